Source: an optimization exercise on an open RTL-to-GDS flow (aim: a short achievable clock period and few clock cycles per item). Production flows keep margins and buffers that such runs may drop.
At most, simulation tests tie the RTL to the original design; equivalence was not proved.
Runs are listed by start time; runs that overlapped did not see each other's results, and the first one shown may already differ from the original design.
Some runs may be left out. An edit can pass the tests and still lose a function that they never use.
Function not checked in runs 4 to 12 and 16: the RTL went through the layout flow alone.
The clock cells of runs 8 and 10 to 27 come from the design's own scripts or RTL, not from TritonCTS.
The clock input has no modelled driver; a real chip could not lean on it and would need a root buffer or a full tree.
Power figures rest on the tool's default switching activity, not on a simulated workload.

==> flow/design.v <==
`default_nettype none
package ssmt_pkg;
  localparam int unsigned OP_W           = 2;
  localparam int unsigned VALUE_W        = 16;
  localparam int unsigned COUNT_W        = 7;
  localparam int unsigned DEF_CAPACITY   = 64;
  localparam int unsigned DEF_ELEM_WIDTH = 16;
  typedef enum logic [OP_W-1:0] {
    OP_INSERT = 2'd0,
    OP_DELETE = 2'd1,
    OP_QUERY  = 2'd2,
    OP_CLEAR  = 2'd3
  } ssmt_op_e;
  typedef struct packed {
    logic ins_en;
    logic del_en;
  } ssmt_ctl_t;
endpackage
`default_nettype wire
`default_nettype none
module ssmt_cell #(
  parameter int unsigned IDX        = 0,
  parameter int unsigned CNT_W      = ssmt_pkg::COUNT_W,
  parameter int unsigned ELEM_WIDTH = ssmt_pkg::DEF_ELEM_WIDTH
) (
  input  wire logic                   clk_i,
  input  wire ssmt_pkg::ssmt_ctl_t    ctl_i,
  input  wire logic [CNT_W-1:0]       count_i,
  input  wire logic [ELEM_WIDTH-1:0]  elem_i,
  input  wire logic [ELEM_WIDTH-1:0]  nbr_i,
  input  wire logic                   hit_i,
  output logic                        hit_o,
  output logic [ELEM_WIDTH-1:0]       entry_o
);
  logic [ELEM_WIDTH-1:0] entry_q;
  logic                  valid;
  logic                  match;
  logic                  at_tail;
  assign valid   = CNT_W'(IDX) < count_i;
  assign match   = valid && (entry_q == elem_i);
  assign hit_o   = hit_i || match;
  assign at_tail = CNT_W'(IDX) == count_i;
  assign entry_o = entry_q;
  always_ff @(posedge clk_i) begin
    if (ctl_i.del_en && hit_o) begin
      entry_q <= nbr_i;
    end else if (ctl_i.ins_en && at_tail) begin
      entry_q <= elem_i;
    end
  end
endmodule
`default_nettype wire
`default_nettype none
module small_set_membership_table #(
  parameter int unsigned CAPACITY   = ssmt_pkg::DEF_CAPACITY,
  parameter int unsigned ELEM_WIDTH = ssmt_pkg::DEF_ELEM_WIDTH
) (
  input  wire logic                          clk_i,
  input  wire logic                          rst_ni,
  input  wire logic                          start_i,
  output logic                               busy_o,
  input  wire logic [ssmt_pkg::OP_W-1:0]     op_i,
  input  wire logic [ssmt_pkg::VALUE_W-1:0]  value_i,
  output logic                               valid_o,
  output logic                               was_member_o,
  output logic [ssmt_pkg::COUNT_W-1:0]       count_o,
  output logic                               empty_res_o,
  output logic                               full_res_o,
  output logic                               rejected_o
);
  localparam int unsigned CNT_W = $clog2(CAPACITY + 1);
  logic [CNT_W-1:0]      count_q, count_d;
  logic                  valid_q;
  logic                  was_q, empty_q, full_q, rej_q;
  logic [ssmt_pkg::COUNT_W-1:0]    cnt_res_q;
  logic                  rej_d;
  logic                  accept;
  logic                  member;
  logic                  full_now;
  logic [ELEM_WIDTH-1:0] elem;
  ssmt_pkg::ssmt_op_e              op;
  ssmt_pkg::ssmt_ctl_t             ctl;
  logic [CAPACITY:0]       hit;
  logic [ELEM_WIDTH-1:0]   entry [CAPACITY];
  assign busy_o   = 1'b0;
  assign accept   = start_i && !busy_o;
  assign elem     = ELEM_WIDTH'(value_i);
  assign op       = ssmt_pkg::ssmt_op_e'(op_i);
  assign full_now = count_q == CNT_W'(CAPACITY);
  assign hit[0]   = 1'b0;
  assign member   = hit[CAPACITY];
  for (genvar i = 0; i < CAPACITY; i++) begin : g_cell
    logic [ELEM_WIDTH-1:0] nbr;
    if (i == CAPACITY - 1) begin : g_last
      assign nbr = entry[i];
    end else begin : g_mid
      assign nbr = entry[i+1];
    end
    ssmt_cell #(
      .IDX       (i),
      .CNT_W     (CNT_W),
      .ELEM_WIDTH(ELEM_WIDTH)
    ) u_cell (
      .clk_i  (clk_i),
      .ctl_i  (ctl),
      .count_i(count_q),
      .elem_i (elem),
      .nbr_i  (nbr),
      .hit_i  (hit[i]),
      .hit_o  (hit[i+1]),
      .entry_o(entry[i])
    );
  end
  always_comb begin
    count_d    = count_q;
    rej_d      = 1'b0;
    ctl.ins_en = 1'b0;
    ctl.del_en = 1'b0;
    if (accept) begin
      unique case (op)
        ssmt_pkg::OP_INSERT: begin
          if (!member) begin
            if (full_now) begin
              rej_d = 1'b1;
            end else begin
              ctl.ins_en = 1'b1;
              count_d    = count_q + CNT_W'(1);
            end
          end
        end
        ssmt_pkg::OP_DELETE: begin
          if (member) begin
            ctl.del_en = 1'b1;
            count_d    = count_q - CNT_W'(1);
          end
        end
        ssmt_pkg::OP_QUERY: begin
        end
        ssmt_pkg::OP_CLEAR: begin
          count_d = '0;
        end
        default: begin
        end
      endcase
    end
  end
  always_ff @(posedge clk_i or negedge rst_ni) begin
    if (!rst_ni) begin
      count_q <= '0;
      valid_q <= 1'b0;
    end else begin
      count_q <= count_d;
      valid_q <= accept;
    end
  end
  always_ff @(posedge clk_i) begin
    if (accept) begin
      was_q     <= member;
      cnt_res_q <= ssmt_pkg::COUNT_W'(count_d);
      empty_q   <= count_d == '0;
      full_q    <= count_d == CNT_W'(CAPACITY);
      rej_q     <= rej_d;
    end
  end
  assign valid_o      = valid_q;
  assign was_member_o = was_q;
  assign count_o      = cnt_res_q;
  assign empty_res_o  = empty_q;
  assign full_res_o   = full_q;
  assign rejected_o   = rej_q;
endmodule
`default_nettype wire
==> flow/run.sh <==
#!/bin/bash
# synth_recipe.tcl (not shown) runs the flow's synth.tcl, then flattens the netlist and writes it again
# the make line also repeats each setting of config.mk as NAME=value (left out here)
make -C /OpenROAD-flow-scripts/flow DESIGN_CONFIG=/design/flow/config.mk WORK_HOME=/design/flow/orfs CLKGATE_MAP_FILE= SYNTH_SCRIPT=/design/flow/synth_recipe.tcl finish
==> flow/config.mk <==
export PLATFORM = sky130hd
export DESIGN_NAME = small_set_membership_table
export DESIGN_NICKNAME = small_set_membership_table
export VERILOG_FILES = /design/flow/design.v
export SDC_FILE = /design/flow/constraint.sdc
export NUM_CORES = 4
export LEC_CHECK = 0
export CAP_MARGIN = 20
export CORE_MARGIN = 2
export CORE_UTILIZATION = 40
export SLEW_MARGIN = 20
==> flow/constraint.sdc <==
create_clock -name core_clock -period 6.0 [get_ports {clk_i}]
set_input_delay 1.2000 -clock core_clock [delete_from_list [all_inputs] [get_ports {clk_i}]]
set_output_delay 1.2000 -clock core_clock [all_outputs]
set_load 0.01 [all_outputs]
==> notes.md, run 1 <==
first-pass GRT wire length = 283000 µm
Netlist Area Pre-Place = 62000 µm²
nets = 5084
adder-cell share of the synthesized area = 0.00121
Sequential Power Share = 0.455
total CTS buffers = 115
clock sinks = 1043
most frequent cells in the layout = edfxtp_1, mux2_2, xor2_1
# DRC = 0
root buffer cell = clkbuf_16
Hold Fails Final Rpt = 0
drt total wl = 192000 µm
most common cell after layout, fill and taps aside = edfxtp_1
RSZ-0062 raised after global routing = no
DP HPWL = 141000 µm
clock power share = 0.389
Cells after Synth = 4825
sw frac = 0.280
Placed Instances = 6984
min Tclk post-route = 5.59 ns
Worst-Margin Slew = 1.02 ns
total power = 18.0 mW
CTS resizes = 0
worst rel slew slack = 0.317
initial DRC count = 3993
CORE AREA = 154000 µm²
number of enable flip-flop cells after synthesis = 1035
Die Footprint = 158000 µm²
initial antenna violation count = 3
setup repair bufs after CTS = 0
period utilisation layout = 0.932
startpoint types = flop
worst vdd ir = 272 µV
clk_skew = 0.0723 ns
# IOs = 34
maxcap violations = 0
CP endpoint kind = flop
share of layout cells above drive strength 1 = 0.288
Mean Syn Cell Area = 12.8 µm²
IO Port Bufs = 32
CTS tree = done
Reg clk slew, reported paths = 0.06 ns
ys flop type = edfxtp_1
CTS Buffer Depth = 3
CP Max Fanout = 24
Simple-Gate Fraction of Synth Area = 0.104
XOR/XNOR share of the synthesized area = 0.145
largest net degree at the start of global routing = 44
Setup Viol. Count Final = 0
top cells by area, synth = edfxtp_1, mux2_2, xor2_1, xnor2_1, mux2_1
top-area cell type share of the netlist area = 0.502
antenna viol nets, final = 0
Skew-Pair Late Insertion Delay = 0.77 ns
CTS H-tree depth = 3
leakage = 24.0 nW
Final Util = 0.466
Hold/Removal Path Class = reg2reg
Yosys top cell by area = edfxtp_1
dpl ws = -0.0582 ns
Chip Width = 398 µm
WP data required = 6.50 ns
internal power = 13.0 mW
f_max = 0.179 GHz
total track usage = 0.239
PnR worst setup slack = 0.407 ns
outcome = timing/DRC/antenna clean
WL/cell = 26.6 µm
register area share after synthesis = 0.505
DR vias/cell = 5.75
largest family of logic cells by synthesized area = multiplexers
Post-Layout Cell Count = 7198
Filler Cell Count = 13746
asr flop ratio synth = 0.00767
gp weighted congestion = 0.975
CP arrival = 6.10 ns
Rows = 144
part of the power in combinational logic = 0.156
DRT Pass-1 Iters = 5
Initial Utilization = 0.402
final slew viol count = 0
post-synth cell types = 96
Hold Buf Count CTS = 0
synth-to-layout area growth = 15.8%
Yosys warning count = 66
Net Sw Power = 5.06 mW
vias in the first global route = 42041
die height = 398 µm
multiplexer share of the synthesized area = 0.183
Pwr Density = 251 nW/µm²
critical path type = reg2reg
Seq cells post-synth = 1043
GRT overflow = 0
post-synthesis compound-gate area fraction = 0.0270
vias = 41356
-- cell families after synthesis --
logic type	after synthesis
multiplexers	1008
buffers and inverters	371
other	1
AND/OR/NAND/NOR	1127
AO/OA/AOI/OAI	244
flip-flops	1043
XOR/XNOR	1025
adder cells (fa/ha/maj)	6
-- per-layer routing --
metal | vias up | global-route usage | share of wire
li1 | 18593 | - | -
met1 | 20825 | 0.330 | 0.43
met2 | 1616 | 0.382 | 0.46
met3 | 318 | 0.0380 | 0.071
met4 | 4 | 0.0782 | 0.033
met5 | - | 0 | 0.00011
-- Yosys cell counts (6+ instances only) --
cell type	instances
a2111oi_0	6
a21oi_1	28
a31oi_1	7
and2_1	6
and3_1	15
and4_1	11
buf_1	21
buf_2	118
buf_4	37
buf_6	52
clkbuf_1	113
dfrtp_1	8
edfxtp_1	1035
ha_1	6
inv_1	20
mux2_1	212
mux2_2	794
nand2_1	161
nand2b_1	21
nand3_1	125
nand3b_1	7
nand4_1	130
nand4b_1	17
nor2_1	133
nor2b_1	9
nor3_1	94
nor3b_1	11
nor4_1	253
nor4b_1	19
o2111ai_1	7
o21ai_0	70
o21ai_1	11
o21ai_2	8
o21bai_1	6
o22ai_1	21
o31ai_1	16
or2_2	9
or3_1	13
or3b_1	8
or4_1	33
or4b_1	8
xnor2_1	325
xor2_1	699
-- cell type report --
type,count,area (µm²),share of cell area
Clock inverter,56,484,0.00675
Sequential cell,1043,31300,0.436
Inverter,23,86.3,0.00120
Antenna cell,2,5.00,0.0000697
Timing Repair Buffer,463,5540,0.0772
Clock buffer,156,3170,0.0441
Multi-Input combinational cell,3411,28700,0.399
Tap cell,2044,2560,0.0356
-- worst paths after layout --
| kind | from | end | slack [ns] | cells past startpoint |
|---|---|---|---|---|
| min in group asynchronous | rst_ni | count_q[0] | 0.89 | 1 |
| worst min-delay path | g_cell[10].u_cell.entry_q[6] | g_cell[9].u_cell.entry_q[6] | 0.54 | 1 |
| worst max register to register | count_q[3] | g_cell[24].u_cell.entry_q[1] | 0.41 | 17 |
| worst min register to register | g_cell[10].u_cell.entry_q[6] | g_cell[9].u_cell.entry_q[6] | 0.54 | 1 |
| max in group asynchronous | rst_ni | count_q[3] | 4.55 | 1 |
| worst max-delay path | count_q[3] | g_cell[24].u_cell.entry_q[1] | 0.41 | 17 |
-- worst max-delay path, cell delays in order, from the launching register on --
cell,delay (ns)
dfrtp_2,0.86
buf_4,0.35
buf_4,0.21
nor4b_2,0.07
buf_4,0.17
a211oi_1,0.32
nand2_1,0.10
nor4_1,0.50
buf_4,0.22
nor4_1,0.08
nor3b_1,0.24
and4_1,0.19
and4_1,0.25
nand2b_1,0.28
buf_4,0.26
buf_4,0.17
a21oi_2,0.67
mux2_2,0.42
-- power by group through the flow --
stage	logic, mW	clock network, mW	registers (mW)
after floorplan	1.53	0	8.27
after global placement	2.73	0	8.35
after detailed placement	2.74	0	8.35
after CTS	2.76	7.13	8.20
after global routing	2.94	7.37	8.21
final	2.81	7.02	8.21
-- metrics by stage --
stage	TNS (ns)	hold WS, ns	cell area, µm²
2_1_floorplan	0	0.543	62000
3_3_place_gp	0	0.561	68100
3_5_place_dp	-0.865	0.565	68100
4_1_cts	0	0.530	71800
5_1_grt	0	0.549	71800
6_report	0	0.542	71800
-- flip-flops by register name, indices dropped and copies added (netlist names) --
| signal | cells |
|---|---|
| g_cell.u_cell.entry_q | 1024 |
| full_q | 1 |
| count_q | 7 |
| cnt_res_q | 7 |
| valid_q | 1 |
| rej_q | 1 |
| was_q | 1 |
| empty_q | 1 |
Testbench counts, summed over its fixed seeds: cycles 32,008, items 32,000.
==> run 2: changes to the inputs <==
==> flow/design.v (replaced) <==
`default_nettype none
package ssmt_pkg;
  localparam int unsigned OP_W           = 2;
  localparam int unsigned VALUE_W        = 16;
  localparam int unsigned COUNT_W        = 7;
  localparam int unsigned DEF_CAPACITY   = 64;
  localparam int unsigned DEF_ELEM_WIDTH = 16;
  typedef enum logic [OP_W-1:0] {
    OP_INSERT = 2'd0,
    OP_DELETE = 2'd1,
    OP_QUERY  = 2'd2,
    OP_CLEAR  = 2'd3
  } ssmt_op_e;
  typedef struct packed {
    logic ins_en;
    logic del_en;
  } ssmt_ctl_t;
endpackage
`default_nettype wire
`default_nettype none
module ssmt_cell #(
  parameter int unsigned ELEM_WIDTH = ssmt_pkg::DEF_ELEM_WIDTH
) (
  input  wire logic                   clk_i,
  input  wire logic                   we_i,
  input  wire logic [ELEM_WIDTH-1:0]  wdata_i,
  input  wire logic [ELEM_WIDTH-1:0]  elem_i,
  output logic                        match_o
);
  logic [ELEM_WIDTH-1:0] entry_q;
  assign match_o = entry_q == elem_i;
  always_ff @(posedge clk_i) begin
    if (we_i) begin
      entry_q <= wdata_i;
    end
  end
endmodule
`default_nettype wire
`default_nettype none
module small_set_membership_table #(
  parameter int unsigned CAPACITY   = ssmt_pkg::DEF_CAPACITY,
  parameter int unsigned ELEM_WIDTH = ssmt_pkg::DEF_ELEM_WIDTH
) (
  input  wire logic                          clk_i,
  input  wire logic                          rst_ni,
  input  wire logic                          start_i,
  output logic                               busy_o,
  input  wire logic [ssmt_pkg::OP_W-1:0]     op_i,
  input  wire logic [ssmt_pkg::VALUE_W-1:0]  value_i,
  output logic                               valid_o,
  output logic                               was_member_o,
  output logic [ssmt_pkg::COUNT_W-1:0]       count_o,
  output logic                               empty_res_o,
  output logic                               full_res_o,
  output logic                               rejected_o
);
  localparam int unsigned CNT_W = $clog2(CAPACITY + 1);
  localparam int unsigned PHYS  = CAPACITY + 3;
  assign busy_o = 1'b0;
  logic                          a_vld_q;
  logic [ssmt_pkg::OP_W-1:0]     a_op_q;
  logic [ELEM_WIDTH-1:0]         a_v_q;
  always_ff @(posedge clk_i or negedge rst_ni) begin
    if (!rst_ni) begin
      a_vld_q <= 1'b0;
    end else begin
      a_vld_q <= start_i;
    end
  end
  always_ff @(posedge clk_i) begin
    a_op_q <= op_i;
    a_v_q  <= ELEM_WIDTH'(value_i);
  end
  logic [PHYS-1:0]       match;
  logic [PHYS-1:0]       fs_q;        
  logic                  b_ins;
  logic [ELEM_WIDTH-1:0] b_v_q;
  for (genvar i = 0; i < PHYS; i++) begin : g_cell
    ssmt_cell #(
      .ELEM_WIDTH(ELEM_WIDTH)
    ) u_cell (
      .clk_i  (clk_i),
      .we_i   (b_ins && fs_q[i]),
      .wdata_i(b_v_q),
      .elem_i (a_v_q),
      .match_o(match[i])
    );
  end
  logic                          b_vld_q;
  logic [ssmt_pkg::OP_W-1:0]     b_op_q;
  logic [PHYS-1:0]               b_m_q;
  logic                          b_eqp_q;
  always_ff @(posedge clk_i or negedge rst_ni) begin
    if (!rst_ni) begin
      b_vld_q <= 1'b0;
    end else begin
      b_vld_q <= a_vld_q;
    end
  end
  always_ff @(posedge clk_i) begin
    b_op_q  <= a_op_q;
    b_v_q   <= a_v_q;
    b_m_q   <= match;
    b_eqp_q <= a_v_q == b_v_q;
  end
  logic [PHYS-1:0]  valid_q, valid_d;
  logic [PHYS-1:0]  pslot_q;          
  logic             pend_q;           
  logic [PHYS-1:0]  fs_d;
  logic [CNT_W-1:0] count_q, count_d;
  logic             full_q;
  logic [PHYS-1:0]  hitv;
  logic             member;
  logic             b_del, b_clr;
  logic             ins_ok;
  logic [PHYS-1:0]  used;
  logic [PHYS:0]    seen;
  assign b_ins = b_vld_q && b_op_q == ssmt_pkg::OP_INSERT;
  assign b_del = b_vld_q && b_op_q == ssmt_pkg::OP_DELETE;
  assign b_clr = b_vld_q && b_op_q == ssmt_pkg::OP_CLEAR;
  assign hitv   = (valid_q & b_m_q) | (pslot_q & {PHYS{pend_q && b_eqp_q}});
  assign member = (|(valid_q & b_m_q)) || (pend_q && b_eqp_q);
  assign ins_ok = b_ins && !member && !full_q;
  always_comb begin
    if (b_clr) begin
      valid_d = '0;
    end else begin
      valid_d = (valid_q | (pslot_q & {PHYS{pend_q}})) & ~(hitv & {PHYS{b_del}});
    end
  end
  assign used    = valid_q | pslot_q | fs_q;
  assign seen[0] = 1'b0;
  for (genvar i = 0; i < PHYS; i++) begin : g_free
    assign fs_d[i]   = !used[i] && !seen[i];
    assign seen[i+1] = seen[i] || !used[i];
  end
  logic [CNT_W-1:0] cnt_mem, cnt_non;
  always_comb begin
    if (b_clr) begin
      cnt_mem = '0;
      cnt_non = '0;
    end else begin
      cnt_mem = b_del ? count_q - CNT_W'(1) : count_q;
      cnt_non = (b_ins && !full_q) ? count_q + CNT_W'(1) : count_q;
    end
  end
  assign count_d = member ? cnt_mem : cnt_non;
  always_ff @(posedge clk_i or negedge rst_ni) begin
    if (!rst_ni) begin
      valid_q <= '0;
      pslot_q <= '0;
      pend_q  <= 1'b0;
      fs_q    <= PHYS'(1);
      count_q <= '0;
      full_q  <= 1'b0;
    end else begin
      valid_q <= valid_d;
      pslot_q <= fs_q;
      pend_q  <= ins_ok;
      fs_q    <= fs_d;
      count_q <= count_d;
      full_q  <= count_d == CNT_W'(CAPACITY);
    end
  end
  logic                          valid_q_r;
  logic                          was_q, empty_q, full_r_q, rej_q;
  logic [ssmt_pkg::COUNT_W-1:0]  cnt_res_q;
  always_ff @(posedge clk_i or negedge rst_ni) begin
    if (!rst_ni) begin
      valid_q_r <= 1'b0;
    end else begin
      valid_q_r <= b_vld_q;
    end
  end
  always_ff @(posedge clk_i) begin
    was_q     <= member;
    cnt_res_q <= ssmt_pkg::COUNT_W'(count_d);
    empty_q   <= count_d == '0;
    full_r_q  <= count_d == CNT_W'(CAPACITY);
    rej_q     <= b_ins && !member && full_q;
  end
  assign valid_o      = valid_q_r;
  assign was_member_o = was_q;
  assign count_o      = cnt_res_q;
  assign empty_res_o  = empty_q;
  assign full_res_o   = full_r_q;
  assign rejected_o   = rej_q;
endmodule
`default_nettype wire
==> run 2 against run 1 <==
  * Still clean on timing, DRC and antenna
  * Clock skew is 0.043 ns lower
  * Routed wire length is 21% lower
  * Cell area down 12%
  * First-iteration DRC count fell by 22%
  * Critical path type unchanged
  * Critical endpoint is now fs_q[51]
==> notes.md, run 2 <==
dpl ws = 2.46 ns (+2.52 ns)
CP endpoint kind = flop
outcome = timing/DRC/antenna clean
max reg flops = 1072 (+4.7%)
Hold Startpoint = a_op_q[0]
CTS resizes = 0 (unchanged)
Seq cells post-synth = 1400 (+34%)
most common cell after layout, fill and taps aside = xnor2_1
root buffer cell = clkbuf_16
register area share after synthesis = 0.713 (+0.208)
die height = 378 µm (-5.0%)
global routing's busiest layer = met2
synth-to-layout area growth = 13.5%
WL/cell = 26.2 µm (-1.7%)
most frequent cells in the layout = xnor2_1, edfxtp_1, nand4_1
register area = 39900 µm² (+28%)
critical path type = reg2reg
Antenna diodes = 0 (-2)
Hold Buf Count CTS = 0 (unchanged)
initial antenna violation count = 8 (+5)
share of layout cells above drive strength 1 = 0.0808 (-0.207)
Yosys top cell by area = edfxtp_1
antenna viol nets, final = 0 (unchanged)
RSZ-0062 raised after global routing = no
DRT Pass-1 Iters = 5 (unchanged)
worst vdd ir = 257 µV (-5.2%)
post-synth cell types = 45 (-53%)
clock sinks = 1400 (+34%)
nets = 3783 (-26%)
Worst R2R End = fs_q[51]
register with the highest flop count = g_cell.u_cell.entry_q
vias = 30860 (-25%)
startpoint types = flop
CP Max Fanout = 8 (-67%)
Rows = 137 (-4.9%)
top cells by area, synth = edfxtp_1, xnor2_1, dfrtp_1, dfxtp_1, nand4_1
Hold Fails Final Rpt = 0 (unchanged)
leakage = 19.7 nW (-18%)
setup repair bufs after CTS = 0 (unchanged)
CTS H-tree depth = 4 (+1)
commonest cells in the netlist = xnor2_1, edfxtp_1, nand4_1
CTS Buffer Depth = 3 (unchanged)
WHS Path Cells = 0 (-1)
final slew viol count = 0 (unchanged)
total track usage = 0.213 (-0.0255)
WP data required = 6.66 ns (+0.16 ns)
# IOs = 34 (unchanged)
period utilisation layout = 0.601 (-0.331)
largest net degree at the start of global routing = 143 (+230%)
# DRC = 0 (unchanged)
top-area cell type share of the netlist area = 0.576 (+0.0749)
Die Footprint = 143000 µm² (-9.8%)
R2R cell count = 8 (-9)
Pwr Density = 326 nW/µm² (+30%)
design area = 63400 µm² (-12%)
Worst-Margin Slew = 1.02 ns (-0.000519 ns)
Hold Crit Endpoint = b_op_q[0]
Mean Syn Cell Area = 15.2 µm² (+18%)
most frequent cell after synthesis = xnor2_1
Netlist Area Pre-Place = 55800 µm² (-9.9%)
CP arrival = 4.27 ns (-1.83 ns)
IO Port Bufs = 32 (unchanged)
number of enable flip-flop cells after synthesis = 1072 (+3.6%)
worst rel slew slack = 0.317 (+0.000346)
CTS tree = done
area of the multi-input gates = 15400 µm² (-46%)
min Tclk post-route = 3.61 ns (-1.99 ns)
reg2reg setup slack = 2.39 ns (+1.99 ns)
Skew-Pair Late Insertion Delay = 0.77 ns (about the same)
Initial Utilization = 0.402 (-0.000562)
f_max = 0.277 GHz (+55%)
total CTS buffers = 149 (+30%)
Setup Viol. Count Final = 0 (unchanged)
Worst R2R Start = fs_q[0]
clk_skew = 0.0290 ns (-0.0433 ns)
gp weighted congestion = 0.830 (-15%)
Cells after Synth = 3678 (-24%)
initial DRC count = 3116 (-22%)
first-pass GRT wire length = 218000 µm (-23%)
Chip Width = 378 µm (-5.0%)
PnR worst setup slack = 2.39 ns (+1.99 ns)
DP HPWL = 80600 µm (-43%)
Hold/Removal Path Class = reg2reg
CORE AREA = 139000 µm² (-9.8%)
dpl cell area = 58700 µm² (-14%)
Post-Route Setup TNS = 0 ns (unchanged)
DR vias/cell = 5.35 (-6.8%)
ys flop type = edfxtp_1
Reg clk slew, reported paths = 0.06 ns (about the same)
Yosys warning count = 2 (-97%)
Global Route met2 Usage = 0.334 (-0.0483)
drt total wl = 151000 µm (-21%)
met1 Track Usage GR = 0.304 (-0.0253)
Final Util = 0.456 (-0.0102)
maxcap violations = 0 (unchanged)
worst hold slack = 0.338 ns (-0.203 ns)
met3 Use GR = 0.0332 (-0.00481)
Filler Cell Count = 12103 (-12%)
GRT overflow = 0 (unchanged)
vias in the first global route = 30448 (-28%)
asr flop ratio synth = 0.152 (+0.144)
run 2: power by group:
group | switching, mW | internal [mW]
Clock | 3.79 | 5.09
Combinational | 0.628 | 0.372
Sequential | 0.232 | 10.5
Total | 4.65 | 16.0
run 2: per-stage QoR:
stage / cells / power [mW]
2_1_floorplan: 3678 / 11.5
3_3_place_gp: 5485 / 12.0
3_5_place_dp: 5485 / 12.0
4_1_cts: 5764 / 20.8
5_1_grt: 5764 / 21.3
6_report: 5764 / 20.6
run 2: layout make-up:
cell class	instances	area share
Sequential cell	1400	0.630
Multi-Input combinational cell	2101	0.243
Clock inverter	54	0.00711
Timing Repair Buffer	99	0.0156
Inverter	9	0.000533
Tap cell	1876	0.0370
Clock buffer	225	0.0666
run 2: worst max path at each step:
stage,startpoint,endpoint,cells past startpoint
2_1_floorplan,fs_q[0],fs_q[66],8
3_3_place_gp,fs_q[0],fs_q[66],8
3_5_place_dp,fs_q[0],fs_q[66],8
4_1_cts,fs_q[0],fs_q[66],8
5_1_grt,fs_q[0],fs_q[53],8
6_report,fs_q[0],fs_q[51],8
run 2: cells by family after synthesis:
kind of cell	synth area share
XOR/XNOR	0.171
other	0.0000672
AO/OA/AOI/OAI	0.0168
AND/OR/NAND/NOR	0.0869
buffers and inverters	0.0120
flip-flops	0.713
adder cells (fa/ha/maj)	0.000448
run 2: layer usage:
metal	wire length, µm	vias to the layer above
li1	-	13578
met1	67200	15992
met2	70000	1053
met3	9820	233
met4	3790	4
met5	25	-
run 2: worst max-delay path, cell delays in order (launching register included):
cell and delay [ns]:
dfstp_2 0.53, nor3_1 0.08, or4_4 0.59, nor4_2 0.35, o311a_2 0.38, nand2_1 0.23, nor3_1 0.53, nand4_1 0.41
nor4b_1 0.39
Testbench counts for the RTL of run 2, summed over its fixed seeds: cycles 32,024, items 32,000.
==> run 3: changes to the inputs <==
--- a/flow/config.mk
+++ b/flow/config.mk
@@ -5,7 +5,9 @@
 export SDC_FILE = /design/flow/constraint.sdc
 export NUM_CORES = 4
 export LEC_CHECK = 0
+export ABC_CLOCK_PERIOD_IN_PS = 2000
 export CAP_MARGIN = 20
 export CORE_MARGIN = 2
 export CORE_UTILIZATION = 40
+export SETUP_SLACK_MARGIN = 3.6
 export SLEW_MARGIN = 20
==> run 3 against run 2 <==
  * Critical path depth up 1
  * Still clean on timing, DRC and antenna
  * Largest power group unchanged
  * First-iteration DRC count shrank 13%
  * Global-route usage up 0.15 points
  * Hold slack got worse by 0.016 ns
==> notes.md, run 3 <==
nets = 3832 (+1.3%)
DR vias/cell = 5.39 (+0.71%)
maxcap violations = 0 (unchanged)
WP data required = 6.69 ns (+0.03 ns)
Netlist Area Pre-Place = 55800 µm² (unchanged)
CTS Buffer Depth = 3 (unchanged)
clock power share = 0.434 (+0.004)
CP arrival = 3.71 ns (-0.56 ns)
total CTS buffers = 147 (-1.3%)
post-synth cell types = 45 (unchanged)
Net Sw Power = 4.67 mW (+0.47%)
Filler Cell Count = 11985 (-0.97%)
internal power = 16.2 mW (+1.5%)
Global Route met2 Usage = 0.353 (+0.0195)
CP endpoint kind = flop
Die Footprint = 143000 µm² (unchanged)
most frequent cells in the layout = xnor2_1, edfxtp_1, nand4_1
number of enable flip-flop cells after synthesis = 1072 (unchanged)
startpoint types = flop
period utilisation layout = 0.503 (-0.0982)
DRT Pass-1 Iters = 5 (unchanged)
top-area cell type share of the netlist area = 0.576 (unchanged)
met3 Use GR = 0.0326 (-0.000683)
final slew viol count = 0 (unchanged)
outcome = timing/DRC/antenna clean
CTS tree = done
WL/cell = 26.4 µm (+0.82%)
Rows = 137 (unchanged)
leakage = 20.4 nW (+3.5%)
Worst-Margin Slew = 1.11 ns (+0.0825 ns)
Setup Viol. Count Final = 0 (unchanged)
reg2reg setup slack = 2.98 ns (+0.59 ns)
Seq cells post-synth = 1400 (unchanged)
Crit-path slowest cell = or4b_4
Simple-Gate Fraction of Synth Area = 0.0869 (unchanged)
GRT overflow = 0 (unchanged)
Reg clk slew, reported paths = 0.06 ns (about the same)
met1 Track Usage GR = 0.297 (-0.00681)
register area share after synthesis = 0.713 (unchanged)
worst rel slew slack = 0.262 (-0.0550)
Mean Syn Cell Area = 15.2 µm² (unchanged)
Skew-Pair Late Insertion Delay = 0.77 ns (about the same)
total track usage = 0.215 (+0.00153)
most frequent CP cell = or4b_4
worst vdd ir = 264 µV (+2.4%)
critical path type = reg2reg
Hold Fails Final Rpt = 0 (unchanged)
global routing's busiest layer = met2
XOR/XNOR share of the synthesized area = 0.171 (unchanged)
most frequent cell after synthesis = xnor2_1
Chip Width = 378 µm (unchanged)
Pwr Density = 322 nW/µm² (-1.0%)
Hold/Removal Path Class = in2async
synth-to-layout area growth = 16.1%
Buf/Inv on CP = 1 (+1)
part of the power in combinational logic = 0.051 (+0.003)
Yosys top cell by area = edfxtp_1
Yosys warning count = 2 (unchanged)
kind of cell adding the most delay to the critical path = simple AND/OR/NAND/NOR gates
slowest stage delay, CP = 0.54 ns (-0.05 ns)
R2R cell count = 9 (+1)
min Tclk post-route = 3.02 ns (-0.589 ns)
vias = 31315 (+1.5%)
# IOs = 34 (unchanged)
top cells by area, synth = edfxtp_1, xnor2_1, dfrtp_1, dfxtp_1, nand4_1
CORE AREA = 139000 µm² (unchanged)
Worst R2R End = fs_q[66]
initial antenna violation count = 5 (-3)
Hold Buf Count CTS = 0 (unchanged)
share of layout cells above drive strength 1 = 0.136 (+0.0553)
post-synthesis compound-gate area fraction = 0.0168 (unchanged)
max reg flops = 1072 (unchanged)
worst-path cell chain = or3_1 -> nand3b_1 -> or4b_4 -> nor4_4 -> buf_4 -> nand3_4 -> or4_4 -> or4b_4 -> and4bb_1
Critical Path Stages = 9 (+1)
Worst R2R Start = pslot_q[51]
initial DRC count = 2703 (-13%)
vias in the first global route = 30781 (+1.1%)
drt total wl = 153000 µm (+1.6%)
die height = 378 µm (unchanged)
root buffer cell = clkbuf_16
gp weighted congestion = 0.804 (-3.2%)
Post-Route Setup TNS = 0 ns (unchanged)
f_max = 0.331 GHz (+20%)
IO Port Bufs = 32 (unchanged)
register with the highest flop count = g_cell.u_cell.entry_q
commonest cells in the netlist = xnor2_1, edfxtp_1, nand4_1
antenna viol nets, final = 0 (unchanged)
DP HPWL = 75800 µm (-5.9%)
clock sinks = 1400 (unchanged)
asr flop ratio synth = 0.152 (unchanged)
most common cell after layout, fill and taps aside = xnor2_1
first-pass GRT wire length = 220000 µm (+1.0%)
RSZ-0062 raised after global routing = yes
total power = 20.9 mW (+1.3%)
adder-cell share of the synthesized area = 0.000448 (unchanged)
CP Max Fanout = 3 (-5)
Sequential Power Share = 0.515 (-0.006)
Cells after Synth = 3678 (unchanged)
multiplexer share of the synthesized area = 0 (unchanged)
clk_skew = 0.0313 ns (+0.00222 ns)
ys flop type = edfxtp_1
largest net degree at the start of global routing = 174 (+22%)
largest family of logic cells by synthesized area = XOR/XNOR gates
sw frac = 0.223 (-0.00186)
# DRC = 0 (unchanged)
CTS H-tree depth = 4 (unchanged)
Initial Utilization = 0.402 (unchanged)
==> run 3: cell counts after synthesis <==
Identical to the previous run, type by type.
==> run 3: final cells by class <==
cell class                 instances  area [µm²]  area share
clock buffer                     205        4230      0.0652
sequential                      1400       40000       0.616
antenna                            1        2.50   0.0000386
tap                             1876        2350      0.0362
clock inverter                    66         606     0.00934
inverter                           9        33.8    0.000521
timing repair buffer             150        1580      0.0244
multi-input combinational       2101       16100       0.248
==> run 3: stage by stage <==
stage               hold WS, ns  cell area (µm²)  worst slack (ns)  std cells   util
finish                    0.322            64900              2.98       5808  0.467
global route              0.318            64900              2.88       5807  0.467
CTS                       0.289            64400              3.02       5786  0.463
detailed placement        0.315            58600              2.26       5470  0.422
global placement          0.340            58600              2.35       5470  0.422
floorplan                 0.310            55900              3.13       3678      -
==> run 3: worst max-delay path by stage <==
stage	slack (ns)	end	start
finish	2.98	fs_q[66]	pslot_q[51]
global route	2.88	fs_q[66]	fs_q[23]
CTS	3.02	fs_q[66]	fs_q[0]
detailed placement	2.26	full_q	pend_q
global placement	2.35	full_q	pend_q
floorplan	3.13	fs_q[66]	fs_q[0]
==> run 3: logic make-up (layout without fill, tap and decap cells) <==
kind of cell | Yosys count | after routing
compound gates | 164 | 164
fa+ha+maj | 2 | 2
flops | 1400 | 1400
xor+xnor | 1088 | 1088
other cells | 1 | 2
buf+inv | 177 | 430
simple gates | 846 | 846
==> run 3: power groups by stage <==
stage	Combinational (mW)	Sequential (mW)	Clock (mW)
floorplan	0.623	10.8	0
global placement	0.971	11.0	0
detailed placement	0.976	11.0	0
CTS	1.04	10.8	9.23
global route	1.14	10.8	9.61
finish	1.06	10.8	9.09
==> run 3: routing by layer <==
layer | up-vias | share of wire
li1 | 13663 | -
met1 | 16398 | 0.44
met2 | 1025 | 0.48
met3 | 227 | 0.061
met4 | 2 | 0.022
met5 | - | 0.000085
==> run 3: repair_timing <==
action                     4_1_cts  5_1_grt
setup buffers                   45       21
gates resized for setup        202       53
setup endpoints to repair     1077      937
pin swaps                       26       24
==> run 4: changes to the inputs <==
--- a/flow/design.v
+++ b/flow/design.v
@@ -55,22 +55,12 @@
   output logic                               rejected_o
 );
   localparam int unsigned CNT_W = $clog2(CAPACITY + 1);
-  localparam int unsigned PHYS  = CAPACITY + 3;
+  localparam int unsigned GRP   = 4;                       
+  localparam int unsigned NGRP  = (CAPACITY + 3 + GRP - 1) / GRP;
+  localparam int unsigned PHYS  = NGRP * GRP;
   assign busy_o = 1'b0;
-  logic                          a_vld_q;
-  logic [ssmt_pkg::OP_W-1:0]     a_op_q;
-  logic [ELEM_WIDTH-1:0]         a_v_q;
-  always_ff @(posedge clk_i or negedge rst_ni) begin
-    if (!rst_ni) begin
-      a_vld_q <= 1'b0;
-    end else begin
-      a_vld_q <= start_i;
-    end
-  end
-  always_ff @(posedge clk_i) begin
-    a_op_q <= op_i;
-    a_v_q  <= ELEM_WIDTH'(value_i);
-  end
+  logic [ELEM_WIDTH-1:0] elem;
+  assign elem = ELEM_WIDTH'(value_i);
   logic [PHYS-1:0]       match;
   logic [PHYS-1:0]       fs_q;        
   logic                  b_ins;
@@ -82,7 +72,7 @@
       .clk_i  (clk_i),
       .we_i   (b_ins && fs_q[i]),
       .wdata_i(b_v_q),
-      .elem_i (a_v_q),
+      .elem_i (elem),
       .match_o(match[i])
     );
   end
@@ -94,27 +84,26 @@
     if (!rst_ni) begin
       b_vld_q <= 1'b0;
     end else begin
-      b_vld_q <= a_vld_q;
+      b_vld_q <= start_i;
     end
   end
   always_ff @(posedge clk_i) begin
-    b_op_q  <= a_op_q;
-    b_v_q   <= a_v_q;
+    b_op_q  <= op_i;
+    b_v_q   <= elem;
     b_m_q   <= match;
-    b_eqp_q <= a_v_q == b_v_q;
+    b_eqp_q <= elem == b_v_q;
   end
   logic [PHYS-1:0]  valid_q, valid_d;
   logic [PHYS-1:0]  pslot_q;          
   logic             pend_q;           
   logic [PHYS-1:0]  fs_d;
   logic [CNT_W-1:0] count_q, count_d;
-  logic             full_q;
+  logic             full_q, full_d;
+  logic             empty_d;
   logic [PHYS-1:0]  hitv;
   logic             member;
   logic             b_del, b_clr;
   logic             ins_ok;
-  logic [PHYS-1:0]  used;
-  logic [PHYS:0]    seen;
   assign b_ins = b_vld_q && b_op_q == ssmt_pkg::OP_INSERT;
   assign b_del = b_vld_q && b_op_q == ssmt_pkg::OP_DELETE;
   assign b_clr = b_vld_q && b_op_q == ssmt_pkg::OP_CLEAR;
@@ -128,11 +117,24 @@
       valid_d = (valid_q | (pslot_q & {PHYS{pend_q}})) & ~(hitv & {PHYS{b_del}});
     end
   end
-  assign used    = valid_q | pslot_q | fs_q;
-  assign seen[0] = 1'b0;
-  for (genvar i = 0; i < PHYS; i++) begin : g_free
-    assign fs_d[i]   = !used[i] && !seen[i];
-    assign seen[i+1] = seen[i] || !used[i];
+  logic [PHYS-1:0] freev;
+  logic [NGRP-1:0] gfree;
+  logic [NGRP-1:0] gfirst;
+  assign freev = ~(valid_q | pslot_q | fs_q);
+  for (genvar g = 0; g < NGRP; g++) begin : g_grp
+    assign gfree[g]  = |freev[g*GRP +: GRP];
+    if (g == 0) begin : g_first
+      assign gfirst[g] = gfree[g];
+    end else begin : g_rest
+      assign gfirst[g] = gfree[g] && !(|gfree[g-1:0]);
+    end
+    for (genvar j = 0; j < GRP; j++) begin : g_slot
+      if (j == 0) begin : g_j0
+        assign fs_d[g*GRP+j] = gfirst[g] && freev[g*GRP+j];
+      end else begin : g_jn
+        assign fs_d[g*GRP+j] = gfirst[g] && freev[g*GRP+j] && !(|freev[g*GRP +: j]);
+      end
+    end
   end
   logic [CNT_W-1:0] cnt_mem, cnt_non;
   always_comb begin
@@ -145,6 +147,8 @@
     end
   end
   assign count_d = member ? cnt_mem : cnt_non;
+  assign full_d  = member ? cnt_mem == CNT_W'(CAPACITY) : cnt_non == CNT_W'(CAPACITY);
+  assign empty_d = member ? cnt_mem == '0 : cnt_non == '0;
   always_ff @(posedge clk_i or negedge rst_ni) begin
     if (!rst_ni) begin
       valid_q <= '0;
@@ -159,7 +163,7 @@
       pend_q  <= ins_ok;
       fs_q    <= fs_d;
       count_q <= count_d;
-      full_q  <= count_d == CNT_W'(CAPACITY);
+      full_q  <= full_d;
     end
   end
   logic                          valid_q_r;
@@ -175,8 +179,8 @@
   always_ff @(posedge clk_i) begin
     was_q     <= member;
     cnt_res_q <= ssmt_pkg::COUNT_W'(count_d);
-    empty_q   <= count_d == '0;
-    full_r_q  <= count_d == CNT_W'(CAPACITY);
+    empty_q   <= empty_d;
+    full_r_q  <= full_d;
     rej_q     <= b_ins && !member && full_q;
   end
   assign valid_o      = valid_q_r;
==> run 4 against run 3 <==
  * Power about the same
  * Sequential share of layout area grew 0.47 points
  * Die area up 0.90%
==> notes.md, run 4 <==
DRT Pass-1 Iters = 5 (unchanged)
Filler Cell Count = 12080 (+0.79%)
Setup Viol. Count Final = 0 (unchanged)
Reg clk slew, reported paths = 0.06 ns (about the same)
antenna viol nets, final = 0 (unchanged)
asr flop ratio synth = 0.153 (+0.00132)
# DRC = 0 (unchanged)
Critical Path End = full_q
CP arrival = 3.51 ns (-0.20 ns)
nets = 3726 (-2.8%)
most common cell after layout, fill and taps aside = xnor2_1
Antenna diodes = 0 (-1)
design area = 64600 µm² (-0.41%)
Skew-Pair Late Insertion Delay = 0.75 ns (-0.02 ns)
commonest cells in the netlist = xnor2_1, edfxtp_1, nand4_1
IO Port Bufs = 32 (unchanged)
dpl ws = 2.30 ns (+0.0365 ns)
initial antenna violation count = 5 (unchanged)
number of enable flip-flop cells after synthesis = 1088 (+1.5%)
slowest stage delay, CP = 0.75 ns (+0.21 ns)
gp weighted congestion = 0.805 (+0.11%)
Pwr Density = 324 nW/µm² (+0.51%)
total CTS buffers = 147 (unchanged)
Die Footprint = 144000 µm² (+0.90%)
Post-Route Setup TNS = 0 ns (unchanged)
R2R cell count = 7 (-2)
CTS tree = done
dpl cell area = 58800 µm² (+0.39%)
f_max = 0.344 GHz (+3.9%)
# IOs = 34 (unchanged)
worst rel slew slack = 0.186 (-0.0766)
Initial Utilization = 0.403 (+0.00167)
reg2reg setup slack = 3.09 ns (+0.11 ns)
period utilisation layout = 0.484 (-0.0188)
GRT overflow = 0 (unchanged)
vias in the first global route = 30149 (-2.1%)
worst setup path startpoint = valid_q[8]
register with the highest flop count = g_cell.u_cell.entry_q
Yosys warning count = 2 (unchanged)
startpoint types = flop
DP HPWL = 73200 µm (-3.5%)
total power = 20.9 mW (about the same)
Seq cells post-synth = 1401 (+0.071%)
initial DRC count = 3024 (+12%)
Netlist Area Pre-Place = 56400 µm² (+0.91%)
ys flop type = edfxtp_1
CP Max Fanout = 3 (unchanged)
CTS H-tree depth = 4 (unchanged)
leakage = 20.6 nW (+0.65%)
vias = 30701 (-2.0%)
outcome = timing/DRC/antenna clean
PnR worst setup slack = 3.09 ns (+0.113 ns)
worst vdd ir = 226 µV (-14%)
Hold Buf Count CTS = 0 (unchanged)
min Tclk post-route = 2.91 ns (-0.113 ns)
Cells after Synth = 3618 (-1.6%)
top cells by area, synth = edfxtp_1, xnor2_1, dfrtp_1, dfxtp_1, nand4_1
Yosys top cell by area = edfxtp_1
clk_skew = 0.0243 ns (-0.00692 ns)
Hold/Removal Path Class = reg2reg
clock sinks = 1401 (+0.071%)
Hold Fails Final Rpt = 0 (unchanged)
most frequent cells in the layout = xnor2_1, edfxtp_1, nand4_1
Crit-path slowest cell = a222oi_1
CP endpoint kind = flop
worst-path cell chain = a222oi_1 -> nand4_1 -> or4_4 -> nor2_4 -> mux2i_1 -> mux2i_2 -> a211oi_2
DR vias/cell = 5.39 (-0.10%)
post-synth cell types = 58 (+29%)
drt total wl = 145000 µm (-5.6%)
Worst R2R Start = valid_q[8]
CORE AREA = 140000 µm² (+0.49%)
Placed Instances = 5394 (-1.4%)
Chip Width = 379 µm (+0.45%)
RSZ-0062 raised after global routing = yes
most frequent cell after synthesis = xnor2_1
root buffer cell = clkbuf_16
area of the multi-input gates = 16200 µm² (+0.57%)
die height = 379 µm (+0.45%)
Rows = 137 (unchanged)
register area share after synthesis = 0.710 (-0.00307)
Worst R2R End = full_q
worst hold slack = 0.387 ns (+0.0645 ns)
final slew viol count = 0 (unchanged)
WL/cell = 25.4 µm (-3.8%)
Worst-Margin Slew = 1.21 ns (+0.106 ns)
synth-to-layout area growth = 14.6%
total track usage = 0.202 (-0.0129)
critical path type = reg2reg
WP data required = 6.61 ns (-0.08 ns)
max reg flops = 1088 (+1.5%)
Post-Layout Cell Count = 5700 (-1.9%)
maxcap violations = 0 (unchanged)
Mean Syn Cell Area = 15.6 µm² (+2.6%)
largest net degree at the start of global routing = 126 (-28%)
CTS Buffer Depth = 3 (unchanged)
first-pass GRT wire length = 211000 µm (-4.2%)
register area = 40100 µm² (+0.34%)
top-area cell type share of the netlist area = 0.580 (+0.00332)
Final Util = 0.462 (-0.00420)
share of layout cells above drive strength 1 = 0.121 (-0.0148)
run 4: cell count changes in the layout (fill, tap and decap cells not counted), sizes merged, moves of 13 or more:
cell | previous run | this run
a21oi | 115 | 141
edfxtp | 1072 | 1088
a22oi | 31 | 18
a221o | 0 | 68
nor2 | 32 | 17
nand2 | 108 | 24
nor3 | 132 | 66
dfxtp | 115 | 98
nor4 | 94 | 81
clkinv | 49 | 19
clkbuf | 205 | 240
clkdlybuf4s50 | 19 | 3
xnor2 | 1088 | 1106
buf | 131 | 104
run 4: area by class of cell:
type / count / area share
inverters: 5 / 0.000291
well taps: 1876 / 0.0363
clock inverters: 31 / 0.00539
flip-flops and latches: 1401 / 0.621
clock buffers: 239 / 0.0701
multi-input cells: 2040 / 0.251
repair buffers: 108 / 0.0164
run 4: how the worst min path moves through the flow:
stage / start / to / slack, ns / cells after the start
after floorplan: fs_q[16] / pslot_q[16] / 0.36 / 0
after global placement: fs_q[17] / pslot_q[17] / 0.37 / 0
after detailed placement: fs_q[7] / pslot_q[7] / 0.38 / 0
after CTS: fs_q[7] / pslot_q[7] / 0.38 / 0
after global routing: fs_q[7] / pslot_q[7] / 0.40 / 0
final: fs_q[7] / pslot_q[7] / 0.39 / 0
run 4: worst max-delay path, delay by kind of cell, from the launching register on:
kind / cells / cell delay, ns
simple gates: 3 / 0.92
mux: 2 / 0.62
flops: 1 / 0.39
compound gates: 2 / 0.82
run 4: layer usage:
layer,wire length [µm],global-route usage,vias to the layer above
li1,-,-,13544
met2,69100,0.329,894
met3,7830,0.0271,208
met1,64500,0.284,16055
met4,3250,0.0539,0
met5,0,0,-
run 4: cells by family (layout without fill, tap and decap cells):
logic type      count (synthesis)  count (layout)  synth area share
other cells                     1               1         0.0000665
flops                        1401            1401             0.710
simple gates                  658             660            0.0721
buf+inv                       179             383            0.0120
mux                             7               7           0.00124
fa+ha+maj                       2               2          0.000444
compound gates                259             259            0.0314
xor+xnor                     1111            1111             0.173
run 4: power by group:
group          leakage (nW)  total, mW  internal [mW]  switching [mW]
Sequential             13.6       10.7           10.5           0.161
Combinational          4.62       1.12          0.408           0.712
Clock                  2.38       9.11           5.44            3.66
Total                  20.6       20.9           16.4            4.54
run 4: timing repair:
item | in CTS | in global routing
setup buffers | 22 | 12
pin swaps | 12 | 11
setup endpoints to repair | 793 | 106
resized for setup | 169 | 53
endpoints found under the hold margin | 0 | 0
gates cloned | 2 | 0
==> run 5: changes to the inputs <==
--- a/flow/config.mk
+++ b/flow/config.mk
@@ -5,9 +5,9 @@
 export SDC_FILE = /design/flow/constraint.sdc
 export NUM_CORES = 4
 export LEC_CHECK = 0
-export ABC_CLOCK_PERIOD_IN_PS = 2000
+export ABC_CLOCK_PERIOD_IN_PS = 1500
 export CAP_MARGIN = 20
 export CORE_MARGIN = 2
-export CORE_UTILIZATION = 40
-export SETUP_SLACK_MARGIN = 3.6
+export CORE_UTILIZATION = 60
+export SETUP_SLACK_MARGIN = 3.8
 export SLEW_MARGIN = 20
==> run 5 against run 4 <==
  * Still clean
  * Setup slack improved by 0.061 ns
  * Cell count decreased by 10%
  * Hold slack got worse by 0.0041 ns
  * Cell area decreased by 0.23%
  * Clock skew decreased by 0.0049 ns
  * Clock-buffer cell count decreased by 11
  * Utilization increased by 23 points
  * Die area decreased by 33%
  * Maximum frequency increased by 2.1%
  * Clock power decreased by 2.6%
  * Global-route usage increased by 12 points
  * Power decreased by 0.60%
  * Largest power group unchanged
==> notes.md, run 5 <==
outcome = timing/DRC/antenna clean
# DRC = 0 (unchanged)
worst-path cell chain = a22o_1 -> a221oi_4 -> nand4_1 -> or4_4 -> nor2_4 -> mux2i_2 -> mux2i_2 -> a211oi_2
Die Footprint = 96400 µm² (-33%)
top cells by area, synth = edfxtp_1, xnor2_1, dfrtp_1, dfxtp_1, nand4_1
Post-Route Setup TNS = 0 ns (unchanged)
total CTS buffers = 144 (-2.0%)
GRT overflow = 0 (unchanged)
Rows = 112 (-18%)
IO Port Bufs = 32 (unchanged)
nets = 3749 (+0.62%)
leakage = 20.9 nW (+1.6%)
asr flop ratio synth = 0.153 (unchanged)
met1 Track Usage GR = 0.449 (+0.164)
startpoint types = flop
Seq cells post-synth = 1401 (unchanged)
WP data required = 6.61 ns (about the same)
most frequent cells in the layout = xnor2_1, edfxtp_1, nand4_1
clk_skew = 0.0195 ns (-0.00488 ns)
clock power share = 0.426 (-0.009)
Hold Buf Count CTS = 0 (unchanged)
total track usage = 0.323 (+0.122)
CTS tree = done
dpl ws = 2.04 ns (-0.258 ns)
top-area cell type share of the netlist area = 0.580 (unchanged)
CP endpoint kind = flop
post-synth cell types = 58 (unchanged)
vias = 31959 (+4.1%)
WL/cell = 30.2 µm (+19%)
RSZ-0062 raised after global routing = yes
CORE AREA = 93200 µm² (-33%)
Skew-Pair Late Insertion Delay = 0.75 ns (about the same)
initial DRC count = 3828 (+27%)
Worst-Margin Slew = 1.10 ns (-0.116 ns)
worst rel slew slack = 0.264 (+0.0782)
ys flop type = edfxtp_1
Crit-path slowest cell = or4_4
# IOs = 34 (unchanged)
gp weighted congestion = 0.839 (+4.2%)
internal power = 16.2 mW (-0.94%)
Cells after Synth = 3618 (unchanged)
CTS H-tree depth = 4 (unchanged)
max reg flops = 1088 (unchanged)
CP Max Fanout = 4 (+1)
sw frac = 0.219 (+0.00264)
dpl cell area = 58200 µm² (-1.1%)
Initial Utilization = 0.605 (+0.201)
Hold Fails Final Rpt = 0 (unchanged)
period utilisation layout = 0.474 (-0.0102)
Pwr Density = 323 nW/µm² (-0.37%)
root buffer cell = clkbuf_16
total power = 20.8 mW (-0.60%)
largest net degree at the start of global routing = 120 (-4.8%)
Yosys top cell by area = edfxtp_1
design area = 64400 µm² (-0.23%)
CTS Buffer Depth = 3 (unchanged)
f_max = 0.352 GHz (+2.1%)
first-pass GRT wire length = 221000 µm (+4.7%)
Post-Layout Cell Count = 5103 (-10%)
Placed Instances = 4784 (-11%)
commonest cells in the netlist = xnor2_1, edfxtp_1, nand4_1
register with the highest flop count = g_cell.u_cell.entry_q
global routing's busiest layer = met2
number of enable flip-flop cells after synthesis = 1088 (unchanged)
most common cell after layout, fill and taps aside = xnor2_1
CP arrival = 3.45 ns (-0.06 ns)
Sequential Power Share = 0.515 (+0.004)
maxcap violations = 0 (unchanged)
Yosys warning count = 2 (unchanged)
Hold/Removal Path Class = reg2reg
synth-to-layout area growth = 14.3%
antenna viol nets, final = 0 (unchanged)
worst vdd ir = 318 µV (+41%)
critical path type = reg2reg
Netlist Area Pre-Place = 56400 µm² (unchanged)
Chip Width = 310 µm (-18%)
clock sinks = 1401 (unchanged)
Filler Cell Count = 6216 (-49%)
most frequent cell after synthesis = xnor2_1
R2R cell count = 8 (+1)
share of layout cells above drive strength 1 = 0.142 (+0.0211)
DR vias/cell = 6.26 (+16%)
DRT Pass-1 Iters = 8 (+3)
final slew viol count = 0 (unchanged)
min Tclk post-route = 2.84 ns (-0.0610 ns)
DP HPWL = 77300 µm (+5.6%)
Reg clk slew, reported paths = 0.06 ns (about the same)
Global Route met2 Usage = 0.529 (+0.200)
initial antenna violation count = 4 (-1)
part of the power in combinational logic = 0.059 (+0.005)
die height = 310 µm (-18%)
Setup Viol. Count Final = 0 (unchanged)
register area share after synthesis = 0.710 (unchanged)
Mean Syn Cell Area = 15.6 µm² (unchanged)
drt total wl = 154000 µm (+6.5%)
most frequent CP cell = mux2i_2
vias in the first global route = 32207 (+6.8%)
Net Sw Power = 4.57 mW (+0.61%)
WHS Path Cells = 0 (unchanged)
PnR worst setup slack = 3.16 ns (+0.0610 ns)
slowest stage delay, CP = 0.59 ns (-0.16 ns)
met3 Use GR = 0.0524 (+0.0253)
run 5: worst paths after layout:
check / startpoint / endpoint / slack (ns)
min in group asynchronous: rst_ni / b_vld_q / 0.46
min reg2reg: fs_q[4] / pslot_q[4] / 0.38
min: fs_q[4] / pslot_q[4] / 0.38
max in group asynchronous: rst_ni / pslot_q[3] / 4.27
max: valid_q[1] / full_q / 3.16
max reg2reg: valid_q[1] / full_q / 3.16
run 5: stage by stage:
step                      utilization  hold WS (ns)
after floorplan                     -         0.359
after global placement          0.625         0.368
after detailed placement        0.625         0.375
after CTS                       0.684         0.385
after global routing            0.691         0.398
final                           0.691         0.383
run 5: logic make-up (layout without fill, tap and decap cells):
| family | after synthesis | count (layout) | share of synthesized area |
|---|---|---|---|
| flip-flops | 1401 | 1401 | 0.710 |
| XOR/XNOR | 1111 | 1111 | 0.173 |
| AND/OR/NAND/NOR | 658 | 660 | 0.0721 |
| AO/OA/AOI/OAI | 259 | 259 | 0.0314 |
| buffers and inverters | 179 | 407 | 0.0120 |
| multiplexers | 7 | 7 | 0.00124 |
| adder cells (fa/ha/maj) | 2 | 2 | 0.000444 |
| other | 1 | 2 | 0.0000665 |
run 5: worst max-delay path: cells and delay by family (launching register included):
kind             cells  cell delay, ns
flip-flops           1            0.40
AO/OA/AOI/OAI        3            0.68
multiplexers         2            0.62
AND/OR/NAND/NOR      3            0.99
run 5: routing by layer:
layer,share of wire,vias to the layer above
li1,-,13605
met4,0.030,0
met2,0.48,1389
met5,0,-
met1,0.41,16666
met3,0.074,299
run 5: final cells by class:
class                           instances  area [µm²]  area share
Timing Repair Buffer                  134        1520      0.0236
Inverter                                5        21.3    0.000330
Multi-Input combinational cell       2040       16500       0.256
Sequential cell                      1401       40100       0.622
Clock inverter                         40         328     0.00509
Tap cell                             1254        1570      0.0243
Clock buffer                          228        4410      0.0684
Antenna cell                            1        2.50   0.0000388
run 5: power by group through the flow:
stage / Combinational [mW] / Clock (mW) / Sequential, mW
2_1_floorplan: 0.714 / 0 / 10.9
4_1_cts: 1.17 / 8.97 / 10.7
3_3_place_gp: 1.09 / 0 / 10.9
6_report: 1.22 / 8.87 / 10.7
5_1_grt: 1.29 / 9.35 / 10.7
3_5_place_dp: 1.11 / 0 / 10.9
run 5: repair_timing:
action | in CTS | in global routing
pin swaps | 24 | 35
resized for setup | 237 | 99
cloned | 2 | 2
setup buffers | 28 | 18
setup endpoints to repair | 1284 | 243
==> run 6: changes to the inputs <==
--- a/flow/design.v
+++ b/flow/design.v
@@ -55,14 +55,20 @@
   output logic                               rejected_o
 );
   localparam int unsigned CNT_W = $clog2(CAPACITY + 1);
-  localparam int unsigned GRP   = 4;                       
-  localparam int unsigned NGRP  = (CAPACITY + 3 + GRP - 1) / GRP;
+  localparam int unsigned NGRP  = 4;
+  localparam int unsigned GRP   = (CAPACITY + 2 + NGRP + 1 + NGRP - 1) / NGRP;
   localparam int unsigned PHYS  = NGRP * GRP;
   assign busy_o = 1'b0;
   logic [ELEM_WIDTH-1:0] elem;
   assign elem = ELEM_WIDTH'(value_i);
+  logic [PHYS-1:0]  valid_q, valid_d;
+  logic [PHYS-1:0]  pslot_q;          
+  logic             pend_q;           
+  logic [PHYS-1:0]  fs_q, fs_d;       
+  logic [NGRP-1:0]  gsel_q, gsel_d;   
+  logic [PHYS-1:0]  live;             
+  assign live = valid_q | (pslot_q & {PHYS{pend_q}});
   logic [PHYS-1:0]       match;
-  logic [PHYS-1:0]       fs_q;        
   logic                  b_ins;
   logic [ELEM_WIDTH-1:0] b_v_q;
   for (genvar i = 0; i < PHYS; i++) begin : g_cell
@@ -78,8 +84,10 @@
   end
   logic                          b_vld_q;
   logic [ssmt_pkg::OP_W-1:0]     b_op_q;
-  logic [PHYS-1:0]               b_m_q;
-  logic                          b_eqp_q;
+  logic [PHYS-1:0]               b_m_q;     
+  logic                          b_eqp_q;   
+  logic                          delok_q;   
+  logic                          clr_q;     
   always_ff @(posedge clk_i or negedge rst_ni) begin
     if (!rst_ni) begin
       b_vld_q <= 1'b0;
@@ -90,50 +98,49 @@
   always_ff @(posedge clk_i) begin
     b_op_q  <= op_i;
     b_v_q   <= elem;
-    b_m_q   <= match;
+    b_m_q   <= match & live;
     b_eqp_q <= elem == b_v_q;
   end
-  logic [PHYS-1:0]  valid_q, valid_d;
-  logic [PHYS-1:0]  pslot_q;          
-  logic             pend_q;           
-  logic [PHYS-1:0]  fs_d;
   logic [CNT_W-1:0] count_q, count_d;
   logic             full_q, full_d;
   logic             empty_d;
-  logic [PHYS-1:0]  hitv;
   logic             member;
   logic             b_del, b_clr;
-  logic             ins_ok;
+  logic             ins_ok, del_ok;
   assign b_ins = b_vld_q && b_op_q == ssmt_pkg::OP_INSERT;
   assign b_del = b_vld_q && b_op_q == ssmt_pkg::OP_DELETE;
   assign b_clr = b_vld_q && b_op_q == ssmt_pkg::OP_CLEAR;
-  assign hitv   = (valid_q & b_m_q) | (pslot_q & {PHYS{pend_q && b_eqp_q}});
-  assign member = (|(valid_q & b_m_q)) || (pend_q && b_eqp_q);
+  assign member = ((|b_m_q) && !clr_q && !(delok_q && b_eqp_q)) || (pend_q && b_eqp_q);
   assign ins_ok = b_ins && !member && !full_q;
+  assign del_ok = b_del && member;
   always_comb begin
     if (b_clr) begin
       valid_d = '0;
     end else begin
-      valid_d = (valid_q | (pslot_q & {PHYS{pend_q}})) & ~(hitv & {PHYS{b_del}});
+      valid_d = live & ~({PHYS{b_del}} & (b_m_q | (pslot_q & {PHYS{pend_q && b_eqp_q}})));
     end
   end
   logic [PHYS-1:0] freev;
-  logic [NGRP-1:0] gfree;
-  logic [NGRP-1:0] gfirst;
+  logic [NGRP-1:0] two;
   assign freev = ~(valid_q | pslot_q | fs_q);
   for (genvar g = 0; g < NGRP; g++) begin : g_grp
-    assign gfree[g]  = |freev[g*GRP +: GRP];
+    logic [GRP-1:0] f;
+    logic [GRP:0]   any, more;
+    assign f       = freev[g*GRP +: GRP];
+    assign any[0]  = 1'b0;
+    assign more[0] = 1'b0;
+    for (genvar j = 0; j < GRP; j++) begin : g_slot
+      assign fs_d[g*GRP+j] = gsel_q[g] && f[j] && !any[j];
+      assign any[j+1]      = any[j] || f[j];
+      assign more[j+1]     = more[j] || (any[j] && f[j]);
+    end
+    assign two[g] = more[GRP];
+  end
+  for (genvar g = 0; g < NGRP; g++) begin : g_gsel
     if (g == 0) begin : g_first
-      assign gfirst[g] = gfree[g];
+      assign gsel_d[g] = two[g];
     end else begin : g_rest
-      assign gfirst[g] = gfree[g] && !(|gfree[g-1:0]);
-    end
-    for (genvar j = 0; j < GRP; j++) begin : g_slot
-      if (j == 0) begin : g_j0
-        assign fs_d[g*GRP+j] = gfirst[g] && freev[g*GRP+j];
-      end else begin : g_jn
-        assign fs_d[g*GRP+j] = gfirst[g] && freev[g*GRP+j] && !(|freev[g*GRP +: j]);
-      end
+      assign gsel_d[g] = two[g] && !(|two[g-1:0]);
     end
   end
   logic [CNT_W-1:0] cnt_mem, cnt_non;
@@ -154,14 +161,20 @@
       valid_q <= '0;
       pslot_q <= '0;
       pend_q  <= 1'b0;
+      delok_q <= 1'b0;
+      clr_q   <= 1'b0;
       fs_q    <= PHYS'(1);
+      gsel_q  <= NGRP'(1);
       count_q <= '0;
       full_q  <= 1'b0;
     end else begin
       valid_q <= valid_d;
       pslot_q <= fs_q;
       pend_q  <= ins_ok;
+      delok_q <= del_ok;
+      clr_q   <= b_clr;
       fs_q    <= fs_d;
+      gsel_q  <= gsel_d;
       count_q <= count_d;
       full_q  <= full_d;
     end
--- a/flow/config.mk
+++ b/flow/config.mk
@@ -8,6 +8,6 @@
 export ABC_CLOCK_PERIOD_IN_PS = 1500
 export CAP_MARGIN = 20
 export CORE_MARGIN = 2
-export CORE_UTILIZATION = 60
+export CORE_UTILIZATION = 50
 export SETUP_SLACK_MARGIN = 3.8
 export SLEW_MARGIN = 20
==> run 6 against run 5 <==
  * Flip-flop and latch count rose by 86
  * Non-clock buffer count up 3
  * Power increased by 6.9%
  * Register-to-register slack improved by 0.16 ns
  * Still clean on timing, DRC and antenna
  * Sequential power increased by 6%
  * Global-route usage shrank 5.0 points
  * Die area increased by 28%
  * Largest cell class unchanged
  * Critical path type unchanged
  * Critical endpoint unchanged
  * Critical path depth increased by 1
  * Largest power group unchanged
==> notes.md, run 6 <==
outcome = timing/DRC/antenna clean
most frequent cells in the layout = xor2_1, edfxtp_1, nor4_1
synth-to-layout area growth = 14.8%
CP endpoint kind = flop
drt total wl = 170000 µm (+10%)
Cells after Synth = 3992 (+10%)
period utilisation layout = 0.448 (-0.0264)
leakage = 25.0 nW (+20%)
CP Max Fanout = 8 (+4)
DRT Pass-1 Iters = 8 (unchanged)
WL/cell = 29.0 µm (-4.0%)
Setup Viol. Count Final = 0 (unchanged)
CTS Buffer Depth = 3 (unchanged)
Initial Utilization = 0.504 (-0.101)
Skew-Pair Late Insertion Delay = 0.79 ns (+0.04 ns)
DR vias/cell = 5.84 (-6.8%)
total CTS buffers = 157 (+9.0%)
Hold Fails Final Rpt = 0 (unchanged)
CORE AREA = 120000 µm² (+29%)
top-area cell type share of the netlist area = 0.573 (-0.00650)
register area share after synthesis = 0.704 (-0.00630)
DP HPWL = 84200 µm (+9.0%)
met3 Use GR = 0.0401 (-0.0123)
gp weighted congestion = 0.808 (-3.7%)
min Tclk post-route = 2.69 ns (-0.159 ns)
maxcap violations = 0 (unchanged)
vias in the first global route = 33385 (+3.7%)
# IOs = 34 (unchanged)
root buffer cell = clkbuf_16
die height = 351 µm (+13%)
clk_skew = 0.0269 ns (+0.00740 ns)
commonest cells in the netlist = xor2_1, edfxtp_1, nor4_1
Hold/Removal Path Class = in2async
Seq cells post-synth = 1487 (+6.1%)
Filler Cell Count = 9276 (+49%)
Chip Width = 351 µm (+13%)
Netlist Area Pre-Place = 60300 µm² (+7.1%)
most common cell after layout, fill and taps aside = xor2_1
top cells by area, synth = edfxtp_1, xor2_1, dfrtp_1, dfxtp_1, nor4_1
Rows = 127 (+13%)
total track usage = 0.273 (-0.0500)
clock sinks = 1487 (+6.1%)
worst rel slew slack = 0.303 (+0.0396)
post-synth cell types = 64 (+10%)
final slew viol count = 0 (unchanged)
IO Port Bufs = 32 (unchanged)
Placed Instances = 5520 (+15%)
Global Route met2 Usage = 0.438 (-0.0910)
Worst-Margin Slew = 1.04 ns (-0.0510 ns)
worst vdd ir = 288 µV (-9.6%)
Post-Route Setup TNS = 0 ns (unchanged)
first-pass GRT wire length = 240000 µm (+8.6%)
Post-Layout Cell Count = 5861 (+15%)
RSZ-0062 raised after global routing = yes
CP arrival = 3.33 ns (-0.12 ns)
startpoint types = flop
number of enable flip-flop cells after synthesis = 1152 (+5.9%)
# DRC = 0 (unchanged)
critical path type = reg2reg
vias = 34215 (+7.1%)
GRT overflow = 0 (unchanged)
WP data required = 6.65 ns (+0.04 ns)
register with the highest flop count = g_cell.u_cell.entry_q
f_max = 0.372 GHz (+5.9%)
nets = 4133 (+10%)
most frequent cell after synthesis = xor2_1
Pwr Density = 321 nW/µm² (-0.65%)
global routing's busiest layer = met2
R2R cell count = 9 (+1)
CTS tree = done
Yosys warning count = 2 (unchanged)
share of layout cells above drive strength 1 = 0.130 (-0.0121)
met1 Track Usage GR = 0.395 (-0.0532)
asr flop ratio synth = 0.157 (+0.00323)
initial antenna violation count = 6 (+2)
Mean Syn Cell Area = 15.1 µm² (-2.9%)
max reg flops = 1152 (+5.9%)
CTS H-tree depth = 4 (unchanged)
Die Footprint = 123000 µm² (+28%)
ys flop type = edfxtp_1
Reg clk slew, reported paths = 0.06 ns (about the same)
total power = 22.2 mW (+6.9%)
Yosys top cell by area = edfxtp_1
initial DRC count = 3548 (-7.3%)
antenna viol nets, final = 0 (unchanged)
largest net degree at the start of global routing = 125 (+4.2%)
run 6: cell count changes after synthesis, sizes merged, moves of 20 or more:
cell,previous run,this run
xor2,5,1156
xnor2,1106,20
nand4,287,88
nor4,81,251
nor3,66,212
a211o,0,73
a221o,68,0
edfxtp,1088,1152
nor2,17,48
nand2,24,46
a21oi,141,161
run 6: what timing repair did:
| action | in CTS | in global routing |
|---|---|---|
| pin swaps | 22 | 25 |
| hold buffers | 0 | 0 |
| gates resized for setup | 260 | 102 |
| endpoints found under the setup margin | 976 | 1043 |
| cloned | 3 | 6 |
| setup buffers | 16 | 18 |
run 6: final timing paths:
kind	endpoint	start	slack, ns
min reg2reg	pslot_q[34]	fs_q[34]	0.38
max reg2reg	full_q	b_m_q[61]	3.31
max	full_q	b_m_q[61]	3.31
min in group core_clock	pslot_q[34]	fs_q[34]	0.38
min	pslot_q[70]	rst_ni	0.33
max in group asynchronous	valid_q[17]	rst_ni	4.39
run 6: final cells by class:
cell class | instances | area, µm² | area share
flip-flops and latches | 1487 | 42500 | 0.614
multi-input cells | 2322 | 17800 | 0.257
clock buffers | 235 | 4650 | 0.0671
well taps | 1612 | 2020 | 0.0291
repair buffers | 137 | 1770 | 0.0256
clock inverters | 59 | 494 | 0.00713
inverters | 5 | 21.3 | 0.000307
diodes | 4 | 10.0 | 0.000144
run 6: cell families (layout without fill, tap and decap cells):
family | count (synthesis) | count (layout) | share of synthesized area
simple gates | 839 | 841 | 0.0803
xor+xnor | 1176 | 1176 | 0.171
flops | 1487 | 1487 | 0.704
fa+ha+maj | 9 | 9 | 0.00158
other cells | 1 | 5 | 0.0000621
compound gates | 287 | 287 | 0.0300
buf+inv | 185 | 436 | 0.0122
mux | 8 | 8 | 0.00135
run 6: critical path, cell delays in order, from the launching register on:
cell       delay (ns)
dfxtp_2          0.34
nor4_4           0.46
nand4_1          0.39
nor3_2           0.24
buf_6            0.17
a21o_4           0.21
buf_6            0.12
mux2i_2          0.20
xor2_1           0.12
a2111oi_2        0.27
run 6: layer usage:
metal	vias up	wire, µm
met5	-	0
met4	0	3450
met3	242	11300
met1	17849	74800
li1	14882	-
met2	1242	80200
run 6: power breakdown:
part | internal [mW] | switching, mW
sequential | 11.2 | 0.145
clock | 5.66 | 4.01
combinational | 0.390 | 0.847
total | 17.2 | 5.01
run 6: through the flow:
| step | setup WS [ns] | util | hold WS, ns | area (µm²) |
|---|---|---|---|---|
| final | 3.31 | 0.578 | 0.326 | 69300 |
| after global routing | 3.25 | 0.578 | 0.345 | 69300 |
| after CTS | 3.31 | 0.573 | 0.314 | 68600 |
| after detailed placement | 2.47 | 0.523 | 0.371 | 62600 |
| after global placement | 2.49 | 0.522 | 0.366 | 62600 |
| after floorplan | 3.78 | - | 0.358 | 61900 |
==> run 7: changes to the inputs <==
--- a/flow/config.mk
+++ b/flow/config.mk
@@ -8,6 +8,7 @@
 export ABC_CLOCK_PERIOD_IN_PS = 1500
 export CAP_MARGIN = 20
 export CORE_MARGIN = 2
-export CORE_UTILIZATION = 50
+export CORE_UTILIZATION = 65
+export PLACE_DENSITY = 0.75
 export SETUP_SLACK_MARGIN = 3.8
 export SLEW_MARGIN = 20
==> run 7 against run 6 <==
  * Routed wire length fell by 5.1%
  * Flip-flop and latch count did not move
  * Hold slack improved by 0.055 ns
  * Power decreased by 2.4%
  * First-iteration DRC count rose by 23%
==> notes.md, run 7 <==
initial DRC count = 4364 (+23%)
post-synth cell types = 64 (unchanged)
max reg flops = 1152 (unchanged)
GRT overflow = 0 (unchanged)
WHS Path Cells = 0
register with the highest flop count = g_cell.u_cell.entry_q
share of layout cells above drive strength 1 = 0.122 (-0.00863)
number of enable flip-flop cells after synthesis = 1152 (unchanged)
outcome = timing/DRC/antenna clean
period utilisation layout = 0.436 (-0.0117)
drt total wl = 161000 µm (-5.1%)
clk_skew = 0.0276 ns (+0.000788 ns)
Rows = 111 (-13%)
most common cell after layout, fill and taps aside = xor2_1
Worst R2R Start = b_m_q[21]
die height = 309 µm (-12%)
CTS Buffer Depth = 3 (unchanged)
nets = 4102 (-0.75%)
most frequent cell after synthesis = xor2_1
Yosys top cell by area = edfxtp_1
most frequent cells in the layout = xor2_1, edfxtp_1, nor4_1
root buffer cell = clkbuf_16
CP Max Fanout = 6 (-2)
Mean Syn Cell Area = 15.1 µm² (unchanged)
f_max = 0.382 GHz (+2.7%)
# DRC = 0 (unchanged)
DR vias/cell = 6.39 (+9.4%)
largest net degree at the start of global routing = 115 (-8.0%)
Skew-Pair Late Insertion Delay = 0.75 ns (-0.04 ns)
worst vdd ir = 307 µV (+6.8%)
Pwr Density = 318 nW/µm² (-0.94%)
Worst-Margin Slew = 1.21 ns (+0.163 ns)
Placed Instances = 5138 (-6.9%)
Worst R2R End = full_q
DRT Pass-1 Iters = 5 (-3)
leakage = 24.8 nW (-1.1%)
WP data required = 6.62 ns (-0.03 ns)
Filler Cell Count = 5495 (-41%)
min Tclk post-route = 2.62 ns (-0.0704 ns)
critical path type = reg2reg
vias in the first global route = 33323 (-0.19%)
DP HPWL = 78000 µm (-7.5%)
gp weighted congestion = 0.866 (+7.2%)
startpoint types = flop
PnR worst setup slack = 3.38 ns (+0.0704 ns)
IO Port Bufs = 32 (unchanged)
dpl ws = 2.27 ns (-0.203 ns)
clock sinks = 1487 (unchanged)
Reg clk slew, reported paths = 0.06 ns (about the same)
Cells after Synth = 3992 (unchanged)
antenna viol nets, final = 0 (unchanged)
R2R cell count = 8 (-1)
worst rel slew slack = 0.195 (-0.108)
Hold Startpoint = fs_q[2]
vias = 34785 (+1.7%)
Seq cells post-synth = 1487 (unchanged)
# IOs = 34 (unchanged)
RSZ-0062 raised after global routing = yes
register area = 42500 µm² (about the same)
total CTS buffers = 146 (-7.0%)
top cells by area, synth = edfxtp_1, xor2_1, dfrtp_1, dfxtp_1, nor4_1
area of the multi-input gates = 17700 µm² (-0.64%)
synth-to-layout area growth = 13.1%
initial antenna violation count = 5 (-1)
maxcap violations = 0 (unchanged)
Chip Width = 309 µm (-12%)
total track usage = 0.333 (+0.0600)
Post-Route Setup TNS = 0 ns (unchanged)
Hold Crit Endpoint = pslot_q[2]
CP endpoint kind = flop
commonest cells in the netlist = xor2_1, edfxtp_1, nor4_1
asr flop ratio synth = 0.157 (unchanged)
Hold Fails Final Rpt = 0 (unchanged)
Setup Viol. Count Final = 0 (unchanged)
register area share after synthesis = 0.704 (unchanged)
first-pass GRT wire length = 225000 µm (-6.0%)
reg2reg setup slack = 3.38 ns (+0.07 ns)
CTS H-tree depth = 4 (unchanged)
Netlist Area Pre-Place = 60300 µm² (unchanged)
CP arrival = 3.23 ns (-0.10 ns)
ys flop type = edfxtp_1
Initial Utilization = 0.657 (+0.154)
Hold/Removal Path Class = reg2reg
Yosys warning count = 2 (unchanged)
CORE AREA = 91800 µm² (-23%)
final slew viol count = 0 (unchanged)
Post-Layout Cell Count = 5446 (-7.1%)
worst hold slack = 0.381 ns (+0.0553 ns)
WL/cell = 29.6 µm (+2.2%)
top-area cell type share of the netlist area = 0.573 (unchanged)
CTS tree = done
Die Footprint = 95300 µm² (-23%)
[run 7: timing repair]
item | 4_1_cts | 5_1_grt
pin swaps | 12 | 21
setup buffers | 12 | 15
gates cloned | 3 | 6
resized for setup | 229 | 61
setup endpoints to repair | 1295 | 82
hold buffers | 0 | 0
[run 7: area by class of cell]
type / instances / area share
clock inverters: 50 / 0.00636
well taps: 1243 / 0.0228
multi-input cells: 2320 / 0.259
clock buffers: 220 / 0.0642
diodes: 2 / 0.0000733
repair buffers: 119 / 0.0242
inverters: 5 / 0.000312
flip-flops and latches: 1487 / 0.623
[run 7: per-layer routing]
metal  share of wire  track usage  up-vias
met5        0.000081            0        -
met2            0.46        0.519     2007
met4           0.037        0.111        2
met1            0.39        0.477    17612
met3            0.11       0.0684      350
li1                -            -    14814
[run 7: through the flow]
stage | total power, mW | area, µm² | util
global placement | 12.6 | 62100 | 0.677
global route | 22.2 | 68300 | 0.744
finish | 21.7 | 68300 | 0.744
CTS | 21.7 | 67700 | 0.738
floorplan | 12.3 | 61900 | -
detailed placement | 12.6 | 62100 | 0.677
[run 7: report_power, final]
group          switching (mW)  internal (mW)
registers               0.148           11.2
logic                   0.840          0.388
clock network            3.80           5.35
total                    4.79           16.9
[run 7: worst max-delay path, cell delays in order, from the launching register on]
cell,delay (ns)
dfxtp_2,0.35
nor4_4,0.45
nand4_1,0.37
nor3_4,0.27
buf_12,0.16
a21o_4,0.18
mux2i_1,0.23
a21oi_2,0.09
a2111oi_2,0.37
[run 7: worst max-delay path by stage]
stage                endpoint        from  cells after the start  slack, ns
finish                 full_q   b_m_q[21]                      8       3.38
detailed placement     full_q   b_m_q[21]                      7       2.27
global placement       full_q   b_m_q[21]                      7       1.84
floorplan           b_m_q[67]  value_i[7]                      6       3.78
global route           full_q   b_m_q[21]                      8       3.32
CTS                    full_q   b_m_q[21]                      8       3.43
[run 7: kinds of logic (layout without fill, tap and decap cells)]
kind of cell	count (synthesis)	count (layout)	share of synthesized area
other cells	1	3	0.0000621
buf+inv	185	394	0.0122
mux	8	8	0.00135
fa+ha+maj	9	9	0.00158
xor+xnor	1176	1176	0.171
compound gates	287	287	0.0300
simple gates	839	839	0.0803
flops	1487	1487	0.704
==> run 8: changes to the inputs <==
==> flow/flow/run.sh (new file) <==
#!/bin/bash
# The standard layout, with the clock tree built by flow/clock_tree.tcl in
# place of TritonCTS (hooked in through ORFS's PRE_CTS_TCL).
set -euo pipefail
W=$(pwd)
{
  echo "export PRE_CTS_TCL = $W/flow/cts_hook.tcl"
  echo "export BT_CLUSTER = 24"
  echo "export BT_NROOT = 4"
} >> config.mk
bash standard.sh finish > "$W/standard_flow.log" 2>&1
==> flow/flow/clock_tree.tcl (new file) <==
# Build a two-level clock tree by hand: the clock port drives NROOT root
# buffers, each drives a group of leaf buffers, each leaf buffer drives a
# cluster of about CLUSTER flip-flop clock pins that lie close together.
proc bt_env {name default} {
  if {[info exists ::env($name)] && $::env($name) ne ""} { return $::env($name) }
  return $default
}

# Split items ({x y payload}) into k groups of near-equal size that are
# compact: sort into s vertical strips by x, then each strip by y into chunks.
proc bt_split {items k} {
  set n [llength $items]
  if {$k <= 1 || $n <= 1} { return [list $items] }
  set s [expr {max(1, int(round(sqrt($k))))}]
  set byx [lsort -real -index 0 $items]
  set groups {}
  set start 0
  set kleft $k
  for {set i 0} {$i < $s} {incr i} {
    # groups in this strip
    set kstrip [expr {int(round(double($kleft) / ($s - $i)))}]
    if {$kstrip < 1} { set kstrip 1 }
    set nstrip [expr {int(round(double($n - $start) * $kstrip / $kleft))}]
    set strip [lrange $byx $start [expr {$start + $nstrip - 1}]]
    set start [expr {$start + $nstrip}]
    set kleft [expr {$kleft - $kstrip}]
    set byy [lsort -real -index 1 $strip]
    set m [llength $byy]
    set b 0
    for {set j 0} {$j < $kstrip} {incr j} {
      set e [expr {int(round(double($m) * ($j + 1) / $kstrip))}]
      set g [lrange $byy $b [expr {$e - 1}]]
      if {[llength $g]} { lappend groups $g }
      set b $e
    }
  }
  return $groups
}

proc bt_centroid {g} {
  set sx 0.0; set sy 0.0
  foreach it $g { set sx [expr {$sx + [lindex $it 0]}]; set sy [expr {$sy + [lindex $it 1]}] }
  return [list [expr {$sx / [llength $g]}] [expr {$sy / [llength $g]}]]
}

proc bt_place {inst x y} {
  set m [$inst getMaster]
  set block [ord::get_db_block]
  set core [$block getCoreArea]
  set w [$m getWidth]; set h [$m getHeight]
  set px [expr {int($x - $w / 2)}]
  set py [expr {int($y - $h / 2)}]
  set px [expr {max([$core xMin], min([$core xMax] - $w, $px))}]
  set py [expr {max([$core yMin], min([$core yMax] - $h, $py))}]
  $inst setLocation $px $py
  $inst setPlacementStatus PLACED
}

proc build_clock_tree {args} {
  set block [ord::get_db_block]
  set db [ord::get_db]
  set cluster [bt_env BT_CLUSTER 32]
  set nroot [bt_env BT_NROOT 4]
  set leafm [$db findMaster [bt_env BT_LEAF sky130_fd_sc_hd__clkbuf_16]]
  set rootm [$db findMaster [bt_env BT_ROOT sky130_fd_sc_hd__clkbuf_16]]
  set clk [$block findNet [bt_env BT_CLK clk_i]]
  set sinks {}
  foreach it [$clk getITerms] {
    set inst [$it getInst]
    set bb [$inst getBBox]
    lappend sinks [list [expr {([$bb xMin] + [$bb xMax]) / 2.0}] [expr {([$bb yMin] + [$bb yMax]) / 2.0}] $it]
  }
  set n [llength $sinks]
  set k [expr {max(1, int(ceil(double($n) / $cluster)))}]
  puts "build_clock_tree: $n sinks, $k leaf buffers, $nroot root buffers"
  set leaves {}
  set i 0
  foreach g [bt_split $sinks $k] {
    set c [bt_centroid $g]
    set inst [odb::dbInst_create $block $leafm "clkbuf_leaf_$i\_clk"]
    set net [odb::dbNet_create $block "clknet_leaf_$i\_clk"]
    $net setSigType CLOCK
    bt_place $inst [lindex $c 0] [lindex $c 1]
    [$inst findITerm X] connect $net
    foreach s $g {
      set it [lindex $s 2]
      $it disconnect
      $it connect $net
    }
    lappend leaves [list [lindex $c 0] [lindex $c 1] $inst]
    incr i
  }
  set j 0
  foreach g [bt_split $leaves $nroot] {
    set c [bt_centroid $g]
    set inst [odb::dbInst_create $block $rootm "clkbuf_root_$j\_clk"]
    set net [odb::dbNet_create $block "clknet_root_$j\_clk"]
    $net setSigType CLOCK
    bt_place $inst [lindex $c 0] [lindex $c 1]
    [$inst findITerm X] connect $net
    [$inst findITerm A] connect $clk
    foreach l $g { [[lindex $l 2] findITerm A] connect $net }
    incr j
  }
}
==> flow/flow/cts_hook.tcl (new file) <==
# PRE_CTS hook: replace TritonCTS with the two-level tree of clock_tree.tcl.
# The rest of the CTS step (legalisation, timing repair) runs as usual.
source [file join [file dirname [info script]] clock_tree.tcl]
rename clock_tree_synthesis tritoncts_clock_tree_synthesis
proc clock_tree_synthesis {args} {
  build_clock_tree
}
==> flow/standard.sh (new file) <==
#!/bin/bash
# synth_recipe.tcl (not shown) runs the flow's synth.tcl, then flattens the netlist and writes it again
# the make line also repeats each setting of config.mk as NAME=value (left out here)
make -C /OpenROAD-flow-scripts/flow DESIGN_CONFIG=/design/flow/config.mk WORK_HOME=/design/flow/orfs CLKGATE_MAP_FILE= SYNTH_SCRIPT=/design/flow/synth_recipe.tcl "${@:-finish}"
--- a/flow/config.mk
+++ b/flow/config.mk
@@ -8,7 +8,9 @@
 export ABC_CLOCK_PERIOD_IN_PS = 1500
 export CAP_MARGIN = 20
 export CORE_MARGIN = 2
-export CORE_UTILIZATION = 65
-export PLACE_DENSITY = 0.75
+export CORE_UTILIZATION = 50
 export SETUP_SLACK_MARGIN = 3.8
 export SLEW_MARGIN = 20
+export PRE_CTS_TCL = /design/flow/flow/cts_hook.tcl
+export BT_CLUSTER = 24
+export BT_NROOT = 4
removed: flow/run.sh
==> run 8 against run 7 <==
  * Combinational power grew 44%
  * Highest routed layer unchanged
  * Hold slack gained 0.017 ns
  * Power shrank 17%
  * Critical endpoint unchanged
  * Register-to-register slack lost 0.16 ns
  * Still clean
  * Synthesized cell count is the same
==> notes.md, run 8 <==
Die Footprint = 123000 µm² (+30%)
critical path type = reg2reg
antenna viol nets, final = 0 (unchanged)
outcome = timing/DRC/antenna clean
largest net degree at the start of global routing = 63 (-45%)
synth-to-layout area growth = 17.1%
initial antenna violation count = 9 (+4)
Hold Startpoint = fs_q[34]
Setup Viol. Count Final = 0 (unchanged)
nets = 4261 (+3.9%)
max reg flops = 1152 (unchanged)
drt total wl = 203000 µm (+26%)
Filler Cell Count = 9107 (+66%)
Netlist Area Pre-Place = 60300 µm² (unchanged)
R2R cell count = 8 (unchanged)
Yosys top cell by area = edfxtp_1
number of enable flip-flop cells after synthesis = 1152 (unchanged)
# DRC = 0 (unchanged)
WP data required = 6.38 ns (-0.24 ns)
min Tclk post-route = 2.77 ns (+0.159 ns)
CP Max Fanout = 8 (+2)
f_max = 0.360 GHz (-5.7%)
vias = 36312 (+4.4%)
Worst R2R End = full_q
total track usage = 0.326 (-0.00770)
register area = 42500 µm² (about the same)
die height = 351 µm (+14%)
final slew viol count = 0 (unchanged)
period utilisation layout = 0.462 (+0.0265)
Seq cells post-synth = 1487 (unchanged)
clk_skew = 0.0324 ns (+0.00479 ns)
top-area cell type share of the netlist area = 0.573 (unchanged)
top cells by area, synth = edfxtp_1, xor2_1, dfrtp_1, dfxtp_1, nor4_1
CORE AREA = 120000 µm² (+31%)
Critical Path End = full_q
Hold Fails Final Rpt = 0 (unchanged)
DR vias/cell = 6.21 (-2.8%)
Post-Layout Cell Count = 5849 (+7.4%)
Placed Instances = 5520 (+7.4%)
CP arrival = 3.15 ns (-0.08 ns)
post-synth cell types = 64 (unchanged)
Reg clk slew, reported paths = 0.09 ns (+0.03 ns)
commonest cells in the netlist = xor2_1, edfxtp_1, nor4_1
Yosys warning count = 2 (unchanged)
gp weighted congestion = 0.808 (-6.7%)
maxcap violations = 0 (unchanged)
DP HPWL = 84200 µm (+8.1%)
worst rel slew slack = 0.281 (+0.0860)
vias in the first global route = 34144 (+2.5%)
Initial Utilization = 0.504 (-0.154)
IO Port Bufs = 32 (unchanged)
most frequent cell after synthesis = xor2_1
asr flop ratio synth = 0.157 (unchanged)
dpl cell area = 62600 µm² (+0.81%)
Rows = 127 (+14%)
Chip Width = 351 µm (+14%)
Mean Syn Cell Area = 15.1 µm² (unchanged)
# IOs = 34 (unchanged)
RSZ-0062 raised after global routing = yes
first-pass GRT wire length = 277000 µm (+23%)
total power = 18.1 mW (-17%)
initial DRC count = 4479 (+2.6%)
design area = 70700 µm² (+3.5%)
Final Util = 0.590 (-0.154)
reg2reg setup slack = 3.23 ns (-0.16 ns)
GRT overflow = 0 (unchanged)
Hold/Removal Path Class = reg2reg
Cells after Synth = 3992 (unchanged)
worst vdd ir = 246 µV (-20%)
area of the multi-input gates = 18400 µm² (+4.1%)
register area share after synthesis = 0.704 (unchanged)
startpoint types = flop
WL/cell = 34.8 µm (+17%)
most frequent cells in the layout = edfxtp_1, xor2_1, dfrtp_1
leakage = 25.7 nW (+3.7%)
WHS Path Cells = 0 (unchanged)
Pwr Density = 256 nW/µm² (-20%)
ys flop type = edfxtp_1
Post-Route Setup TNS = 0 ns (unchanged)
most common cell after layout, fill and taps aside = edfxtp_1
register with the highest flop count = g_cell.u_cell.entry_q
Worst R2R Start = b_m_q[61]
worst setup path startpoint = b_m_q[61]
share of layout cells above drive strength 1 = 0.160 (+0.0379)
CP endpoint kind = flop
DRT Pass-1 Iters = 5 (unchanged)
Worst-Margin Slew = 1.08 ns (-0.129 ns)
Skew-Pair Late Insertion Delay = 0.52 ns (-0.23 ns)
==> run 8: stage by stage <==
stage | hold WS [ns] | setup WS (ns)
6_report | 0.398 | 3.23
5_1_grt | 0.406 | 3.19
4_1_cts | 0.374 | 3.32
3_5_place_dp | 0.371 | 2.47
3_3_place_gp | 0.366 | 2.49
2_1_floorplan | 0.358 | 3.78
==> run 8: kinds of logic (layout without fill, tap and decap cells) <==
family,count (synthesis),after routing,share of synthesized area
adders and majority gates,9,9,0.00158
DFF,1487,1487,0.704
buffers and inverters,185,428,0.0122
muxes,8,8,0.00135
and+or+nand+nor,839,840,0.0803
other,1,2,0.0000621
AOI/OAI and AO/OA,287,287,0.0300
xor gates and xnor gates,1176,1176,0.171
==> run 8: what timing repair did <==
item,4_1_cts,5_1_grt
endpoints found under the setup margin,1137,1184
resized for setup,506,84
pin swaps,234,24
gates cloned,79,1
setup buffers,156,26
hold buffers,0,0
==> run 8: where the power goes <==
part	internal [mW]	leakage, nW	switching (mW)
registers	11.2	14.4	0.151
logic	0.690	10.4	1.07
clock network	1.96	0.813	3.03
==> run 8: worst max-delay path, stage by stage (launching register included) <==
cell and delay [ns]:
dfxtp_2 0.35, nor4_4 0.49, nand4_1 0.40, nor3_2 0.25, buf_6 0.18, a21o_4 0.22, mux2i_1 0.24, a21oi_2 0.10
a2111oi_2 0.38
==> run 8: how the worst min path moves through the flow <==
stage | endpoint
after floorplan | pslot_q[1]
after detailed placement | pslot_q[9]
after CTS | pslot_q[34]
after global routing | pslot_q[34]
after global placement | pslot_q[68]
final | pslot_q[34]
==> run 8: cell type report <==
class | count | share of cell area
well taps | 1612 | 0.0285
diodes | 1 | 0.0000354
plain buffers | 66 | 0.0234
flip-flops and latches | 1487 | 0.602
inverters | 5 | 0.000301
multi-input cells | 2321 | 0.260
repair buffers | 357 | 0.0857
==> run 8: routing by layer <==
layer | routed length [µm] | global-route usage | vias up | part of all wire
met5 | 13 | 0 | - | 0.000064
met4 | 8440 | 0.104 | 2 | 0.041
met3 | 18100 | 0.0450 | 340 | 0.089
met2 | 93400 | 0.517 | 1887 | 0.46
met1 | 83500 | 0.467 | 19054 | 0.41
li1 | - | - | 15029 | -
==> run 9: changes to the inputs <==
--- a/flow/design.v
+++ b/flow/design.v
@@ -59,8 +59,20 @@
   localparam int unsigned GRP   = (CAPACITY + 2 + NGRP + 1 + NGRP - 1) / NGRP;
   localparam int unsigned PHYS  = NGRP * GRP;
   assign busy_o = 1'b0;
-  logic [ELEM_WIDTH-1:0] elem;
-  assign elem = ELEM_WIDTH'(value_i);
+  logic                          a_vld_q;
+  logic [ssmt_pkg::OP_W-1:0]     a_op_q;
+  logic [ELEM_WIDTH-1:0]         a_v_q;
+  always_ff @(posedge clk_i or negedge rst_ni) begin
+    if (!rst_ni) begin
+      a_vld_q <= 1'b0;
+    end else begin
+      a_vld_q <= start_i;
+    end
+  end
+  always_ff @(posedge clk_i) begin
+    a_op_q <= op_i;
+    a_v_q   <= ELEM_WIDTH'(value_i);
+  end
   logic [PHYS-1:0]  valid_q, valid_d;
   logic [PHYS-1:0]  pslot_q;          
   logic             pend_q;           
@@ -78,7 +90,7 @@
       .clk_i  (clk_i),
       .we_i   (b_ins && fs_q[i]),
       .wdata_i(b_v_q),
-      .elem_i (elem),
+      .elem_i (a_v_q),
       .match_o(match[i])
     );
   end
@@ -92,14 +104,14 @@
     if (!rst_ni) begin
       b_vld_q <= 1'b0;
     end else begin
-      b_vld_q <= start_i;
-    end
-  end
-  always_ff @(posedge clk_i) begin
-    b_op_q  <= op_i;
-    b_v_q   <= elem;
+      b_vld_q <= a_vld_q;
+    end
+  end
+  always_ff @(posedge clk_i) begin
+    b_op_q  <= a_op_q;
+    b_v_q   <= a_v_q;
     b_m_q   <= match & live;
-    b_eqp_q <= elem == b_v_q;
+    b_eqp_q <= a_v_q == b_v_q;
   end
   logic [CNT_W-1:0] count_q, count_d;
   logic             full_q, full_d;
@@ -144,6 +156,11 @@
     end
   end
   logic [CNT_W-1:0] cnt_mem, cnt_non;
+  logic             at_one, at_top;    
+  logic             empty_q_s;         
+  assign at_one    = count_q == CNT_W'(1);
+  assign at_top    = count_q == CNT_W'(CAPACITY - 1);
+  assign empty_q_s = count_q == '0;
   always_comb begin
     if (b_clr) begin
       cnt_mem = '0;
@@ -154,8 +171,8 @@
     end
   end
   assign count_d = member ? cnt_mem : cnt_non;
-  assign full_d  = member ? cnt_mem == CNT_W'(CAPACITY) : cnt_non == CNT_W'(CAPACITY);
-  assign empty_d = member ? cnt_mem == '0 : cnt_non == '0;
+  assign full_d  = !b_clr && (member ? (!b_del && full_q) : (full_q || (b_ins && at_top)));
+  assign empty_d = b_clr || (member ? (b_del && at_one) : (empty_q_s && !b_ins));
   always_ff @(posedge clk_i or negedge rst_ni) begin
     if (!rst_ni) begin
       valid_q <= '0;
==> flow/run.sh (new file) <==
#!/bin/bash
# synth_recipe.tcl (not shown) runs the flow's synth.tcl, then flattens the netlist and writes it again
# the make line also repeats each setting of config.mk as NAME=value (left out here)
make -C /OpenROAD-flow-scripts/flow DESIGN_CONFIG=/design/flow/config.mk WORK_HOME=/design/flow/orfs CLKGATE_MAP_FILE= SYNTH_SCRIPT=/design/flow/synth_recipe.tcl finish
--- a/flow/config.mk
+++ b/flow/config.mk
@@ -8,9 +8,7 @@
 export ABC_CLOCK_PERIOD_IN_PS = 1500
 export CAP_MARGIN = 20
 export CORE_MARGIN = 2
-export CORE_UTILIZATION = 50
+export CORE_UTILIZATION = 65
+export PLACE_DENSITY = 0.75
 export SETUP_SLACK_MARGIN = 3.8
 export SLEW_MARGIN = 20
-export PRE_CTS_TCL = /design/flow/flow/cts_hook.tcl
-export BT_CLUSTER = 24
-export BT_NROOT = 4
removed: flow/flow/run.sh
removed: flow/flow/clock_tree.tcl
removed: flow/flow/cts_hook.tcl
removed: flow/standard.sh
==> run 9 against run 8 <==
  * Clock power increased by 85%
  * Utilization increased by 15 points
  * Maximum frequency increased by 9.2%
  * Setup slack improved by 0.23 ns
  * Sequential share of layout area increased by 2.1 points
  * First-iteration DRC count increased by 1.5%
  * Hold slack got worse by 0.076 ns
  * Via count decreased by 0.82%
  * Cell area decreased by 2.3%
  * Routed wire length decreased by 16%
  * Flip-flop and latch count increased by 19
  * Clock skew decreased by 0.0080 ns
==> notes.md, run 9 <==
top-area cell type share of the netlist area = 0.571 (-0.00259)
period utilisation layout = 0.424 (-0.0390)
commonest cells in the netlist = xor2_1, edfxtp_1, nor4_1
dpl cell area = 62500 µm² (-0.24%)
asr flop ratio synth = 0.155 (-0.00131)
DP HPWL = 76600 µm (-9.1%)
total track usage = 0.351 (+0.0256)
min Tclk post-route = 2.54 ns (-0.234 ns)
Cells after Synth = 3987 (-0.13%)
vias in the first global route = 34630 (+1.4%)
Die Footprint = 95700 µm² (-22%)
Yosys warning count = 2 (unchanged)
clock sinks = 1506
GRT overflow = 0 (unchanged)
Hold Startpoint = a_op_q[1]
most common cell after layout, fill and taps aside = xor2_1
post-synth cell types = 64 (unchanged)
CTS tree = done
Placed Instances = 5139 (-6.9%)
WL met1 = 66600 µm (-20%)
total CTS buffers = 150
worst setup path startpoint = b_m_q[11]
Buf/Inv on CP = 0 (-1)
RSZ-0062 raised after global routing = yes
Met3 Wirelength = 18900 µm (+4.6%)
initial antenna violation count = 4 (-5)
Skew-Pair Late Insertion Delay = 0.76 ns (+0.24 ns)
Setup Viol. Count Final = 0 (unchanged)
final slew viol count = 0 (unchanged)
CTS H-tree depth = 4
Worst R2R Start = b_m_q[11]
clk_skew = 0.0245 ns (-0.00798 ns)
Pwr Density = 319 nW/µm² (+25%)
register area share after synthesis = 0.707 (+0.00318)
root buffer cell = clkbuf_16
Chip Width = 309 µm (-12%)
worst rel slew slack = 0.250 (-0.0314)
CORE AREA = 92900 µm² (-22%)
register with the highest flop count = g_cell.u_cell.entry_q
Seq cells post-synth = 1506 (+1.3%)
antenna viol nets, final = 0 (unchanged)
Critical Path Stages = 7 (-1)
nets = 4144 (-2.7%)
share of layout cells above drive strength 1 = 0.135 (-0.0249)
Mean Syn Cell Area = 15.2 µm² (+0.58%)
area of the multi-input gates = 17600 µm² (-4.3%)
startpoint types = flop
register area = 43000 µm² (+1.1%)
Worst-Margin Slew = 1.13 ns (+0.0471 ns)
Post-Layout Cell Count = 5503 (-5.9%)
die height = 309 µm (-12%)
Yosys top cell by area = edfxtp_1
DR WL met2 = 78100 µm (-16%)
Hold/Removal Path Class = reg2reg
leakage = 25.3 nW (-1.3%)
vias = 36015 (-0.82%)
CTS Buffer Depth = 3
Filler Cell Count = 5531 (-39%)
synth-to-layout area growth = 13.9%
drt total wl = 170000 µm (-16%)
WL/cell = 30.9 µm (-11%)
initial DRC count = 4545 (+1.5%)
Initial Utilization = 0.652 (+0.149)
DRT Pass-1 Iters = 5 (unchanged)
# DRC = 0 (unchanged)
largest net degree at the start of global routing = 132 (+110%)
most frequent cell after synthesis = xor2_1
critical path type = reg2reg
Hold Fails Final Rpt = 0 (unchanged)
most frequent cells in the layout = xor2_1, edfxtp_1, nor4_1
Post-Route Setup TNS = 0 ns (unchanged)
Reg clk slew, reported paths = 0.06 ns (-0.03 ns)
Hold Buf Count CTS = 0 (unchanged)
gp weighted congestion = 0.859 (+6.4%)
Netlist Area Pre-Place = 60600 µm² (+0.45%)
Crit-path slowest cell = nor4_1
CP Max Fanout = 6 (-2)
DR vias/cell = 6.54 (+5.4%)
# IOs = 34 (unchanged)
ys flop type = edfxtp_1
top sig layer = met5
max reg flops = 1152 (unchanged)
WP data required = 6.66 ns (+0.28 ns)
outcome = timing/DRC/antenna clean
CP endpoint kind = flop
WHS Path Cells = 0 (unchanged)
worst-path cell chain = nor4_1 -> nand4_1 -> nor4_4 -> a21oi_4 -> nor3_4 -> a41oi_2 -> mux2i_1
slowest stage delay, CP = 0.51 ns (+0.02 ns)
R2R cell count = 7 (-1)
Rows = 112 (-12%)
f_max = 0.394 GHz (+9.2%)
top cells by area, synth = edfxtp_1, xor2_1, dfrtp_1, dfxtp_1, nor4_1
IO Port Bufs = 32 (unchanged)
CP arrival = 3.20 ns (+0.05 ns)
first-pass GRT wire length = 237000 µm (-14%)
maxcap violations = 0 (unchanged)
design area = 69100 µm² (-2.3%)
worst vdd ir = 336 µV (+37%)
kind of cell adding the most delay to the critical path = simple AND/OR/NAND/NOR gates
number of enable flip-flop cells after synthesis = 1152 (unchanged)
[run 9: changes by cell type in the layout (fill, tap and decap cells not counted), sizes merged, moves of 21 or more]
cell	change
and2	-71
and3	+75
buf	-180
bufbuf	-21
clkbuf	+144
clkinv	+50
or3	+21
[run 9: worst register-to-register path, stage by stage, from the launching register on]
cell and delay [ns]:
dfxtp_1 0.31, nor4_1 0.51, nand4_1 0.33, nor4_4 0.44
a21oi_4 0.18, nor3_4 0.27, a41oi_2 0.16, mux2i_1 0.24
[run 9: final cells by class]
| class | instances | share of cell area |
|---|---|---|
| antenna | 2 | 0.0000725 |
| clock inverter | 67 | 0.00812 |
| timing repair buffer | 163 | 0.0292 |
| tap | 1254 | 0.0227 |
| sequential | 1506 | 0.623 |
| inverter | 6 | 0.000326 |
| multi-input combinational | 2292 | 0.255 |
| clock buffer | 213 | 0.0622 |
[run 9: metal layers]
| metal | vias up | GRT usage |
|---|---|---|
| met5 | - | 0 |
| met4 | 2 | 0.122 |
| met3 | 403 | 0.0697 |
| met2 | 2185 | 0.545 |
| met1 | 18498 | 0.505 |
| li1 | 14927 | - |
[run 9: cell families (layout without fill, tap and decap cells)]
group,count (synthesis),count (layout),share of synthesized area
AOI/OAI and AO/OA,276,276,0.0285
xor gates and xnor gates,1170,1170,0.169
adders and majority gates,12,12,0.00215
buffers and inverters,189,449,0.0121
DFF,1506,1506,0.707
muxes,7,7,0.00118
other,1,3,0.0000619
and+or+nand+nor,826,826,0.0801
[run 9: report_power, final]
group / internal (mW) / switching (mW)
clock network: 5.31 / 3.92
registers: 11.3 / 0.202
logic: 0.421 / 0.859
total: 17.0 / 4.98
[run 9: final timing paths]
path	endpoint	slack (ns)
setup / recovery	count_q[4]	3.46
hold / removal	b_op_q[1]	0.32
setup reg to reg	count_q[4]	3.46
hold reg to reg	b_op_q[1]	0.32
max in group asynchronous	valid_q[46]	4.24
min in group asynchronous	valid_q_r	0.47
[run 9: stage by stage]
stage                     power [mW]  hold WS (ns)   util  setup slack (ns)
after floorplan                 12.3         0.310      -              4.03
after global placement          12.8         0.312  0.672              2.17
after detailed placement        12.8         0.313  0.672              2.45
after CTS                       22.0         0.326  0.738              3.53
after global routing            22.5         0.338  0.743              3.39
final                           22.0         0.323  0.743              3.46
[run 9: timing repair]
item / CTS / global route
gates resized for setup: 188 / 69
endpoints found under the setup margin: 1340 / 435
setup buffers: 59 / 17
gates cloned: 2 / 4
pin swaps: 24 / 20
==> run 10: changes to the inputs <==
==> flow/flow/run.sh (new file) <==
#!/bin/bash
# The standard layout, with the clock tree built by flow/clock_tree.tcl in
# place of TritonCTS (hooked in through ORFS's PRE_CTS_TCL).
set -euo pipefail
W=$(pwd)
{
  echo "export PRE_CTS_TCL = $W/flow/cts_hook.tcl"
  echo "export BT_CLUSTER = 24"
  echo "export BT_NROOT = 4"
} >> config.mk
bash standard.sh finish > "$W/standard_flow.log" 2>&1
==> flow/flow/clock_tree.tcl: back to that of run 8 <==
==> flow/flow/cts_hook.tcl (new file) <==
# PRE_CTS hook: replace TritonCTS with the two-level tree of clock_tree.tcl.
# The rest of the CTS step (legalisation, timing repair) runs as usual.
source [file join [file dirname [info script]] clock_tree.tcl]
rename clock_tree_synthesis tritoncts_clock_tree_synthesis
proc clock_tree_synthesis {args} {
  build_clock_tree
}
==> flow/standard.sh (new file) <==
#!/bin/bash
# synth_recipe.tcl (not shown) runs the flow's synth.tcl, then flattens the netlist and writes it again
# the make line also repeats each setting of config.mk as NAME=value (left out here)
make -C /OpenROAD-flow-scripts/flow DESIGN_CONFIG=/design/flow/config.mk WORK_HOME=/design/flow/orfs CLKGATE_MAP_FILE= SYNTH_SCRIPT=/design/flow/synth_recipe.tcl "${@:-finish}"
--- a/flow/config.mk
+++ b/flow/config.mk
@@ -12,3 +12,6 @@
 export PLACE_DENSITY = 0.75
 export SETUP_SLACK_MARGIN = 3.8
 export SLEW_MARGIN = 20
+export PRE_CTS_TCL = /design/flow/flow/cts_hook.tcl
+export BT_CLUSTER = 24
+export BT_NROOT = 4
removed: flow/run.sh
==> run 10 against run 9 <==
  * Still clean
  * Critical path depth rose by 2
  * Via count fell by 3.3%
  * Cell area fell by 4.5%
  * First-iteration DRC count fell by 0.88%
  * Power fell by 20%
==> notes.md, run 10 <==
maxcap violations = 0 (unchanged)
part of the power in combinational logic = 0.072 (+0.014)
RSZ-0062 raised after global routing = yes
reg2reg setup slack = 3.44 ns (-0.02 ns)
synth-to-layout area growth = 8.78%
DP HPWL = 76600 µm (unchanged)
number of enable flip-flop cells after synthesis = 1152 (unchanged)
total power = 17.7 mW (-20%)
commonest cells in the netlist = xor2_1, edfxtp_1, nor4_1
leakage = 23.8 nW (-5.9%)
slowest stage delay, CP = 0.58 ns (+0.07 ns)
Hold Fails Final Rpt = 0 (unchanged)
Setup Viol. Count Final = 0 (unchanged)
Worst-Margin Slew = 1.13 ns (+0.00536 ns)
worst hold slack = 0.337 ns (+0.0148 ns)
total track usage = 0.335 (-0.0168)
Yosys warning count = 2 (unchanged)
Sequential Power Share = 0.649 (+0.126)
# DRC = 0 (unchanged)
top cells by area, synth = edfxtp_1, xor2_1, dfrtp_1, dfxtp_1, nor4_1
Seq cells post-synth = 1506 (unchanged)
Filler Cell Count = 5924 (+7.1%)
startpoint types = flop
Chip Width = 309 µm (unchanged)
Netlist Area Pre-Place = 60600 µm² (unchanged)
DRT Pass-1 Iters = 6 (+1)
post-synth cell types = 64 (unchanged)
largest net degree at the start of global routing = 106 (-20%)
die height = 309 µm (unchanged)
most common cell after layout, fill and taps aside = xor2_1
Rows = 112 (unchanged)
Post-Route Setup TNS = 0 ns (unchanged)
vias = 34842 (-3.3%)
Worst R2R Start = b_m_q[30]
CP endpoint kind = flop
share of layout cells above drive strength 1 = 0.104 (-0.0302)
worst vdd ir = 283 µV (-16%)
CP arrival = 2.95 ns (-0.25 ns)
top-area cell type share of the netlist area = 0.571 (unchanged)
initial antenna violation count = 5 (+1)
Pwr Density = 268 nW/µm² (-16%)
final slew viol count = 0 (unchanged)
most frequent cells in the layout = xor2_1, edfxtp_1, nor4_1
drt total wl = 164000 µm (-3.5%)
first-pass GRT wire length = 229000 µm (-3.3%)
Skew-Pair Late Insertion Delay = 0.52 ns (-0.24 ns)
Hold Startpoint = a_op_q[1]
Hold/Removal Path Class = reg2reg
register with the highest flop count = g_cell.u_cell.entry_q
internal power = 13.7 mW (-20%)
PnR worst setup slack = 3.44 ns (-0.0226 ns)
sw frac = 0.226 (about the same)
Worst R2R End = count_q[0]
Hold Crit Endpoint = b_op_q[1]
area of the multi-input gates = 17600 µm² (about the same)
CP Max Fanout = 6 (unchanged)
clk_skew = 0.0346 ns (+0.0102 ns)
Initial Utilization = 0.652 (unchanged)
IO Port Bufs = 32 (unchanged)
Cells after Synth = 3987 (unchanged)
Net Sw Power = 4.00 mW (-20%)
CORE AREA = 92900 µm² (unchanged)
R2R cell count = 9 (+2)
min Tclk post-route = 2.56 ns (+0.0226 ns)
register area share after synthesis = 0.707 (unchanged)
gp weighted congestion = 0.859 (unchanged)
vias in the first global route = 33477 (-3.3%)
period utilisation layout = 0.427 (+0.00377)
asr flop ratio synth = 0.155 (unchanged)
f_max = 0.390 GHz (-0.88%)
max reg flops = 1152 (unchanged)
# IOs = 34 (unchanged)
Reg clk slew, reported paths = 0.09 ns (+0.03 ns)
Yosys top cell by area = edfxtp_1
DR vias/cell = 6.58 (+0.52%)
Final Util = 0.710 (-0.0336)
register area = 43000 µm² (about the same)
antenna viol nets, final = 0 (unchanged)
Crit-path slowest cell = nor4_4
WP data required = 6.39 ns (-0.27 ns)
GRT overflow = 0 (unchanged)
worst rel slew slack = 0.246 (-0.00357)
initial DRC count = 4505 (-0.88%)
ys flop type = edfxtp_1
dpl ws = 2.45 ns (unchanged)
WHS Path Cells = 0 (unchanged)
critical path type = reg2reg
most frequent cell after synthesis = xor2_1
clock power share = 0.279 (-0.140)
Die Footprint = 95700 µm² (unchanged)
Mean Syn Cell Area = 15.2 µm² (unchanged)
WL/cell = 31.0 µm (+0.29%)
outcome = timing/DRC/antenna clean
nets = 4066 (-1.9%)
worst-path cell chain = nor4_4 -> nand4_1 -> nor4_4 -> a21oi_4 -> nor3_4 -> buf_6 -> buf_6 -> nor2_4 -> mux2i_1
[run 10: cell counts after synthesis]
Identical to the previous run, type by type.
[run 10: logic make-up after synthesis]
kind of cell               count (synthesis)  share of synthesized area
muxes                                      7                    0.00118
DFF                                     1506                      0.707
buffers and inverters                    189                     0.0121
adders and majority gates                 12                    0.00215
AOI/OAI and AO/OA                        276                     0.0285
other                                      1                  0.0000619
and+or+nand+nor                          826                     0.0801
xor gates and xnor gates                1170                      0.169
[run 10: power groups by stage]
stage               registers (mW)  clock network (mW)  logic [mW]
floorplan                     11.6                   0       0.630
global placement              11.8                   0       0.967
detailed placement            11.8                   0       0.982
CTS                           11.7                3.78        1.19
global route                  11.5                5.28        1.33
finish                        11.5                4.95        1.27
[run 10: routing by layer]
| layer | vias to the layer above | routed length [µm] | GRT usage |
|---|---|---|---|
| li1 | 14625 | - | - |
| met1 | 17910 | 65000 | 0.501 |
| met2 | 1966 | 75600 | 0.527 |
| met3 | 337 | 17500 | 0.0437 |
| met4 | 4 | 6020 | 0.0894 |
| met5 | - | 27 | 0 |
[run 10: worst max-delay path by stage]
stage | from | to | slack (ns) | cells past startpoint
global route | b_m_q[30] | count_q[0] | 3.45 | 9
floorplan | fs_q[0] | gsel_q[3] | 4.03 | 7
finish | b_m_q[30] | count_q[0] | 3.44 | 9
detailed placement | b_m_q[55] | count_q[1] | 2.45 | 7
CTS | b_m_q[12] | count_q[5] | 3.56 | 9
global placement | b_m_q[15] | count_q[1] | 2.17 | 7
[run 10: final cells by class]
| cell class | count | share of cell area |
|---|---|---|
| Multi-Input combinational cell | 2292 | 0.267 |
| Inverter | 6 | 0.000342 |
| Buffer | 67 | 0.0254 |
| Tap cell | 1254 | 0.0238 |
| Sequential cell | 1506 | 0.652 |
| Timing Repair Buffer | 168 | 0.0317 |
| Antenna cell | 3 | 0.000114 |
[run 10: timing repair]
action	in CTS	in global routing
hold buffers	0	0
cloned	3	4
pin swaps	21	32
gates resized for setup	151	81
setup endpoints to repair	1459	150
setup buffers	57	23
[run 10: worst max-delay path, delay by kind of cell, from the launching register on]
| kind | cells | cell delay [ns] |
|---|---|---|
| and+or+nand+nor | 5 | 1.57 |
| DFF | 1 | 0.35 |
| buffers and inverters | 2 | 0.24 |
| AOI/OAI and AO/OA | 1 | 0.18 |
| muxes | 1 | 0.12 |
[run 10: stage by stage]
stage	cell area, µm²	instances
floorplan	60600	3987
global placement	62500	5138
detailed placement	62500	5139
CTS	65400	5266
global route	65900	5293
finish	65900	5296
==> run 11: changes to the inputs <==
--- a/flow/design.v
+++ b/flow/design.v
@@ -19,7 +19,8 @@
 `default_nettype wire
 `default_nettype none
 module ssmt_cell #(
-  parameter int unsigned ELEM_WIDTH = ssmt_pkg::DEF_ELEM_WIDTH
+  parameter int unsigned ELEM_WIDTH = ssmt_pkg::DEF_ELEM_WIDTH,
+  parameter bit          INV        = 1'b0
 ) (
   input  wire logic                   clk_i,
   input  wire logic                   we_i,
@@ -28,7 +29,11 @@
   output logic                        match_o
 );
   logic [ELEM_WIDTH-1:0] entry_q;
-  assign match_o = entry_q == elem_i;
+  if (INV) begin : g_inv
+    assign match_o = entry_q == ~elem_i;
+  end else begin : g_true
+    assign match_o = entry_q == elem_i;
+  end
   always_ff @(posedge clk_i) begin
     if (we_i) begin
       entry_q <= wdata_i;
@@ -56,12 +61,16 @@
 );
   localparam int unsigned CNT_W = $clog2(CAPACITY + 1);
   localparam int unsigned NGRP  = 4;
-  localparam int unsigned GRP   = (CAPACITY + 2 + NGRP + 1 + NGRP - 1) / NGRP;
+  localparam int unsigned GRP   = (CAPACITY + 2 + 2 * NGRP + 1 + NGRP - 1) / NGRP;
   localparam int unsigned PHYS  = NGRP * GRP;
+  localparam int unsigned OR_W  = 4;                       
+  localparam int unsigned NOR   = (PHYS + OR_W - 1) / OR_W;
+  localparam int unsigned NCOPY = 4;                       
   assign busy_o = 1'b0;
   logic                          a_vld_q;
   logic [ssmt_pkg::OP_W-1:0]     a_op_q;
-  logic [ELEM_WIDTH-1:0]         a_v_q;
+  logic [ELEM_WIDTH-1:0]         a_v_q;        
+  logic [NCOPY-1:0][ELEM_WIDTH-1:0] a_vc_q;
   always_ff @(posedge clk_i or negedge rst_ni) begin
     if (!rst_ni) begin
       a_vld_q <= 1'b0;
@@ -70,59 +79,81 @@
     end
   end
   always_ff @(posedge clk_i) begin
-    a_op_q <= op_i;
-    a_v_q   <= ELEM_WIDTH'(value_i);
-  end
+    a_op_q    <= op_i;
+    a_v_q     <= ELEM_WIDTH'(value_i);
+    a_vc_q[0] <= ELEM_WIDTH'(value_i);
+    a_vc_q[1] <= ~(ELEM_WIDTH'(value_i));
+    if (start_i) begin
+      a_vc_q[2] <= ELEM_WIDTH'(value_i);
+      a_vc_q[3] <= ~(ELEM_WIDTH'(value_i));
+    end
+  end
+  logic a_ins, a_del, a_clr;
+  assign a_ins = a_vld_q && a_op_q == ssmt_pkg::OP_INSERT;
+  assign a_del = a_vld_q && a_op_q == ssmt_pkg::OP_DELETE;
+  assign a_clr = a_vld_q && a_op_q == ssmt_pkg::OP_CLEAR;
   logic [PHYS-1:0]  valid_q, valid_d;
   logic [PHYS-1:0]  pslot_q;          
   logic             pend_q;           
   logic [PHYS-1:0]  fs_q, fs_d;       
-  logic [NGRP-1:0]  gsel_q, gsel_d;   
+  logic [PHYS-1:0]  we_q;             
   logic [PHYS-1:0]  live;             
   assign live = valid_q | (pslot_q & {PHYS{pend_q}});
   logic [PHYS-1:0]       match;
-  logic                  b_ins;
   logic [ELEM_WIDTH-1:0] b_v_q;
   for (genvar i = 0; i < PHYS; i++) begin : g_cell
+    localparam int unsigned C = i * NCOPY / PHYS;
     ssmt_cell #(
-      .ELEM_WIDTH(ELEM_WIDTH)
+      .ELEM_WIDTH(ELEM_WIDTH),
+      .INV       (C % 2 == 1)
     ) u_cell (
       .clk_i  (clk_i),
-      .we_i   (b_ins && fs_q[i]),
+      .we_i   (we_q[i]),
       .wdata_i(b_v_q),
-      .elem_i (a_v_q),
+      .elem_i (a_vc_q[C]),
       .match_o(match[i])
     );
   end
   logic                          b_vld_q;
-  logic [ssmt_pkg::OP_W-1:0]     b_op_q;
+  logic                          b_ins, b_del, b_clr;
   logic [PHYS-1:0]               b_m_q;     
+  logic [NOR-1:0]                b_g_q;     
   logic                          b_eqp_q;   
   logic                          delok_q;   
   logic                          clr_q;     
+  logic [PHYS-1:0]               hit;
+  assign hit = match & live;
   always_ff @(posedge clk_i or negedge rst_ni) begin
     if (!rst_ni) begin
       b_vld_q <= 1'b0;
+      b_ins   <= 1'b0;
+      b_del   <= 1'b0;
+      b_clr   <= 1'b0;
     end else begin
       b_vld_q <= a_vld_q;
-    end
-  end
-  always_ff @(posedge clk_i) begin
-    b_op_q  <= a_op_q;
+      b_ins   <= a_ins;
+      b_del   <= a_del;
+      b_clr   <= a_clr;
+    end
+  end
+  always_ff @(posedge clk_i) begin
     b_v_q   <= a_v_q;
-    b_m_q   <= match & live;
+    b_m_q   <= hit;
     b_eqp_q <= a_v_q == b_v_q;
+  end
+  for (genvar j = 0; j < NOR; j++) begin : g_or
+    localparam int unsigned LO = j * OR_W;
+    localparam int unsigned HI = (LO + OR_W < PHYS) ? LO + OR_W : PHYS;
+    always_ff @(posedge clk_i) begin
+      b_g_q[j] <= |hit[HI-1:LO];
+    end
   end
   logic [CNT_W-1:0] count_q, count_d;
   logic             full_q, full_d;
   logic             empty_d;
   logic             member;
-  logic             b_del, b_clr;
   logic             ins_ok, del_ok;
-  assign b_ins = b_vld_q && b_op_q == ssmt_pkg::OP_INSERT;
-  assign b_del = b_vld_q && b_op_q == ssmt_pkg::OP_DELETE;
-  assign b_clr = b_vld_q && b_op_q == ssmt_pkg::OP_CLEAR;
-  assign member = ((|b_m_q) && !clr_q && !(delok_q && b_eqp_q)) || (pend_q && b_eqp_q);
+  assign member = ((|b_g_q) && !clr_q && !(delok_q && b_eqp_q)) || (pend_q && b_eqp_q);
   assign ins_ok = b_ins && !member && !full_q;
   assign del_ok = b_del && member;
   always_comb begin
@@ -133,34 +164,35 @@
     end
   end
   logic [PHYS-1:0] freev;
-  logic [NGRP-1:0] two;
+  logic [NGRP-1:0] short_q, short_d;
+  logic [NGRP-1:0] gsel_q, gsel_d;
   assign freev = ~(valid_q | pslot_q | fs_q);
   for (genvar g = 0; g < NGRP; g++) begin : g_grp
     logic [GRP-1:0] f;
-    logic [GRP:0]   any, more;
-    assign f       = freev[g*GRP +: GRP];
-    assign any[0]  = 1'b0;
-    assign more[0] = 1'b0;
+    logic [GRP:0]   one, two, three;
+    assign f        = freev[g*GRP +: GRP];
+    assign one[0]   = 1'b0;
+    assign two[0]   = 1'b0;
+    assign three[0] = 1'b0;
     for (genvar j = 0; j < GRP; j++) begin : g_slot
-      assign fs_d[g*GRP+j] = gsel_q[g] && f[j] && !any[j];
-      assign any[j+1]      = any[j] || f[j];
-      assign more[j+1]     = more[j] || (any[j] && f[j]);
-    end
-    assign two[g] = more[GRP];
-  end
-  for (genvar g = 0; g < NGRP; g++) begin : g_gsel
+      assign fs_d[g*GRP+j] = gsel_q[g] && f[j] && !one[j];
+      assign one[j+1]      = one[j] || f[j];
+      assign two[j+1]      = two[j] || (one[j] && f[j]);
+      assign three[j+1]    = three[j] || (two[j] && f[j]);
+    end
+    assign short_d[g] = !three[GRP];
     if (g == 0) begin : g_first
-      assign gsel_d[g] = two[g];
+      assign gsel_d[g] = !short_q[g];
     end else begin : g_rest
-      assign gsel_d[g] = two[g] && !(|two[g-1:0]);
+      assign gsel_d[g] = !short_q[g] && (&short_q[g-1:0]);
     end
   end
   logic [CNT_W-1:0] cnt_mem, cnt_non;
   logic             at_one, at_top;    
-  logic             empty_q_s;         
-  assign at_one    = count_q == CNT_W'(1);
-  assign at_top    = count_q == CNT_W'(CAPACITY - 1);
-  assign empty_q_s = count_q == '0;
+  logic             at_zero;           
+  assign at_one  = count_q == CNT_W'(1);
+  assign at_top  = count_q == CNT_W'(CAPACITY - 1);
+  assign at_zero = count_q == '0;
   always_comb begin
     if (b_clr) begin
       cnt_mem = '0;
@@ -172,7 +204,7 @@
   end
   assign count_d = member ? cnt_mem : cnt_non;
   assign full_d  = !b_clr && (member ? (!b_del && full_q) : (full_q || (b_ins && at_top)));
-  assign empty_d = b_clr || (member ? (b_del && at_one) : (empty_q_s && !b_ins));
+  assign empty_d = b_clr || (member ? (b_del && at_one) : (at_zero && !b_ins));
   always_ff @(posedge clk_i or negedge rst_ni) begin
     if (!rst_ni) begin
       valid_q <= '0;
@@ -180,7 +212,8 @@
       pend_q  <= 1'b0;
       delok_q <= 1'b0;
       clr_q   <= 1'b0;
-      fs_q    <= PHYS'(1);
+      fs_q    <= '0;
+      short_q <= '0;
       gsel_q  <= NGRP'(1);
       count_q <= '0;
       full_q  <= 1'b0;
@@ -191,10 +224,14 @@
       delok_q <= del_ok;
       clr_q   <= b_clr;
       fs_q    <= fs_d;
+      short_q <= short_d;
       gsel_q  <= gsel_d;
       count_q <= count_d;
       full_q  <= full_d;
     end
+  end
+  always_ff @(posedge clk_i) begin
+    we_q <= fs_d & {PHYS{a_ins}};
   end
   logic                          valid_q_r;
   logic                          was_q, empty_q, full_r_q, rej_q;
==> run 11 against run 10 <==
  * Global-route usage fell by 1.8 points
  * Highest routed layer unchanged
  * Critical path type unchanged
  * Critical endpoint is now count_q[3]
  * Largest power group unchanged
  * Largest cell class unchanged
  * Combinational power up 28%
  * Register-to-register slack better by 0.23 ns
==> notes.md, run 11 <==
initial antenna violation count = 3 (-2)
Crit-path slowest cell = nor4_4
Mean Syn Cell Area = 15.0 µm² (-1.5%)
Seq cells post-synth = 1734 (+15%)
Post-Route Setup TNS = 0 ns (unchanged)
Cells after Synth = 4577 (+15%)
asr flop ratio synth = 0.146 (-0.00947)
antenna viol nets, final = 0 (unchanged)
Worst R2R Start = b_g_q[10]
Post-Layout Cell Count = 6051 (+14%)
share of layout cells above drive strength 1 = 0.0942 (-0.0103)
most frequent cells in the layout = edfxtp_1, xnor2_1, xor2_1
worst-path cell chain = nor4_4 -> nand2_2 -> o31a_1 -> nor4_4 -> buf_6 -> a41oi_2 -> xor2_1 -> nor2_1
CP arrival = 2.72 ns (-0.23 ns)
f_max = 0.428 GHz (+9.7%)
startpoint types = flop
drt total wl = 172000 µm (+4.8%)
Yosys top cell by area = edfxtp_1
initial DRC count = 4437 (-1.5%)
Yosys warning count = 3 (+1)
WL/cell = 28.4 µm (-8.3%)
top-area cell type share of the netlist area = 0.547 (-0.0237)
Chip Width = 329 µm (+6.2%)
Hold Startpoint = fs_q[12]
DRT Pass-1 Iters = 5 (-1)
maxcap violations = 0 (unchanged)
vias in the first global route = 37325 (+11%)
WHS Path Cells = 0 (unchanged)
Hold Fails Final Rpt = 0 (unchanged)
worst vdd ir = 282 µV (-0.25%)
outcome = timing/DRC/antenna clean
min Tclk post-route = 2.34 ns (-0.227 ns)
gp weighted congestion = 0.897 (+4.4%)
Placed Instances = 5884 (+14%)
vias = 38689 (+11%)
Die Footprint = 108000 µm² (+13%)
critical path type = reg2reg
RSZ-0062 raised after global routing = yes
Pwr Density = 276 nW/µm² (+2.9%)
Buf/Inv on CP = 1 (-1)
largest net degree at the start of global routing = 89 (-16%)
worst rel slew slack = 0.197 (-0.0491)
synth-to-layout area growth = 7.87%
first-pass GRT wire length = 249000 µm (+8.5%)
R2R cell count = 8 (-1)
Initial Utilization = 0.653 (about the same)
ys flop type = edfxtp_1
commonest cells in the netlist = edfxtp_1, xnor2_1, xor2_1
CORE AREA = 105000 µm² (+13%)
slowest stage delay, CP = 0.44 ns (-0.14 ns)
Worst R2R End = count_q[3]
reg2reg setup slack = 3.66 ns (+0.23 ns)
GRT overflow = 0 (unchanged)
clk_skew = 0.0384 ns (+0.00376 ns)
DP HPWL = 94100 µm (+23%)
final slew viol count = 0 (unchanged)
Netlist Area Pre-Place = 68500 µm² (+13%)
Setup Viol. Count Final = 0 (unchanged)
design area = 73900 µm² (+12%)
WP data required = 6.39 ns (about the same)
Hold/Removal Path Class = reg2reg
most frequent cell after synthesis = edfxtp_1
DR vias/cell = 6.39 (-2.8%)
most frequent CP cell = nor4_4
Skew-Pair Late Insertion Delay = 0.55 ns (+0.03 ns)
# IOs = 34 (unchanged)
register with the highest flop count = g_cell.u_cell.entry_q
register area share after synthesis = 0.707 (about the same)
Hold Crit Endpoint = pslot_q[12]
most common cell after layout, fill and taps aside = edfxtp_1
Worst-Margin Slew = 1.20 ns (+0.0736 ns)
IO Port Bufs = 32 (unchanged)
worst setup path startpoint = b_g_q[10]
Filler Cell Count = 6935 (+17%)
Rows = 119 (+6.3%)
total track usage = 0.317 (-0.0180)
top cells by area, synth = edfxtp_1, dfrtp_1, xnor2_1, xor2_1, dfxtp_1
period utilisation layout = 0.389 (-0.0379)
leakage = 25.4 nW (+6.4%)
max reg flops = 1216 (+5.6%)
dpl cell area = 70400 µm² (+13%)
kind of cell adding the most delay to the critical path = simple AND/OR/NAND/NOR gates
post-synth cell types = 78 (+22%)
CP Max Fanout = 7 (+1)
number of enable flip-flop cells after synthesis = 1248 (+8.3%)
die height = 329 µm (+6.2%)
CP endpoint kind = flop
Reg clk slew, reported paths = 0.09 ns (about the same)
# DRC = 0 (unchanged)
nets = 4686 (+15%)
## run 11: through the flow
| stage | util | worst slack [ns] | total power [mW] | hold WS, ns |
|---|---|---|---|---|
| after global routing | 0.704 | 3.58 | 20.9 | 0.383 |
| after CTS | 0.697 | 3.80 | 19.3 | 0.353 |
| final | 0.704 | 3.66 | 20.4 | 0.373 |
| after floorplan | - | 3.82 | 14.3 | 0.331 |
| after detailed placement | 0.671 | 3.07 | 14.9 | 0.353 |
| after global placement | 0.671 | 3.06 | 14.8 | 0.351 |
## run 11: how the worst max path moves through the flow
stage                     slack, ns          to  depth (start not counted)
final                          3.66  count_q[3]                          8
after global routing           3.58  count_q[3]                          8
after detailed placement       3.07  count_q[6]                          7
after global placement         3.06     empty_q                          7
after CTS                      3.80  short_q[0]                          7
after floorplan                3.82  short_q[2]                          7
## run 11: cell families after synthesis
kind of cell / count (synthesis) / share of synthesized area
AOI/OAI and AO/OA: 374 / 0.0365
xor gates and xnor gates: 1238 / 0.158
adders and majority gates: 15 / 0.00236
buffers and inverters: 235 / 0.0151
DFF: 1734 / 0.707
muxes: 1 / 0.000146
other: 1 / 0.0000547
and+or+nand+nor: 979 / 0.0801
## run 11: what timing repair did
| action | 4_1_cts | 5_1_grt |
|---|---|---|
| resized for setup | 95 | 145 |
| hold buffers | 0 | 0 |
| cloned | 3 | 0 |
| setup endpoints to repair | 307 | 81 |
| pin swaps | 20 | 43 |
| hold endpoints to repair | 0 | 0 |
| setup buffers | 42 | 44 |
## run 11: cell type report
| type | instances | area [µm²] | share of cell area |
|---|---|---|---|
| flip-flops and latches | 1734 | 48600 | 0.657 |
| multi-input cells | 2610 | 19700 | 0.266 |
| plain buffers | 77 | 1930 | 0.0261 |
| repair buffers | 209 | 1880 | 0.0254 |
| well taps | 1391 | 1740 | 0.0235 |
| inverters | 29 | 116 | 0.00157 |
| diodes | 1 | 2.50 | 0.0000339 |
## run 11: worst reg2reg max path, cell delays in order (launching register included)
cell	delay, ns
dfxtp_4	0.38
nor4_4	0.45
nand2_2	0.19
o31a_1	0.32
nor4_4	0.24
buf_6	0.19
a41oi_2	0.15
xor2_1	0.21
nor2_1	0.08
## run 11: where the power goes
group	switching [mW]	total [mW]	internal, mW
combinational	1.06	1.63	0.576
sequential	0.201	13.2	13.0
clock	3.36	5.63	2.27
total	4.62	20.4	15.8
## run 11: per-layer routing
layer / global-route usage / part of all wire / wire, µm
met5: 0 / 0.00015 / 26
met1: 0.459 / 0.40 / 69300
met2: 0.503 / 0.47 / 81100
met3: 0.0623 / 0.099 / 17000
met4: 0.0704 / 0.027 / 4570
==> run 12: changes to the inputs <==
--- a/flow/config.mk
+++ b/flow/config.mk
@@ -8,9 +8,9 @@
 export ABC_CLOCK_PERIOD_IN_PS = 1500
 export CAP_MARGIN = 20
 export CORE_MARGIN = 2
-export CORE_UTILIZATION = 65
-export PLACE_DENSITY = 0.75
-export SETUP_SLACK_MARGIN = 3.8
+export CORE_UTILIZATION = 75
+export PLACE_DENSITY = 0.85
+export SETUP_SLACK_MARGIN = 4.0
 export SLEW_MARGIN = 20
 export PRE_CTS_TCL = /design/flow/flow/cts_hook.tcl
 export BT_CLUSTER = 24
==> run 12 against run 11 <==
  * First-iteration DRC count rose by 49%
  * Via count grew 8.2%
  * Highest routed layer unchanged
  * Global-route usage grew 6.1 points
  * Utilization rose by 14 points
==> notes.md, run 12 <==
PnR worst setup slack = 3.60 ns (-0.0596 ns)
Initial Utilization = 0.759 (+0.106)
Seq cells post-synth = 1734 (unchanged)
IO Port Bufs = 32 (unchanged)
Hold Startpoint = fs_q[15]
WL/cell = 31.8 µm (+12%)
most frequent cells in the layout = edfxtp_1, xor2_1, xnor2_1
R2R cell count = 8 (unchanged)
# DRC = 0 (unchanged)
post-synth cell types = 78 (unchanged)
vias = 41869 (+8.2%)
vias in the first global route = 40170 (+7.6%)
maxcap violations = 0 (unchanged)
Reg clk slew, reported paths = 0.09 ns (about the same)
critical path type = reg2reg
ys flop type = edfxtp_1
clk_skew = 0.0285 ns (-0.00992 ns)
Mean Syn Cell Area = 15.0 µm² (unchanged)
Skew-Pair Late Insertion Delay = 0.54 ns (about the same)
area of the multi-input gates = 20700 µm² (+5.1%)
Hold/Removal Path Class = reg2reg
Pwr Density = 273 nW/µm² (-1.2%)
asr flop ratio synth = 0.146 (unchanged)
top-area cell type share of the netlist area = 0.547 (unchanged)
Worst R2R Start = b_g_q[1]
worst-path cell chain = nor4_4 -> nand2_2 -> buf_4 -> o31ai_4 -> a21oi_2 -> a22oi_1 -> xor2_1 -> nor2_1
kind of cell adding the most delay to the critical path = compound AO/OA/AOI/OAI gates
Netlist Area Pre-Place = 68500 µm² (unchanged)
Filler Cell Count = 4067 (-41%)
register area share after synthesis = 0.707 (unchanged)
max reg flops = 1216 (unchanged)
gp weighted congestion = 0.899 (+0.20%)
worst rel slew slack = 0.230 (+0.0331)
initial DRC count = 6598 (+49%)
first-pass GRT wire length = 259000 µm (+3.9%)
synth-to-layout area growth = 10.8%
DR vias/cell = 7.06 (+10%)
Worst-Margin Slew = 1.15 ns (-0.0496 ns)
worst vdd ir = 327 µV (+16%)
Rows = 110 (-7.6%)
total track usage = 0.377 (+0.0607)
Hold Crit Endpoint = pslot_q[15]
initial antenna violation count = 9 (+6)
nets = 4777 (+1.9%)
CP arrival = 2.78 ns (+0.06 ns)
startpoint types = flop
RSZ-0062 raised after global routing = yes
drt total wl = 189000 µm (+9.6%)
Post-Route Setup TNS = 0 ns (unchanged)
WP data required = 6.38 ns (about the same)
top cells by area, synth = edfxtp_1, dfrtp_1, xnor2_1, xor2_1, dfxtp_1
Yosys warning count = 3 (unchanged)
worst hold slack = 0.377 ns (+0.00437 ns)
CORE AREA = 90300 µm² (-14%)
final slew viol count = 0 (unchanged)
most common cell after layout, fill and taps aside = edfxtp_1
dpl ws = 3.12 ns (+0.0580 ns)
Chip Width = 306 µm (-6.8%)
min Tclk post-route = 2.40 ns (+0.0596 ns)
DRT Pass-1 Iters = 6 (+1)
reg2reg setup slack = 3.60 ns (-0.06 ns)
Hold Fails Final Rpt = 0 (unchanged)
GRT overflow = 0 (unchanged)
commonest cells in the netlist = edfxtp_1, xnor2_1, xor2_1
CP Max Fanout = 5 (-2)
Setup Viol. Count Final = 0 (unchanged)
leakage = 26.3 nW (+3.7%)
outcome = timing/DRC/antenna clean
die height = 306 µm (-6.8%)
Buf/Inv on CP = 1 (unchanged)
period utilisation layout = 0.399 (+0.00993)
f_max = 0.417 GHz (-2.5%)
register area = 48600 µm² (about the same)
WHS Path Cells = 0 (unchanged)
share of layout cells above drive strength 1 = 0.145 (+0.0508)
Hold Buf Count CTS = 0 (unchanged)
Crit-path slowest cell = nor4_4
antenna viol nets, final = 0 (unchanged)
number of enable flip-flop cells after synthesis = 1248 (unchanged)
Yosys top cell by area = edfxtp_1
largest net degree at the start of global routing = 72 (-19%)
# IOs = 34 (unchanged)
Die Footprint = 93800 µm² (-13%)
total power = 20.7 mW (+1.5%)
slowest stage delay, CP = 0.43 ns (about the same)
register with the highest flop count = g_cell.u_cell.entry_q
Worst R2R End = count_q[2]
most frequent cell after synthesis = edfxtp_1
DP HPWL = 94700 µm (+0.56%)
CP endpoint kind = flop
Cells after Synth = 4577 (unchanged)
## run 12: cell counts after synthesis
No cell type changed its count.
## run 12: where the power goes
group / switching, mW / internal (mW)
clock: 3.37 / 2.27
combinational: 1.23 / 0.695
sequential: 0.205 / 13.0
## run 12: kinds of logic after synthesis
family          after synthesis  synth area share
flops                      1734             0.707
xor+xnor                   1238             0.158
simple gates                979            0.0801
compound gates              374            0.0365
buf+inv                     235            0.0151
fa+ha+maj                    15           0.00236
other cells                   1         0.0000547
mux                           1          0.000146
## run 12: layer usage
| layer | part of all wire | vias up | track usage |
|---|---|---|---|
| met5 | 0.00013 | - | 0 |
| met4 | 0.062 | 4 | 0.147 |
| met3 | 0.14 | 793 | 0.0786 |
| met2 | 0.46 | 3332 | 0.598 |
| met1 | 0.34 | 20745 | 0.523 |
| li1 | - | 16995 | - |
## run 12: repair_timing
action	4_1_cts	5_1_grt
setup buffers	83	85
cloned	5	7
pin swaps	65	82
setup endpoints to repair	518	191
resized for setup	252	334
## run 12: worst max-delay path by stage
| stage | startpoint | to | cells after the start |
|---|---|---|---|
| 6_report | b_g_q[1] | count_q[2] | 8 |
| 5_1_grt | b_g_q[2] | count_q[2] | 8 |
| 4_1_cts | valid_q[19] | short_q[1] | 8 |
| 3_5_place_dp | b_g_q[1] | count_q[3] | 7 |
| 3_3_place_gp | b_g_q[1] | count_q[4] | 7 |
| 2_1_floorplan | pslot_q[46] | short_q[2] | 7 |
## run 12: through the flow
stage	utilization	instances	cell area, µm²
after global placement	0.778	5669	70200
after floorplan	-	4577	68600
final	0.841	5927	75900
after global routing	0.841	5926	75900
after CTS	0.817	5834	73800
after detailed placement	0.778	5669	70200
## run 12: area by class of cell
type	instances	area share
Antenna cell	1	0.0000330
Tap cell	1176	0.0194
Inverter	29	0.00147
Sequential cell	1734	0.640
Multi-Input combinational cell	2610	0.272
Timing Repair Buffer	300	0.0414
Buffer	77	0.0254
==> run 13: changes to the inputs <==
--- a/flow/design.v
+++ b/flow/design.v
@@ -42,6 +42,30 @@
 endmodule
 `default_nettype wire
 `default_nettype none
+module ssmt_member #(
+  parameter int unsigned N = 1
+) (
+  input  wire logic [N-1:0] grp_i,     
+  input  wire logic         clr_i,     
+  input  wire logic         delok_i,   
+  input  wire logic         pend_i,    
+  input  wire logic         eqp_i,     
+  output logic              member_o
+);
+  assign member_o = ((|grp_i) && !clr_i && !(delok_i && eqp_i)) || (pend_i && eqp_i);
+endmodule
+module ssmt_pick #(
+  parameter int unsigned W = 1
+) (
+  input  wire logic         sel_i,
+  input  wire logic [W-1:0] one_i,     
+  input  wire logic [W-1:0] zero_i,    
+  output logic      [W-1:0] y_o
+);
+  assign y_o = sel_i ? one_i : zero_i;
+endmodule
+`default_nettype wire
+`default_nettype none
 module small_set_membership_table #(
   parameter int unsigned CAPACITY   = ssmt_pkg::DEF_CAPACITY,
   parameter int unsigned ELEM_WIDTH = ssmt_pkg::DEF_ELEM_WIDTH
@@ -101,6 +125,7 @@
   assign live = valid_q | (pslot_q & {PHYS{pend_q}});
   logic [PHYS-1:0]       match;
   logic [ELEM_WIDTH-1:0] b_v_q;
+  logic [ELEM_WIDTH-1:0] b_vn_q;     
   for (genvar i = 0; i < PHYS; i++) begin : g_cell
     localparam int unsigned C = i * NCOPY / PHYS;
     ssmt_cell #(
@@ -138,8 +163,9 @@
   end
   always_ff @(posedge clk_i) begin
     b_v_q   <= a_v_q;
+    b_vn_q  <= ~a_v_q;
     b_m_q   <= hit;
-    b_eqp_q <= a_v_q == b_v_q;
+    b_eqp_q <= a_v_q == ~b_vn_q;
   end
   for (genvar j = 0; j < NOR; j++) begin : g_or
     localparam int unsigned LO = j * OR_W;
@@ -153,9 +179,16 @@
   logic             empty_d;
   logic             member;
   logic             ins_ok, del_ok;
-  assign member = ((|b_g_q) && !clr_q && !(delok_q && b_eqp_q)) || (pend_q && b_eqp_q);
-  assign ins_ok = b_ins && !member && !full_q;
-  assign del_ok = b_del && member;
+  ssmt_member #(
+    .N(NOR)
+  ) u_member (
+    .grp_i   (b_g_q),
+    .clr_i   (clr_q),
+    .delok_i (delok_q),
+    .pend_i  (pend_q),
+    .eqp_i   (b_eqp_q),
+    .member_o(member)
+  );
   always_comb begin
     if (b_clr) begin
       valid_d = '0;
@@ -202,9 +235,17 @@
       cnt_non = (b_ins && !full_q) ? count_q + CNT_W'(1) : count_q;
     end
   end
-  assign count_d = member ? cnt_mem : cnt_non;
-  assign full_d  = !b_clr && (member ? (!b_del && full_q) : (full_q || (b_ins && at_top)));
-  assign empty_d = b_clr || (member ? (b_del && at_one) : (at_zero && !b_ins));
+  logic rej_d;
+  ssmt_pick #(
+    .W(CNT_W + 5)
+  ) u_pick (
+    .sel_i (member),
+    .one_i ({cnt_mem, !b_clr && !b_del && full_q, b_clr || (b_del && at_one),
+             1'b0, b_del, 1'b0}),
+    .zero_i({cnt_non, !b_clr && (full_q || (b_ins && at_top)), b_clr || (at_zero && !b_ins),
+             b_ins && !full_q, 1'b0, b_ins && full_q}),
+    .y_o   ({count_d, full_d, empty_d, ins_ok, del_ok, rej_d})
+  );
   always_ff @(posedge clk_i or negedge rst_ni) begin
     if (!rst_ni) begin
       valid_q <= '0;
@@ -248,7 +289,7 @@
     cnt_res_q <= ssmt_pkg::COUNT_W'(count_d);
     empty_q   <= empty_d;
     full_r_q  <= full_d;
-    rej_q     <= b_ins && !member && full_q;
+    rej_q     <= rej_d;
   end
   assign valid_o      = valid_q_r;
   assign was_member_o = was_q;
==> flow/config.mk (replaced) <==
export PLATFORM = sky130hd
export DESIGN_NAME = small_set_membership_table
export DESIGN_NICKNAME = small_set_membership_table
export VERILOG_FILES = /design/flow/design.v
export SDC_FILE = /design/flow/constraint.sdc
export NUM_CORES = 4
export LEC_CHECK = 0
export ABC_CLOCK_PERIOD_IN_PS = 1000
export CAP_MARGIN = 20
export CORE_MARGIN = 2
export CORE_UTILIZATION = 65
export PLACE_DENSITY = 0.75
export SETUP_SLACK_MARGIN = 3.8
export SLEW_MARGIN = 20
export SYNTH_HIERARCHICAL = 1
export PRE_CTS_TCL = /design/flow/flow/cts_hook.tcl
export BT_CLUSTER = 24
export BT_NROOT = 4
==> run 13 against run 12 <==
  * Routed wire length decreased by 11%
  * Synthesized area increased by 0.55%
  * Die area is 16% higher
  * Global-route usage shrank 7.0 points
  * Maximum frequency increased by 0.28%
  * Register-to-register slack better by 0.02 ns
  * Still clean on timing, DRC and antenna
  * First-iteration DRC count shrank 30%
  * Highest routed layer unchanged
  * Cell count grew 1.6%
  * Critical path depth is 7 lower
  * Utilization decreased by 14 points
  * Synthesized cell count fell by 2.3%
  * Largest cell class unchanged
==> notes.md, run 13 <==
Final Util = 0.704 (-0.137)
synth-to-layout area growth = 7.50%
leakage = 25.3 nW (-4.0%)
internal power = 15.8 mW (-0.55%)
first-pass GRT wire length = 243000 µm (-5.9%)
initial antenna violation count = 9 (unchanged)
antenna viol nets, final = 0 (unchanged)
Die Footprint = 109000 µm² (+16%)
nets = 4653 (-2.6%)
dpl ws = 3.40 ns (+0.277 ns)
clock power share = 0.276 (+0.004)
Rows = 119 (+8.2%)
Hold Fails Final Rpt = 0 (unchanged)
CP arrival = 1.19 ns (-1.59 ns)
design area = 74100 µm² (-2.5%)
Hold Buf Count CTS = 0 (unchanged)
IO Port Bufs = 32 (unchanged)
slowest stage delay, CP = 0.47 ns (+0.04 ns)
drt total wl = 167000 µm (-11%)
period utilisation layout = 0.398 (-0.00110)
ys flop type = edfxtp_1
worst hold slack = 0.373 ns (-0.00387 ns)
register with the highest flop count = g_cell.u_cell.entry_q
CP Max Fanout = 1 (-4)
vias = 38136 (-8.9%)
Filler Cell Count = 6887 (+69%)
Setup Viol. Count Final = 0 (unchanged)
vias in the first global route = 36975 (-8.0%)
RSZ-0062 raised after global routing = yes
final slew viol count = 0 (unchanged)
most frequent cell after synthesis = edfxtp_1
CP endpoint kind = output port
CORE AREA = 105000 µm² (+17%)
Reg clk slew, reported paths = 0.09 ns (about the same)
kind of cell adding the most delay to the critical path = flip-flops
die height = 330 µm (+7.6%)
DRT Pass-1 Iters = 5 (-1)
dpl cell area = 71400 µm² (+1.8%)
min Tclk post-route = 2.39 ns (-0.00661 ns)
# DRC = 0 (unchanged)
gp weighted congestion = 0.911 (+1.4%)
WP data required = 4.80 ns (-1.58 ns)
Buf/Inv on CP = 1 (unchanged)
asr flop ratio synth = 0.145 (-0.00133)
top cells by area, synth = edfxtp_1, dfrtp_1, xor2_1, xnor2_1, dfxtp_1
Yosys top cell by area = edfxtp_1
critical path type = reg2out
most frequent cells in the layout = edfxtp_1, xor2_1, xnor2_1
max reg flops = 1216 (unchanged)
worst rel slew slack = 0.313 (+0.0828)
Netlist Area Pre-Place = 68900 µm² (+0.55%)
maxcap violations = 0 (unchanged)
Mean Syn Cell Area = 15.4 µm² (+3.0%)
part of the power in combinational logic = 0.073 (-0.020)
top-area cell type share of the netlist area = 0.544 (-0.00301)
Pwr Density = 275 nW/µm² (+0.92%)
Worst-Margin Slew = 1.03 ns (-0.124 ns)
commonest cells in the netlist = edfxtp_1, xor2_1, xnor2_1
Seq cells post-synth = 1750 (+0.92%)
share of layout cells above drive strength 1 = 0.0895 (-0.0556)
# IOs = 34 (unchanged)
number of enable flip-flop cells after synthesis = 1248 (unchanged)
Net Sw Power = 4.58 mW (-4.9%)
Initial Utilization = 0.654 (-0.104)
DP HPWL = 90700 µm (-4.2%)
WL/cell = 27.8 µm (-13%)
Sequential Power Share = 0.651 (+0.016)
Yosys warning count = 9 (+6)
most common cell after layout, fill and taps aside = edfxtp_1
worst-path cell chain = dlymetal6s2s_1
PnR worst setup slack = 3.61 ns (+0.00661 ns)
outcome = timing/DRC/antenna clean
Hold/Removal Path Class = reg2reg
post-synth cell types = 68 (-13%)
startpoint types = flop
Skew-Pair Late Insertion Delay = 0.53 ns (about the same)
clk_skew = 0.0125 ns (-0.0159 ns)
Post-Route Setup TNS = 0 ns (unchanged)
f_max = 0.419 GHz (+0.28%)
largest net degree at the start of global routing = 90 (+25%)
Chip Width = 330 µm (+7.6%)
worst vdd ir = 277 µV (-16%)
sw frac = 0.224 (-0.00792)
total track usage = 0.308 (-0.0696)
register area share after synthesis = 0.708 (+0.000756)
DR vias/cell = 6.33 (-10%)
Crit-path slowest cell = dfrtp_2
Cells after Synth = 4470 (-2.3%)
GRT overflow = 0 (unchanged)
initial DRC count = 4631 (-30%)
run 13: cell types whose count changed after synthesis, moves of 17 or more:
cell	previous run	this run
nand4_1	90	321
nor4_1	264	47
nor3_1	283	129
buf_2	101	5
nor2b_1	0	76
nor4_2	4	80
clkbuf_1	91	60
xor2_1	612	629
run 13: timing repair:
item | CTS | global route
resized for setup | 43 | 113
cloned | 1 | 0
pin swaps | 13 | 16
setup buffers | 17 | 14
setup endpoints to repair | 287 | 82
run 13: kinds of logic (layout without fill, tap and decap cells):
| family | count (synthesis) | in the layout | share of synthesized area |
|---|---|---|---|
| flip-flops | 1750 | 1750 | 0.708 |
| XOR/XNOR | 1242 | 1242 | 0.158 |
| AND/OR/NAND/NOR | 981 | 981 | 0.0881 |
| AO/OA/AOI/OAI | 349 | 349 | 0.0339 |
| buffers and inverters | 118 | 271 | 0.00668 |
| adder cells (fa/ha/maj) | 17 | 17 | 0.00263 |
| multiplexers | 12 | 12 | 0.00251 |
| other | 1 | 7 | 0.0000544 |
run 13: path summary, 6_finish.rpt:
kind                        startpoint          end  slack (ns)  cells past startpoint
max in group asynchronous       rst_ni       pend_q        4.47                      2
hold / removal                fs_q[72]  pslot_q[72]        0.37                      0
hold reg to reg               fs_q[72]  pslot_q[72]        0.37                      0
min in group asynchronous       rst_ni  valid_q[11]        0.56                      1
setup / recovery             valid_q_r      valid_o        3.61                      1
setup reg to reg           valid_q[19]   short_q[1]        3.62                      7
run 13: stage by stage:
stage	cells	total power [mW]
floorplan	4473	14.3
global placement	5908	14.9
detailed placement	5908	15.0
CTS	6003	19.4
global route	6017	20.9
finish	6020	20.4
run 13: area by class of cell:
class	count	area, µm²	area share
Tap cell	1391	1740	0.0235
Buffer	77	1930	0.0260
Antenna cell	3	7.51	0.000101
Multi-Input combinational cell	2605	20100	0.271
Inverter	46	176	0.00238
Sequential cell	1750	48900	0.660
Timing Repair Buffer	148	1260	0.0170
run 13: layer usage:
| layer | up-vias | global-route usage | wire length, µm |
|---|---|---|---|
| li1 | 16727 | - | - |
| met1 | 19583 | 0.459 | 69700 |
| met2 | 1542 | 0.494 | 79200 |
| met3 | 276 | 0.0377 | 14300 |
| met4 | 8 | 0.0677 | 4330 |
| met5 | - | 0 | 46 |
run 13: power by group through the flow:
stage	clock network (mW)	registers, mW	logic (mW)
floorplan	0	13.7	0.663
global route	6.07	13.3	1.57
CTS	4.37	13.5	1.44
detailed placement	0	13.5	1.42
finish	5.64	13.3	1.48
global placement	0	13.5	1.40
Testbench counts for the RTL of run 13, summed over its fixed seeds: cycles 32,024, items 32,000.
==> run 14: changes to the inputs <==
--- a/flow/config.mk
+++ b/flow/config.mk
@@ -12,7 +12,6 @@
 export PLACE_DENSITY = 0.75
 export SETUP_SLACK_MARGIN = 3.8
 export SLEW_MARGIN = 20
-export SYNTH_HIERARCHICAL = 1
 export PRE_CTS_TCL = /design/flow/flow/cts_hook.tcl
 export BT_CLUSTER = 24
 export BT_NROOT = 4
==> run 14 against run 13 <==
  * Clock power about the same
  * Hold slack got worse by 0.00052 ns
  * Power increased by 0.47%
  * Critical path depth increased by 7
==> notes.md, run 14 <==
clk_skew = 0.0181 ns (+0.00561 ns)
Simple-Gate Fraction of Synth Area = 0.0807 (-0.00737)
worst setup path startpoint = b_g_q[9]
Netlist Area Pre-Place = 68800 µm² (-0.12%)
register with the highest flop count = g_cell.u_cell.entry_q
DRT Pass-1 Iters = 5 (unchanged)
# IOs = 34 (unchanged)
critical path type = reg2reg
worst vdd ir = 305 µV (+10%)
adder-cell share of the synthesized area = 0.00262 (-0.0000151)
worst rel slew slack = 0.225 (-0.0883)
WP data required = 6.37 ns (+1.57 ns)
WL/cell = 28.7 µm (+3.3%)
Worst-Margin Slew = 1.16 ns (+0.132 ns)
Cells after Synth = 4585 (+2.6%)
Placed Instances = 5886 (-0.37%)
CP Max Fanout = 5 (+4)
Yosys warning count = 3 (-6)
Chip Width = 329 µm (about the same)
outcome = timing/DRC/antenna clean
Seq cells post-synth = 1750 (unchanged)
Hold Fails Final Rpt = 0 (unchanged)
Hold Buf Count CTS = 0 (unchanged)
ys flop type = edfxtp_1
Yosys top cell by area = edfxtp_1
Filler Cell Count = 6995 (+1.6%)
post-synth cell types = 73 (+7.4%)
final slew viol count = 0 (unchanged)
GRT overflow = 0 (unchanged)
most common cell after layout, fill and taps aside = edfxtp_1
startpoint types = flop
number of enable flip-flop cells after synthesis = 1248 (unchanged)
register area share after synthesis = 0.709 (+0.000824)
DP HPWL = 92200 µm (+1.7%)
share of layout cells above drive strength 1 = 0.0941 (+0.00461)
f_max = 0.422 GHz (+0.79%)
leakage = 25.6 nW (+1.2%)
antenna viol nets, final = 0 (unchanged)
CORE AREA = 105000 µm² (-0.14%)
largest net degree at the start of global routing = 73 (-19%)
XOR/XNOR share of the synthesized area = 0.158 (-0.000325)
Worst R2R Start = b_g_q[9]
multiplexer share of the synthesized area = 0 (-0.00251)
reg2reg setup slack = 3.63 ns (about the same)
total track usage = 0.316 (+0.00789)
vias in the first global route = 37348 (+1.0%)
largest family of logic cells by synthesized area = XOR/XNOR gates
min Tclk post-route = 2.37 ns (-0.0187 ns)
first-pass GRT wire length = 250000 µm (+2.5%)
# DRC = 0 (unchanged)
initial DRC count = 4552 (-1.7%)
initial antenna violation count = 5 (-4)
commonest cells in the netlist = edfxtp_1, xor2_1, xnor2_1
CP arrival = 2.74 ns (+1.55 ns)
Setup Viol. Count Final = 0 (unchanged)
dpl ws = 2.96 ns (-0.440 ns)
DR vias/cell = 6.46 (+2.0%)
IO Port Bufs = 32 (unchanged)
Post-Layout Cell Count = 6025 (+0.083%)
PnR worst setup slack = 3.63 ns (+0.0187 ns)
post-synthesis compound-gate area fraction = 0.0341 (+0.000167)
asr flop ratio synth = 0.145 (unchanged)
Skew-Pair Late Insertion Delay = 0.54 ns (about the same)
vias = 38945 (+2.1%)
period utilisation layout = 0.395 (-0.00312)
nets = 4660 (+0.15%)
gp weighted congestion = 0.869 (-4.6%)
Mean Syn Cell Area = 15.0 µm² (-2.6%)
Initial Utilization = 0.655 (about the same)
Post-Route Setup TNS = 0 ns (unchanged)
max reg flops = 1216 (unchanged)
most frequent cells in the layout = edfxtp_1, xor2_1, xnor2_1
Pwr Density = 277 nW/µm² (+0.43%)
maxcap violations = 0 (unchanged)
top-area cell type share of the netlist area = 0.545 (+0.000633)
die height = 329 µm (about the same)
Rows = 119 (unchanged)
drt total wl = 173000 µm (+3.4%)
RSZ-0062 raised after global routing = yes
Hold Startpoint = fs_q[72]
synth-to-layout area growth = 7.66%
CP endpoint kind = flop
Hold/Removal Path Class = reg2reg
top cells by area, synth = edfxtp_1, dfrtp_1, xor2_1, xnor2_1, dfxtp_1
Die Footprint = 108000 µm² (-0.12%)
most frequent cell after synthesis = edfxtp_1
Reg clk slew, reported paths = 0.09 ns (about the same)
## run 14: cell count changes after synthesis, moves of 9 or more
cell     delta
buf_2     +126
nor3_1    +147
mux2_4     -10
nand2_1    -10
nand4_1   -233
nor4_2     -75
nor2b_1    -76
nor4_1    +239
or3_1       -9
nor2_1     -14
## run 14: worst paths after layout
| check | endpoint | cells after the start |
|---|---|---|
| setup / recovery | count_q[3] | 8 |
| hold / removal | pslot_q[72] | 0 |
| setup reg to reg | count_q[3] | 8 |
| hold reg to reg | pslot_q[72] | 0 |
| max in group asynchronous | pslot_q[41] | 2 |
| min in group asynchronous | valid_q[74] | 1 |
## run 14: power by group
group / internal (mW) / switching [mW]
Clock: 2.27 / 3.38
Combinational: 0.517 / 0.991
Sequential: 13.1 / 0.269
## run 14: critical path, cell delays in order (launching register included)
cell and delay (ns):
dfxtp_2 0.34, nor4_4 0.40, nand4_1 0.26, o41ai_4 0.40
nand2_2 0.18, and3b_1 0.21, a41oi_1 0.20, xor2_1 0.17
nor2_1 0.07
## run 14: cells by family (layout without fill, tap and decap cells)
kind of cell,after synthesis,count (layout)
other cells,1,2
buf+inv,246,292
xor+xnor,1238,1238
compound gates,358,358
fa+ha+maj,16,16
flops,1750,1750
simple gates,976,978
## run 14: area by class of cell
type / instances / area [µm²] / area share
sequential: 1750 / 48900 / 0.660
multi-input combinational: 2591 / 19700 / 0.266
buffer: 77 / 1930 / 0.0260
tap: 1391 / 1740 / 0.0235
timing repair buffer: 172 / 1610 / 0.0217
inverter: 43 / 165 / 0.00223
antenna: 1 / 2.50 / 0.0000338
## run 14: stage by stage
stage / hold WS, ns / cell area [µm²] / util / power [mW]
global route: 0.390 / 74100 / 0.705 / 21.0
finish: 0.373 / 74100 / 0.705 / 20.5
floorplan: 0.329 / 68800 / - / 14.3
global placement: 0.350 / 70600 / 0.672 / 14.9
CTS: 0.354 / 73100 / 0.696 / 19.4
detailed placement: 0.357 / 70600 / 0.672 / 15.0
## run 14: routing by layer
| layer | track usage | up-vias | share of wire |
|---|---|---|---|
| li1 | - | 16715 | - |
| met1 | 0.470 | 20095 | 0.41 |
| met2 | 0.512 | 1858 | 0.48 |
| met3 | 0.0328 | 277 | 0.088 |
| met4 | 0.0693 | 0 | 0.026 |
| met5 | 0 | - | 0 |
## run 14: timing repair
item                                    4_1_cts  5_1_grt
resized for setup                           105      192
gates cloned                                  3        0
endpoints found under the setup margin      336       68
pin swaps                                    23       52
setup buffers                                16       42
==> run 15: changes to the inputs <==
--- a/flow/config.mk
+++ b/flow/config.mk
@@ -10,8 +10,9 @@
 export CORE_MARGIN = 2
 export CORE_UTILIZATION = 65
 export PLACE_DENSITY = 0.75
-export SETUP_SLACK_MARGIN = 3.8
+export SETUP_SLACK_MARGIN = 4.3
 export SLEW_MARGIN = 20
+export SYNTH_HIERARCHICAL = 1
 export PRE_CTS_TCL = /design/flow/flow/cts_hook.tcl
 export BT_CLUSTER = 24
 export BT_NROOT = 4
==> run 15 against run 14 <==
  * Still clean
  * Synthesized cell count fell by 2.5%
  * Critical path depth fell by 7
  * Routed wire length rose by 17%
  * Critical path type is now reg2out
  * Largest cell class unchanged
==> notes.md, run 15 <==
Yosys top cell by area = edfxtp_1
commonest cells in the netlist = edfxtp_1, xor2_1, xnor2_1
initial antenna violation count = 12 (+7)
Initial Utilization = 0.654 (about the same)
worst-path cell chain = buf_6
synth-to-layout area growth = 18.3%
f_max = 0.423 GHz (+0.35%)
# IOs = 34 (unchanged)
clk_skew = 0.0451 ns (+0.0270 ns)
vias = 41825 (+7.4%)
CP arrival = 1.16 ns (-1.58 ns)
first-pass GRT wire length = 270000 µm (+8.4%)
total power = 21.1 mW (+3.0%)
asr flop ratio synth = 0.145 (unchanged)
Hold/Removal Path Class = reg2reg
vias in the first global route = 39520 (+5.8%)
Cells after Synth = 4470 (-2.5%)
CORE AREA = 105000 µm² (+0.14%)
worst vdd ir = 264 µV (-13%)
gp weighted congestion = 0.886 (+1.9%)
nets = 4955 (+6.3%)
Seq cells post-synth = 1750 (unchanged)
Pwr Density = 259 nW/µm² (-6.4%)
largest net degree at the start of global routing = 58 (-21%)
Hold Fails Final Rpt = 0 (unchanged)
Mean Syn Cell Area = 15.4 µm² (+2.7%)
IO Port Bufs = 32 (unchanged)
critical path type = reg2out
Hold Buf Count CTS = 0 (unchanged)
maxcap violations = 0 (unchanged)
# DRC = 0 (unchanged)
Die Footprint = 109000 µm² (+0.12%)
outcome = timing/DRC/antenna clean
min Tclk post-route = 2.36 ns (-0.00819 ns)
die height = 330 µm (about the same)
Post-Route Setup TNS = 0 ns (unchanged)
GRT overflow = 0 (unchanged)
max reg flops = 1216 (unchanged)
leakage = 28.8 nW (+13%)
share of layout cells above drive strength 1 = 0.218 (+0.123)
antenna viol nets, final = 0 (unchanged)
CP Max Fanout = 1 (-4)
Crit-path slowest cell = dfrtp_2
ys flop type = edfxtp_1
Setup Viol. Count Final = 0 (unchanged)
final slew viol count = 0 (unchanged)
WL/cell = 32.0 µm (+11%)
Buf/Inv on CP = 1 (+1)
post-synth cell types = 68 (-6.8%)
DRT Pass-1 Iters = 8 (+3)
register with the highest flop count = g_cell.u_cell.entry_q
Rows = 119 (unchanged)
kind of cell adding the most delay to the critical path = flip-flops
top cells by area, synth = edfxtp_1, dfrtp_1, xor2_1, xnor2_1, dfxtp_1
top-area cell type share of the netlist area = 0.544 (-0.000633)
Reg clk slew, reported paths = 0.10 ns (about the same)
Yosys warning count = 9 (+6)
startpoint types = flop
RSZ-0062 raised after global routing = yes
Worst-Margin Slew = 1.03 ns (-0.133 ns)
initial DRC count = 5760 (+27%)
Chip Width = 330 µm (about the same)
Netlist Area Pre-Place = 68900 µm² (+0.12%)
slowest stage delay, CP = 0.48 ns (+0.08 ns)
worst rel slew slack = 0.308 (+0.0832)
CP endpoint kind = output port
DR vias/cell = 6.61 (+2.3%)
drt total wl = 202000 µm (+17%)
period utilisation layout = 0.394 (-0.00137)
Skew-Pair Late Insertion Delay = 0.56 ns (+0.02 ns)
WP data required = 4.80 ns (-1.57 ns)
DP HPWL = 89000 µm (-3.5%)
most common cell after layout, fill and taps aside = edfxtp_1
total track usage = 0.347 (+0.0317)
number of enable flip-flop cells after synthesis = 1248 (unchanged)
register area share after synthesis = 0.708 (-0.000824)
most frequent cells in the layout = edfxtp_1, xor2_1, xnor2_1
most frequent cell after synthesis = edfxtp_1
## run 15: cell types whose count changed in the layout (fill, tap and decap cells not counted), moves of 51 or more
| cell | previous run | this run |
|---|---|---|
| nor4_4 | 9 | 63 |
| nor4_1 | 275 | 10 |
| buf_4 | 97 | 182 |
| buf_12 | 1 | 107 |
| xnor2_1 | 609 | 558 |
| nand4_1 | 88 | 321 |
| nor3_1 | 240 | 67 |
## run 15: cell families (layout without fill, tap and decap cells)
family          Yosys count  in the layout  synth area share
compound gates          349            350            0.0339
xor+xnor               1242           1242             0.158
fa+ha+maj                17             17           0.00263
buf+inv                 118            562           0.00668
flops                  1750           1750             0.708
mux                      12             12           0.00251
other cells               1             11         0.0000544
simple gates            981            991            0.0881
## run 15: report_power, final
group | total, mW | switching [mW] | leakage (nW) | internal [mW]
clock network | 5.73 | 3.46 | 0.949 | 2.27
registers | 13.3 | 0.236 | 16.8 | 13.1
logic | 2.08 | 1.23 | 11.1 | 0.844
## run 15: per-stage QoR
step,instance area (µm²),std cells,hold slack (ns),util,setup WS [ns]
after floorplan,69200,4473,0.331,-,3.76
after global placement,71400,5880,0.335,0.679,3.10
after detailed placement,71400,5880,0.348,0.679,3.03
after CTS,78400,6197,0.348,0.745,3.58
after global routing,81500,6319,0.377,0.774,3.58
final,81500,6326,0.370,0.774,3.64
## run 15: path summary, 6_finish.rpt
| path | start | end | slack [ns] | cells past startpoint |
|---|---|---|---|---|
| worst min register to register | b_vld_q | valid_q_r | 0.37 | 0 |
| worst max register to register | pslot_q[20] | short_q[1] | 3.67 | 7 |
| max in group asynchronous | rst_ni | pslot_q[4] | 4.87 | 2 |
| worst max-delay path | valid_q_r | valid_o | 3.64 | 1 |
| worst min-delay path | b_vld_q | valid_q_r | 0.37 | 0 |
| min in group asynchronous | rst_ni | b_clr | 0.51 | 1 |
## run 15: area by class of cell
type / count / area (µm²)
sequential: 1750 / 49000
fill: 5813 / 23800
multi-input combinational: 2616 / 22600
timing repair buffer: 439 / 6000
buffer: 77 / 1930
tap: 1391 / 1740
inverter: 46 / 173
antenna: 7 / 17.5
## run 15: layer usage
layer | vias to the layer above | track usage | wire, µm
li1 | 17331 | - | -
met1 | 21084 | 0.487 | 74400
met2 | 2734 | 0.553 | 92900
met3 | 674 | 0.0615 | 23200
met4 | 2 | 0.126 | 11700
met5 | - | 0 | 13
## run 15: timing repair
action | in CTS | in global routing
resized for setup | 551 | 346
setup buffers | 213 | 93
pin swaps | 128 | 215
setup endpoints to repair | 1382 | 327
gates cloned | 27 | 29
==> run 16: changes to the inputs <==
--- a/flow/design.v
+++ b/flow/design.v
@@ -66,6 +66,50 @@
 endmodule
 `default_nettype wire
 `default_nettype none
+module ssmt_ffz #(
+  parameter int unsigned W   = 4,
+  parameter int unsigned SUB = 4
+) (
+  input  wire logic         sel_i,
+  input  wire logic [W-1:0] free_i,
+  output logic      [W-1:0] first_o
+);
+  localparam int unsigned NS = W / SUB;
+  logic [NS-1:0] any;
+  logic [NS-1:0] lead;    
+  for (genvar s = 0; s < NS; s++) begin : g_sub
+    assign any[s] = |free_i[s*SUB +: SUB];
+    if (s == 0) begin : g_s0
+      assign lead[s] = sel_i && any[s];
+    end else begin : g_sn
+      assign lead[s] = sel_i && any[s] && !(|any[s-1:0]);
+    end
+    for (genvar j = 0; j < SUB; j++) begin : g_slot
+      if (j == 0) begin : g_j0
+        assign first_o[s*SUB+j] = lead[s] && free_i[s*SUB+j];
+      end else begin : g_jn
+        assign first_o[s*SUB+j] = lead[s] && free_i[s*SUB+j] && !(|free_i[s*SUB +: j]);
+      end
+    end
+  end
+endmodule
+module ssmt_atleast4 #(
+  parameter int unsigned NS = 1
+) (
+  input  wire logic [NS-1:0][3:0] th_i,
+  output logic                    ok_o
+);
+  logic [$clog2(4*NS+1)-1:0] sum;
+  always_comb begin
+    sum = '0;
+    for (int s = 0; s < NS; s++) begin
+      sum = sum + th_i[s][0] + th_i[s][1] + th_i[s][2] + th_i[s][3];
+    end
+  end
+  assign ok_o = sum >= 4;
+endmodule
+`default_nettype wire
+`default_nettype none
 module small_set_membership_table #(
   parameter int unsigned CAPACITY   = ssmt_pkg::DEF_CAPACITY,
   parameter int unsigned ELEM_WIDTH = ssmt_pkg::DEF_ELEM_WIDTH
@@ -85,8 +129,10 @@
 );
   localparam int unsigned CNT_W = $clog2(CAPACITY + 1);
   localparam int unsigned NGRP  = 4;
-  localparam int unsigned GRP   = (CAPACITY + 2 + 2 * NGRP + 1 + NGRP - 1) / NGRP;
+  localparam int unsigned SUB   = 4;                       
+  localparam int unsigned GRP   = ((CAPACITY + 2 + 3 * NGRP + 1 + NGRP * SUB - 1) / (NGRP * SUB)) * SUB;
   localparam int unsigned PHYS  = NGRP * GRP;
+  localparam int unsigned NSUB  = PHYS / SUB;
   localparam int unsigned OR_W  = 4;                       
   localparam int unsigned NOR   = (PHYS + OR_W - 1) / OR_W;
   localparam int unsigned NCOPY = 4;                       
@@ -196,24 +242,44 @@
       valid_d = live & ~({PHYS{b_del}} & (b_m_q | (pslot_q & {PHYS{pend_q && b_eqp_q}})));
     end
   end
-  logic [PHYS-1:0] freev;
-  logic [NGRP-1:0] short_q, short_d;
-  logic [NGRP-1:0] gsel_q, gsel_d;
+  logic [PHYS-1:0]           freev;
+  logic [NSUB-1:0][3:0]      lack_q, lack_d;    
+  logic [NGRP-1:0]           short_q, short_d;
+  logic [NGRP-1:0]           gsel_q, gsel_d;
   assign freev = ~(valid_q | pslot_q | fs_q);
-  for (genvar g = 0; g < NGRP; g++) begin : g_grp
-    logic [GRP-1:0] f;
-    logic [GRP:0]   one, two, three;
-    assign f        = freev[g*GRP +: GRP];
+  for (genvar s = 0; s < NSUB; s++) begin : g_cnt
+    logic [SUB-1:0] f;
+    logic [SUB:0]   one, two, three, four;
+    assign f        = freev[s*SUB +: SUB];
     assign one[0]   = 1'b0;
     assign two[0]   = 1'b0;
     assign three[0] = 1'b0;
-    for (genvar j = 0; j < GRP; j++) begin : g_slot
-      assign fs_d[g*GRP+j] = gsel_q[g] && f[j] && !one[j];
-      assign one[j+1]      = one[j] || f[j];
-      assign two[j+1]      = two[j] || (one[j] && f[j]);
-      assign three[j+1]    = three[j] || (two[j] && f[j]);
+    assign four[0]  = 1'b0;
+    for (genvar j = 0; j < SUB; j++) begin : g_slot
+      assign one[j+1]   = one[j] || f[j];
+      assign two[j+1]   = two[j] || (one[j] && f[j]);
+      assign three[j+1] = three[j] || (two[j] && f[j]);
+      assign four[j+1]  = four[j] || (three[j] && f[j]);
     end
-    assign short_d[g] = !three[GRP];
+    assign lack_d[s] = ~{four[SUB], three[SUB], two[SUB], one[SUB]};
+  end
+  for (genvar g = 0; g < NGRP; g++) begin : g_grp
+    logic ok;
+    ssmt_atleast4 #(
+      .NS(GRP / SUB)
+    ) u_atleast4 (
+      .th_i(~lack_q[g*(GRP/SUB) +: GRP/SUB]),
+      .ok_o(ok)
+    );
+    assign short_d[g] = !ok;
+    ssmt_ffz #(
+      .W  (GRP),
+      .SUB(SUB)
+    ) u_ffz (
+      .sel_i  (gsel_q[g]),
+      .free_i (freev[g*GRP +: GRP]),
+      .first_o(fs_d[g*GRP +: GRP])
+    );
     if (g == 0) begin : g_first
       assign gsel_d[g] = !short_q[g];
     end else begin : g_rest
@@ -254,6 +320,7 @@
       delok_q <= 1'b0;
       clr_q   <= 1'b0;
       fs_q    <= '0;
+      lack_q  <= '0;
       short_q <= '0;
       gsel_q  <= NGRP'(1);
       count_q <= '0;
@@ -265,6 +332,7 @@
       delok_q <= del_ok;
       clr_q   <= b_clr;
       fs_q    <= fs_d;
+      lack_q  <= lack_d;
       short_q <= short_d;
       gsel_q  <= gsel_d;
       count_q <= count_d;
--- a/flow/config.mk
+++ b/flow/config.mk
@@ -10,7 +10,7 @@
 export CORE_MARGIN = 2
 export CORE_UTILIZATION = 65
 export PLACE_DENSITY = 0.75
-export SETUP_SLACK_MARGIN = 4.3
+export SETUP_SLACK_MARGIN = 3.8
 export SLEW_MARGIN = 20
 export SYNTH_HIERARCHICAL = 1
 export PRE_CTS_TCL = /design/flow/flow/cts_hook.tcl
==> run 16 against run 15 <==
  * Flip-flop and latch count up 165
  * Critical endpoint is now short_q[3]
  * Maximum frequency decreased by 43%
  * Register-to-register slack got worse by 1.8 ns
  * Highest routed layer is now met4
  * Cell area up 0.35%
  * Clock power increased by 7.5%
==> notes.md, run 16 <==
most common cell after layout, fill and taps aside = edfxtp_1
Crit-path slowest cell = fa_1
Die Footprint = 120000 µm² (+11%)
Filler Cell Count = 7762 (+34%)
leakage = 29.4 nW (+1.9%)
WL/cell = 27.8 µm (-13%)
Initial Utilization = 0.656 (+0.00141)
Placed Instances = 6514 (+11%)
IO Port Bufs = 32 (unchanged)
antenna viol nets, final = 0 (unchanged)
Cells after Synth = 4910 (+9.8%)
ys flop type = edfxtp_1
vias = 40882 (-2.3%)
worst-path cell chain = inv_1 -> inv_1 -> fa_1 -> fa_1 -> fa_1 -> fa_1 -> fa_1 -> inv_1 -> ha_2 -> inv_1 -> fa_2 -> a211oi_2 -> mux2_4 -> nand3_2 -> inv_1
die height = 347 µm (+5.2%)
final slew viol count = 0 (unchanged)
Post-Route Setup TNS = 0 ns (unchanged)
first-pass GRT wire length = 266000 µm (-1.6%)
Seq cells post-synth = 1915 (+9.4%)
Yosys warning count = 10 (+1)
worst vdd ir = 288 µV (+8.9%)
# IOs = 34 (unchanged)
Skew-Pair Late Insertion Delay = 0.56 ns (about the same)
Reg clk slew, reported paths = 0.09 ns (about the same)
Hold Buf Count CTS = 0 (unchanged)
R2R cell count = 15 (+8)
synth-to-layout area growth = 7.16%
worst rel slew slack = 0.218 (-0.0898)
Hold/Removal Path Class = reg2reg
maxcap violations = 0 (unchanged)
WL met1 = 73700 µm (-0.97%)
initial antenna violation count = 7 (-5)
kind of cell adding the most delay to the critical path = adder cells
Critical Path End = short_q[3]
critical path type = reg2reg
Hold Fails Final Rpt = 0 (unchanged)
CP Max Fanout = 2 (+1)
Post-Layout Cell Count = 6617 (+4.6%)
slowest stage delay, CP = 0.56 ns (+0.08 ns)
nets = 5202 (+5.0%)
PnR worst setup slack = 1.89 ns (-1.75 ns)
DR WL met2 = 88000 µm (-5.3%)
drt total wl = 184000 µm (-9.1%)
Yosys top cell by area = edfxtp_1
Worst-Margin Slew = 1.17 ns (+0.143 ns)
f_max = 0.243 GHz (-43%)
asr flop ratio synth = 0.180 (+0.0356)
Mean Syn Cell Area = 15.5 µm² (+0.85%)
Netlist Area Pre-Place = 76300 µm² (+11%)
initial DRC count = 4421 (-23%)
min Tclk post-route = 4.11 ns (+1.75 ns)
DR vias/cell = 6.18 (-6.6%)
Setup Viol. Count Final = 0 (unchanged)
most frequent cells in the layout = edfxtp_1, xor2_1, xnor2_1
outcome = timing/DRC/antenna clean
# DRC = 0 (unchanged)
Final Util = 0.703 (-0.0713)
commonest cells in the netlist = edfxtp_1, xor2_1, xnor2_1
Buf/Inv on CP = 5 (+4)
startpoint types = flop
GRT overflow = 0 (unchanged)
dpl cell area = 79200 µm² (+11%)
most frequent cell after synthesis = edfxtp_1
max reg flops = 1280 (+5.3%)
RSZ-0062 raised after global routing = yes
dpl ws = 1.89 ns (-1.14 ns)
number of enable flip-flop cells after synthesis = 1312 (+5.1%)
Critical Path Stages = 15 (+14)
Worst R2R Start = lack_q[60]
total track usage = 0.304 (-0.0435)
vias in the first global route = 40182 (+1.7%)
clk_skew = 0.0187 ns (-0.0265 ns)
gp weighted congestion = 0.789 (-11%)
register area share after synthesis = 0.697 (-0.0112)
Pwr Density = 274 nW/µm² (+5.7%)
area of the multi-input gates = 22100 µm² (-2.5%)
reg2reg setup slack = 1.89 ns (-1.78 ns)
worst setup path startpoint = lack_q[60]
Rows = 125 (+5.0%)
DRT Pass-1 Iters = 5 (-3)
register area = 53300 µm² (+8.8%)
period utilisation layout = 0.686 (+0.292)
top sig layer = met4
register with the highest flop count = g_cell.u_cell.entry_q
Met3 Wirelength = 16800 µm (-28%)
CP endpoint kind = flop
top-area cell type share of the netlist area = 0.516 (-0.0277)
post-synth cell types = 57 (-16%)
CP arrival = 4.61 ns (+3.45 ns)
Worst R2R End = short_q[3]
DP HPWL = 97000 µm (+8.9%)
CORE AREA = 116000 µm² (+11%)
WP data required = 6.49 ns (+1.69 ns)
Chip Width = 347 µm (+5.2%)
share of layout cells above drive strength 1 = 0.0866 (-0.131)
design area = 81800 µm² (+0.35%)
largest net degree at the start of global routing = 99 (+71%)
top cells by area, synth = edfxtp_1, dfrtp_1, xor2_1, xnor2_1, dfxtp_1
==> run 16: changes by cell type after synthesis, sizes merged, moves of 34 or more <==
cell	previous run	this run
fa	0	56
inv	44	270
and2	8	109
edfxtp	1248	1312
nor4	128	94
nand2	76	15
dfrtp	252	344
nor2	107	60
or3	74	23
==> run 16: kinds of logic (layout without fill, tap and decap cells) <==
family,after synthesis,in the layout,synth area share
mux,17,17,0.00318
xor+xnor,1301,1301,0.149
compound gates,306,306,0.0267
other cells,1,6,0.0000491
fa+ha+maj,108,108,0.0226
simple gates,940,942,0.0851
flops,1915,1915,0.697
buf+inv,322,498,0.0161
==> run 16: final cells by class <==
class / count / area share
Buffer: 84 / 0.0257
Multi-Input combinational cell: 2678 / 0.270
Antenna cell: 2 / 0.0000612
Timing Repair Buffer: 144 / 0.0168
Sequential cell: 1915 / 0.652
Tap cell: 1524 / 0.0233
Inverter: 270 / 0.0124
==> run 16: worst reg2reg max path, stage by stage (launching register included) <==
cell and delay (ns):
dfrtp_1 0.37, inv_1 0.05, inv_1 0.05, fa_1 0.56, fa_1 0.45, fa_1 0.49
fa_1 0.52, fa_1 0.42, inv_1 0.07, ha_2 0.18, inv_1 0.06, fa_2 0.35
a211oi_2 0.20, mux2_4 0.17, nand3_2 0.07, inv_1 0.05
==> run 16: metal layers <==
metal / global-route usage / up-vias
met5: 0 / -
met4: 0.0735 / 0
met3: 0.0494 / 281
met2: 0.495 / 1747
met1: 0.434 / 21003
li1: - / 17851
==> run 16: per-stage QoR <==
stage,power (mW),hold WS [ns]
finish,22.4,0.368
detailed placement,16.5,0.341
floorplan,15.7,0.331
global placement,16.4,0.337
CTS,21.2,0.348
global route,23.0,0.375
==> run 16: what timing repair did <==
item                       4_1_cts  5_1_grt
setup endpoints to repair      431       59
gates resized for setup         48       83
setup buffers                    7        8
pin swaps                       10       17
cloned                           2        0
==> run 16: report_power, final <==
group | switching [mW] | leakage (nW) | internal [mW]
registers | 0.253 | 18.7 | 14.2
logic | 1.10 | 9.63 | 0.612
clock network | 3.69 | 1.04 | 2.47
total | 5.04 | 29.4 | 17.3
==> run 16: worst min-delay path by stage <==
| stage | start | to | slack (ns) | depth (start not counted) |
|---|---|---|---|---|
| 2_1_floorplan | b_vld_q | valid_q_r | 0.33 | 0 |
| 6_report | b_vld_q | valid_q_r | 0.37 | 0 |
| 5_1_grt | b_vld_q | valid_q_r | 0.37 | 0 |
| 3_3_place_gp | b_vld_q | valid_q_r | 0.34 | 0 |
| 4_1_cts | b_vld_q | valid_q_r | 0.35 | 0 |
| 3_5_place_dp | b_vld_q | valid_q_r | 0.34 | 0 |
==> run 17: changes to the inputs <==
--- a/flow/design.v
+++ b/flow/design.v
@@ -99,14 +99,34 @@
   input  wire logic [NS-1:0][3:0] th_i,
   output logic                    ok_o
 );
-  logic [$clog2(4*NS+1)-1:0] sum;
-  always_comb begin
-    sum = '0;
-    for (int s = 0; s < NS; s++) begin
-      sum = sum + th_i[s][0] + th_i[s][1] + th_i[s][2] + th_i[s][3];
+  localparam int unsigned LV = (NS > 1) ? $clog2(NS) : 1;
+  localparam int unsigned NP = 1 << LV;
+  logic [LV:0][NP-1:0][4:1] node;
+  for (genvar n = 0; n < NP; n++) begin : g_leaf
+    if (n < NS) begin : g_in
+      assign node[0][n] = th_i[n];
+    end else begin : g_pad
+      assign node[0][n] = '0;
+    end
+  end
+  for (genvar l = 0; l < LV; l++) begin : g_lv
+    for (genvar n = 0; n < (NP >> (l + 1)); n++) begin : g_node
+      logic [4:0] a, b;
+      assign a = {node[l][2*n], 1'b1};
+      assign b = {node[l][2*n+1], 1'b1};
+      for (genvar k = 1; k <= 4; k++) begin : g_k
+        logic [k:0] t;
+        for (genvar i = 0; i <= k; i++) begin : g_i
+          assign t[i] = a[i] && b[k-i];
+        end
+        assign node[l+1][n][k] = |t;
+      end
+    end
+    for (genvar n = (NP >> (l + 1)); n < NP; n++) begin : g_unused
+      assign node[l+1][n] = '0;
     end
   end
-  assign ok_o = sum >= 4;
+  assign ok_o = node[LV][0][4];
 endmodule
 `default_nettype wire
 `default_nettype none
@@ -315,24 +335,18 @@
   always_ff @(posedge clk_i or negedge rst_ni) begin
     if (!rst_ni) begin
       valid_q <= '0;
-      pslot_q <= '0;
       pend_q  <= 1'b0;
       delok_q <= 1'b0;
       clr_q   <= 1'b0;
-      fs_q    <= '0;
-      lack_q  <= '0;
       short_q <= '0;
       gsel_q  <= NGRP'(1);
       count_q <= '0;
       full_q  <= 1'b0;
     end else begin
       valid_q <= valid_d;
-      pslot_q <= fs_q;
       pend_q  <= ins_ok;
       delok_q <= del_ok;
       clr_q   <= b_clr;
-      fs_q    <= fs_d;
-      lack_q  <= lack_d;
       short_q <= short_d;
       gsel_q  <= gsel_d;
       count_q <= count_d;
@@ -340,7 +354,10 @@
     end
   end
   always_ff @(posedge clk_i) begin
-    we_q <= fs_d & {PHYS{a_ins}};
+    pslot_q <= fs_q;
+    fs_q    <= fs_d;
+    lack_q  <= lack_d;
+    we_q    <= fs_d & {PHYS{a_ins}};
   end
   logic                          valid_q_r;
   logic                          was_q, empty_q, full_r_q, rej_q;
--- a/flow/flow/run.sh
+++ b/flow/flow/run.sh
@@ -1,5 +1,6 @@
 #!/bin/bash
-# The standard layout, with the clock tree built by flow/clock_tree.tcl in
+# The standard layout, with the output registers moved next to their port
+# buffers (flow/place_tweak.tcl) and the clock tree built by flow/clock_tree.tcl in
 # place of TritonCTS (hooked in through ORFS's PRE_CTS_TCL).
 set -euo pipefail
 W=$(pwd)
==> flow/flow/cts_hook.tcl (replaced) <==
# PRE_CTS hook: move the output registers next to their port buffers, then
# replace TritonCTS with the two-level tree of clock_tree.tcl. The rest of the
# CTS step (legalisation, timing repair) runs as usual.
source [file join [file dirname [info script]] place_tweak.tcl]
source [file join [file dirname [info script]] clock_tree.tcl]
rename clock_tree_synthesis tritoncts_clock_tree_synthesis
proc clock_tree_synthesis {args} {
  pull_output_registers
  build_clock_tree
}
==> flow/flow/place_tweak.tcl (new file) <==
# Move each register that drives an output port's buffer next to that
# buffer, so the register's output wire is short; legalisation follows.
proc pull_output_registers {} {
  set block [ord::get_db_block]
  set n 0
  foreach bt [$block getBTerms] {
    if {[$bt getIoType] ne "OUTPUT"} { continue }
    set net [$bt getNet]
    if {$net eq "NULL"} { continue }
    set buf ""
    foreach it [$net getITerms] {
      if {[$it isOutputSignal]} { set buf [$it getInst] }
    }
    if {$buf eq ""} { continue }
    set src ""
    foreach it [$buf getITerms] {
      if {[$it isInputSignal]} {
        set n2 [$it getNet]
        if {$n2 eq "NULL"} { continue }
        foreach it2 [$n2 getITerms] {
          if {[$it2 isOutputSignal]} { set src [$it2 getInst] }
        }
      }
    }
    if {$src eq ""} { continue }
    if {![[$src getMaster] isSequential]} { continue }
    set loc [$buf getLocation]
    $src setLocation [lindex $loc 0] [lindex $loc 1]
    $src setPlacementStatus PLACED
    incr n
  }
  puts "pull_output_registers: moved $n registers"
}
--- a/flow/config.mk
+++ b/flow/config.mk
@@ -10,7 +10,7 @@
 export CORE_MARGIN = 2
 export CORE_UTILIZATION = 65
 export PLACE_DENSITY = 0.75
-export SETUP_SLACK_MARGIN = 3.8
+export SETUP_SLACK_MARGIN = 4.3
 export SLEW_MARGIN = 20
 export SYNTH_HIERARCHICAL = 1
 export PRE_CTS_TCL = /design/flow/flow/cts_hook.tcl
==> run 17 against run 16 <==
  * Utilization increased by 7.2 points
  * Global-route usage up 3.8 points
  * Still clean
  * Die area decreased by 3.5%
  * Largest power group unchanged
==> notes.md, run 17 <==
period utilisation layout = 0.378 (-0.307)
top sig layer = met5
Setup Viol. Count Final = 0 (unchanged)
most frequent cells in the layout = edfxtp_1, xor2_1, xnor2_1
antenna viol nets, final = 0 (unchanged)
vias in the first global route = 41651 (+3.7%)
Worst-Margin Slew = 0.897 ns (-0.276 ns)
commonest cells in the netlist = edfxtp_1, xor2_1, xnor2_1
leakage = 30.5 nW (+4.0%)
vias = 44175 (+8.1%)
post-synthesis compound-gate area fraction = 0.0331 (+0.00634)
Hold Fails Final Rpt = 0 (unchanged)
clk_skew = 0.0240 ns (+0.00535 ns)
WL met1 = 79800 µm (+8.3%)
Yosys warning count = 9 (-1)
Crit-path slowest cell = dfrtp_1
share of layout cells above drive strength 1 = 0.215 (+0.128)
most frequent cell after synthesis = edfxtp_1
DR WL met2 = 99300 µm (+13%)
adder-cell share of the synthesized area = 0.00340 (-0.0192)
Mean Syn Cell Area = 15.4 µm² (-0.93%)
register with the highest flop count = g_cell.u_cell.entry_q
final slew viol count = 0 (unchanged)
top cells by area, synth = edfxtp_1, dfxtp_1, xor2_1, xnor2_1, dfrtp_1
RSZ-0062 raised after global routing = yes
f_max = 0.441 GHz (+81%)
min Tclk post-route = 2.27 ns (-1.84 ns)
register area share after synthesis = 0.706 (+0.00903)
critical path type = reg2out
Reg clk slew, reported paths = 0.09 ns (about the same)
number of enable flip-flop cells after synthesis = 1312 (unchanged)
startpoint types = flop
drt total wl = 217000 µm (+18%)
largest family of logic cells by synthesized area = XOR/XNOR gates
worst vdd ir = 377 µV (+31%)
Chip Width = 341 µm (-1.7%)
Met3 Wirelength = 26200 µm (+56%)
# DRC = 0 (unchanged)
Simple-Gate Fraction of Synth Area = 0.0905 (+0.00540)
initial antenna violation count = 8 (+1)
IO Port Bufs = 32 (unchanged)
top-area cell type share of the netlist area = 0.535 (+0.0188)
nets = 5312 (+2.1%)
synth-to-layout area growth = 18.3%
Pwr Density = 264 nW/µm² (-3.5%)
Hold/Removal Path Class = reg2reg
multiplexer share of the synthesized area = 0.00248 (-0.000700)
Initial Utilization = 0.655 (-0.00128)
reg2reg setup slack = 3.91 ns (+2.02 ns)
CORE AREA = 112000 µm² (-3.3%)
Filler Cell Count = 6025 (-22%)
CP Max Fanout = 1 (-1)
WL/cell = 32.0 µm (+15%)
GRT overflow = 0 (unchanged)
dpl cell area = 76200 µm² (-3.8%)
outcome = timing/DRC/antenna clean
kind of cell adding the most delay to the critical path = flip-flops
Hold Buf Count CTS = 0 (unchanged)
WP data required = 4.80 ns (-1.69 ns)
ys flop type = edfxtp_1
total power = 23.0 mW (+2.8%)
largest net degree at the start of global routing = 69 (-30%)
post-synth cell types = 58 (+1.8%)
gp weighted congestion = 0.806 (+2.2%)
design area = 87200 µm² (+6.6%)
maxcap violations = 0 (unchanged)
Cells after Synth = 4782 (-2.6%)
XOR/XNOR share of the synthesized area = 0.155 (+0.00543)
Rows = 123 (-1.6%)
initial DRC count = 5972 (+35%)
Skew-Pair Late Insertion Delay = 0.58 ns (+0.02 ns)
Post-Route Setup TNS = 0 ns (unchanged)
Buf/Inv on CP = 1 (-4)
# IOs = 34 (unchanged)
worst rel slew slack = 0.401 (+0.183)
Yosys top cell by area = edfxtp_1
DP HPWL = 94000 µm (-3.1%)
DRT Pass-1 Iters = 6 (+1)
die height = 341 µm (-1.7%)
most common cell after layout, fill and taps aside = edfxtp_1
first-pass GRT wire length = 286000 µm (+7.5%)
DR vias/cell = 6.51 (+5.3%)
Seq cells post-synth = 1915 (unchanged)
Final Util = 0.775 (+0.0718)
dpl ws = 3.22 ns (+1.32 ns)
max reg flops = 1280 (unchanged)
Die Footprint = 116000 µm² (-3.5%)
worst-path cell chain = buf_2
total track usage = 0.342 (+0.0382)
Netlist Area Pre-Place = 73600 µm² (-3.5%)
PnR worst setup slack = 3.73 ns (+1.84 ns)
CP arrival = 1.07 ns (-3.54 ns)
CP endpoint kind = output port
slowest stage delay, CP = 0.37 ns (-0.19 ns)
asr flop ratio synth = 0.0548 (-0.125)
-- run 17: cell types whose count changed after synthesis, sizes merged, moves of 8 or more --
cell	previous run	this run
nand2	15	31
inv	270	134
ha	32	4
dfxtp	258	498
fa	56	0
a21oi	89	97
a211oi	85	101
nor4	94	106
o21ai	23	35
dfrtp	344	104
o211ai	0	8
-- run 17: final timing paths --
| check | end | from | cells past startpoint |
|---|---|---|---|
| max in group asynchronous | gsel_q[0] | rst_ni | 2 |
| worst min-delay path | pslot_q[63] | fs_q[63] | 0 |
| worst min register to register | pslot_q[63] | fs_q[63] | 0 |
| worst max-delay path | valid_o | valid_q_r | 1 |
| min in group asynchronous | b_del | rst_ni | 1 |
| worst max register to register | b_g_q[19] | a_vc_q[58] | 8 |
-- run 17: report_power, final --
part | internal (mW) | leakage [nW] | switching, mW
Sequential | 14.2 | 17.3 | 0.243
Clock | 2.47 | 1.04 | 3.84
Combinational | 0.911 | 12.2 | 1.31
-- run 17: stage by stage --
step / std cells / hold WS, ns
6_report: 6788 / 0.353
5_1_grt: 6785 / 0.359
4_1_cts: 6651 / 0.337
3_5_place_dp: 6329 / 0.337
3_3_place_gp: 6329 / 0.333
2_1_floorplan: 4785 / 0.331
-- run 17: kinds of logic (layout without fill, tap and decap cells) --
logic type,Yosys count,in the layout
flops,1915,1915
xor+xnor,1301,1301
buf+inv,186,683
compound gates,362,363
mux,13,13
other cells,1,7
simple gates,980,982
fa+ha+maj,24,24
-- run 17: layout make-up --
cell class	instances	area, µm²	area share
inverter	134	503	0.00577
buffer	84	2100	0.0241
multi-input combinational	2687	24000	0.275
antenna	3	7.51	0.0000861
tap	1500	1880	0.0215
sequential	1915	52200	0.599
timing repair buffer	465	6460	0.0741
-- run 17: timing repair --
action / in CTS / in global routing
gates resized for setup: 534 / 420
pin swaps: 114 / 244
setup buffers: 224 / 100
endpoints found under the setup margin: 1335 / 433
cloned: 14 / 34
-- run 17: metal layers --
metal / up-vias / global-route usage
met5: - / 0
met4: 2 / 0.110
met3: 581 / 0.0575
met2: 2837 / 0.545
met1: 22388 / 0.487
li1: 18367 / -
Testbench counts for the RTL of run 17, summed over its fixed seeds: cycles 32,024, items 32,000.
==> run 18: changes to the inputs <==
--- a/flow/config.mk
+++ b/flow/config.mk
@@ -10,7 +10,7 @@
 export CORE_MARGIN = 2
 export CORE_UTILIZATION = 65
 export PLACE_DENSITY = 0.75
-export SETUP_SLACK_MARGIN = 4.3
+export SETUP_SLACK_MARGIN = 3.8
 export SLEW_MARGIN = 20
 export SYNTH_HIERARCHICAL = 1
 export PRE_CTS_TCL = /design/flow/flow/cts_hook.tcl
==> run 18 against run 17 <==
  * Critical path depth unchanged
  * First-iteration DRC count down 26%
  * Sequential share of layout area up 6.3 points
  * Maximum frequency up 0.40%
  * Register-to-register slack worse by 0.09 ns
  * Utilization down 7.5 points
  * Clock skew down 0.011 ns
  * Die area unchanged
  * Flip-flop and latch count unchanged
  * Sequential power about the same
==> notes.md, run 18 <==
RSZ-0062 raised after global routing = yes
clk_skew = 0.0127 ns (-0.0113 ns)
WP data required = 4.80 ns (about the same)
ys flop type = edfxtp_1
period utilisation layout = 0.377 (-0.00150)
commonest cells in the netlist = edfxtp_1, xor2_1, xnor2_1
DRT Pass-1 Iters = 8 (+2)
DP HPWL = 93000 µm (-1.0%)
Mean Syn Cell Area = 15.4 µm² (unchanged)
max reg flops = 1280 (unchanged)
Die Footprint = 116000 µm² (unchanged)
Netlist Area Pre-Place = 73600 µm² (unchanged)
worst vdd ir = 363 µV (-3.8%)
kind of cell adding the most delay to the critical path = flip-flops
slowest stage delay, CP = 0.38 ns (about the same)
total track usage = 0.294 (-0.0480)
Skew-Pair Late Insertion Delay = 0.56 ns (-0.02 ns)
Hold Fails Final Rpt = 0 (unchanged)
post-synth cell types = 58 (unchanged)
gp weighted congestion = 0.829 (+2.9%)
Rows = 123 (unchanged)
PnR worst setup slack = 3.74 ns (+0.00901 ns)
share of layout cells above drive strength 1 = 0.0814 (-0.133)
CP arrival = 1.06 ns (about the same)
number of enable flip-flop cells after synthesis = 1312 (unchanged)
Setup Viol. Count Final = 0 (unchanged)
Yosys top cell by area = edfxtp_1
asr flop ratio synth = 0.0548 (unchanged)
Post-Route Setup TNS = 0 ns (unchanged)
leakage = 26.2 nW (-14%)
most frequent cell after synthesis = edfxtp_1
Final Util = 0.700 (-0.0751)
Pwr Density = 280 nW/µm² (+6.2%)
drt total wl = 173000 µm (-20%)
# DRC = 0 (unchanged)
Post-Layout Cell Count = 6437 (-5.2%)
Yosys warning count = 9 (unchanged)
die height = 341 µm (unchanged)
CORE AREA = 112000 µm² (unchanged)
initial DRC count = 4394 (-26%)
most frequent cells in the layout = edfxtp_1, xor2_1, xnor2_1
maxcap violations = 0 (unchanged)
Crit-path slowest cell = dfrtp_1
largest net degree at the start of global routing = 82 (+19%)
Filler Cell Count = 7531 (+25%)
# IOs = 34 (unchanged)
worst rel slew slack = 0.226 (-0.175)
Initial Utilization = 0.655 (unchanged)
register with the highest flop count = g_cell.u_cell.entry_q
Chip Width = 341 µm (unchanged)
vias in the first global route = 38445 (-7.7%)
Worst-Margin Slew = 1.16 ns (+0.263 ns)
top-area cell type share of the netlist area = 0.535 (unchanged)
Buf/Inv on CP = 1 (unchanged)
register area share after synthesis = 0.706 (unchanged)
dpl ws = 2.85 ns (-0.367 ns)
CP Max Fanout = 1 (unchanged)
outcome = timing/DRC/antenna clean
WL/cell = 26.9 µm (-16%)
most common cell after layout, fill and taps aside = edfxtp_1
min Tclk post-route = 2.26 ns (-0.00901 ns)
f_max = 0.442 GHz (+0.40%)
vias = 39783 (-9.9%)
antenna viol nets, final = 0 (unchanged)
nets = 4963 (-6.6%)
Hold/Removal Path Class = reg2reg
startpoint types = flop
worst-path cell chain = clkbuf_2
DR vias/cell = 6.18 (-5.0%)
critical path type = reg2out
Placed Instances = 6343 (+0.22%)
CP endpoint kind = output port
Reg clk slew, reported paths = 0.09 ns (about the same)
Seq cells post-synth = 1915 (unchanged)
top cells by area, synth = edfxtp_1, dfxtp_1, xor2_1, xnor2_1, dfrtp_1
Cells after Synth = 4782 (unchanged)
initial antenna violation count = 4 (-4)
synth-to-layout area growth = 6.88%
GRT overflow = 0 (unchanged)
final slew viol count = 0 (unchanged)
IO Port Bufs = 32 (unchanged)
first-pass GRT wire length = 251000 µm (-12%)
run 18: cell counts after synthesis:
Identical to the previous run, type by type.
run 18: metrics by stage:
stage                     instance area [µm²]  power (mW)  hold slack (ns)
final                                   78700        22.1            0.353
after global routing                    78700        22.7            0.353
after CTS                               78600        21.0            0.336
after detailed placement                76300        16.2            0.336
after global placement                  76300        16.2            0.333
after floorplan                         73700        15.5            0.331
run 18: layout make-up:
type | instances | area (µm²) | share of cell area
Tap cell | 1500 | 1880 | 0.0238
Inverter | 134 | 503 | 0.00639
Timing Repair Buffer | 119 | 1060 | 0.0135
Antenna cell | 1 | 2.50 | 0.0000318
Multi-Input combinational cell | 2684 | 21000 | 0.267
Buffer | 84 | 2100 | 0.0267
Sequential cell | 1915 | 52200 | 0.663
run 18: what timing repair did:
item | in CTS | in global routing
hold buffers | 0 | 0
resized for setup | 42 | 62
endpoints found under the setup margin | 217 | 111
setup buffers | 6 | 3
hold endpoints to repair | 0 | 0
run 18: layer usage:
metal | part of all wire | GRT usage
met5 | 0 | 0
met4 | 0.027 | 0.0642
met3 | 0.077 | 0.0327
met2 | 0.48 | 0.492
met1 | 0.41 | 0.422
run 18: cell families (layout without fill, tap and decap cells):
family | Yosys count | count (layout) | share of synthesized area
DFF | 1915 | 1915 | 0.706
xor gates and xnor gates | 1301 | 1301 | 0.155
and+or+nand+nor | 980 | 980 | 0.0905
AOI/OAI and AO/OA | 362 | 362 | 0.0331
buffers and inverters | 186 | 337 | 0.00974
adders and majority gates | 24 | 24 | 0.00340
muxes | 13 | 13 | 0.00248
other | 1 | 5 | 0.0000509
run 18: final timing paths:
path / startpoint / endpoint / slack (ns) / cells past startpoint
max in group asynchronous: rst_ni / b_del / 4.49 / 2
max reg2reg: a_vc_q[15] / b_g_q[2] / 3.82 / 6
min reg2reg: fs_q[45] / pslot_q[45] / 0.35 / 0
min: fs_q[45] / pslot_q[45] / 0.35 / 0
max: valid_q_r / valid_o / 3.74 / 1
min in group asynchronous: rst_ni / valid_q[63] / 0.57 / 1
run 18: where the power goes:
| group | internal, mW | switching, mW | leakage [nW] |
|---|---|---|---|
| Sequential | 14.2 | 0.293 | 17.3 |
| Clock | 2.47 | 3.67 | 1.04 |
| Combinational | 0.507 | 0.907 | 7.82 |
==> run 19: changes to the inputs <==
--- a/flow/design.v
+++ b/flow/design.v
@@ -186,7 +186,6 @@
   logic [PHYS-1:0]  pslot_q;          
   logic             pend_q;           
   logic [PHYS-1:0]  fs_q, fs_d;       
-  logic [PHYS-1:0]  we_q;             
   logic [PHYS-1:0]  live;             
   assign live = valid_q | (pslot_q & {PHYS{pend_q}});
   logic [PHYS-1:0]       match;
@@ -199,7 +198,7 @@
       .INV       (C % 2 == 1)
     ) u_cell (
       .clk_i  (clk_i),
-      .we_i   (we_q[i]),
+      .we_i   (b_ins && fs_q[i]),
       .wdata_i(b_v_q),
       .elem_i (a_vc_q[C]),
       .match_o(match[i])
@@ -357,7 +356,6 @@
     pslot_q <= fs_q;
     fs_q    <= fs_d;
     lack_q  <= lack_d;
-    we_q    <= fs_d & {PHYS{a_ins}};
   end
   logic                          valid_q_r;
   logic                          was_q, empty_q, full_r_q, rej_q;
==> flow/flow/run.sh (replaced) <==
#!/bin/bash
# The standard layout, with the output registers moved next to their port
# buffers (flow/place_tweak.tcl) and the clock tree built by flow/clock_tree.tcl in
# place of TritonCTS (hooked in through ORFS's PRE_CTS_TCL). Clock nets are
# routed on met4 and met5.
set -euo pipefail
W=$(pwd)
{
  echo "export PRE_CTS_TCL = $W/flow/cts_hook.tcl"
  echo "export BT_CLUSTER = 24"
  echo "export BT_NROOT = 4"
  echo "export MIN_CLK_ROUTING_LAYER = met4"
} >> config.mk
bash standard.sh finish > "$W/standard_flow.log" 2>&1
--- a/flow/config.mk
+++ b/flow/config.mk
@@ -8,11 +8,12 @@
 export ABC_CLOCK_PERIOD_IN_PS = 1000
 export CAP_MARGIN = 20
 export CORE_MARGIN = 2
-export CORE_UTILIZATION = 65
-export PLACE_DENSITY = 0.75
-export SETUP_SLACK_MARGIN = 3.8
+export CORE_UTILIZATION = 70
+export PLACE_DENSITY = 0.8
+export SETUP_SLACK_MARGIN = 3.9
 export SLEW_MARGIN = 20
 export SYNTH_HIERARCHICAL = 1
 export PRE_CTS_TCL = /design/flow/flow/cts_hook.tcl
 export BT_CLUSTER = 24
 export BT_NROOT = 4
+export MIN_CLK_ROUTING_LAYER = met4
==> run 19 against run 18 <==
  * Clock skew grew 0.021 ns
  * Register-to-register slack gained 0.09 ns
  * Routed wire length grew 0.37%
  * Maximum frequency is essentially flat
  * Hold slack gained 0.016 ns
  * Cell area shrank 2.0%
  * Die area shrank 9.0%
  * Critical endpoint unchanged
==> notes.md, run 19 <==
outcome = timing/DRC/antenna clean
most frequent cells in the layout = edfxtp_1, xor2_1, xnor2_1
Hold Buf Count CTS = 0 (unchanged)
Post-Route Setup TNS = 0 ns (unchanged)
Reg clk slew, reported paths = 0.09 ns (about the same)
clk_skew = 0.0338 ns (+0.0211 ns)
Hold Fails Final Rpt = 0 (unchanged)
Hold/Removal Path Class = reg2reg
leakage = 25.6 nW (-2.1%)
register area share after synthesis = 0.699 (-0.00666)
final slew viol count = 0 (unchanged)
DR vias/cell = 6.44 (+4.2%)
maxcap violations = 0 (unchanged)
Pwr Density = 276 nW/µm² (-1.4%)
dpl ws = 3.43 ns (+0.585 ns)
worst hold slack = 0.369 ns (+0.0156 ns)
Worst-Margin Slew = 1.12 ns (-0.0377 ns)
top-area cell type share of the netlist area = 0.547 (+0.0118)
gp weighted congestion = 0.848 (+2.3%)
# IOs = 34 (unchanged)
Crit-path slowest cell = dfrtp_1
ys flop type = edfxtp_1
max reg flops = 1280 (unchanged)
Die Footprint = 106000 µm² (-9.0%)
top cells by area, synth = edfxtp_1, dfxtp_1, xor2_1, xnor2_1, dfrtp_1
worst vdd ir = 338 µV (-6.8%)
CP endpoint kind = output port
Skew-Pair Late Insertion Delay = 0.56 ns (about the same)
CORE AREA = 102000 µm² (-9.4%)
critical path type = reg2out
vias = 40087 (+0.76%)
total track usage = 0.324 (+0.0303)
largest net degree at the start of global routing = 70 (-15%)
die height = 325 µm (-4.6%)
vias in the first global route = 39114 (+1.7%)
Chip Width = 325 µm (-4.6%)
Filler Cell Count = 6167 (-18%)
Netlist Area Pre-Place = 72100 µm² (-2.2%)
initial antenna violation count = 10 (+6)
PnR worst setup slack = 3.74 ns (+0.000690 ns)
Seq cells post-synth = 1835 (-4.2%)
Buf/Inv on CP = 1 (unchanged)
post-synth cell types = 60 (+3.4%)
kind of cell adding the most delay to the critical path = flip-flops
reg2reg setup slack = 3.91 ns (+0.09 ns)
Mean Syn Cell Area = 15.3 µm² (-0.51%)
design area = 77100 µm² (-2.0%)
slowest stage delay, CP = 0.38 ns (about the same)
dpl cell area = 74600 µm² (-2.3%)
# DRC = 0 (unchanged)
share of layout cells above drive strength 1 = 0.0890 (+0.00756)
min Tclk post-route = 2.26 ns (-0.000690 ns)
antenna viol nets, final = 0 (unchanged)
worst rel slew slack = 0.251 (+0.0251)
WL/cell = 27.9 µm (+3.8%)
Initial Utilization = 0.707 (+0.0526)
Setup Viol. Count Final = 0 (unchanged)
Placed Instances = 6132 (-3.3%)
IO Port Bufs = 32 (unchanged)
Rows = 117 (-4.9%)
WP data required = 4.80 ns (about the same)
first-pass GRT wire length = 252000 µm (+0.25%)
f_max = 0.442 GHz (about the same)
worst-path cell chain = clkbuf_2
period utilisation layout = 0.377 (about the same)
CP Max Fanout = 1 (unchanged)
drt total wl = 174000 µm (+0.37%)
Post-Layout Cell Count = 6223 (-3.3%)
number of enable flip-flop cells after synthesis = 1312 (unchanged)
nets = 4881 (-1.7%)
GRT overflow = 0 (unchanged)
commonest cells in the netlist = edfxtp_1, xor2_1, xnor2_1
CP arrival = 1.06 ns (about the same)
DP HPWL = 92200 µm (-0.82%)
synth-to-layout area growth = 7.02%
most common cell after layout, fill and taps aside = edfxtp_1
RSZ-0062 raised after global routing = yes
Yosys top cell by area = edfxtp_1
initial DRC count = 4845 (+10%)
DRT Pass-1 Iters = 6 (-2)
register with the highest flop count = g_cell.u_cell.entry_q
startpoint types = flop
Yosys warning count = 9 (unchanged)
asr flop ratio synth = 0.0572 (+0.00239)
most frequent cell after synthesis = edfxtp_1
Cells after Synth = 4703 (-1.7%)
==> run 19: per-stage QoR <==
step,power [mW],util
final,21.3,0.757
after global routing,21.8,0.757
after CTS,20.3,0.755
after global placement,15.6,0.732
after floorplan,15.0,-
after detailed placement,15.6,0.732
==> run 19: cells by family after synthesis <==
kind of cell | after synthesis | share of synthesized area
other | 1 | 0.0000520
AND/OR/NAND/NOR | 980 | 0.0925
XOR/XNOR | 1302 | 0.158
AO/OA/AOI/OAI | 360 | 0.0337
buffers and inverters | 188 | 0.0101
flip-flops | 1835 | 0.699
multiplexers | 13 | 0.00254
adder cells (fa/ha/maj) | 24 | 0.00347
==> run 19: what timing repair did <==
action,4_1_cts,5_1_grt
cloned,1,0
pin swaps,1,0
setup buffers,6,2
resized for setup,103,83
endpoints found under the setup margin,814,49
==> run 19: routing by layer <==
metal | GRT usage | up-vias | routed length, µm
met5 | 0.0824 | - | 385
met4 | 0.0777 | 19 | 4840
met3 | 0.0279 | 323 | 17500
met2 | 0.520 | 2145 | 81800
met1 | 0.483 | 20203 | 69300
li1 | - | 17397 | -
==> run 19: worst paths after layout <==
check / endpoint / depth (start not counted) / from
worst min register to register: pslot_q[2] / 0 / fs_q[2]
worst min-delay path: pslot_q[2] / 0 / fs_q[2]
worst max register to register: cnt_res_q[2] / 4 / b_g_q[16]
max in group asynchronous: valid_q[19] / 2 / rst_ni
min in group asynchronous: valid_q[46] / 1 / rst_ni
worst max-delay path: valid_o / 1 / valid_q_r
==> run 19: final cells by class <==
class	instances	area (µm²)	area share
Sequential cell	1835	50500	0.655
Timing Repair Buffer	120	1250	0.0162
Buffer	81	2030	0.0263
Antenna cell	1	2.50	0.0000325
Tap cell	1368	1710	0.0222
Inverter	134	507	0.00657
Multi-Input combinational cell	2684	21100	0.273
==> run 19: where the power goes <==
part / total, mW / internal (mW) / leakage, nW / switching (mW)
sequential: 13.9 / 13.7 / 16.7 / 0.253
clock: 5.90 / 2.38 / 0.998 / 3.52
combinational: 1.48 / 0.514 / 7.95 / 0.962
total: 21.3 / 16.6 / 25.6 / 4.74
Testbench counts for the RTL of run 19, summed over its fixed seeds: cycles 32,024, items 32,000.
==> run 20: changes to the inputs <==
--- a/flow/config.mk
+++ b/flow/config.mk
@@ -8,9 +8,9 @@
 export ABC_CLOCK_PERIOD_IN_PS = 1000
 export CAP_MARGIN = 20
 export CORE_MARGIN = 2
-export CORE_UTILIZATION = 70
-export PLACE_DENSITY = 0.8
-export SETUP_SLACK_MARGIN = 3.9
+export CORE_UTILIZATION = 65
+export PLACE_DENSITY = 0.75
+export SETUP_SLACK_MARGIN = 3.8
 export SLEW_MARGIN = 20
 export SYNTH_HIERARCHICAL = 1
 export PRE_CTS_TCL = /design/flow/flow/cts_hook.tcl
==> run 20 against run 19 <==
  * Clock power hardly changed
  * Cell area hardly changed
  * Flip-flop and latch count stayed put
  * Via count is 0.97% lower
  * Synthesized cell count stayed put
  * Critical path depth stayed put
  * Critical path type unchanged
  * Largest power group unchanged
==> notes.md, run 20 <==
DP HPWL = 93300 µm (+1.1%)
Crit-path slowest cell = dfrtp_1
CP endpoint kind = output port
most frequent cell after synthesis = edfxtp_1
leakage = 25.5 nW (-0.28%)
DR vias/cell = 6.25 (-3.0%)
GRT overflow = 0 (unchanged)
ys flop type = edfxtp_1
total track usage = 0.304 (-0.0199)
top cells by area, synth = edfxtp_1, dfxtp_1, xor2_1, xnor2_1, dfrtp_1
Hold Buf Count CTS = 0 (unchanged)
outcome = timing/DRC/antenna clean
global routing's busiest layer = met2
Global Route met2 Usage = 0.484 (-0.0357)
Critical Path Stages = 1 (unchanged)
kind of cell adding the most delay to the critical path = flip-flops
initial antenna violation count = 7 (-3)
dpl cell area = 74700 µm² (+0.13%)
vias = 39698 (-0.97%)
Chip Width = 337 µm (+3.7%)
post-synth cell types = 60 (unchanged)
Rows = 122 (+4.3%)
largest net degree at the start of global routing = 65 (-7.1%)
WL/cell = 27.4 µm (-1.9%)
WP data required = 4.80 ns (about the same)
nets = 4894 (+0.27%)
Buf/Inv on CP = 1 (unchanged)
Post-Route Setup TNS = 0 ns (unchanged)
Cells after Synth = 4703 (unchanged)
most frequent cells in the layout = edfxtp_1, xor2_1, xnor2_1
DRT Pass-1 Iters = 5 (-1)
startpoint types = flop
most common cell after layout, fill and taps aside = edfxtp_1
Yosys top cell by area = edfxtp_1
Yosys warning count = 9 (unchanged)
share of layout cells above drive strength 1 = 0.0834 (-0.00558)
top-area cell type share of the netlist area = 0.547 (unchanged)
commonest cells in the netlist = edfxtp_1, xor2_1, xnor2_1
# IOs = 34 (unchanged)
Worst R2R End = b_g_q[1]
drt total wl = 174000 µm (+0.17%)
worst rel slew slack = 0.289 (+0.0371)
min Tclk post-route = 2.26 ns (-0.00439 ns)
vias in the first global route = 38495 (-1.6%)
worst setup path startpoint = valid_q_r
worst vdd ir = 308 µV (-9.0%)
CP Max Fanout = 1 (unchanged)
critical path type = reg2out
Setup Viol. Count Final = 0 (unchanged)
maxcap violations = 0 (unchanged)
design area = 77100 µm² (about the same)
number of enable flip-flop cells after synthesis = 1312 (unchanged)
die height = 337 µm (+3.7%)
Pwr Density = 276 nW/µm² (-0.11%)
final slew viol count = 0 (unchanged)
Initial Utilization = 0.653 (-0.0543)
Netlist Area Pre-Place = 72100 µm² (unchanged)
Mean Syn Cell Area = 15.3 µm² (unchanged)
register area share after synthesis = 0.699 (unchanged)
RSZ-0062 raised after global routing = yes
synth-to-layout area growth = 7.04% (about the same)
reg2reg setup slack = 3.84 ns (-0.07 ns)
met1 Track Usage GR = 0.452 (-0.0306)
CP arrival = 1.06 ns (about the same)
asr flop ratio synth = 0.0572 (unchanged)
# DRC = 0 (unchanged)
gp weighted congestion = 0.825 (-2.7%)
R2R cell count = 6 (+2)
initial DRC count = 4815 (-0.62%)
Skew-Pair Late Insertion Delay = 0.55 ns (about the same)
Reg clk slew, reported paths = 0.09 ns (about the same)
period utilisation layout = 0.376 (-0.000732)
slowest stage delay, CP = 0.39 ns (about the same)
CORE AREA = 110000 µm² (+8.3%)
met3 Use GR = 0.0301 (+0.00223)
register with the highest flop count = g_cell.u_cell.entry_q
IO Port Bufs = 32 (unchanged)
f_max = 0.443 GHz (+0.19%)
worst-path cell chain = buf_6
Worst-Margin Slew = 1.07 ns (-0.0556 ns)
Worst R2R Start = a_v_q[4]
Seq cells post-synth = 1835 (unchanged)
clk_skew = 0.0274 ns (-0.00637 ns)
first-pass GRT wire length = 252000 µm (-0.15%)
max reg flops = 1280 (unchanged)
Critical Path End = valid_o
Hold Fails Final Rpt = 0 (unchanged)
antenna viol nets, final = 0 (unchanged)
Hold/Removal Path Class = reg2reg
Die Footprint = 114000 µm² (+7.6%)
run 20: cell count changes in the layout (fill, tap and decap cells not counted), moves of 4 or more:
cell / previous run / this run
buf_4: 36 / 84
and2_1: 58 / 100
dfxtp_4: 27 / 35
buf_6: 49 / 18
nor4_4: 6 / 2
and2_2: 51 / 9
dfxtp_1: 379 / 374
run 20: metrics by stage:
stage | power (mW) | std cells | utilization | setup slack (ns) | hold slack, ns
after floorplan | 15.0 | 4706 | - | 3.99 | 0.331
after global placement | 15.6 | 6242 | 0.676 | 3.13 | 0.332
after detailed placement | 15.6 | 6243 | 0.677 | 3.11 | 0.336
after CTS | 20.2 | 6331 | 0.697 | 3.80 | 0.340
after global routing | 21.8 | 6356 | 0.699 | 3.71 | 0.376
final | 21.3 | 6356 | 0.699 | 3.74 | 0.359
run 20: final cells by class:
cell class              instances  area, µm²
flip-flops and latches       1835      50600
fillers                      7342      33200
multi-input cells            2684      21000
plain buffers                  81       2030
well taps                    1488       1860
repair buffers                133       1190
inverters                     134        503
diodes                          1       2.50
run 20: repair_timing:
action                                 4_1_cts  5_1_grt
cloned                                       1        0
gates resized for setup                     51       58
pin swaps                                    1        0
endpoints found under the hold margin        0        0
setup buffers                                6       24
setup endpoints to repair                  807       26
run 20: how the worst min path moves through the flow:
stage,start,to,slack [ns],depth (start not counted)
after floorplan,b_vld_q,valid_q_r,0.33,0
after global placement,b_vld_q,valid_q_r,0.33,0
after detailed placement,b_vld_q,valid_q_r,0.34,0
after CTS,b_vld_q,valid_q_r,0.34,0
after global routing,fs_q[63],pslot_q[63],0.38,0
final,b_vld_q,valid_q_r,0.36,0
run 20: power by group:
group | internal (mW) | switching [mW]
registers | 13.7 | 0.295
clock network | 2.38 | 3.54
logic | 0.509 | 0.888
run 20: logic make-up (layout without fill, tap and decap cells):
family	count (synthesis)	count (layout)	share of synthesized area
AO/OA/AOI/OAI	360	360	0.0337
flip-flops	1835	1835	0.699
adder cells (fa/ha/maj)	24	24	0.00347
XOR/XNOR	1302	1302	0.158
buffers and inverters	188	348	0.0101
other	1	5	0.0000520
AND/OR/NAND/NOR	980	981	0.0925
multiplexers	13	13	0.00254
run 20: per-layer routing:
layer | routed length [µm] | vias up
met5 | 533 | -
met4 | 4830 | 30
met3 | 15700 | 290
met2 | 80900 | 1834
met1 | 72100 | 20093
li1 | - | 17451
==> run 21: changes to the inputs <==
--- a/flow/flow/run.sh
+++ b/flow/flow/run.sh
@@ -7,7 +7,8 @@
 W=$(pwd)
 {
   echo "export PRE_CTS_TCL = $W/flow/cts_hook.tcl"
-  echo "export BT_CLUSTER = 24"
+  echo "export BT_CLUSTER = 28"
+  echo "export BT_ROOT = sky130_fd_sc_hd__buf_16"
   echo "export BT_NROOT = 4"
   echo "export MIN_CLK_ROUTING_LAYER = met4"
 } >> config.mk
--- a/flow/config.mk
+++ b/flow/config.mk
@@ -14,6 +14,7 @@
 export SLEW_MARGIN = 20
 export SYNTH_HIERARCHICAL = 1
 export PRE_CTS_TCL = /design/flow/flow/cts_hook.tcl
-export BT_CLUSTER = 24
+export BT_CLUSTER = 28
+export BT_ROOT = sky130_fd_sc_hd__buf_16
 export BT_NROOT = 4
 export MIN_CLK_ROUTING_LAYER = met4
==> run 21 against run 20 <==
  * Still clean on timing, DRC and antenna
  * Utilization barely moved
  * Routed wire length increased by 1.5%
  * Cell area about the same
  * Setup slack got worse by 0.0089 ns
  * Synthesized cell count unchanged
  * Sequential power hardly changed
  * Clock power decreased by 5.7%
  * Flip-flop and latch count stayed put
  * Via count is 0.18% higher
  * Critical path type unchanged
  * Critical endpoint unchanged
==> notes.md, run 21 <==
outcome = timing/DRC/antenna clean
critical path type = reg2out
CP arrival = 1.06 ns (about the same)
WL/cell = 27.8 µm (+1.4%)
drt total wl = 177000 µm (+1.5%)
Chip Width = 337 µm (unchanged)
Netlist Area Pre-Place = 72100 µm² (unchanged)
Worst-Margin Slew = 1.08 ns (+0.0102 ns)
first-pass GRT wire length = 251000 µm (about the same)
Crit-path slowest cell = dfrtp_1
total track usage = 0.304 (about the same)
post-synth cell types = 60 (unchanged)
most frequent cells in the layout = edfxtp_1, xor2_1, xnor2_1
die height = 337 µm (unchanged)
Placed Instances = 6243 (unchanged)
most frequent cell after synthesis = edfxtp_1
Hold/Removal Path Class = reg2reg
XOR/XNOR share of the synthesized area = 0.158 (unchanged)
DR vias/cell = 6.25 (+0.10%)
worst rel slew slack = 0.276 (-0.0123)
# IOs = 34 (unchanged)
worst vdd ir = 286 µV (-7.0%)
global routing's busiest layer = met2
met1 Track Usage GR = 0.452 (+0.000489)
share of layout cells above drive strength 1 = 0.0809 (-0.00253)
CP Max Fanout = 1 (unchanged)
Simple-Gate Fraction of Synth Area = 0.0925 (unchanged)
Yosys warning count = 9 (unchanged)
max reg flops = 1280 (unchanged)
gp weighted congestion = 0.825 (unchanged)
register with the highest flop count = g_cell.u_cell.entry_q
Reg clk slew, reported paths = 0.10 ns (about the same)
top-area cell type share of the netlist area = 0.547 (unchanged)
commonest cells in the netlist = edfxtp_1, xor2_1, xnor2_1
IO Port Bufs = 32 (unchanged)
largest net degree at the start of global routing = 65 (unchanged)
Die Footprint = 114000 µm² (unchanged)
Yosys top cell by area = edfxtp_1
worst-path cell chain = dlymetal6s2s_1
leakage = 25.6 nW (+0.38%)
GRT overflow = 0 (unchanged)
worst hold slack = 0.361 ns (+0.00226 ns)
Hold Fails Final Rpt = 0 (unchanged)
kind of cell adding the most delay to the critical path = flip-flops
# DRC = 0 (unchanged)
top cells by area, synth = edfxtp_1, dfxtp_1, xor2_1, xnor2_1, dfrtp_1
dpl ws = 3.11 ns (unchanged)
met3 Use GR = 0.0275 (-0.00259)
RSZ-0062 raised after global routing = yes
dpl cell area = 74700 µm² (unchanged)
Pwr Density = 272 nW/µm² (-1.5%)
initial DRC count = 4884 (+1.4%)
vias in the first global route = 38393 (-0.26%)
total power = 21.0 mW (-1.5%)
ys flop type = edfxtp_1
number of enable flip-flop cells after synthesis = 1312 (unchanged)
Seq cells post-synth = 1835 (unchanged)
most common cell after layout, fill and taps aside = edfxtp_1
CP endpoint kind = output port
asr flop ratio synth = 0.0572 (unchanged)
CORE AREA = 110000 µm² (unchanged)
largest family of logic cells by synthesized area = XOR/XNOR gates
startpoint types = flop
design area = 77200 µm² (about the same)
final slew viol count = 0 (unchanged)
clk_skew = 0.0331 ns (+0.00568 ns)
vias = 39770 (+0.18%)
f_max = 0.442 GHz (-0.39%)
PnR worst setup slack = 3.74 ns (-0.00890 ns)
nets = 4898 (+0.082%)
slowest stage delay, CP = 0.38 ns (about the same)
Skew-Pair Late Insertion Delay = 0.50 ns (-0.05 ns)
Global Route met2 Usage = 0.484 (about the same)
min Tclk post-route = 2.26 ns (+0.00890 ns)
adder-cell share of the synthesized area = 0.00347 (unchanged)
Final Util = 0.699 (about the same)
WP data required = 4.80 ns (about the same)
Filler Cell Count = 7319 (-0.31%)
Rows = 122 (unchanged)
maxcap violations = 0 (unchanged)
Buf/Inv on CP = 1 (unchanged)
antenna viol nets, final = 0 (unchanged)
post-synthesis compound-gate area fraction = 0.0337 (unchanged)
synth-to-layout area growth = 7.09% (about the same)
Setup Viol. Count Final = 0 (unchanged)
period utilisation layout = 0.377 (+0.00148)
Post-Layout Cell Count = 6361 (+0.079%)
DP HPWL = 93300 µm (unchanged)
Mean Syn Cell Area = 15.3 µm² (unchanged)
initial antenna violation count = 5 (-2)
Initial Utilization = 0.653 (unchanged)
DRT Pass-1 Iters = 6 (+1)
multiplexer share of the synthesized area = 0.00254 (unchanged)
Post-Route Setup TNS = 0 ns (unchanged)
register area share after synthesis = 0.699 (unchanged)
Hold Buf Count CTS = 0 (unchanged)
Cells after Synth = 4703 (unchanged)
run 21: final timing paths:
kind,depth (start not counted),endpoint,slack (ns),from
min in group asynchronous,1,valid_q[74],0.67,rst_ni
hold / removal,0,valid_q_r,0.36,b_vld_q
setup / recovery,1,valid_o,3.74,valid_q_r
max in group asynchronous,2,gsel_q[0],4.43,rst_ni
hold reg to reg,0,valid_q_r,0.36,b_vld_q
setup reg to reg,5,b_g_q[2],3.82,a_v_q[1]
run 21: cells by family after synthesis:
family	after synthesis
buffers and inverters	188
AO/OA/AOI/OAI	360
XOR/XNOR	1302
multiplexers	13
AND/OR/NAND/NOR	980
adder cells (fa/ha/maj)	24
flip-flops	1835
other	1
run 21: layout make-up:
type                       count  area, µm²  area share
timing repair buffer         148       1500      0.0194
antenna                        2       5.00   0.0000649
inverter                     134        503     0.00652
multi-input combinational   2684      21000       0.272
sequential                  1835      50500       0.655
tap                         1488       1860      0.0241
buffer                        70       1760      0.0228
run 21: what timing repair did:
action,CTS,global route
gates resized for setup,51,24
pin swaps,1,0
gates cloned,1,0
setup endpoints to repair,808,25
setup buffers,6,39
run 21: report_power, final:
group / leakage, nW / total [mW] / internal [mW] / switching [mW]
clock: 0.864 / 5.58 / 2.11 / 3.46
sequential: 16.7 / 14.0 / 13.7 / 0.274
combinational: 8.11 / 1.45 / 0.523 / 0.926
total: 25.6 / 21.0 / 16.3 / 4.66
run 21: routing by layer:
metal / share of wire / wire length, µm / vias to the layer above
met5: 0.0034 / 595 / -
met4: 0.025 / 4450 / 25
met3: 0.088 / 15500 / 246
met1: 0.41 / 73100 / 20251
li1: - / - / 17437
met2: 0.47 / 83000 / 1811
==> run 22: changes to the inputs <==
--- a/flow/flow/run.sh
+++ b/flow/flow/run.sh
@@ -7,7 +7,7 @@
 W=$(pwd)
 {
   echo "export PRE_CTS_TCL = $W/flow/cts_hook.tcl"
-  echo "export BT_CLUSTER = 28"
+  echo "export BT_CLUSTER = 32"
   echo "export BT_ROOT = sky130_fd_sc_hd__buf_16"
   echo "export BT_NROOT = 4"
   echo "export MIN_CLK_ROUTING_LAYER = met4"
--- a/flow/config.mk
+++ b/flow/config.mk
@@ -14,7 +14,7 @@
 export SLEW_MARGIN = 20
 export SYNTH_HIERARCHICAL = 1
 export PRE_CTS_TCL = /design/flow/flow/cts_hook.tcl
-export BT_CLUSTER = 28
+export BT_CLUSTER = 32
 export BT_ROOT = sky130_fd_sc_hd__buf_16
 export BT_NROOT = 4
 export MIN_CLK_ROUTING_LAYER = met4
==> run 22 against run 21 <==
  * Via count down 0.55%
  * Global-route usage fell by 0.10 points
  * Flip-flop and latch count is the same
  * Routed wire length fell by 1.7%
  * Critical path depth is the same
  * Hold slack improved by 0.0050 ns
  * Cell area down 0.63%
  * Highest routed layer unchanged
  * First-iteration DRC count grew 3.6%
  * Largest power group unchanged
==> notes.md, run 22 <==
WP data required = 4.80 ns (about the same)
Mean Syn Cell Area = 15.3 µm² (unchanged)
Cells after Synth = 4703 (unchanged)
nets = 4880 (-0.37%)
CP Max Fanout = 1 (unchanged)
share of layout cells above drive strength 1 = 0.0777 (-0.00320)
outcome = timing/DRC/antenna clean
sw frac = 0.223 (+0.000282)
Pwr Density = 270 nW/µm² (-0.79%)
most frequent cell after synthesis = edfxtp_1
worst rel slew slack = 0.282 (+0.00526)
Yosys top cell by area = edfxtp_1
initial antenna violation count = 6 (+1)
synth-to-layout area growth = 6.41%
Hold Fails Final Rpt = 0 (unchanged)
part of the power in combinational logic = 0.067 (-0.002)
Hold Buf Count CTS = 0 (unchanged)
most common cell after layout, fill and taps aside = edfxtp_1
largest net degree at the start of global routing = 65 (unchanged)
Rows = 122 (unchanged)
Reg clk slew, reported paths = 0.12 ns (+0.02 ns)
asr flop ratio synth = 0.0572 (unchanged)
register with the highest flop count = g_cell.u_cell.entry_q
vias = 39551 (-0.55%)
Netlist Area Pre-Place = 72100 µm² (unchanged)
slowest stage delay, CP = 0.39 ns (about the same)
DR vias/cell = 6.24 (-0.24%)
period utilisation layout = 0.376 (-0.00143)
dpl ws = 3.11 ns (unchanged)
startpoint types = flop
drt total wl = 174000 µm (-1.7%)
total track usage = 0.303 (-0.00103)
die height = 337 µm (unchanged)
internal power = 16.1 mW (-1.4%)
Skew-Pair Late Insertion Delay = 0.50 ns (about the same)
Die Footprint = 114000 µm² (unchanged)
clock power share = 0.257 (-0.009)
top cells by area, synth = edfxtp_1, dfxtp_1, xor2_1, xnor2_1, dfrtp_1
leakage = 25.4 nW (-0.93%)
antenna viol nets, final = 0 (unchanged)
total power = 20.7 mW (-1.4%)
vias in the first global route = 38174 (-0.57%)
worst-path cell chain = dlymetal6s2s_1
gp weighted congestion = 0.825 (unchanged)
Net Sw Power = 4.60 mW (-1.3%)
final slew viol count = 0 (unchanged)
register area share after synthesis = 0.699 (unchanged)
GRT overflow = 0 (unchanged)
f_max = 0.443 GHz (+0.38%)
Chip Width = 337 µm (unchanged)
design area = 76700 µm² (-0.63%)
RSZ-0062 raised after global routing = yes
CORE AREA = 110000 µm² (unchanged)
# DRC = 0 (unchanged)
post-synth cell types = 60 (unchanged)
critical path type = reg2out
PnR worst setup slack = 3.74 ns (+0.00857 ns)
Filler Cell Count = 7372 (+0.72%)
top-area cell type share of the netlist area = 0.547 (unchanged)
min Tclk post-route = 2.26 ns (-0.00857 ns)
max reg flops = 1280 (unchanged)
WL/cell = 27.4 µm (-1.3%)
IO Port Bufs = 32 (unchanged)
maxcap violations = 0 (unchanged)
ys flop type = edfxtp_1
kind of cell adding the most delay to the critical path = flip-flops
Antenna diodes = 0 (-2)
Initial Utilization = 0.653 (unchanged)
dpl cell area = 74700 µm² (unchanged)
most frequent cells in the layout = edfxtp_1, xor2_1, xnor2_1
Post-Route Setup TNS = 0 ns (unchanged)
clk_skew = 0.0335 ns (+0.000421 ns)
worst hold slack = 0.366 ns (+0.00498 ns)
worst vdd ir = 316 µV (+10%)
Yosys warning count = 9 (unchanged)
first-pass GRT wire length = 251000 µm (-0.27%)
initial DRC count = 5058 (+3.6%)
Crit-path slowest cell = dfrtp_1
Hold/Removal Path Class = reg2reg
number of enable flip-flop cells after synthesis = 1312 (unchanged)
CP arrival = 1.06 ns (about the same)
Worst-Margin Slew = 1.07 ns (-0.00783 ns)
DRT Pass-1 Iters = 6 (unchanged)
Seq cells post-synth = 1835 (unchanged)
CP endpoint kind = output port
Buf/Inv on CP = 1 (unchanged)
Sequential Power Share = 0.676 (+0.011)
Setup Viol. Count Final = 0 (unchanged)
commonest cells in the netlist = edfxtp_1, xor2_1, xnor2_1
DP HPWL = 93300 µm (unchanged)
# IOs = 34 (unchanged)
## run 22: layout make-up
class                   instances  area (µm²)  share of cell area
inverters                     134         503             0.00656
flip-flops and latches       1835       50500               0.659
repair buffers                138        1230              0.0161
multi-input cells            2684       21000               0.274
well taps                    1488        1860              0.0243
plain buffers                  62        1560              0.0204
## run 22: kinds of logic after synthesis
| logic type | Yosys count | synth area share |
|---|---|---|
| other | 1 | 0.0000520 |
| muxes | 13 | 0.00254 |
| and+or+nand+nor | 980 | 0.0925 |
| xor gates and xnor gates | 1302 | 0.158 |
| buffers and inverters | 188 | 0.0101 |
| DFF | 1835 | 0.699 |
| AOI/OAI and AO/OA | 360 | 0.0337 |
| adders and majority gates | 24 | 0.00347 |
## run 22: worst paths after layout
| kind | from | endpoint | slack [ns] | cells after the start |
|---|---|---|---|---|
| worst min register to register | b_vld_q | valid_q_r | 0.37 | 0 |
| min in group asynchronous | rst_ni | valid_q[75] | 0.67 | 1 |
| max in group asynchronous | rst_ni | valid_q[47] | 4.44 | 2 |
| worst max register to register | a_v_q[4] | b_g_q[1] | 3.84 | 6 |
| worst max-delay path | valid_q_r | valid_o | 3.74 | 1 |
| worst min-delay path | b_vld_q | valid_q_r | 0.37 | 0 |
## run 22: power by group through the flow
stage	Sequential [mW]	Combinational, mW	Clock [mW]
CTS	14.3	1.36	3.99
global route	14.0	1.49	5.71
finish	14.0	1.39	5.32
floorplan	14.3	0.686	0
detailed placement	14.3	1.34	0
global placement	14.3	1.31	0
## run 22: through the flow
step,std cells,util
3_5_place_dp,6243,0.677
6_report,6341,0.695
5_1_grt,6341,0.695
2_1_floorplan,4706,-
4_1_cts,6312,0.693
3_3_place_gp,6242,0.676
## run 22: timing repair
item,in CTS,in global routing
pin swaps,1,0
resized for setup,52,22
cloned,1,0
hold endpoints to repair,0,0
setup endpoints to repair,807,20
setup buffers,6,29
## run 22: layer usage
layer  GRT usage  wire length [µm]
met3      0.0255             15500
met1       0.452             71700
met2       0.484             80800
met5      0.0753               766
met4      0.0710              4910
==> run 23: changes to the inputs <==
--- a/flow/design.v
+++ b/flow/design.v
@@ -159,7 +159,6 @@
   assign busy_o = 1'b0;
   logic                          a_vld_q;
   logic [ssmt_pkg::OP_W-1:0]     a_op_q;
-  logic [ELEM_WIDTH-1:0]         a_v_q;        
   logic [NCOPY-1:0][ELEM_WIDTH-1:0] a_vc_q;
   always_ff @(posedge clk_i or negedge rst_ni) begin
     if (!rst_ni) begin
@@ -170,7 +169,6 @@
   end
   always_ff @(posedge clk_i) begin
     a_op_q    <= op_i;
-    a_v_q     <= ELEM_WIDTH'(value_i);
     a_vc_q[0] <= ELEM_WIDTH'(value_i);
     a_vc_q[1] <= ~(ELEM_WIDTH'(value_i));
     if (start_i) begin
@@ -187,7 +185,17 @@
   logic             pend_q;           
   logic [PHYS-1:0]  fs_q, fs_d;       
   logic [PHYS-1:0]  live;             
-  assign live = valid_q | (pslot_q & {PHYS{pend_q}});
+  logic [PHYS-1:0] live_h;
+  logic            pendn_q, pend_nr_q, pendn_nr_q;
+  for (genvar i = 0; i < PHYS; i++) begin : g_live
+    if (i < PHYS / 2) begin : g_lo
+      assign live[i]   = valid_q[i] || (pslot_q[i] && pend_q);
+      assign live_h[i] = valid_q[i] || (pslot_q[i] && pend_nr_q);
+    end else begin : g_hi
+      assign live[i]   = valid_q[i] || (pslot_q[i] && !pendn_q);
+      assign live_h[i] = valid_q[i] || (pslot_q[i] && !pendn_nr_q);
+    end
+  end
   logic [PHYS-1:0]       match;
   logic [ELEM_WIDTH-1:0] b_v_q;
   logic [ELEM_WIDTH-1:0] b_vn_q;     
@@ -212,7 +220,7 @@
   logic                          delok_q;   
   logic                          clr_q;     
   logic [PHYS-1:0]               hit;
-  assign hit = match & live;
+  assign hit = match & live_h;
   always_ff @(posedge clk_i or negedge rst_ni) begin
     if (!rst_ni) begin
       b_vld_q <= 1'b0;
@@ -227,10 +235,10 @@
     end
   end
   always_ff @(posedge clk_i) begin
-    b_v_q   <= a_v_q;
-    b_vn_q  <= ~a_v_q;
+    b_v_q   <= ~a_vc_q[3];
+    b_vn_q  <= a_vc_q[3];
     b_m_q   <= hit;
-    b_eqp_q <= a_v_q == ~b_vn_q;
+    b_eqp_q <= a_vc_q[3] == b_vn_q;
   end
   for (genvar j = 0; j < NOR; j++) begin : g_or
     localparam int unsigned LO = j * OR_W;
@@ -258,7 +266,8 @@
     if (b_clr) begin
       valid_d = '0;
     end else begin
-      valid_d = live & ~({PHYS{b_del}} & (b_m_q | (pslot_q & {PHYS{pend_q && b_eqp_q}})));
+      valid_d = live & ~({PHYS{b_del}} & (b_m_q | (pslot_q & {{(PHYS - PHYS / 2){!pendn_q && b_eqp_q}},
+                                                                {(PHYS / 2){pend_q && b_eqp_q}}})));
     end
   end
   logic [PHYS-1:0]           freev;
@@ -335,6 +344,7 @@
     if (!rst_ni) begin
       valid_q <= '0;
       pend_q  <= 1'b0;
+      pendn_q <= 1'b1;
       delok_q <= 1'b0;
       clr_q   <= 1'b0;
       short_q <= '0;
@@ -344,6 +354,7 @@
     end else begin
       valid_q <= valid_d;
       pend_q  <= ins_ok;
+      pendn_q <= !ins_ok;
       delok_q <= del_ok;
       clr_q   <= b_clr;
       short_q <= short_d;
@@ -356,6 +367,8 @@
     pslot_q <= fs_q;
     fs_q    <= fs_d;
     lack_q  <= lack_d;
+    pend_nr_q  <= ins_ok;
+    pendn_nr_q <= !ins_ok;
   end
   logic                          valid_q_r;
   logic                          was_q, empty_q, full_r_q, rej_q;
--- a/flow/flow/run.sh
+++ b/flow/flow/run.sh
@@ -7,7 +7,7 @@
 W=$(pwd)
 {
   echo "export PRE_CTS_TCL = $W/flow/cts_hook.tcl"
-  echo "export BT_CLUSTER = 32"
+  echo "export BT_CLUSTER = 28"
   echo "export BT_ROOT = sky130_fd_sc_hd__buf_16"
   echo "export BT_NROOT = 4"
   echo "export MIN_CLK_ROUTING_LAYER = met4"
--- a/flow/flow/place_tweak.tcl
+++ b/flow/flow/place_tweak.tcl
@@ -1,7 +1,9 @@
 # Move each register that drives an output port's buffer next to that
-# buffer, so the register's output wire is short; legalisation follows.
+# buffer, so the register's output wire is short, and make the buffer a
+# plain buf_4 (port buffering picks a delay buffer); legalisation follows.
 proc pull_output_registers {} {
   set block [ord::get_db_block]
+  set bufm [[ord::get_db] findMaster sky130_fd_sc_hd__buf_4]
   set n 0
   foreach bt [$block getBTerms] {
     if {[$bt getIoType] ne "OUTPUT"} { continue }
@@ -12,6 +14,7 @@
       if {[$it isOutputSignal]} { set buf [$it getInst] }
     }
     if {$buf eq ""} { continue }
+    $buf swapMaster $bufm
     set src ""
     foreach it [$buf getITerms] {
       if {[$it isInputSignal]} {
--- a/flow/config.mk
+++ b/flow/config.mk
@@ -10,11 +10,11 @@
 export CORE_MARGIN = 2
 export CORE_UTILIZATION = 65
 export PLACE_DENSITY = 0.75
-export SETUP_SLACK_MARGIN = 3.8
+export SETUP_SLACK_MARGIN = 4.0
 export SLEW_MARGIN = 20
 export SYNTH_HIERARCHICAL = 1
 export PRE_CTS_TCL = /design/flow/flow/cts_hook.tcl
-export BT_CLUSTER = 32
+export BT_CLUSTER = 28
 export BT_ROOT = sky130_fd_sc_hd__buf_16
 export BT_NROOT = 4
 export MIN_CLK_ROUTING_LAYER = met4
==> run 23 against run 22 <==
  * Still clean
  * Via count increased by 0.42%
  * Sequential power about the same
  * Combinational power increased by 22%
  * Clock skew increased by 0.011 ns
  * Maximum frequency increased by 2.1%
  * Global-route usage decreased by 0.46 points
  * Cell area increased by 1.8%
  * Die area increased by 0.85%
  * Synthesized cell count increased by 2.0%
  * Clock power increased by 3.9%
  * Setup slack improved by 0.046 ns
  * Sequential share of layout area decreased by 1.2 points
==> notes.md, run 23 <==
min Tclk post-route = 2.21 ns (-0.0463 ns)
area of the multi-input gates = 21700 µm² (+3.4%)
Chip Width = 338 µm (+0.42%)
Worst R2R Start = a_vc_q[52]
initial antenna violation count = 3 (-3)
Netlist Area Pre-Place = 72700 µm² (+0.86%)
Die Footprint = 114000 µm² (+0.85%)
Rows = 122 (unchanged)
Filler Cell Count = 7445 (+0.99%)
worst setup path startpoint = valid_q_r
DR vias/cell = 6.18 (-0.95%)
initial DRC count = 4135 (-18%)
f_max = 0.453 GHz (+2.1%)
total track usage = 0.299 (-0.00463)
antenna viol nets, final = 0 (unchanged)
share of layout cells above drive strength 1 = 0.0931 (+0.0154)
most common cell after layout, fill and taps aside = edfxtp_1
IO Port Bufs = 32 (unchanged)
asr flop ratio synth = 0.0577 (+0.000451)
DRT Pass-1 Iters = 5 (-1)
Antenna diodes = 0 (unchanged)
# IOs = 34 (unchanged)
number of enable flip-flop cells after synthesis = 1312 (unchanged)
kind of cell adding the most delay to the critical path = flip-flops
vias = 39718 (+0.42%)
clk_skew = 0.0450 ns (+0.0115 ns)
nets = 4968 (+1.8%)
Yosys warning count = 9 (unchanged)
ys flop type = edfxtp_1
WL/cell = 26.9 µm (-1.9%)
final slew viol count = 0 (unchanged)
Hold Startpoint = fs_q[41]
Cells after Synth = 4796 (+2.0%)
Seq cells post-synth = 1838 (+0.16%)
Worst R2R End = b_g_q[16]
WHS Path Cells = 0 (unchanged)
Post-Route Setup TNS = 0 ns (unchanged)
die height = 338 µm (+0.42%)
DP HPWL = 93000 µm (-0.28%)
CORE AREA = 111000 µm² (+0.41%)
Hold/Removal Path Class = reg2reg
Yosys top cell by area = edfxtp_1
Hold Fails Final Rpt = 0 (unchanged)
Initial Utilization = 0.656 (+0.00287)
register with the highest flop count = g_cell.u_cell.entry_q
WP data required = 4.80 ns (about the same)
Worst-Margin Slew = 1.13 ns (+0.0589 ns)
Placed Instances = 6351 (+1.7%)
largest net degree at the start of global routing = 68 (+4.6%)
GRT overflow = 0 (unchanged)
maxcap violations = 0 (unchanged)
startpoint types = flop
CP endpoint kind = output port
R2R cell count = 6 (unchanged)
worst vdd ir = 232 µV (-27%)
Final Util = 0.705 (+0.00976)
synth-to-layout area growth = 7.44%
top cells by area, synth = edfxtp_1, dfxtp_1, xnor2_1, xor2_1, dfrtp_1
Reg clk slew, reported paths = 0.10 ns (-0.02 ns)
commonest cells in the netlist = edfxtp_1, xnor2_1, xor2_1
most frequent cells in the layout = edfxtp_1, xnor2_1, xor2_1
total power = 21.2 mW (+2.7%)
Skew-Pair Late Insertion Delay = 0.51 ns (about the same)
vias in the first global route = 38190 (+0.042%)
Mean Syn Cell Area = 15.2 µm² (-1.1%)
leakage = 25.8 nW (+1.8%)
register area = 50600 µm² (about the same)
Crit-path slowest cell = dfrtp_1
Pwr Density = 272 nW/µm² (+0.86%)
Setup Viol. Count Final = 0 (unchanged)
worst hold slack = 0.362 ns (-0.00379 ns)
RSZ-0062 raised after global routing = yes
post-synth cell types = 62 (+3.3%)
register area share after synthesis = 0.694 (-0.00502)
CP arrival = 1.01 ns (-0.05 ns)
critical path type = reg2out
Post-Layout Cell Count = 6429 (+1.4%)
CP Max Fanout = 1 (unchanged)
gp weighted congestion = 0.842 (+2.0%)
worst-path cell chain = buf_6
reg2reg setup slack = 4.01 ns (+0.17 ns)
most frequent cell after synthesis = edfxtp_1
worst rel slew slack = 0.248 (-0.0338)
drt total wl = 173000 µm (-0.51%)
outcome = timing/DRC/antenna clean
Buf/Inv on CP = 1 (unchanged)
period utilisation layout = 0.368 (-0.00772)
Hold Crit Endpoint = pslot_q[41]
first-pass GRT wire length = 252000 µm (+0.47%)
top-area cell type share of the netlist area = 0.542 (-0.00464)
# DRC = 0 (unchanged)
max reg flops = 1280 (unchanged)
slowest stage delay, CP = 0.39 ns (about the same)
[run 23: cell types whose count changed after synthesis, sizes merged]
cell	previous run	this run
inv	134	136
dfstp	1	2
xnor2	642	658
a21oi	96	136
xor2	660	644
and2b	0	8
clkbuf	49	55
dfxtp	418	420
nor2b	80	73
buf	5	6
o21a	0	40
[run 23: cell type report]
type / count / area share
plain buffers: 70 / 0.0226
inverters: 136 / 0.00654
multi-input cells: 2765 / 0.278
flip-flops and latches: 1838 / 0.648
well taps: 1488 / 0.0238
repair buffers: 132 / 0.0218
[run 23: cells by family (layout without fill, tap and decap cells)]
| family | after synthesis | count (layout) | share of synthesized area |
|---|---|---|---|
| adders and majority gates | 24 | 24 | 0.00344 |
| and+or+nand+nor | 981 | 982 | 0.0920 |
| AOI/OAI and AO/OA | 440 | 440 | 0.0403 |
| other | 1 | 4 | 0.0000516 |
| DFF | 1838 | 1838 | 0.694 |
| buffers and inverters | 197 | 338 | 0.0105 |
| xor gates and xnor gates | 1302 | 1302 | 0.157 |
| muxes | 13 | 13 | 0.00251 |
[run 23: worst max-delay path by stage]
stage / depth (start not counted) / slack (ns) / end
global placement: 3 / 3.47 / valid_q[18]
CTS: 6 / 4.00 / b_g_q[2]
floorplan: 5 / 4.05 / b_g_q[16]
detailed placement: 2 / 3.42 / g_cell[15].u_cell.entry_q[11]
finish: 1 / 3.79 / valid_o
global route: 1 / 3.78 / valid_o
[run 23: stage by stage]
step                      cell area (µm²)  setup WS (ns)
final                               78100           3.79
after global routing                78100           3.78
after CTS                           77600           4.00
after detailed placement            75400           3.42
after global placement              75400           3.47
after floorplan                     72700           4.05
[run 23: layer usage]
layer  vias to the layer above  GRT usage  routed length (µm)
li1                      17745          -                   -
met3                       196     0.0322               13700
met4                        34     0.0633                3250
met5                         -     0.0846                 805
met2                      1550      0.486               82700
met1                     20193      0.433               72400
[run 23: what timing repair did]
action / in CTS / in global routing
resized for setup: 173 / 135
endpoints found under the hold margin: 0 / 0
pin swaps: 0 / 1
hold buffers: 0 / 0
setup endpoints to repair: 1327 / 908
setup buffers: 3 / 3
gates cloned: 0 / 1
[run 23: power by group]
group | switching (mW) | total [mW] | internal [mW]
Sequential | 0.238 | 14.0 | 13.8
Combinational | 1.13 | 1.69 | 0.562
Clock | 3.42 | 5.53 | 2.11
Total | 4.78 | 21.2 | 16.5
Testbench counts for the RTL of run 23, summed over its fixed seeds: cycles 32,024, items 32,000.
==> run 24: changes to the inputs <==
--- a/flow/design.v
+++ b/flow/design.v
@@ -345,6 +345,7 @@
       valid_q <= '0;
       pend_q  <= 1'b0;
       pendn_q <= 1'b1;
+      fs_q    <= '0;
       delok_q <= 1'b0;
       clr_q   <= 1'b0;
       short_q <= '0;
@@ -355,6 +356,7 @@
       valid_q <= valid_d;
       pend_q  <= ins_ok;
       pendn_q <= !ins_ok;
+      fs_q    <= fs_d;
       delok_q <= del_ok;
       clr_q   <= b_clr;
       short_q <= short_d;
@@ -365,7 +367,6 @@
   end
   always_ff @(posedge clk_i) begin
     pslot_q <= fs_q;
-    fs_q    <= fs_d;
     lack_q  <= lack_d;
     pend_nr_q  <= ins_ok;
     pendn_nr_q <= !ins_ok;
==> run 24 against run 23 <==
  * Flip-flop and latch count is the same
  * Setup slack lost 0.0059 ns
  * Clock power grew 1%
  * Routed wire length grew 7.8%
  * Synthesized cell count is the same
  * Combinational power grew 3%
  * Still clean
  * Synthesized area grew 0.55%
  * Global-route usage grew 2.1 points
  * Register-to-register slack lost 0.11 ns
==> notes.md, run 24 <==
slowest stage delay, CP = 0.39 ns (about the same)
Seq cells post-synth = 1838 (unchanged)
most frequent cell after synthesis = edfxtp_1
Hold Fails Final Rpt = 0 (unchanged)
maxcap violations = 0 (unchanged)
RSZ-0062 raised after global routing = yes
R2R cell count = 4 (-2)
Die Footprint = 115000 µm² (+0.54%)
Critical Path End = valid_o
CP endpoint kind = output port
dpl cell area = 75800 µm² (+0.55%)
DR WL met2 = 85700 µm (+3.7%)
internal power = 16.5 mW (about the same)
period utilisation layout = 0.369 (+0.000975)
Rows = 123 (+0.82%)
most frequent cells in the layout = edfxtp_1, xnor2_1, xor2_1
top cells by area, synth = edfxtp_1, dfxtp_1, xnor2_1, xor2_1, dfrtp_1
Yosys top cell by area = edfxtp_1
Chip Width = 339 µm (+0.27%)
Hold/Removal Path Class = reg2reg
nets = 4976 (+0.16%)
CP arrival = 1.02 ns (about the same)
commonest cells in the netlist = edfxtp_1, xnor2_1, xor2_1
most common cell after layout, fill and taps aside = edfxtp_1
post-synth cell types = 62 (unchanged)
initial antenna violation count = 7 (+4)
Cells after Synth = 4796 (unchanged)
leakage = 26.4 nW (+2.3%)
Netlist Area Pre-Place = 73100 µm² (+0.55%)
# DRC = 0 (unchanged)
startpoint types = flop
WHS Path Cells = 0 (unchanged)
top-area cell type share of the netlist area = 0.539 (-0.00297)
WL met1 = 78300 µm (+8.1%)
# IOs = 34 (unchanged)
Met3 Wirelength = 16500 µm (+21%)
Antenna diodes = 0 (unchanged)
die height = 339 µm (+0.27%)
Worst R2R Start = b_g_q[8]
Initial Utilization = 0.652 (-0.00354)
DRT Pass-1 Iters = 5 (unchanged)
Worst-Margin Slew = 1.09 ns (-0.0368 ns)
total power = 21.4 mW (+0.70%)
worst rel slew slack = 0.272 (+0.0245)
total track usage = 0.319 (+0.0206)
worst-path cell chain = buf_6
DR vias/cell = 6.36 (+3.0%)
clock power share = 0.262 (+0.002)
Sequential Power Share = 0.657 (-0.003)
CORE AREA = 112000 µm² (+1.1%)
Critical Path Stages = 1 (unchanged)
WL/cell = 28.9 µm (+7.5%)
Reg clk slew, reported paths = 0.10 ns (about the same)
worst vdd ir = 260 µV (+12%)
Hold Buf Count CTS = 0 (unchanged)
number of enable flip-flop cells after synthesis = 1312 (unchanged)
Pwr Density = 272 nW/µm² (about the same)
Crit-path slowest cell = dfrtp_1
Buf/Inv on CP = 1 (unchanged)
max reg flops = 1280 (unchanged)
design area = 78600 µm² (+0.72%)
synth-to-layout area growth = 7.62%
asr flop ratio synth = 0.101 (+0.0435)
register with the highest flop count = g_cell.u_cell.entry_q
outcome = timing/DRC/antenna clean
antenna viol nets, final = 0 (unchanged)
gp weighted congestion = 0.830 (-1.4%)
Skew-Pair Late Insertion Delay = 0.51 ns (about the same)
share of layout cells above drive strength 1 = 0.0932 (about the same)
Filler Cell Count = 7459 (+0.19%)
largest net degree at the start of global routing = 80 (+18%)
Post-Route Setup TNS = 0 ns (unchanged)
DP HPWL = 102000 µm (+9.4%)
Net Sw Power = 4.92 mW (+2.9%)
Setup Viol. Count Final = 0 (unchanged)
f_max = 0.451 GHz (-0.26%)
reg2reg setup slack = 3.90 ns (-0.11 ns)
final slew viol count = 0 (unchanged)
Yosys warning count = 9 (unchanged)
CP Max Fanout = 1 (unchanged)
Mean Syn Cell Area = 15.2 µm² (+0.55%)
sw frac = 0.230 (+0.00499)
top sig layer = met5
vias = 41021 (+3.3%)
drt total wl = 186000 µm (+7.8%)
part of the power in combinational logic = 0.081 (+0.002)
first-pass GRT wire length = 268000 µm (+6.4%)
IO Port Bufs = 32 (unchanged)
initial DRC count = 4898 (+18%)
min Tclk post-route = 2.22 ns (+0.00585 ns)
ys flop type = edfxtp_1
register area share after synthesis = 0.696 (+0.00167)
clk_skew = 0.0309 ns (-0.0141 ns)
WP data required = 4.80 ns (about the same)
worst setup path startpoint = valid_q_r
GRT overflow = 0 (unchanged)
vias in the first global route = 39651 (+3.8%)
Worst R2R End = count_q[2]
critical path type = reg2out
kind of cell adding the most delay to the critical path = flip-flops
run 24: power by group through the flow:
stage | Clock [mW] | Sequential (mW) | Combinational [mW]
after floorplan | 0 | 14.4 | 0.703
after global placement | 0 | 14.4 | 1.57
after detailed placement | 0 | 14.4 | 1.60
after CTS | 4.25 | 14.3 | 1.70
after global routing | 5.99 | 14.1 | 1.82
final | 5.60 | 14.1 | 1.74
run 24: repair_timing:
action	4_1_cts	5_1_grt
setup buffers	15	0
resized for setup	157	126
pin swaps	3	8
cloned	2	1
endpoints found under the setup margin	1101	635
run 24: kinds of logic (layout without fill, tap and decap cells):
kind of cell	after synthesis	count (layout)	synth area share
mux	13	13	0.00250
flops	1838	1838	0.696
other cells	1	4	0.0000513
xor+xnor	1302	1302	0.156
buf+inv	197	346	0.0104
compound gates	440	441	0.0400
fa+ha+maj	24	24	0.00342
simple gates	981	981	0.0915
run 24: area by class of cell:
cell class	instances	area, µm²	area share
Buffer	70	1760	0.0224
Inverter	136	510	0.00649
Multi-Input combinational cell	2765	21800	0.277
Sequential cell	1838	51000	0.648
Tap cell	1500	1880	0.0239
Timing Repair Buffer	140	1730	0.0221
run 24: how the worst min path moves through the flow:
stage	startpoint	end	slack, ns
global placement	b_vld_q	valid_q_r	0.34
floorplan	b_vld_q	valid_q_r	0.33
CTS	fs_q[51]	pslot_q[51]	0.37
detailed placement	b_vld_q	valid_q_r	0.35
global route	fs_q[53]	pslot_q[53]	0.40
finish	fs_q[51]	pslot_q[51]	0.40
run 24: metrics by stage:
stage          worst slack (ns)   util  instances  hold slack [ns]
6_report                   3.78  0.702       6449            0.396
5_1_grt                    3.77  0.702       6449            0.405
4_1_cts                    4.00  0.698       6448            0.372
3_5_place_dp               3.35  0.677       6361            0.350
3_3_place_gp               3.39  0.677       6361            0.336
2_1_floorplan              4.05      -       4799            0.331
run 24: metal layers:
| metal | global-route usage | vias to the layer above |
|---|---|---|
| li1 | - | 17750 |
| met1 | 0.487 | 20976 |
| met2 | 0.501 | 1987 |
| met3 | 0.0259 | 275 |
| met4 | 0.0754 | 33 |
| met5 | 0.0666 | - |
Testbench counts for the RTL of run 24, summed over its fixed seeds: cycles 32,024, items 32,000.
==> run 25: changes to the inputs <==
--- a/flow/config.mk
+++ b/flow/config.mk
@@ -8,8 +8,8 @@
 export ABC_CLOCK_PERIOD_IN_PS = 1000
 export CAP_MARGIN = 20
 export CORE_MARGIN = 2
-export CORE_UTILIZATION = 65
-export PLACE_DENSITY = 0.75
+export CORE_UTILIZATION = 75
+export PLACE_DENSITY = 0.85
 export SETUP_SLACK_MARGIN = 4.0
 export SLEW_MARGIN = 20
 export SYNTH_HIERARCHICAL = 1
==> run 25 against run 24 <==
  * First-iteration DRC count up 0.20%
  * Power decreased by 0.55%
  * Still clean
  * Critical path depth stayed put
  * Clock power is 1% lower
  * Register-to-register slack gained 0.08 ns
  * Synthesized cell count unchanged
  * Critical endpoint unchanged
  * Setup slack lost 0.0095 ns
  * Highest routed layer unchanged
==> notes.md, run 25 <==
Die Footprint = 99900 µm² (-13%)
Post-Layout Cell Count = 6216 (-3.6%)
antenna viol nets, final = 0 (unchanged)
Crit-path slowest cell = dfrtp_1
CP arrival = 1.03 ns (about the same)
DR vias/cell = 6.60 (+3.8%)
Critical Path Stages = 1 (unchanged)
first-pass GRT wire length = 255000 µm (-4.9%)
CP endpoint kind = output port
gp weighted congestion = 0.896 (+7.9%)
register with the highest flop count = g_cell.u_cell.entry_q
IO Port Bufs = 32 (unchanged)
# DRC = 0 (unchanged)
Cells after Synth = 4796 (unchanged)
Sequential Power Share = 0.661 (+0.004)
Buf/Inv on CP = 1 (unchanged)
Hold/Removal Path Class = reg2reg
vias in the first global route = 40189 (+1.4%)
top cells by area, synth = edfxtp_1, dfxtp_1, xnor2_1, xor2_1, dfrtp_1
share of layout cells above drive strength 1 = 0.0859 (-0.00729)
Netlist Area Pre-Place = 73100 µm² (unchanged)
worst-path cell chain = buf_6
asr flop ratio synth = 0.101 (unchanged)
number of enable flip-flop cells after synthesis = 1312 (unchanged)
Yosys warning count = 9 (unchanged)
slowest stage delay, CP = 0.40 ns (about the same)
initial DRC count = 4908 (+0.20%)
worst vdd ir = 361 µV (+39%)
Reg clk slew, reported paths = 0.10 ns (about the same)
nets = 4965 (-0.22%)
RSZ-0062 raised after global routing = yes
die height = 316 µm (-6.8%)
Pwr Density = 273 nW/µm² (+0.23%)
synth-to-layout area growth = 6.78%
initial antenna violation count = 4 (-3)
# IOs = 34 (unchanged)
worst hold slack = 0.393 ns (-0.00278 ns)
Chip Width = 316 µm (-6.8%)
Placed Instances = 6133 (-3.6%)
Rows = 114 (-7.3%)
maxcap violations = 0 (unchanged)
CP Max Fanout = 1 (unchanged)
WL/cell = 28.1 µm (-2.6%)
Hold Buf Count CTS = 0 (unchanged)
internal power = 16.5 mW (about the same)
R2R cell count = 1 (-3)
period utilisation layout = 0.371 (+0.00158)
sw frac = 0.226 (-0.00356)
dpl ws = 3.10 ns (-0.255 ns)
Mean Syn Cell Area = 15.2 µm² (unchanged)
Yosys top cell by area = edfxtp_1
Post-Route Setup TNS = 0 ns (unchanged)
startpoint types = flop
WP data required = 4.80 ns (about the same)
register area share after synthesis = 0.696 (unchanged)
Initial Utilization = 0.757 (+0.104)
DP HPWL = 94000 µm (-7.7%)
GRT overflow = 0 (unchanged)
total power = 21.3 mW (-0.55%)
drt total wl = 175000 µm (-6.1%)
Hold Fails Final Rpt = 0 (unchanged)
kind of cell adding the most delay to the critical path = flip-flops
post-synth cell types = 62 (unchanged)
largest net degree at the start of global routing = 91 (+14%)
outcome = timing/DRC/antenna clean
most common cell after layout, fill and taps aside = edfxtp_1
ys flop type = edfxtp_1
vias = 41052 (+0.076%)
Net Sw Power = 4.82 mW (-2.1%)
PnR worst setup slack = 3.77 ns (-0.00950 ns)
Seq cells post-synth = 1838 (unchanged)
commonest cells in the netlist = edfxtp_1, xnor2_1, xor2_1
DRT Pass-1 Iters = 6 (+1)
CORE AREA = 96600 µm² (-14%)
top-area cell type share of the netlist area = 0.539 (unchanged)
part of the power in combinational logic = 0.079 (-0.002)
Skew-Pair Late Insertion Delay = 0.51 ns (about the same)
most frequent cells in the layout = edfxtp_1, xnor2_1, xor2_1
Worst-Margin Slew = 1.15 ns (+0.0605 ns)
most frequent cell after synthesis = edfxtp_1
dpl cell area = 75500 µm² (-0.42%)
design area = 78000 µm² (-0.78%)
max reg flops = 1280 (unchanged)
f_max = 0.449 GHz (-0.43%)
WHS Path Cells = 0 (unchanged)
final slew viol count = 0 (unchanged)
critical path type = reg2out
Setup Viol. Count Final = 0 (unchanged)
leakage = 26.2 nW (-0.72%)
clock power share = 0.260 (-0.002)
total track usage = 0.350 (+0.0311)
min Tclk post-route = 2.23 ns (+0.00950 ns)
worst rel slew slack = 0.232 (-0.0403)
clk_skew = 0.0442 ns (+0.0133 ns)
Final Util = 0.808 (+0.106)
==> run 25: path summary, 6_finish.rpt <==
path                            from  slack (ns)                     endpoint
max                        valid_q_r        3.77                      valid_o
min                         fs_q[61]        0.39                  pslot_q[61]
max reg2reg                 b_v_q[3]        3.98  g_cell[7].u_cell.entry_q[3]
min reg2reg                 fs_q[61]        0.39                  pslot_q[61]
max in group asynchronous     rst_ni        4.53                  valid_q[50]
min in group asynchronous     rst_ni        0.60                  valid_q[52]
==> run 25: power by group through the flow <==
stage	Sequential, mW	Clock (mW)	Combinational (mW)
after detailed placement	14.3	0	1.57
after global routing	14.1	5.90	1.75
after CTS	14.3	4.25	1.62
final	14.1	5.53	1.69
after global placement	14.3	0	1.52
after floorplan	14.4	0	0.703
==> run 25: layout make-up <==
cell class	count	area (µm²)
fillers	5120	18500
multi-input cells	2766	21700
well taps	1276	1600
plain buffers	70	1760
flip-flops and latches	1838	51000
inverters	136	510
repair buffers	128	1510
diodes	2	5.00
==> run 25: kinds of logic (layout without fill, tap and decap cells) <==
kind of cell | count (synthesis) | count (layout) | synth area share
buffers and inverters | 197 | 334 | 0.0104
AOI/OAI and AO/OA | 440 | 441 | 0.0400
other | 1 | 6 | 0.0000513
adders and majority gates | 24 | 24 | 0.00342
and+or+nand+nor | 981 | 982 | 0.0915
DFF | 1838 | 1838 | 0.696
xor gates and xnor gates | 1302 | 1302 | 0.156
muxes | 13 | 13 | 0.00250
==> run 25: per-layer routing <==
| layer | global-route usage | wire length, µm | up-vias |
|---|---|---|---|
| met5 | 0.0668 | 441 | - |
| met4 | 0.107 | 6300 | 23 |
| met3 | 0.0487 | 19800 | 393 |
| met2 | 0.575 | 83800 | 2423 |
| met1 | 0.490 | 64700 | 20470 |
| li1 | - | - | 17743 |
==> run 25: repair_timing <==
item,CTS,global route
setup buffers,6,1
resized for setup,124,100
gates cloned,3,1
endpoints found under the setup margin,1091,221
pin swaps,3,5
==> run 26: changes to the inputs <==
--- a/flow/flow/run.sh
+++ b/flow/flow/run.sh
@@ -7,7 +7,7 @@
 W=$(pwd)
 {
   echo "export PRE_CTS_TCL = $W/flow/cts_hook.tcl"
-  echo "export BT_CLUSTER = 28"
+  echo "export BT_CLUSTER = 32"
   echo "export BT_ROOT = sky130_fd_sc_hd__buf_16"
   echo "export BT_NROOT = 4"
   echo "export MIN_CLK_ROUTING_LAYER = met4"
--- a/flow/config.mk
+++ b/flow/config.mk
@@ -8,13 +8,13 @@
 export ABC_CLOCK_PERIOD_IN_PS = 1000
 export CAP_MARGIN = 20
 export CORE_MARGIN = 2
-export CORE_UTILIZATION = 75
-export PLACE_DENSITY = 0.85
+export CORE_UTILIZATION = 65
+export PLACE_DENSITY = 0.75
 export SETUP_SLACK_MARGIN = 4.0
 export SLEW_MARGIN = 20
 export SYNTH_HIERARCHICAL = 1
 export PRE_CTS_TCL = /design/flow/flow/cts_hook.tcl
-export BT_CLUSTER = 28
+export BT_CLUSTER = 32
 export BT_ROOT = sky130_fd_sc_hd__buf_16
 export BT_NROOT = 4
 export MIN_CLK_ROUTING_LAYER = met4
==> run 26 against run 25 <==
  * Hold slack improved by 0.0045 ns
  * Utilization down 11 points
  * Power fell by 0.68%
  * Die area is 15% higher
  * Sequential power is essentially flat
  * Flip-flop and latch count did not move
  * Maximum frequency increased by 0.94%
  * Cell area rose by 0.59%
  * Synthesized cell count did not move
  * Register-to-register slack worse by 0.12 ns
  * Global-route usage fell by 3.1 points
  * First-iteration DRC count decreased by 3.2%
==> notes.md, run 26 <==
initial DRC count = 4750 (-3.2%)
WP data required = 4.80 ns (about the same)
Seq cells post-synth = 1838 (unchanged)
Rows = 123 (+7.9%)
Hold Crit Endpoint = pslot_q[51]
nets = 4972 (+0.14%)
Placed Instances = 6361 (+3.7%)
dpl ws = 3.35 ns (+0.255 ns)
internal power = 16.3 mW (-1.2%)
Hold Fails Final Rpt = 0 (unchanged)
Hold Startpoint = fs_q[51]
critical path type = reg2out
CP Max Fanout = 1 (unchanged)
Buf/Inv on CP = 1 (unchanged)
total track usage = 0.319 (-0.0309)
worst vdd ir = 291 µV (-19%)
register with the highest flop count = g_cell.u_cell.entry_q
dpl cell area = 75800 µm² (+0.42%)
Post-Layout Cell Count = 6447 (+3.7%)
most common cell after layout, fill and taps aside = edfxtp_1
part of the power in combinational logic = 0.082 (+0.003)
RSZ-0062 raised after global routing = yes
# DRC = 0 (unchanged)
WHS Path Cells = 0 (unchanged)
Netlist Area Pre-Place = 73100 µm² (unchanged)
Skew-Pair Late Insertion Delay = 0.49 ns (-0.02 ns)
Mean Syn Cell Area = 15.2 µm² (unchanged)
CP endpoint kind = output port
synth-to-layout area growth = 7.41%
vias in the first global route = 39660 (-1.3%)
DP HPWL = 102000 µm (+8.3%)
Die Footprint = 115000 µm² (+15%)
IO Port Bufs = 32 (unchanged)
Post-Route Setup TNS = 0 ns (unchanged)
Initial Utilization = 0.652 (-0.104)
clk_skew = 0.0323 ns (-0.0119 ns)
Hold/Removal Path Class = reg2reg
largest net degree at the start of global routing = 80 (-12%)
drt total wl = 186000 µm (+6.6%)
reg2reg setup slack = 3.86 ns (-0.12 ns)
Yosys top cell by area = edfxtp_1
CORE AREA = 112000 µm² (+16%)
Worst-Margin Slew = 1.08 ns (-0.0717 ns)
Sequential Power Share = 0.665 (+0.004)
# IOs = 34 (unchanged)
most frequent cell after synthesis = edfxtp_1
min Tclk post-route = 2.20 ns (-0.0207 ns)
Chip Width = 339 µm (+7.3%)
Cells after Synth = 4796 (unchanged)
ys flop type = edfxtp_1
Pwr Density = 269 nW/µm² (-1.3%)
DR vias/cell = 6.37 (-3.5%)
initial antenna violation count = 9 (+5)
asr flop ratio synth = 0.101 (unchanged)
maxcap violations = 0 (unchanged)
Hold Buf Count CTS = 0 (unchanged)
PnR worst setup slack = 3.80 ns (+0.0207 ns)
vias = 41077 (+0.061%)
Reg clk slew, reported paths = 0.12 ns (+0.02 ns)
design area = 78500 µm² (+0.59%)
first-pass GRT wire length = 269000 µm (+5.4%)
Worst R2R End = pendn_nr_q
Yosys warning count = 9 (unchanged)
die height = 339 µm (+7.3%)
leakage = 26.4 nW (+0.47%)
sw frac = 0.231 (+0.00434)
Worst R2R Start = b_g_q[8]
Setup Viol. Count Final = 0 (unchanged)
top-area cell type share of the netlist area = 0.539 (unchanged)
final slew viol count = 0 (unchanged)
outcome = timing/DRC/antenna clean
startpoint types = flop
max reg flops = 1280 (unchanged)
post-synth cell types = 62 (unchanged)
top cells by area, synth = edfxtp_1, dfxtp_1, xnor2_1, xor2_1, dfrtp_1
worst-path cell chain = buf_6
register area share after synthesis = 0.696 (unchanged)
slowest stage delay, CP = 0.41 ns (about the same)
number of enable flip-flop cells after synthesis = 1312 (unchanged)
kind of cell adding the most delay to the critical path = flip-flops
DRT Pass-1 Iters = 5 (-1)
WL/cell = 28.9 µm (+2.8%)
GRT overflow = 0 (unchanged)
Crit-path slowest cell = dfrtp_1
worst rel slew slack = 0.280 (+0.0478)
antenna viol nets, final = 0 (unchanged)
gp weighted congestion = 0.830 (-7.4%)
Net Sw Power = 4.88 mW (+1.2%)
total power = 21.1 mW (-0.68%)
share of layout cells above drive strength 1 = 0.0934 (+0.00756)
CP arrival = 1.00 ns (-0.03 ns)
period utilisation layout = 0.367 (-0.00344)
clock power share = 0.252 (-0.008)
commonest cells in the netlist = edfxtp_1, xnor2_1, xor2_1
most frequent cells in the layout = edfxtp_1, xnor2_1, xor2_1
R2R cell count = 7 (+6)
f_max = 0.454 GHz (+0.94%)
==> run 26: worst max path at each step <==
stage               start                            end  slack [ns]  cells past startpoint
6_report        valid_q_r                        valid_o        3.80                      1
5_1_grt         valid_q_r                        valid_o        3.78                      1
4_1_cts        value_i[3]                     a_vc_q[51]        4.00                      2
3_5_place_dp        b_ins   g_cell[39].u_cell.entry_q[4]        3.35                      2
3_3_place_gp        b_ins  g_cell[32].u_cell.entry_q[15]        3.39                      2
2_1_floorplan  a_vc_q[59]                      b_g_q[16]        4.05                      5
==> run 26: what timing repair did <==
item,CTS,global route
setup buffers,15,4
endpoints found under the setup margin,1101,703
resized for setup,158,128
pin swaps,3,6
gates cloned,2,1
==> run 26: power by group through the flow <==
stage / Combinational [mW] / Sequential (mW) / Clock, mW
final: 1.73 / 14.1 / 5.34
after global routing: 1.82 / 14.1 / 5.70
after CTS: 1.70 / 14.3 / 3.99
after detailed placement: 1.60 / 14.4 / 0
after global placement: 1.57 / 14.4 / 0
after floorplan: 0.703 / 14.4 / 0
==> run 26: cell families (layout without fill, tap and decap cells) <==
group	count (synthesis)	count (layout)	synth area share
adder cells (fa/ha/maj)	24	24	0.00342
flip-flops	1838	1838	0.696
multiplexers	13	13	0.00250
XOR/XNOR	1302	1302	0.156
AND/OR/NAND/NOR	981	982	0.0915
other	1	6	0.0000513
AO/OA/AOI/OAI	440	440	0.0400
buffers and inverters	197	342	0.0104
==> run 26: final cells by class <==
type	instances	area (µm²)
flip-flops and latches	1838	51000
well taps	1500	1880
diodes	2	5.00
plain buffers	62	1560
multi-input cells	2765	21800
fillers	7495	33600
repair buffers	144	1770
inverters	136	510
==> run 26: layer usage <==
metal	GRT usage	up-vias	wire length [µm]
met1	0.488	21060	78500
met3	0.0251	298	16200
met4	0.0768	32	5570
li1	-	17753	-
met2	0.500	1934	85500
met5	0.0719	-	731
==> run 26: metrics by stage <==
step                hold WS [ns]   util
finish                     0.397  0.701
global route               0.408  0.700
CTS                        0.372  0.696
detailed placement         0.350  0.677
global placement           0.336  0.677
floorplan                  0.331      -
==> run 27: changes to the inputs <==
--- a/flow/flow/run.sh
+++ b/flow/flow/run.sh
@@ -7,7 +7,7 @@
 W=$(pwd)
 {
   echo "export PRE_CTS_TCL = $W/flow/cts_hook.tcl"
-  echo "export BT_CLUSTER = 32"
+  echo "export BT_CLUSTER = 28"
   echo "export BT_ROOT = sky130_fd_sc_hd__buf_16"
   echo "export BT_NROOT = 4"
   echo "export MIN_CLK_ROUTING_LAYER = met4"
--- a/flow/config.mk
+++ b/flow/config.mk
@@ -10,11 +10,11 @@
 export CORE_MARGIN = 2
 export CORE_UTILIZATION = 65
 export PLACE_DENSITY = 0.75
-export SETUP_SLACK_MARGIN = 4.0
+export SETUP_SLACK_MARGIN = 4.2
 export SLEW_MARGIN = 20
 export SYNTH_HIERARCHICAL = 1
 export PRE_CTS_TCL = /design/flow/flow/cts_hook.tcl
-export BT_CLUSTER = 32
+export BT_CLUSTER = 28
 export BT_ROOT = sky130_fd_sc_hd__buf_16
 export BT_NROOT = 4
 export MIN_CLK_ROUTING_LAYER = met4
==> run 27 against run 26 <==
  * Sequential share of layout area down 2.3 points
  * Global-route usage is essentially flat
  * Hold slack about the same
  * Critical endpoint unchanged
  * Largest power group unchanged
  * Setup slack got worse by 0.013 ns
  * Critical path type unchanged
==> notes.md, run 27 <==
outcome = timing/DRC/antenna clean
die height = 339 µm (unchanged)
period utilisation layout = 0.370 (+0.00222)
DRT Pass-1 Iters = 5 (unchanged)
DR vias/cell = 6.31 (-0.99%)
Netlist Area Pre-Place = 73100 µm² (unchanged)
Seq cells post-synth = 1838 (unchanged)
most common cell after layout, fill and taps aside = edfxtp_1
final slew viol count = 0 (unchanged)
top-area cell type share of the netlist area = 0.539 (unchanged)
register with the highest flop count = g_cell.u_cell.entry_q
Worst R2R End = b_g_q[19]
WL/cell = 29.2 µm (+1.1%)
min Tclk post-route = 2.22 ns (+0.0133 ns)
Pwr Density = 266 nW/µm² (-1.4%)
Worst R2R Start = a_vc_q[48]
maxcap violations = 0 (unchanged)
Yosys top cell by area = edfxtp_1
GRT overflow = 0 (unchanged)
critical path type = reg2out
Rows = 123 (unchanged)
reg2reg setup slack = 4.05 ns (+0.19 ns)
Antenna diodes = 0 (-2)
Skew-Pair Late Insertion Delay = 0.52 ns (+0.03 ns)
Initial Utilization = 0.652 (unchanged)
register area share after synthesis = 0.696 (unchanged)
total track usage = 0.319 (about the same)
total power = 21.6 mW (+2.4%)
max reg flops = 1280 (unchanged)
CP arrival = 1.02 ns (+0.02 ns)
vias = 41377 (+0.73%)
Mean Syn Cell Area = 15.2 µm² (unchanged)
ys flop type = edfxtp_1
Hold Crit Endpoint = pslot_q[65]
antenna viol nets, final = 0 (unchanged)
CP Max Fanout = 1 (unchanged)
largest net degree at the start of global routing = 71 (-11%)
Hold/Removal Path Class = reg2reg
synth-to-layout area growth = 11.5%
Final Util = 0.727 (+0.0267)
Reg clk slew, reported paths = 0.10 ns (-0.02 ns)
DP HPWL = 95100 µm (-6.5%)
first-pass GRT wire length = 268000 µm (-0.24%)
f_max = 0.451 GHz (-0.60%)
Buf/Inv on CP = 1 (unchanged)
# DRC = 0 (unchanged)
leakage = 27.9 nW (+5.7%)
share of layout cells above drive strength 1 = 0.138 (+0.0443)
R2R cell count = 6 (-1)
most frequent cells in the layout = edfxtp_1, xnor2_1, xor2_1
Setup Viol. Count Final = 0 (unchanged)
slowest stage delay, CP = 0.39 ns (-0.02 ns)
vias in the first global route = 39898 (+0.60%)
worst-path cell chain = buf_6
Hold Fails Final Rpt = 0 (unchanged)
WP data required = 4.80 ns (about the same)
IO Port Bufs = 32 (unchanged)
most frequent cell after synthesis = edfxtp_1
worst rel slew slack = 0.393 (+0.113)
CP endpoint kind = output port
Crit-path slowest cell = dfrtp_1
Post-Route Setup TNS = 0 ns (unchanged)
Hold Startpoint = fs_q[65]
kind of cell adding the most delay to the critical path = flip-flops
Worst-Margin Slew = 0.911 ns (-0.169 ns)
WHS Path Cells = 0 (unchanged)
Yosys warning count = 9 (unchanged)
worst vdd ir = 283 µV (-3.0%)
top cells by area, synth = edfxtp_1, dfxtp_1, xnor2_1, xor2_1, dfrtp_1
CORE AREA = 112000 µm² (unchanged)
Die Footprint = 115000 µm² (unchanged)
number of enable flip-flop cells after synthesis = 1312 (unchanged)
initial DRC count = 4711 (-0.82%)
Cells after Synth = 4796 (unchanged)
gp weighted congestion = 0.842 (+1.5%)
RSZ-0062 raised after global routing = yes
initial antenna violation count = 8 (-1)
asr flop ratio synth = 0.101 (unchanged)
nets = 5086 (+2.3%)
startpoint types = flop
# IOs = 34 (unchanged)
commonest cells in the netlist = edfxtp_1, xnor2_1, xor2_1
clk_skew = 0.0330 ns (+0.000707 ns)
post-synth cell types = 62 (unchanged)
drt total wl = 192000 µm (+2.8%)
Chip Width = 339 µm (unchanged)
-- run 27: changes by cell type in the layout (fill, tap and decap cells not counted), moves of 21 or more --
cell     previous run  this run
dfxtp_4            20        45
buf_12             18        79
dfxtp_1           306       271
nor4_4             13        34
and2_2             48        77
buf_4              28        62
buf_16              8        32
-- run 27: layout make-up --
type | count | area [µm²]
flip-flops and latches | 1838 | 51100
inverters | 136 | 526
fillers | 7031 | 30600
repair buffers | 249 | 3940
plain buffers | 70 | 1760
multi-input cells | 2766 | 22300
well taps | 1500 | 1880
-- run 27: cells by family (layout without fill, tap and decap cells) --
logic type,Yosys count,after routing,synth area share
AO/OA/AOI/OAI,440,441,0.0400
XOR/XNOR,1302,1302,0.156
adder cells (fa/ha/maj),24,24,0.00342
buffers and inverters,197,455,0.0104
flip-flops,1838,1838,0.696
multiplexers,13,13,0.00250
other,1,4,0.0000513
AND/OR/NAND/NOR,981,982,0.0915
-- run 27: repair_timing --
action	4_1_cts	5_1_grt
cloned	8	16
setup buffers	88	39
hold buffers	0	0
setup endpoints to repair	2492	236
pin swaps	23	117
gates resized for setup	317	169
-- run 27: layer usage --
layer / share of wire / routed length, µm / up-vias / GRT usage
li1: - / - / 17996 / -
met1: 0.40 / 77300 / 21170 / 0.469
met2: 0.46 / 88800 / 1908 / 0.511
met3: 0.10 / 19400 / 276 / 0.0403
met4: 0.030 / 5760 / 27 / 0.0716
met5: 0.0027 / 521 / - / 0.0686
-- run 27: per-stage QoR --
stage | area, µm² | setup slack, ns | std cells | hold WS (ns)
floorplan | 73100 | 4.05 | 4799 | 0.331
global placement | 75700 | 3.27 | 6338 | 0.333
detailed placement | 75700 | 3.30 | 6338 | 0.339
CTS | 80000 | 4.01 | 6504 | 0.368
global route | 81500 | 3.77 | 6559 | 0.407
finish | 81500 | 3.78 | 6559 | 0.397
-- run 27: how the worst max path moves through the flow --
stage	start	to	cells after the start	slack [ns]
after global routing	valid_q_r	valid_o	1	3.77
after detailed placement	b_ins	count_q[5]	5	3.30
after floorplan	a_vc_q[59]	b_g_q[15]	5	4.05
after CTS	a_vc_q[54]	b_g_q[17]	7	4.01
final	valid_q_r	valid_o	1	3.78
after global placement	b_ins	count_q[6]	5	3.27
-- run 27: where the power goes --
group	internal, mW	switching (mW)	leakage, nW
logic	0.729	1.24	9.84
registers	13.8	0.261	17.2
clock network	2.11	3.50	0.864
total	16.6	5.00	27.9

separate check: timing with driven ports:
Ports are ideal in the flow. The routed layouts listed here were re-timed in OpenROAD. Step 1 sets driving cells, clkbuf_16 on the clock port and buf_2 on the other inputs (assumed; they add their load-dependent delay and slew). Step 2 times the ports against the registers' clock, not the clock port: input delays grow and output delays shrink by t, the midpoint of the rising clock arrivals with the driver on. Slacks: ideal / step 1 / step 2; pairs: ideal / step 1.
run	t (ns)	setup slack, ns	latest minus earliest clock arrival (ns)	worst data-port slew with drivers (ns)	cell pins on the clock port's net
run 1	0.815	0.407 / 0.407 / -0.191	0.072 / 0.072	0.11	1
run 2	0.840	2.393 / 2.393 / 2.393	0.030 / 0.030	0.06	1
run 3	0.838	2.982 / 2.982 / 2.982	0.033 / 0.032	0.06	1
run 4	0.818	3.095 / 3.095 / 2.840	0.027 / 0.027	0.07	1
run 5	0.807	3.156 / 3.156 / 2.977	0.022 / 0.022	0.30	1
run 6	0.847	3.314 / 3.314 / 2.964	0.033 / 0.033	0.09	1
run 7	0.804	3.385 / 3.385 / 2.934	0.029 / 0.028	0.34	1
run 8	0.679	3.225 / 3.225 / 3.049	0.033 / 0.032	0.46	4
run 9	0.826	3.459 / 3.459 / 3.437	0.026 / 0.026	0.06	1
run 10	0.655	3.436 / 3.436 / 3.436	0.036 / 0.036	0.07	4
run 11	0.685	3.664 / 3.555 / 3.663	0.039 / 0.039	0.07	4
run 12	0.690	3.604 / 3.492 / 3.604	0.032 / 0.031	0.08	4
run 13	0.685	3.611 / 3.452 / 3.620	0.019 / 0.018	0.17	4
run 14	0.682	3.629 / 3.494 / 3.629	0.020 / 0.020	0.09	4
run 15	0.704	3.637 / 3.476 / 3.668	0.051 / 0.051	0.28	4
run 16	0.703	1.886 / 1.886 / 1.886	0.020 / 0.020	0.06	4
run 17	0.737	3.730 / 3.559 / 3.912	0.024 / 0.024	0.20	4
run 18	0.714	3.739 / 3.575 / 3.744	0.017 / 0.017	0.05	4
run 19	0.693	3.740 / 3.587 / 3.880	0.037 / 0.037	0.11	4
run 20	0.701	3.744 / 3.584 / 3.793	0.029 / 0.030	0.05	4
run 21	0.655	3.735 / 3.568 / 3.809	0.041 / 0.039	0.05	4
run 22	0.653	3.744 / 3.573 / 3.813	0.040 / 0.039	0.05	4
run 23	0.653	3.790 / 3.625 / 3.966	0.048 / 0.047	0.08	4
run 24	0.663	3.784 / 3.614 / 3.897	0.037 / 0.037	0.06	4
run 25	0.653	3.775 / 3.606 / 3.936	0.046 / 0.045	0.15	4
run 26	0.649	3.796 / 3.624 / 3.861	0.034 / 0.034	0.07	4
run 27	0.674	3.782 / 3.608 / 4.010	0.036 / 0.035	0.22	4
With both steps, setup timing fails in run 1, where it was met with ideal ports. The setup slack of run 1, which loses most, moves by 0.000 ns with the drivers and by -0.598 ns with both steps. The worst setup slack also covers recovery checks on asynchronous resets.
